Source: an optimization exercise on an open RTL-to-GDS flow (aim: small area, a short achievable clock period and few clock cycles). Production flows keep margins and buffers that such runs may drop. RTL that was checked went through simulation tests only; none was proved equivalent to the original. Runs are listed by start time; runs that overlapped did not see each other's results, and the first one shown may already differ from the original design. Some runs may be left out. An edit can pass the tests and still lose a function that they never use. Only the layout flow was run in runs 5, 6 and 26; the RTL was not checked for function there.

**design/flow/constraint.sdc**
```tcl
create_clock -name core_clock -period 6.0 [get_ports {clk}]
set_input_delay 1.2000 -clock core_clock [delete_from_list [all_inputs] [get_ports {clk}]]
set_output_delay 1.2000 -clock core_clock [all_outputs]
set_load 0.01 [all_outputs]
```
**design/flow/design.v**
```verilog
package tlv_pkg;
	localparam logic [4:0] ALGO_COUNT   = 5'd20;
	localparam logic [2:0] HDR_BYTES    = 3'd6;
	localparam logic [1:0] OUTER_FIELDS = 2'd3;
	localparam logic [1:0] INNER_FIELDS = 2'd2;
	localparam logic [1:0] KIND_OTHER  = 2'd0;
	localparam logic [1:0] KIND_DIGEST = 2'd1;
	localparam logic [1:0] KIND_PATH   = 2'd2;
	typedef struct packed {
		logic        first;
		logic [31:0] total_length;
		logic [7:0]  data_byte;
	} tlv_in_t;
	typedef struct packed {
		logic [1:0] byte_kind;
		logic [7:0] value_byte;
		logic [4:0] algo_code;
		logic       done_res;
		logic       status;
	} tlv_res_t;
	function automatic logic [6:0] digest_size(input logic [4:0] algo);
		logic [6:0] s;
		begin
			case (algo)
				5'd0, 5'd1, 5'd8, 5'd14:                  s = 7'd16;
				5'd2, 5'd3, 5'd15:                        s = 7'd20;
				5'd16:                                    s = 7'd24;
				5'd7:                                     s = 7'd28;
				5'd4, 5'd9, 5'd11, 5'd17, 5'd18:          s = 7'd32;
				5'd10:                                    s = 7'd40;
				5'd5, 5'd12:                              s = 7'd48;
				5'd6, 5'd13, 5'd19:                       s = 7'd64;
				default:                                  s = 7'd0;
			endcase
			digest_size = s;
		end
	endfunction
endpackage
module tlv_fifo (
	input  logic             clk,
	input  logic             arst_n,
	input  logic             in_valid,
	output logic             in_ready,
	input  tlv_pkg::tlv_in_t in_data,
	output logic             out_valid,
	input  logic             out_ready,
	output tlv_pkg::tlv_in_t out_data
);
	tlv_pkg::tlv_in_t    mem0_q, mem1_q;
	logic       wr_q, rd_q;
	logic [1:0] cnt_q;
	logic       push, pop;
	assign in_ready  = (cnt_q != 2'd2);
	assign out_valid = (cnt_q != 2'd0);
	assign out_data  = rd_q ? mem1_q : mem0_q;
	assign push      = in_valid && in_ready;
	assign pop       = out_valid && out_ready;
	always_ff @(posedge clk) begin
		if (push && !wr_q) mem0_q <= in_data;
		if (push && wr_q) mem1_q <= in_data;
	end
	always_ff @(posedge clk or negedge arst_n) begin
		if (!arst_n) begin
			wr_q  <= 1'b0;
			rd_q  <= 1'b0;
			cnt_q <= 2'd0;
		end else begin
			if (push) wr_q <= ~wr_q;
			if (pop) rd_q <= ~rd_q;
			cnt_q <= cnt_q + {1'b0, push} - {1'b0, pop};
		end
	end
endmodule
module tlv_entry_parser (
	input  logic              clk,
	input  logic              arst_n,
	input  logic              in_valid,
	output logic              in_ready,
	input  tlv_pkg::tlv_in_t  in_data,
	output logic              out_valid,
	input  logic              out_ready,
	output tlv_pkg::tlv_res_t out_data
);
	logic [31:0] outer_left_q, inner_left_q, value_left_q;
	logic [47:0] hdr_q;
	logic [2:0]  hcnt_q;
	logic        nest_q;
	logic [1:0]  field_q;
	logic [4:0]  algo_q;
	logic [7:0]  algo_hi_q;
	logic        failed_q;
	tlv_pkg::tlv_res_t    res_q;
	logic        res_valid_q;
	logic [31:0] ol, il, vl, ol_d, il_d, vl_d, avail, rem, len;
	logic [47:0] hdr_d;
	logic [2:0]  hc, hc_d;
	logic        nest, nest_d, failed, failed_d;
	logic [1:0]  field_d, kind;
	logic [4:0]  algo_d;
	logic [7:0]  algo_hi_d, b;
	logic        have, done;
	logic [15:0] fld, code;
	logic        take;
	assign in_ready = !res_valid_q || out_ready;
	assign take     = in_valid && in_ready;
	assign b        = in_data.data_byte;
	always_comb begin
		ol = outer_left_q; il = inner_left_q; vl = value_left_q;
		hdr_d = hdr_q; hc = hcnt_q; nest = nest_q; field_d = field_q;
		algo_d = algo_q; algo_hi_d = algo_hi_q; failed = failed_q;
		kind = tlv_pkg::KIND_OTHER; done = 1'b0; have = 1'b0;
		avail = '0; rem = '0; len = '0; fld = '0; code = '0;
		if (in_data.first) begin
			ol = in_data.total_length; il = '0; vl = '0; hdr_d = '0; hc = '0;
			nest = 1'b0; field_d = '0; algo_d = tlv_pkg::ALGO_COUNT; algo_hi_d = '0;
			failed = 1'b0;
			if (in_data.total_length == '0) done = 1'b1;
			else have = 1'b1;
		end else if (ol != '0) begin
			have = 1'b1;
		end
		if (have) begin
			if (failed) begin
				ol = ol - 32'd1;
			end else begin
				avail = nest ? il : ol;
				ol = ol - 32'd1;
				if (nest) il = il - 32'd1;
				if (vl != '0) begin
					vl = vl - 32'd1;
					if (nest) begin
						kind = (field_d == 2'd0) ? tlv_pkg::KIND_DIGEST : tlv_pkg::KIND_PATH;
					end else if (field_d == 2'd0) begin
						if (vl == 32'd1) begin
							algo_hi_d = b;
						end else if (vl == '0) begin
							code = {algo_hi_d, b};
							if (code >= {11'd0, tlv_pkg::ALGO_COUNT}) failed = 1'b1;
							else algo_d = code[4:0];
						end
					end
				end else if (hc == '0 && avail < {29'd0, tlv_pkg::HDR_BYTES}) begin
					failed = 1'b1;
				end else begin
					hdr_d = {hdr_d[39:0], b};
					hc = hc + 3'd1;
					if (hc >= tlv_pkg::HDR_BYTES) begin
						hc = '0;
						rem = nest ? il : ol;
						fld = hdr_d[47:32];
						len = hdr_d[31:0];
						if (fld >= {14'd0, (nest ? tlv_pkg::INNER_FIELDS : tlv_pkg::OUTER_FIELDS)}
							|| len > rem) begin
							failed = 1'b1;
						end else if (len != '0) begin
							field_d = fld[1:0];
							if (!nest && fld == 16'd0 && len != 32'd2) failed = 1'b1;
							else if (!nest && fld == 16'd1 && len != 32'd4) failed = 1'b1;
							else if (!nest && fld == 16'd2) begin
								nest = 1'b1; il = len; vl = '0; hc = '0;
							end else if (nest && fld == 16'd0 && (algo_d >= tlv_pkg::ALGO_COUNT
								|| len != {25'd0, tlv_pkg::digest_size(algo_d)})) begin
								failed = 1'b1;
							end else begin
								vl = len;
							end
						end
					end
				end
				if (!failed && nest && il == '0) nest = 1'b0;
				if (failed) kind = tlv_pkg::KIND_OTHER;
			end
			if (ol == '0) done = 1'b1;
		end
		ol_d = ol; il_d = il; vl_d = vl; hc_d = hc; nest_d = nest; failed_d = failed;
	end
	always_ff @(posedge clk or negedge arst_n) begin
		if (!arst_n) begin
			outer_left_q <= '0; inner_left_q <= '0; value_left_q <= '0;
			hdr_q <= '0; hcnt_q <= '0; nest_q <= 1'b0; field_q <= '0;
			algo_q <= tlv_pkg::ALGO_COUNT; algo_hi_q <= '0; failed_q <= 1'b0;
			res_valid_q <= 1'b0;
		end else begin
			if (take) begin
				outer_left_q <= ol_d; inner_left_q <= il_d; value_left_q <= vl_d;
				hdr_q <= hdr_d; hcnt_q <= hc_d; nest_q <= nest_d; field_q <= field_d;
				algo_q <= algo_d; algo_hi_q <= algo_hi_d; failed_q <= failed_d;
			end
			if (take) res_valid_q <= 1'b1;
			else if (out_ready) res_valid_q <= 1'b0;
		end
	end
	always_ff @(posedge clk) begin
		if (take) begin
			res_q.byte_kind  <= kind;
			res_q.value_byte <= (kind != tlv_pkg::KIND_OTHER) ? b : 8'd0;
			res_q.algo_code  <= algo_d;
			res_q.done_res   <= done;
			res_q.status     <= failed_d;
		end
	end
	assign out_valid = res_valid_q;
	assign out_data  = res_q;
endmodule
module tlv_digest_list_validator (
	input  logic        clk,
	input  logic        arst_n,
	input  logic        s_axis_tvalid,
	output logic        s_axis_tready,
	input  logic [39:0] s_axis_tdata,   
	input  logic        s_axis_tuser,   
	output logic        m_axis_tvalid,
	input  logic        m_axis_tready,
	output logic [15:0] m_axis_tdata,   
	output logic [2:0]  m_axis_tuser,   
	output logic        m_axis_tlast    
);
	tlv_pkg::tlv_in_t  in_beat, q_beat;
	tlv_pkg::tlv_res_t res;
	logic     q_valid, q_ready;
	assign in_beat.first        = s_axis_tuser;
	assign in_beat.total_length = s_axis_tdata[31:0];
	assign in_beat.data_byte    = s_axis_tdata[39:32];
	tlv_fifo u_fifo (
		.clk(clk), .arst_n(arst_n),
		.in_valid(s_axis_tvalid), .in_ready(s_axis_tready), .in_data(in_beat),
		.out_valid(q_valid), .out_ready(q_ready), .out_data(q_beat)
	);
	tlv_entry_parser u_parse (
		.clk(clk), .arst_n(arst_n),
		.in_valid(q_valid), .in_ready(q_ready), .in_data(q_beat),
		.out_valid(m_axis_tvalid), .out_ready(m_axis_tready), .out_data(res)
	);
	assign m_axis_tdata = {3'd0, res.algo_code, res.value_byte};
	assign m_axis_tuser = {res.status, res.byte_kind};
	assign m_axis_tlast = res.done_res;
endmodule
```
**design/flow/run.sh**
```bash
#!/bin/bash
# synth_recipe.tcl (not shown) runs the flow's synth.tcl, then flattens the netlist and writes it again
# the make line also repeats each setting of config.mk as NAME=value (left out here)
make -C /OpenROAD-flow-scripts/flow DESIGN_CONFIG=/design/flow/config.mk WORK_HOME=/design/flow/orfs CLKGATE_MAP_FILE= SYNTH_SCRIPT=/design/flow/synth_recipe.tcl finish
```
**design/flow/config.mk**
```make
export PLATFORM = sky130hd
export DESIGN_NAME = tlv_digest_list_validator
export DESIGN_NICKNAME = tlv_digest_list_validator
export VERILOG_FILES = /design/flow/design.v
export SDC_FILE = /design/flow/constraint.sdc
export NUM_CORES = 4
export LEC_CHECK = 0
export CAP_MARGIN = 20
export CORE_MARGIN = 2
export CORE_UTILIZATION = 40
export SLEW_MARGIN = 20
```
==> results by group, run 1 <==
Run status
  • Outcome: finished clean

Route
  • First drt pass iteration count: 6
  • Detailed Route WL: 55,600 um
  • Antenna Nets Post-Route: 0
  • Metal3 WL: 3450 um
  • Vias post-DR: 14.7k
  • M1 WL: 24,200 um
  • DR WL met2: 25,700 um
  • Post-DR vias/cell: 6.21
  • Top Metal Used: met4
  • Drt drc: 0
  • Drt initial violations: 1,726
  • Routed len/inst: 23.4 um

STA
  • Fin. Hold Viols: 0
  • Setup_tns: 0 ns
  • Clock skew: 0.0179 ns
  • RSZ-0062 raised after global routing: false
  • Max transition margin: 36.5%
  • Worst slew pin tran: 0.944 ns
  • Final Cycle Share: 93.5%
  • Final-report setup violation count: 0
  • Final hold slack: 0.489 ns
  • Fin. max-slew vios: 0
  • Minimum clock period: 5.61 ns
  • Max Clk Rate: 178 MHz

Critical path
  • Crit end category: flip-flop
  • Startpoint Class: flip-flop
  • Required @ worst endpoint: 6.41 ns
  • Crit path largest cell delay: 0.59 ns
  • Slowest stage cell, crit path: dfrtp_2
  • Top cell by count, worst path: buf_4
  • Crit path cell chain: buf_4 > mux2i_1 > nor4_1 > nand3_1 > or2_2 > nor3_1 > xor2_1 > o21ai_0 > ha_1 > a21o_1 > a21o_1 > a21oi_1 > nor2_1 > a2111oi_1 > buf_4 > nor2_1 > nor3_2 > buf_4 > buf_12 > mux2i_1 > o21ai_0
  • Reg-to-reg slack, setup: 0.39 ns
  • CP max FO: 18
  • CP Data Arrival Time: 6.02 ns
  • Setup CP Type: flip-flop to flip-flop

Finish
  • Antenna diode count: 0
  • Syn-to-layout area delta: 15.0%
  • Post-route cell area: 0.0191 mm^2
  • # fillers: 3,910
  • Fin util: 46.8%
  • Fraction of layout cells with a size suffix above 1: 10.2%
  • Layout Nets: 1,910

Floorplanning
  • Starting Density: 40.7%
  • CORE AREA: 0.0409 mm^2
  • Die H: 208 um
  • Die W: 208 um
  • Row cnt: 74
  • I/O Pins: 67
  • Die Footprint: 0.0432 mm^2

Clocking
  • Num CTS Buffers: 30
  • CTS H-Tree Depth: 1
  • Clock sinks: 260
  • CTS tree: built
  • Clock Tree Buf Depth: 3
  • Clk pin slew, worst setup/hold paths: 0.07 ns
  • Clock Root Buffer: clkbuf_16
  • # Post-CTS Setup Buffers: 0
  • Post-CTS Hold Buffers: 0
  • Worst-skew pair later-pin latency: 0.58 ns

Synthesis
  • Synth area leader: dfrtp_1
  • Synth top area share: 23.9%
  • Top-count cell post-synth: nand2_1
  • Yosys warns: 2
  • Seq cells post-synth: 260
  • Synth unique cells: 102
  • Area contributors post-synth: dfrtp_1, edfxtp_1, mux2i_1, nand2_1, o21ai_0
  • Synth Cell Area: 0.0166 mm^2
  • Post-Syn Instances: 1,762
  • Commonest cells post-synth: nand2_1, dfrtp_1, mux2i_1
  • Synthesized area per cell: 9.44 um^2
  • Post-synth EDFFs: 99
  • Top_reg_cell synth: dfrtp_1
  • Post-synthesis sequential area ratio: 42.1%
  • Async SR Flop Fraction: 61.9%

Global route
  • Pin count of the biggest net entering global routing: 85
  • All-Layer GR Usage: 25.1%
  • Initial antenna violation count: 0
  • Vias in the first global route: 14.3k
  • Global-route wire length before repair: 86,300 um
  • Total global routing overflow: 0

Placed design
  • # port buffers: 63
  • RePlAce Congestion: 0.940
  • Area after DPL: 0.0180 mm^2
  • Post-DP HPWL: 41,000 um

Job
  • Maxcap violations: 0

Worst hold path
  • Worst hold path type: flip-flop to flip-flop
-- stage by stage --
stage	instances	worst slack [ns]
CTS	2373	0.241
floorplan	1764	0.505
global route	2373	0.0453
finish	2373	0.392
detailed placement	2317	0.254
global placement	2316	0.304
-- sequential cells by signal, summed over array words and instances (netlist names) --
signal,flops
u_parse.algo_hi_q,8
u_parse.res_valid_q,1
u_parse.algo_q,5
u_parse.nest_q,1
u_fifo.cnt_q,2
u_fifo.wr_q,1
u_parse.outer_left_q,32
u_parse.failed_q,1
u_parse.res_q,17
u_parse.field_q,2
u_parse.hdr_q,40
u_parse.value_left_q,32
u_fifo.mem1_q,41
u_fifo.mem0_q,41
u_parse.hcnt_q,3
u_parse.inner_left_q,32
u_fifo.rd_q,1
-- routing by layer --
layer | up-vias | GRT usage, %
li1 | 6712 | -
met1 | 7237 | 34.4
met2 | 641 | 40.8
met3 | 139 | 3.25
met4 | 0 | 8.71
met5 | - | 0
-- final cells by class --
class	count	area (um^2)	area share (%)
multi-input cells	1344	8950	46.8
flip-flops and latches	260	7010	36.6
repair buffers	129	1200	6.28
clock buffers	37	850	4.44
well taps	532	666	3.48
clock inverters	19	270	1.41
inverters	52	195	1.02
-- timing repair --
| item | in CTS | in global routing |
|---|---|---|
| endpoints found under the setup margin | 0 | 51 |
| endpoints found under the hold margin | 0 | 0 |
| gates resized for setup | 0 | 6 |
-- worst max-delay path, delay by kind of cell, from the launching register on --
kind | cells | cell delay, ns
flops | 1 | 0.59
simple gates | 7 | 1.59
xor+xnor | 1 | 0.29
mux | 2 | 0.46
fa+ha+maj | 1 | 0.31
compound gates | 6 | 1.18
buf+inv | 4 | 0.98
-- cells in the final DEF (no fill, tap or decap), types with 12 or more instances in the layout --
cell type        netlist  final
a22o_1                46     46
edfxtp_1              99     99
dfrtp_1              159    158
a22oi_1               15     15
nor4_1                84     81
a21o_1                16     16
o31ai_1               15     15
nor2_1               116    112
inv_1                 51     50
or4_1                 13     13
xnor2_1               34     34
nor2b_1               15     15
a21oi_1               49     49
nor3_1                62     61
nand4_1               30     30
and2_1                12     12
buf_4                  3     60
mux2i_1              147    146
ha_1                  48     48
o21ai_0              136    135
xor2_1                31     31
clkbuf_16              0     32
a31oi_1               15     15
nand2_1              215    215
nand3_1               41     41
or3_1                 12     12
clkdlybuf4s50_1        0     62
-- cell families (layout without fill, tap and decap cells) --
family | after synthesis | in the layout | share of synthesized area (%)
compound gates | 394 | 394 | 15.9
xor+xnor | 65 | 65 | 3.42
fa+ha+maj | 48 | 48 | 3.61
buf+inv | 160 | 237 | 4.60
flops | 260 | 260 | 42.1
mux | 153 | 153 | 9.37
other cells | 1 | 3 | 0.0225
simple gates | 681 | 681 | 20.9
-- final timing paths --
check | start | to | cells after the start
max in group asynchronous | arst_n | u_fifo.rd_q$_DFFE_PN0P_ | 2
setup / recovery | u_fifo.rd_q$_DFFE_PN0P_ | u_parse.inner_left_q[10]$_DFFE_PN0P_ | 21
setup reg to reg | u_fifo.rd_q$_DFFE_PN0P_ | u_parse.inner_left_q[10]$_DFFE_PN0P_ | 21
min in group asynchronous | arst_n | u_parse.value_left_q[24]$_DFFE_PN0P_ | 1
hold / removal | u_parse.field_q[0]$_DFFE_PN0P_ | u_parse.field_q[0]$_DFFE_PN0P_ | 1
hold reg to reg | u_parse.field_q[0]$_DFFE_PN0P_ | u_parse.field_q[0]$_DFFE_PN0P_ | 1
Testbench counts, summed over its fixed seeds: cycles 61,224.
Power of run 1 is not shown: the default activity estimate is doubtful for this run.
==> inputs of run 2 (changes only) <==
==> design/flow/design.v (replaced) <==
package tlv_pkg;
	localparam logic [4:0] ALGO_COUNT   = 5'd20;
	localparam logic [2:0] HDR_BYTES    = 3'd6;
	localparam logic [1:0] OUTER_FIELDS = 2'd3;
	localparam logic [1:0] INNER_FIELDS = 2'd2;
	localparam logic [1:0] KIND_OTHER  = 2'd0;
	localparam logic [1:0] KIND_DIGEST = 2'd1;
	localparam logic [1:0] KIND_PATH   = 2'd2;
	typedef struct packed {
		logic        first;
		logic [31:0] total_length;
		logic [7:0]  data_byte;
	} tlv_in_t;
	typedef struct packed {
		logic [1:0] byte_kind;
		logic [7:0] value_byte;
		logic [4:0] algo_code;
		logic       done_res;
		logic       status;
	} tlv_res_t;
	function automatic logic [6:0] digest_size(input logic [4:0] algo);
		logic [6:0] s;
		begin
			case (algo)
				5'd0, 5'd1, 5'd8, 5'd14:                  s = 7'd16;
				5'd2, 5'd3, 5'd15:                        s = 7'd20;
				5'd16:                                    s = 7'd24;
				5'd7:                                     s = 7'd28;
				5'd4, 5'd9, 5'd11, 5'd17, 5'd18:          s = 7'd32;
				5'd10:                                    s = 7'd40;
				5'd5, 5'd12:                              s = 7'd48;
				5'd6, 5'd13, 5'd19:                       s = 7'd64;
				default:                                  s = 7'd0;
			endcase
			digest_size = s;
		end
	endfunction
endpackage
module tlv_digest_list_validator (
	input  logic        clk,
	input  logic        arst_n,
	input  logic        s_axis_tvalid,
	output logic        s_axis_tready,
	input  logic [39:0] s_axis_tdata,   
	input  logic        s_axis_tuser,   
	output logic        m_axis_tvalid,
	input  logic        m_axis_tready,
	output logic [15:0] m_axis_tdata,   
	output logic [2:0]  m_axis_tuser,   
	output logic        m_axis_tlast    
);
	logic        first;
	logic [31:0] tl;
	logic [7:0]  b;
	assign first = s_axis_tuser;
	assign tl    = s_axis_tdata[31:0];
	assign b     = s_axis_tdata[39:32];
	logic        open_q, failed_q, vld_q;
	logic [4:0]  algo_q;
	logic [31:0] ol_q, il_q, vl_q;
	logic [2:0]  hc_q;
	logic [1:0]  field_q;
	logic        fb_q, nest_q, val_q;
	logic [1:0]  kind_q;
	logic [7:0]  byte_q;
	logic        done_q;
	logic take;
	assign s_axis_tready = !vld_q || m_axis_tready;
	assign take          = s_axis_tvalid && s_axis_tready;
	logic [31:0] avail, len;
	logic        hc0, hc1, hc5, len0, len_ge, dig_bad, fail_end, fail_c, enter_nest;
	logic        ol_one, il_one, vl_one, vl_two;
	assign avail  = nest_q ? il_q : ol_q;           
	assign len    = {vl_q[23:0], b};                
	assign hc0    = (hc_q == 3'd0);
	assign hc1    = (hc_q == 3'd1);
	assign hc5    = (hc_q == 3'd5);
	assign len0   = (len == 32'd0);
	assign len_ge = (len >= avail);                 
	assign ol_one = (ol_q == 32'd1);
	assign il_one = (il_q == 32'd1);
	assign vl_one = (vl_q == 32'd1);
	assign vl_two = (vl_q == 32'd2);
	assign dig_bad = (algo_q >= tlv_pkg::ALGO_COUNT)
		|| (len != {25'd0, tlv_pkg::digest_size(algo_q)});
	assign fail_end = fb_q || len_ge || (!len0 && (nest_q
		? (field_q == 2'd0 && dig_bad)
		: ((field_q == 2'd0 && len != 32'd2) || (field_q == 2'd1 && len != 32'd4))));
	assign fail_c = val_q
		? (!nest_q && field_q == 2'd0 && vl_one && (fb_q || b >= 8'd20))
		: (hc0 ? (avail < 32'd6) : (hc5 && fail_end));
	assign enter_nest = !val_q && hc5 && !nest_q && field_q == 2'd2 && !len0;
	logic [31:0] ol_d, il_d, vl_d;
	logic [2:0]  hc_d;
	logic [1:0]  field_d, kind_d;
	logic [4:0]  algo_d;
	logic        fb_d, nest_d, val_d, open_d, failed_d, done_d, algo_ok;
	assign algo_ok = open_q && !failed_q && val_q && !nest_q && field_q == 2'd0 && vl_one
		&& !fb_q && b < 8'd20;
	always_comb begin
		ol_d    = (first ? tl : ol_q) - 32'd1;
		il_d    = enter_nest ? len : il_q - 32'd1;
		vl_d    = (val_q && !first) ? vl_q - 32'd1 : len;
		field_d = (!val_q && hc1) ? b[1:0] : field_q;
		if (first) begin
			open_d   = (tl[31:1] != 31'd0);
			done_d   = (tl[31:1] == 31'd0);
			failed_d = (tl[31:3] == 29'd0) && (tl[2:0] != 3'd0) && (tl[2:0] < 3'd6);
			algo_d   = tlv_pkg::ALGO_COUNT;
			nest_d   = 1'b0;
			val_d    = 1'b0;
			hc_d     = 3'd1;
			fb_d     = (b != 8'd0);
			kind_d   = tlv_pkg::KIND_OTHER;
		end else begin
			open_d   = open_q && !ol_one;
			done_d   = open_q && ol_one;
			failed_d = failed_q || (open_q && fail_c);
			algo_d   = algo_ok ? b[4:0] : algo_q;
			nest_d   = enter_nest || (nest_q && !il_one);
			if (val_q) begin
				val_d = !vl_one;
				hc_d  = 3'd0;
				fb_d  = (b != 8'd0);
			end else begin
				val_d = hc5 && !len0 && !enter_nest;
				hc_d  = hc5 ? 3'd0 : hc_q + 3'd1;
				fb_d  = hc0 ? (b != 8'd0)
					: hc1 ? (fb_q || b >= (nest_q ? {6'd0, tlv_pkg::INNER_FIELDS}
					                               : {6'd0, tlv_pkg::OUTER_FIELDS}))
					: fb_q;
			end
			if (open_q && !failed_q && val_q && nest_q)
				kind_d = (field_q == 2'd0) ? tlv_pkg::KIND_DIGEST : tlv_pkg::KIND_PATH;
			else
				kind_d = tlv_pkg::KIND_OTHER;
		end
	end
	always_ff @(posedge clk or negedge arst_n) begin
		if (!arst_n) begin
			open_q   <= 1'b0;
			failed_q <= 1'b0;
			algo_q   <= tlv_pkg::ALGO_COUNT;
			vld_q    <= 1'b0;
		end else begin
			if (take) begin
				open_q   <= open_d;
				failed_q <= failed_d;
				algo_q   <= algo_d;
			end
			vld_q <= take || (vld_q && !m_axis_tready);
		end
	end
	always_ff @(posedge clk) begin
		if (take) begin
			ol_q    <= ol_d;
			il_q    <= il_d;
			vl_q    <= vl_d;
			hc_q    <= hc_d;
			field_q <= field_d;
			fb_q    <= fb_d;
			nest_q  <= nest_d;
			val_q   <= val_d;
			kind_q  <= kind_d;
			byte_q  <= (kind_d != tlv_pkg::KIND_OTHER) ? b : 8'd0;
			done_q  <= done_d;
		end
	end
	assign m_axis_tvalid = vld_q;
	assign m_axis_tdata  = {3'd0, algo_q, byte_q};
	assign m_axis_tuser  = {failed_q, kind_q};
	assign m_axis_tlast  = done_q;
endmodule
==> run 2 against run 1 <==
Effect of this change:
- global-route usage fell by 4.2 points
- sequential cell count fell by 137
- sequential share of layout area fell by 1.4 points
- critical path depth fell by 12
- non-clock buffer count fell by 61
- die area fell by 46%
- hold slack improved by 0.042 ns
- final cell count fell by 47%
==> results by group, run 2 <==
STA
  • Setup_tns: 0 ns
  • Max transition margin: 38.6%
  • Minimum clock period: 3.77 ns
  • RSZ-0062 raised after global routing: false
  • Final-report setup violation count: 0
  • Final Cycle Share: 62.9%
  • Clock skew: 0.0123 ns
  • Max Clk Rate: 265 MHz
  • Fin. max-slew vios: 0
  • Fin. Hold Viols: 0
  • Worst slew pin tran: 0.920 ns

Finish
  • Syn-to-layout area delta: 16.2%
  • Storage element area: 0.00366 mm^2
  • Antenna diode count: 0
  • Most frequent cells in the layout: edfxtp_1, nand2_1, nor2_1
  • Fraction of layout cells with a size suffix above 1: 6.44%
  • Area of the multi-input gates: 0.00498 mm^2
  • Commonest non-fill, non-tap cell in the layout: edfxtp_1
  • Top Registers: il_q x32, ol_q x32, vl_q x32
  • Layout Nets: 1,058
  • # fillers: 2,062

Synthesis
  • Post-Syn Instances: 920
  • Area contributors post-synth: edfxtp_1, mux2i_1, ha_1, xnor2_1, xor2_1
  • Seq cells post-synth: 123
  • Top_reg_cell synth: edfxtp_1
  • Top-count cell post-synth: edfxtp_1
  • Post-synthesis sequential area ratio: 40.9%
  • Post-synth EDFFs: 115
  • Synthesized area per cell: 9.71 um^2
  • Commonest cells post-synth: edfxtp_1, nand2_1, nor2_1
  • Yosys warns: 1
  • Synth area leader: edfxtp_1
  • Synth Cell Area: 0.00893 mm^2
  • Synth unique cells: 62
  • Synth top area share: 38.7%
  • Async SR Flop Fraction: 6.50%

Critical path
  • Reg-to-reg slack, setup: 2.68 ns
  • Slowest stage cell, crit path: or4_1
  • Crit path cell chain: buf_4 > buf_4 > or4_1 > o2bb2ai_1 > nand4_1 > nor4_2 > o21ai_1 > nor4_2 > xnor2_1
  • Crit end category: flip-flop
  • Setup CP Type: input pin to flip-flop
  • CP max FO: 57
  • Worst r2r dst: nest_q$_SDFFCE_PP0P_
  • Critical R2R Launch: vl_q[6]$_DFFE_PP_
  • Worst r2r path cells: 8
  • CP Data Arrival Time: 3.93 ns
  • Required @ worst endpoint: 6.16 ns
  • Startpoint Class: input pin
  • Crit path largest cell delay: 0.55 ns
  • Worst Setup SP: s_axis_tuser

Clocking
  • Clock sinks: 123
  • Clock Root Buffer: clkbuf_16
  • Post-CTS Resized: 0
  • CTS H-Tree Depth: 4
  • Num CTS Buffers: 17
  • Post-CTS Hold Buffers: 0
  • # Post-CTS Setup Buffers: 0
  • Worst-skew pair later-pin latency: 0.42 ns
  • CTS tree: built
  • Clk pin slew, worst setup/hold paths: 0.06 ns
  • Clock Tree Buf Depth: 2

Route
  • First drt pass iteration count: 6
  • Drt initial violations: 553
  • Vias post-DR: 7,201
  • Post-DR vias/cell: 5.72
  • Routed len/inst: 19.3 um
  • Detailed Route WL: 24,300 um
  • Antenna Nets Post-Route: 0
  • Drt drc: 0

Floorplanning
  • Die H: 153 um
  • Die W: 153 um
  • Die Footprint: 0.0235 mm^2
  • I/O Pins: 67
  • CORE AREA: 0.0219 mm^2
  • Starting Density: 40.8%
  • Row cnt: 54

Global route
  • All-Layer GR Usage: 20.9%
  • Initial antenna violation count: 0
  • Grt met3 use: 5.08%
  • Total global routing overflow: 0
  • Met1 GRT Util: 29.2%
  • Global-route wire length before repair: 38,500 um
  • Pin count of the biggest net entering global routing: 69
  • Vias in the first global route: 6,799
  • Grt peak-use layer: met2
  • Met2 global-route usage: 32.5%

Worst hold path
  • Hold Crit Start: vld_q$_DFF_PN0_
  • Worst hold path type: flip-flop to flip-flop
  • Hold Path Stages: 2
  • Sink of the worst hold path: vld_q$_DFF_PN0_

Placed design
  • # port buffers: 63
  • RePlAce Congestion: 0.874
  • Post-DP HPWL: 17,500 um

Run status
  • Outcome: finished clean

Job
  • Maxcap violations: 0
==> run 2: through the flow <==
step,std cells,util (%),setup WS [ns],area (um^2),hold slack (ns)
after CTS,1259,47.4,2.26,10400,0.534
after global routing,1259,47.4,2.08,10400,0.576
after global placement,1228,44.4,2.01,9730,0.497
final,1259,47.4,2.23,10400,0.531
after detailed placement,1228,44.4,1.87,9730,0.521
after floorplan,922,-,0.956,8940,0.472
==> run 2: worst max-delay path by stage <==
stage	endpoint	slack, ns	depth (start not counted)
floorplan	algo_q[3]$_DFFE_PN0P_	0.96	5
global placement	ol_q[30]$_DFFE_PP_	2.01	9
detailed placement	ol_q[30]$_DFFE_PP_	1.87	9
CTS	ol_q[30]$_DFFE_PP_	2.26	9
global route	ol_q[30]$_DFFE_PP_	2.08	9
finish	ol_q[30]$_DFFE_PP_	2.23	9
==> run 2: kinds of logic (layout without fill, tap and decap cells) <==
| kind of cell | count (synthesis) | after routing | synth area share, % |
|---|---|---|---|
| other | 1 | 3 | 0.0420 |
| and+or+nand+nor | 363 | 363 | 21.2 |
| AOI/OAI and AO/OA | 163 | 163 | 10.9 |
| adders and majority gates | 46 | 46 | 6.44 |
| DFF | 123 | 123 | 40.9 |
| muxes | 69 | 69 | 7.82 |
| buffers and inverters | 61 | 118 | 3.50 |
| xor gates and xnor gates | 94 | 94 | 9.22 |
==> run 2: critical path, delay by kind of cell <==
| family | cells | cell delay, ns |
|---|---|---|
| compound gates | 2 | 0.50 |
| buf+inv | 2 | 0.68 |
| xor+xnor | 1 | 0.11 |
| simple gates | 4 | 1.41 |
==> run 2: layout make-up <==
cell class | count | share of cell area, %
Clock buffer | 18 | 4.13
Clock inverter | 13 | 2.16
Inverter | 19 | 0.711
Multi-Input combinational cell | 738 | 48.0
Sequential cell | 123 | 35.2
Tap cell | 280 | 3.37
Timing Repair Buffer | 68 | 6.41
==> run 2: per-layer routing <==
metal	up-vias	share of wire, %
li1	3500	-
met1	3407	45
met2	274	46
met3	20	7.6
met4	0	1.4
met5	-	0
Testbench counts for the RTL of run 2, summed over its fixed seeds: cycles 61,216.
Power of run 2 is not shown: the default activity estimate is doubtful for this run.
==> inputs of run 3 (changes only) <==
--- a/design/flow/config.mk
+++ b/design/flow/config.mk
@@ -9,3 +9,4 @@
 export CORE_MARGIN = 2
 export CORE_UTILIZATION = 40
+export SETUP_SLACK_MARGIN = 3.1
 export SLEW_MARGIN = 20
==> run 3 against run 2 <==
Effect of this change:
- still clean
- register-to-register slack improved by 0.50 ns
- hold slack got worse by 0.0016 ns
- die area did not move
- largest cell class unchanged
==> results by group, run 3 <==
Synthesis
  • Post-Syn Instances: 920
  • Post-synthesis sequential area ratio: 40.9%
  • Seq cells post-synth: 123
  • Async SR Flop Fraction: 6.50%
  • Commonest cells post-synth: edfxtp_1, nand2_1, nor2_1
  • Synthesized area per cell: 9.71 um^2
  • Top-count cell post-synth: edfxtp_1
  • Synth area leader: edfxtp_1
  • Synth unique cells: 62
  • Synth top area share: 38.7%
  • Synth Cell Area: 0.00893 mm^2
  • Top_reg_cell synth: edfxtp_1
  • Yosys warns: 1
  • Post-synth EDFFs: 115
  • Area contributors post-synth: edfxtp_1, mux2i_1, ha_1, xnor2_1, xor2_1

Floorplanning
  • Die W: 153 um
  • Die H: 153 um
  • Starting Density: 40.8%
  • I/O Pins: 67
  • Row cnt: 54
  • CORE AREA: 0.0219 mm^2
  • Die Footprint: 0.0235 mm^2

Critical path
  • Worst Setup SP: s_axis_tuser
  • Required @ worst endpoint: 6.17 ns
  • Startpoint Class: input pin
  • CP max FO: 5
  • CP Data Arrival Time: 3.04 ns
  • Critical R2R Launch: vl_q[14]$_DFFE_PP_
  • Setup CP Type: input pin to flip-flop
  • Crit end category: flip-flop

Clocking
  • Clock Tree Buf Depth: 2
  • CTS H-Tree Depth: 4
  • Clk pin slew, worst setup/hold paths: 0.06 ns
  • Worst-skew pair later-pin latency: 0.42 ns
  • CTS tree: built
  • Num CTS Buffers: 17
  • Clock sinks: 123
  • Clock Root Buffer: clkbuf_16
  • Post-CTS Hold Buffers: 0

STA
  • Max transition margin: 37.2%
  • Clock skew: 0.00737 ns
  • Final Cycle Share: 47.9%
  • Fin. Hold Viols: 0
  • Max Clk Rate: 348 MHz
  • Setup_tns: 0 ns
  • RSZ-0062 raised after global routing: true
  • Fin. max-slew vios: 0
  • Worst slew pin tran: 0.940 ns
  • Final-report setup violation count: 0
  • Minimum clock period: 2.88 ns

Finish
  • Post-route cell area: 0.0111 mm^2
  • # fillers: 2,019
  • Commonest non-fill, non-tap cell in the layout: edfxtp_1
  • Top Registers: il_q x32, ol_q x32, vl_q x32
  • Fraction of layout cells with a size suffix above 1: 15.0%
  • Storage element area: 0.00366 mm^2
  • Most frequent cells in the layout: edfxtp_1, nand2_1, nor2_1
  • Layout Nets: 1,100
  • Antenna diode count: 0
  • Area of the multi-input gates: 0.00534 mm^2
  • Syn-to-layout area delta: 23.8%

Route
  • Vias post-DR: 7,572
  • First drt pass iteration count: 5
  • Post-DR vias/cell: 5.82
  • Routed len/inst: 20.1 um
  • Detailed Route WL: 26,100 um
  • Drt initial violations: 641
  • Drt drc: 0
  • Antenna Nets Post-Route: 0

Global route
  • All-Layer GR Usage: 21.8%
  • Pin count of the biggest net entering global routing: 69
  • Global-route wire length before repair: 40,400 um
  • Vias in the first global route: 7,152
  • Initial antenna violation count: 0
  • Total global routing overflow: 0

Job
  • Maxcap violations: 0

Placed design
  • RePlAce Congestion: 0.863
  • Post-DP HPWL: 17,800 um
  • Area after DPL: 0.00980 mm^2
  • # port buffers: 63

Worst hold path
  • Hold Crit Start: open_q$_DFFE_PN0P_
  • Worst hold path type: flip-flop to flip-flop

Run status
  • Outcome: finished clean
run 3: cell counts after synthesis:
No cell type changed its count.
run 3: repair_timing:
item                       in CTS  in global routing
pin swaps                      17                 20
gates resized for setup        69                 64
setup buffers                  19                 15
setup endpoints to repair     136                119
cloned                          4                  3
run 3: cells by family (layout without fill, tap and decap cells):
logic type,after synthesis,count (layout),share of synthesized area (%)
adder cells (fa/ha/maj),46,46,6.44
flip-flops,123,123,40.9
AND/OR/NAND/NOR,363,363,21.2
AO/OA/AOI/OAI,163,163,10.9
XOR/XNOR,94,94,9.22
other,1,3,0.0420
buffers and inverters,61,159,3.50
multiplexers,69,69,7.82
run 3: path summary, 6_finish.rpt:
path,endpoint,slack (ns),cells after the start
setup reg to reg,algo_q[3]$_DFFE_PN0P_,3.18,7
max in group asynchronous,algo_q[4]$_DFFE_PN1P_,4.61,1
min in group asynchronous,vld_q$_DFF_PN0_,1.07,1
setup / recovery,ol_q[16]$_DFFE_PP_,3.12,10
hold reg to reg,open_q$_DFFE_PN0P_,0.53,2
hold / removal,open_q$_DFFE_PN0P_,0.53,2
run 3: routing by layer:
layer | GRT usage, % | share of wire [%] | vias up
met3 | 3.26 | 6.0 | 35
li1 | - | - | 3586
met1 | 30.8 | 45 | 3672
met5 | 0 | 0 | -
met4 | 7.03 | 2.0 | 0
met2 | 34.6 | 47 | 279
run 3: area by class of cell:
type	count	share of cell area [%]
Clock buffer	20	3.95
Clock inverter	10	0.498
Inverter	19	0.679
Multi-Input combinational cell	738	48.3
Sequential cell	123	33.1
Tap cell	280	3.17
Timing Repair Buffer	109	10.3
Timing Repair inverter	1	0.0452
run 3: worst max-delay path, stage by stage:
cell and delay (ns):
buf_16 0.12, buf_16 0.13, or4_4 0.42, o2bb2ai_4 0.16
nand4_1 0.23, buf_4 0.21, buf_4 0.14, nor2_2 0.16
o211a_1 0.20, xnor2_1 0.07
run 3: stage by stage:
step	util, %	cells	hold WS, ns	worst slack (ns)
detailed placement	44.8	1229	0.509	1.83
global route	50.5	1300	0.576	3.06
global placement	44.8	1229	0.508	1.89
finish	50.5	1300	0.530	3.12
floorplan	-	922	0.475	1.87
CTS	49.1	1282	0.524	3.06
Power of run 3 is not shown: the default activity estimate is doubtful for this run.
==> inputs of run 4 (changes only) <==
--- a/design/flow/config.mk
+++ b/design/flow/config.mk
@@ -9,4 +9,4 @@
 export CORE_MARGIN = 2
 export CORE_UTILIZATION = 40
-export SETUP_SLACK_MARGIN = 3.1
+export SETUP_SLACK_MARGIN = 2.6
 export SLEW_MARGIN = 20
==> run 4 against run 3 <==
Effect of this change:
- still clean
- count of clock-buffer cells in the layout is 2 lower
- register-to-register slack worse by 0.22 ns
- utilization is 2.8 points lower
- critical path depth is 7 lower
- die area stayed put
- critical path type is now input pin to primary output
- largest cell class unchanged
==> results by group, run 4 <==
Floorplanning
  • CORE AREA: 0.0219 mm^2
  • Row cnt: 54
  • Die H: 153 um
  • Die W: 153 um
  • Starting Density: 40.8%
  • I/O Pins: 67
  • Die Footprint: 0.0235 mm^2

Route
  • Detailed Route WL: 24,400 um
  • First drt pass iteration count: 5
  • Drt initial violations: 628
  • Vias post-DR: 7,293
  • Drt drc: 0
  • Antenna Nets Post-Route: 0
  • Post-DR vias/cell: 5.75
  • Routed len/inst: 19.2 um

Worst hold path
  • Hold Path Stages: 2
  • Worst hold path type: flip-flop to flip-flop

Global route
  • Vias in the first global route: 6,868
  • Pin count of the biggest net entering global routing: 66
  • All-Layer GR Usage: 21.0%
  • Global-route wire length before repair: 38,700 um
  • Total global routing overflow: 0
  • Initial antenna violation count: 0

Synthesis
  • Top_reg_cell synth: edfxtp_1
  • Synth area leader: edfxtp_1
  • Post-Syn Instances: 920
  • Seq cells post-synth: 123
  • Synth unique cells: 62
  • Area contributors post-synth: edfxtp_1, mux2i_1, ha_1, xnor2_1, xor2_1
  • Synth top area share: 38.7%
  • Post-synthesis sequential area ratio: 40.9%
  • Synthesized area per cell: 9.71 um^2
  • Synth Cell Area: 0.00893 mm^2
  • Async SR Flop Fraction: 6.50%
  • Post-synth EDFFs: 115
  • Yosys warns: 1
  • Top-count cell post-synth: edfxtp_1
  • Commonest cells post-synth: edfxtp_1, nand2_1, nor2_1

Placed design
  • RePlAce Congestion: 0.898
  • Post-DP HPWL: 17,600 um
  • # port buffers: 63

STA
  • Max transition margin: 36.1%
  • Fin. max-slew vios: 0
  • Clock skew: 0.0133 ns
  • Final-report setup violation count: 0
  • RSZ-0062 raised after global routing: false
  • Final Cycle Share: 54.2%
  • Minimum clock period: 3.25 ns
  • Setup_tns: 0 ns
  • Max Clk Rate: 307 MHz
  • Worst slew pin tran: 0.956 ns
  • Fin. Hold Viols: 0

Finish
  • Antenna diode count: 0
  • Syn-to-layout area delta: 17.0%
  • Layout Nets: 1,067
  • Most frequent cells in the layout: edfxtp_1, nand2_1, nor2_1
  • Commonest non-fill, non-tap cell in the layout: edfxtp_1
  • Top Registers: il_q x32, ol_q x32, vl_q x32
  • Fraction of layout cells with a size suffix above 1: 7.89%

Clocking
  • Clk pin slew, worst setup/hold paths: 0.06 ns
  • Clock sinks: 123
  • Num CTS Buffers: 17
  • CTS H-Tree Depth: 4
  • Clock Root Buffer: clkbuf_16
  • Clock Tree Buf Depth: 2
  • Post-CTS Hold Buffers: 0
  • Worst-skew pair later-pin latency: 0.43 ns
  • CTS tree: built

Critical path
  • Crit path largest cell delay: 0.46 ns
  • Crit end category: primary output
  • Crit path cell chain: clkdlybuf4s50_1 > nand2b_4 > dlygate4sd2_1
  • Worst r2r path cells: 9
  • Required @ worst endpoint: 4.80 ns
  • Setup CP Type: input pin to primary output
  • Slowest stage cell, crit path: clkdlybuf4s50_1
  • CP max FO: 3
  • Startpoint Class: input pin
  • CP Data Arrival Time: 2.05 ns

Job
  • Maxcap violations: 0

Run status
  • Outcome: finished clean
-- run 4: kinds of logic after synthesis --
| group | after synthesis | synth area share [%] |
|---|---|---|
| and+or+nand+nor | 363 | 21.2 |
| AOI/OAI and AO/OA | 163 | 10.9 |
| DFF | 123 | 40.9 |
| xor gates and xnor gates | 94 | 9.22 |
| muxes | 69 | 7.82 |
| buffers and inverters | 61 | 3.50 |
| adders and majority gates | 46 | 6.44 |
| other | 1 | 0.0420 |
-- run 4: routing by layer --
layer	vias to the layer above	global-route usage (%)	wire (um)
li1	3519	-	-
met1	3509	29.4	11300
met2	242	33.0	11300
met3	23	4.42	1330
met4	0	6.03	401
met5	-	0	0
-- run 4: worst max-delay path, delay by kind of cell --
family / cells / cell delay (ns)
buf+inv: 2 / 0.72
simple gates: 1 / 0.13
-- run 4: stage by stage --
step | instance area, um^2 | std cells | utilization, % | setup slack, ns | hold WS, ns
finish | 10500 | 1269 | 47.7 | 2.75 | 0.515
global route | 10500 | 1269 | 47.7 | 2.61 | 0.551
detailed placement | 9780 | 1231 | 44.7 | 1.89 | 0.502
global placement | 9780 | 1231 | 44.7 | 1.93 | 0.494
floorplan | 9010 | 922 | - | 1.87 | 0.472
CTS | 10400 | 1267 | 47.5 | 2.58 | 0.516
-- run 4: path summary, 6_finish.rpt --
kind                                              end  slack, ns                from
worst max register to register     il_q[20]$_DFFE_PP_       2.96   vl_q[6]$_DFFE_PP_
worst max-delay path                    s_axis_tready       2.75       m_axis_tready
min in group asynchronous          open_q$_DFFE_PN0P_       1.07              arst_n
worst min-delay path               open_q$_DFFE_PN0P_       0.51  open_q$_DFFE_PN0P_
worst min register to register     open_q$_DFFE_PN0P_       0.51  open_q$_DFFE_PN0P_
max in group asynchronous       algo_q[2]$_DFFE_PN1P_       4.61              arst_n
-- run 4: final cells by class --
class / instances / area (um^2)
Timing Repair Buffer: 77 / 782
Sequential cell: 123 / 3660
Inverter: 19 / 75.1
Fill cell: 2100 / 11400
Multi-Input combinational cell: 738 / 5030
Clock inverter: 14 / 130
Tap cell: 280 / 350
Clock buffer: 18 / 429
-- run 4: repair_timing --
action	in CTS	in global routing
pin swaps	1	2
resized for setup	7	10
setup endpoints to repair	42	41
setup buffers	4	2
Power of run 4 is not shown: the default activity estimate is doubtful for this run.
==> inputs of run 5 (changes only) <==
--- a/design/flow/design.v
+++ b/design/flow/design.v
@@ -58,5 +58,5 @@
 	logic        open_q, failed_q, vld_q;
 	logic [4:0]  algo_q;
-	logic [31:0] ol_q, il_q, vl_q;
+	logic [31:0] ot_q, il_q, vl_q;
 	logic [2:0]  hc_q;
 	logic [1:0]  field_q;
@@ -68,8 +68,11 @@
 	assign s_axis_tready = !vld_q || m_axis_tready;
 	assign take          = s_axis_tvalid && s_axis_tready;
-	logic [31:0] avail, len;
-	logic        hc0, hc1, hc5, len0, len_ge, dig_bad, fail_end, fail_c, enter_nest;
+	logic [31:0] ot_dec, avail, len;
+	logic [23:0] len_hi;
+	logic        hi_gt, hi_eq, lo_ge;
+	logic        hdr_end_out, hc0, hc1, hc5, len0, len_ge, dig_bad, fail_end, fail_c, enter_nest;
 	logic        ol_one, il_one, vl_one, vl_two;
-	assign avail  = nest_q ? il_q : ol_q;           
+	assign ot_dec = ot_q - 32'd1;                   
+	assign avail  = nest_q ? il_q : ot_dec;         
 	assign len    = {vl_q[23:0], b};                
 	assign hc0    = (hc_q == 3'd0);
@@ -77,6 +80,10 @@
 	assign hc5    = (hc_q == 3'd5);
 	assign len0   = (len == 32'd0);
-	assign len_ge = (len >= avail);                 
-	assign ol_one = (ol_q == 32'd1);
+	assign len_hi = vl_q[23:0];
+	assign hi_gt  = (len_hi > avail[31:8]);
+	assign hi_eq  = (len_hi == avail[31:8]);
+	assign lo_ge  = (b >= avail[7:0]);
+	assign len_ge = hi_gt || (hi_eq && lo_ge);
+	assign ol_one = (ot_q == 32'd2);
 	assign il_one = (il_q == 32'd1);
 	assign vl_one = (vl_q == 32'd1);
@@ -89,7 +96,8 @@
 	assign fail_c = val_q
 		? (!nest_q && field_q == 2'd0 && vl_one && (fb_q || b >= 8'd20))
-		: (hc0 ? (avail < 32'd6) : (hc5 && fail_end));
+		: (hc0 ? (nest_q ? (il_q < 32'd6) : (ot_q < 32'd7)) : (hc5 && fail_end));
 	assign enter_nest = !val_q && hc5 && !nest_q && field_q == 2'd2 && !len0;
-	logic [31:0] ol_d, il_d, vl_d;
+	assign hdr_end_out = !val_q && hc5 && !nest_q;
+	logic [31:0] ot_d, il_d, vl_d;
 	logic [2:0]  hc_d;
 	logic [1:0]  field_d, kind_d;
@@ -99,6 +107,6 @@
 		&& !fb_q && b < 8'd20;
 	always_comb begin
-		ol_d    = (first ? tl : ol_q) - 32'd1;
-		il_d    = enter_nest ? len : il_q - 32'd1;
+		ot_d    = first ? tl : ot_dec;
+		il_d    = hdr_end_out ? len : il_q - 32'd1;   
 		vl_d    = (val_q && !first) ? vl_q - 32'd1 : len;
 		field_d = (!val_q && hc1) ? b[1:0] : field_q;
@@ -154,5 +162,5 @@
 	always_ff @(posedge clk) begin
 		if (take) begin
-			ol_q    <= ol_d;
+			ot_q    <= ot_d;
 			il_q    <= il_d;
 			vl_q    <= vl_d;
--- a/design/flow/config.mk
+++ b/design/flow/config.mk
@@ -9,4 +9,4 @@
 export CORE_MARGIN = 2
 export CORE_UTILIZATION = 40
-export SETUP_SLACK_MARGIN = 2.6
+export SETUP_SLACK_MARGIN = 3.1
 export SLEW_MARGIN = 20
==> run 5 against run 4 <==
Effect of this change:
- hold slack gained 0.13 ns
- die area shrank 4.0%
- still clean
- global-route usage shrank 0.27 points
- critical path depth grew 12
==> results by group, run 5 <==
Global route
  • All-Layer GR Usage: 20.7%
  • Vias in the first global route: 6,613
  • Total global routing overflow: 0
  • Initial antenna violation count: 0
  • Global-route wire length before repair: 35,900 um
  • Pin count of the biggest net entering global routing: 53

Critical path
  • Crit path cell chain: or4_4 > nor3_4 > nand3_2 > or2_4 > nor2_1 > xor2_1 > mux2i_1 > ha_1 > a211oi_1 > nor2_1 > nor4_1 > a21oi_1 > a2111oi_4 > o221ai_1 > o2bb2ai_1
  • CP Data Arrival Time: 4.20 ns
  • Required @ worst endpoint: 6.29 ns
  • Top cell by count, worst path: nor2_1
  • Slowest stage cell, crit path: or4_4
  • Critical R2R Launch: ot_q[7]$_DFFE_PP_
  • Crit path largest cell delay: 0.59 ns
  • Buf/Inv on CP: 0
  • Cell family with most CP delay: simple AND/OR/NAND/NOR gates
  • Worst Setup SP: ot_q[7]$_DFFE_PP_
  • CP max FO: 5
  • Startpoint Class: flip-flop
  • Crit end category: flip-flop
  • Setup CP Type: flip-flop to flip-flop

Clocking
  • CTS tree: built
  • Clock sinks: 123
  • Num CTS Buffers: 17
  • Clock Tree Buf Depth: 2
  • Worst-skew pair later-pin latency: 0.43 ns
  • Clock Root Buffer: clkbuf_16
  • CTS H-Tree Depth: 4
  • Clk pin slew, worst setup/hold paths: 0.05 ns

Synthesis
  • Top_reg_cell synth: edfxtp_1
  • Synth top area share: 40.3%
  • Post-Syn Instances: 863
  • Post-synthesis sequential area ratio: 42.7%
  • Commonest cells post-synth: edfxtp_1, nand2_1, o21ai_0
  • Synth area leader: edfxtp_1
  • Area contributors post-synth: edfxtp_1, ha_1, nand2_1, mux2_2, xnor2_1
  • Async SR Flop Fraction: 6.50%
  • Synthesized area per cell: 9.93 um^2
  • Seq cells post-synth: 123
  • Synth Cell Area: 0.00857 mm^2
  • Yosys warns: 1
  • Top-count cell post-synth: edfxtp_1
  • Post-synth EDFFs: 115
  • Synth unique cells: 68

Finish
  • Post-route cell area: 0.0105 mm^2
  • Commonest non-fill, non-tap cell in the layout: edfxtp_1
  • Most frequent cells in the layout: edfxtp_1, nand2_1, o21ai_0
  • Top Registers: il_q x32, ot_q x32, vl_q x32
  • Antenna diode count: 0
  • Fraction of layout cells with a size suffix above 1: 15.2%
  • Syn-to-layout area delta: 22.4%
  • Layout Nets: 1,030

STA
  • Final hold slack: 0.644 ns
  • Final-report setup violation count: 0
  • Post-layout worst setup margin: 2.10 ns
  • Fin. Hold Viols: 0
  • Fin. max-slew vios: 0
  • RSZ-0062 raised after global routing: true
  • Clock skew: 0.00869 ns
  • Minimum clock period: 3.90 ns
  • Worst slew pin tran: 0.963 ns
  • Final Cycle Share: 65.1%
  • Max transition margin: 35.8%
  • Setup_tns: 0 ns
  • Max Clk Rate: 256 MHz

Route
  • Vias post-DR: 6,869
  • First drt pass iteration count: 6
  • Drt drc: 0
  • Detailed Route WL: 22,700 um
  • Routed len/inst: 18.6 um
  • Antenna Nets Post-Route: 0
  • Drt initial violations: 499
  • Post-DR vias/cell: 5.61

Job
  • Maxcap violations: 0

Floorplanning
  • Row cnt: 53
  • Die H: 150 um
  • Die Footprint: 0.0226 mm^2
  • Die W: 150 um
  • CORE AREA: 0.0210 mm^2
  • Starting Density: 40.8%
  • I/O Pins: 67

Run status
  • Outcome: finished clean

Worst hold path
  • Hold Crit Start: algo_q[4]$_DFFE_PN1P_
  • Worst hold path type: flip-flop to flip-flop

Placed design
  • Post-place setup slack: 1.28 ns
  • Post-DP HPWL: 15,900 um
  • # port buffers: 63
  • Area after DPL: 0.00947 mm^2
  • RePlAce Congestion: 0.859
run 5: cell types whose count changed after synthesis, moves of 6 or more:
cell / delta
xnor2_1: -13
nor2_1: -21
nand4_1: -6
a21oi_1: -18
mux2i_1: -34
o21ai_1: -21
buf_6: -8
nor3_1: -21
mux2_2: +27
buf_2: -7
clkbuf_1: +15
o21ai_0: +20
nand3_1: -8
nand2_1: +21
run 5: repair_timing:
| action | CTS | global route |
|---|---|---|
| setup buffers | 11 | 12 |
| hold buffers | 0 | 0 |
| resized for setup | 36 | 21 |
| endpoints found under the setup margin | 91 | 104 |
| cloned | 1 | 0 |
| pin swaps | 14 | 9 |
run 5: through the flow:
step           instances  utilization (%)
3_3_place_gp        1169             45.1
5_1_grt             1225             49.9
4_1_cts             1213             48.9
2_1_floorplan        865                -
3_5_place_dp        1169             45.1
6_report            1225             49.9
run 5: kinds of logic (layout without fill, tap and decap cells):
family          after synthesis  after routing  share of synthesized area, %
simple gates                335            335                          20.5
other cells                   1              3                        0.0438
mux                          62             62                          7.72
xor+xnor                     84             84                          8.59
flops                       123            123                          42.7
fa+ha+maj                    48             48                          7.01
buf+inv                      60            145                          2.80
compound gates              150            150                          10.6
run 5: tightest hold or removal path, cell delays in order (launching register included):
cell and delay [ns]:
dfstp_2 0.43, inv_1 0.12, a22oi_1 0.09
run 5: worst paths after layout:
| kind | depth (start not counted) | to | slack [ns] |
|---|---|---|---|
| worst min register to register | 2 | algo_q[4]$_DFFE_PN1P_ | 0.64 |
| worst max-delay path | 15 | failed_q$_DFFE_PN0P_ | 2.10 |
| worst max register to register | 15 | failed_q$_DFFE_PN0P_ | 2.10 |
| max in group asynchronous | 1 | algo_q[4]$_DFFE_PN1P_ | 4.53 |
| min in group asynchronous | 1 | algo_q[1]$_DFFE_PN0P_ | 1.11 |
| worst min-delay path | 2 | algo_q[4]$_DFFE_PN1P_ | 0.64 |
run 5: layout make-up:
cell class,count,area [um^2]
Timing Repair inverter,1,7.51
Sequential cell,123,3660
Fill cell,1904,10500
Tap cell,275,344
Inverter,20,78.8
Timing Repair Buffer,92,872
Multi-Input combinational cell,682,4940
Clock inverter,9,121
Clock buffer,23,468
run 5: routing by layer:
| metal | track usage (%) | share of wire (%) | up-vias |
|---|---|---|---|
| met4 | 7.45 | 1.9 | 0 |
| met3 | 3.18 | 4.8 | 32 |
| met5 | 0 | 0 | - |
| met2 | 31.7 | 45 | 174 |
| met1 | 29.8 | 48 | 3317 |
| li1 | - | - | 3346 |
Power of run 5 is not shown: the default activity estimate is doubtful for this run.
==> inputs of run 6 (changes only) <==
--- a/design/flow/config.mk
+++ b/design/flow/config.mk
@@ -9,4 +9,4 @@
 export CORE_MARGIN = 2
 export CORE_UTILIZATION = 40
-export SETUP_SLACK_MARGIN = 3.1
+export SETUP_SLACK_MARGIN = 3.4
 export SLEW_MARGIN = 20
==> run 6 against run 5 <==
Effect of this change:
- synthesized cell count unchanged
- register-to-register slack got worse by 0.02 ns
- utilization increased by 2.9 points
- worst setup slack got worse by 0.017 ns
- critical path type unchanged
- largest cell class unchanged
==> results by group, run 6 <==
Synthesis
  • Fraction of the mapped netlist area in adder cells: 7.01%
  • Synthesized area per cell: 9.93 um^2
  • Synth Cell Area: 0.00857 mm^2
  • Xor/xnor share of the synthesized area: 8.59%
  • Async SR Flop Fraction: 6.50%
  • Seq cells post-synth: 123
  • Largest family of logic cells by synthesized area: simple AND/OR/NAND/NOR gates
  • Post-Syn Instances: 863
  • Top_reg_cell synth: edfxtp_1
  • Area contributors post-synth: edfxtp_1, ha_1, nand2_1, mux2_2, xnor2_1
  • Post-synth EDFFs: 115
  • Simple-Gate Fraction of Synth Area: 20.5%
  • Synth top area share: 40.3%
  • Top-count cell post-synth: edfxtp_1
  • Compound-Gate Fraction of Synth Area: 10.6%
  • Yosys warns: 1
  • Post-synthesis sequential area ratio: 42.7%
  • Synth unique cells: 68
  • Commonest cells post-synth: edfxtp_1, nand2_1, o21ai_0
  • Synth area leader: edfxtp_1
  • Mux cell area share after synthesis: 7.72%

Route
  • DR WL met2: 11,000 um
  • Drt drc: 0
  • Detailed Route WL: 24,100 um
  • First drt pass iteration count: 6
  • Top Metal Used: met4
  • Post-DR vias/cell: 5.67
  • Antenna Nets Post-Route: 0
  • Routed len/inst: 18.9 um
  • Drt initial violations: 619
  • Vias post-DR: 7,207
  • M1 WL: 11,200 um
  • Metal3 WL: 1420 um

Critical path
  • Startpoint Class: flip-flop
  • Crit end category: flip-flop
  • Required @ worst endpoint: 6.34 ns
  • Setup CP Type: flip-flop to flip-flop
  • CP max FO: 5
  • CP Data Arrival Time: 4.26 ns

Finish
  • Fraction of layout cells with a size suffix above 1: 21.7%
  • Commonest non-fill, non-tap cell in the layout: edfxtp_1
  • # fillers: 1,826
  • Antenna diode count: 0
  • Layout Nets: 1,077
  • Syn-to-layout area delta: 29.4%
  • Storage element area: 0.00366 mm^2
  • Top Registers: il_q x32, ot_q x32, vl_q x32
  • Most frequent cells in the layout: edfxtp_1, nand2_1, o21ai_0
  • Area of the multi-input gates: 0.00509 mm^2
  • Post-route cell area: 0.0111 mm^2

STA
  • Final Cycle Share: 65.3%
  • RSZ-0062 raised after global routing: true
  • Final-report setup violation count: 0
  • Max Clk Rate: 255 MHz
  • Fin. Hold Viols: 0
  • Minimum clock period: 3.92 ns
  • Max transition margin: 38.7%
  • Fin. max-slew vios: 0
  • Setup_tns: 0 ns
  • Worst slew pin tran: 0.914 ns
  • Clock skew: 0.0102 ns

Clocking
  • Num CTS Buffers: 17
  • CTS H-Tree Depth: 4
  • Clock Tree Buf Depth: 2
  • Clock sinks: 123
  • Clock Root Buffer: clkbuf_16
  • Clk pin slew, worst setup/hold paths: 0.06 ns
  • Post-CTS Hold Buffers: 0
  • Worst-skew pair later-pin latency: 0.42 ns
  • CTS tree: built

Placed design
  • Area after DPL: 0.00947 mm^2
  • # port buffers: 63
  • RePlAce Congestion: 0.875
  • Post-DP HPWL: 15,900 um

Run status
  • Outcome: finished clean

Floorplanning
  • Die Footprint: 0.0226 mm^2
  • CORE AREA: 0.0210 mm^2
  • Die H: 150 um
  • Die W: 150 um
  • I/O Pins: 67
  • Row cnt: 53
  • Starting Density: 40.8%

Global route
  • All-Layer GR Usage: 21.9%
  • Total global routing overflow: 0
  • Vias in the first global route: 6,888
  • Global-route wire length before repair: 37,900 um
  • Initial antenna violation count: 0
  • Pin count of the biggest net entering global routing: 63

Worst hold path
  • Worst hold path type: flip-flop to flip-flop

Job
  • Maxcap violations: 0
[run 6: cell counts after synthesis]
Identical to the previous run, type by type.
[run 6: what timing repair did]
item,CTS,global route
setup endpoints to repair,183,126
gates resized for setup,74,51
gates cloned,3,0
setup buffers,34,34
endpoints found under the hold margin,0,0
pin swaps,16,20
[run 6: through the flow]
step / hold WS [ns] / utilization [%] / std cells / worst slack [ns]
after floorplan: 0.559 / - / 865 / 2.24
after global placement: 0.554 / 45.1 / 1169 / 1.48
final: 0.685 / 52.7 / 1272 / 2.08
after global routing: 0.716 / 52.7 / 1272 / 1.90
after CTS: 0.671 / 50.7 / 1238 / 2.03
after detailed placement: 0.575 / 45.1 / 1169 / 1.29
[run 6: area by class of cell]
type                    count  share of cell area, %
repair buffers            140                   11.8
well taps                 275                   3.10
multi-input cells         682                   45.9
inverters                  20                  0.745
clock inverters             8                   1.06
flip-flops and latches    123                   33.0
clock buffers              24                   4.34
[run 6: cell families (layout without fill, tap and decap cells)]
logic type / after synthesis / after routing
AO/OA/AOI/OAI: 150 / 150
XOR/XNOR: 84 / 84
adder cells (fa/ha/maj): 48 / 48
buffers and inverters: 60 / 192
flip-flops: 123 / 123
multiplexers: 62 / 62
other: 1 / 3
AND/OR/NAND/NOR: 335 / 335
[run 6: final timing paths]
| check | startpoint | end | slack, ns | cells after the start |
|---|---|---|---|---|
| setup / recovery | ot_q[12]$_DFFE_PP_ | failed_q$_DFFE_PN0P_ | 2.08 | 15 |
| hold / removal | algo_q[0]$_DFFE_PN0P_ | algo_q[0]$_DFFE_PN0P_ | 0.68 | 2 |
| setup reg to reg | ot_q[12]$_DFFE_PP_ | failed_q$_DFFE_PN0P_ | 2.08 | 15 |
| hold reg to reg | algo_q[0]$_DFFE_PN0P_ | algo_q[0]$_DFFE_PN0P_ | 0.68 | 2 |
| max in group asynchronous | arst_n | algo_q[2]$_DFFE_PN1P_ | 4.55 | 1 |
| min in group asynchronous | arst_n | algo_q[0]$_DFFE_PN0P_ | 1.10 | 1 |
[run 6: routing by layer]
layer,vias to the layer above,track usage (%)
met5,-,0
met4,0,8.21
met3,35,4.18
met2,239,33.3
met1,3474,31.0
li1,3459,-
[run 6: critical path: stages (launching register included)]
cell       delay, ns
edfxtp_1        0.41
or4_4           0.58
nor4_4          0.21
nand3_2         0.14
or2_4           0.28
nor4_4          0.15
xor2_1          0.24
mux2i_1         0.13
ha_1            0.32
nand4_1         0.13
nor4_4          0.29
nand4_1         0.29
a31oi_2         0.30
a2111oi_4       0.08
o221ai_1        0.16
o2bb2ai_1       0.13
Power of run 6 is not shown: the default activity estimate is doubtful for this run.
==> inputs of run 7 (changes only) <==
--- a/design/flow/design.v
+++ b/design/flow/design.v
@@ -61,5 +61,5 @@
 	logic [2:0]  hc_q;
 	logic [1:0]  field_q;
-	logic        fb_q, nest_q, val_q;
+	logic        fb_q, nest_q, val_q, pf_q;
 	logic [1:0]  kind_q;
 	logic [7:0]  byte_q;
@@ -68,11 +68,10 @@
 	assign s_axis_tready = !vld_q || m_axis_tready;
 	assign take          = s_axis_tvalid && s_axis_tready;
-	logic [31:0] ot_dec, avail, len;
+	logic [31:0] avail, len;
 	logic [23:0] len_hi;
 	logic        hi_gt, hi_eq, lo_ge;
 	logic        hdr_end_out, hc0, hc1, hc5, len0, len_ge, dig_bad, fail_end, fail_c, enter_nest;
 	logic        ol_one, il_one, vl_one, vl_two;
-	assign ot_dec = ot_q - 32'd1;                   
-	assign avail  = nest_q ? il_q : ot_dec;         
+	assign avail  = nest_q ? il_q : ot_q;           
 	assign len    = {vl_q[23:0], b};                
 	assign hc0    = (hc_q == 3'd0);
@@ -85,5 +84,5 @@
 	assign lo_ge  = (b >= avail[7:0]);
 	assign len_ge = hi_gt || (hi_eq && lo_ge);
-	assign ol_one = (ot_q == 32'd2);
+	assign ol_one = pf_q ? (ot_q == 32'd2) : (ot_q == 32'd1);    
 	assign il_one = (il_q == 32'd1);
 	assign vl_one = (vl_q == 32'd1);
@@ -96,8 +95,16 @@
 	assign fail_c = val_q
 		? (!nest_q && field_q == 2'd0 && vl_one && (fb_q || b >= 8'd20))
-		: (hc0 ? (nest_q ? (il_q < 32'd6) : (ot_q < 32'd7)) : (hc5 && fail_end));
+		: (hc0 ? (avail < 32'd6) : (hc5 && fail_end));
 	assign enter_nest = !val_q && hc5 && !nest_q && field_q == 2'd2 && !len0;
 	assign hdr_end_out = !val_q && hc5 && !nest_q;
-	logic [31:0] ot_d, il_d, vl_d;
+	function automatic logic [31:0] dec(input logic [31:0] x, input logic t);
+		logic z;
+		z = 1'b1;
+		for (int i = 0; i < 32; i++) begin
+			dec[i] = x[i] ^ (t && z);
+			z = z && !x[i];
+		end
+	endfunction
+	logic [31:0] ot_d, il_d, vl_d, ot_hi;
 	logic [2:0]  hc_d;
 	logic [1:0]  field_d, kind_d;
@@ -107,7 +114,8 @@
 		&& !fb_q && b < 8'd20;
 	always_comb begin
-		ot_d    = first ? tl : ot_dec;
-		il_d    = hdr_end_out ? len : il_q - 32'd1;   
-		vl_d    = (val_q && !first) ? vl_q - 32'd1 : len;
+		ot_hi   = dec({1'b0, ot_q[31:1]}, take && (pf_q || !ot_q[0]));
+		ot_d    = (take && first) ? tl : {ot_hi[30:0], ot_q[0] ^ (take && !pf_q)};
+		il_d    = (take && hdr_end_out) ? len : dec(il_q, take);   
+		vl_d    = (take && !(val_q && !first)) ? len : dec(vl_q, take);
 		field_d = (!val_q && hc1) ? b[1:0] : field_q;
 		if (first) begin
@@ -161,8 +169,9 @@
 	end
 	always_ff @(posedge clk) begin
+		ot_q <= ot_d;
+		il_q <= il_d;
+		vl_q <= vl_d;
 		if (take) begin
-			ot_q    <= ot_d;
-			il_q    <= il_d;
-			vl_q    <= vl_d;
+			pf_q    <= first;
 			hc_q    <= hc_d;
 			field_q <= field_d;
--- a/design/flow/config.mk
+++ b/design/flow/config.mk
@@ -9,4 +9,5 @@
 export CORE_MARGIN = 2
 export CORE_UTILIZATION = 40
-export SETUP_SLACK_MARGIN = 3.4
+export CTS_BUF_LIST = sky130_fd_sc_hd__clkbuf_8
+export SETUP_SLACK_MARGIN = 3.1
 export SLEW_MARGIN = 20
==> run 7 against run 6 <==
Effect of this change:
- synthesized cell count rose by 1.5%
- via count shrank 9.3%
- die area fell by 13%
- still clean
- worst setup slack better by 1.1 ns
- critical path depth down 12
- synthesized area shrank 14%
- final cell count is 7.5% lower
- sequential cell count rose by 1
- global-route usage fell by 0.67 points
- largest cell class unchanged
- clock skew is 0.0063 ns higher
==> results by group, run 7 <==
Clocking
  • Clk pin slew, worst setup/hold paths: 0.08 ns
  • Num CTS Buffers: 17
  • CTS tree: built
  • Worst-skew pair later-pin latency: 0.45 ns
  • CTS H-Tree Depth: 4
  • Clock Root Buffer: clkbuf_8
  • Clock sinks: 124
  • Clock Tree Buf Depth: 2
  • Post-CTS Hold Buffers: 0

Finish
  • Fraction of layout cells with a size suffix above 1: 10.2%
  • Commonest non-fill, non-tap cell in the layout: nor2_1
  • # fillers: 1,734
  • Antenna diode count: 0
  • Fin util: 49.9%
  • Top Registers: il_q x32, ot_q x32, vl_q x32
  • Syn-to-layout area delta: 21.8%
  • Layout Nets: 1,024
  • Post-route cell area: 0.00899 mm^2
  • Finished Layout Cells: 1,176
  • Most frequent cells in the layout: nor2_1, dfxtp_1, nand2_1

Critical path
  • Setup CP Type: input pin to primary output
  • Crit path cell chain: clkdlybuf4s15_1 > nand2b_4 > buf_6
  • Slowest stage cell, crit path: nand2b_4
  • Crit path largest cell delay: 0.17 ns
  • CP Data Arrival Time: 1.67 ns
  • Startpoint Class: input pin
  • CP max FO: 3
  • Crit end category: primary output
  • Required @ worst endpoint: 4.80 ns

Synthesis
  • Async SR Flop Fraction: 6.45%
  • Synth area leader: dfxtp_1
  • Post-synth EDFFs: 20
  • Area contributors post-synth: dfxtp_1, edfxtp_1, ha_1, xnor2_1, nor2_1
  • Yosys warns: 1
  • Commonest cells post-synth: nor2_1, dfxtp_1, nand2_1
  • Synth unique cells: 63
  • Seq cells post-synth: 124
  • Top_reg_cell synth: dfxtp_1
  • Synthesized area per cell: 8.43 um^2
  • Top-count cell post-synth: nor2_1
  • Synth Cell Area: 0.00738 mm^2
  • Post-Syn Instances: 876
  • Synth top area share: 26.0%
  • Post-synthesis sequential area ratio: 36.9%

Route
  • Routed len/inst: 17.5 um
  • Drt drc: 0
  • Antenna Nets Post-Route: 0
  • First drt pass iteration count: 5
  • Vias post-DR: 6,540
  • Post-DR vias/cell: 5.56
  • Detailed Route WL: 20,500 um
  • Drt initial violations: 440

Floorplanning
  • Die W: 140 um
  • CORE AREA: 0.0180 mm^2
  • Starting Density: 41.0%
  • Die Footprint: 0.0196 mm^2
  • I/O Pins: 67
  • Row cnt: 49
  • Die H: 140 um

STA
  • Max transition margin: 47.1%
  • RSZ-0062 raised after global routing: true
  • Final Cycle Share: 47.8%
  • Minimum clock period: 2.87 ns
  • Fin. Hold Viols: 0
  • Final-report setup violation count: 0
  • Fin. max-slew vios: 0
  • Worst slew pin tran: 0.793 ns
  • Max Clk Rate: 349 MHz
  • Clock skew: 0.0165 ns
  • Setup_tns: 0 ns

Global route
  • Vias in the first global route: 6,139
  • Global-route wire length before repair: 32,600 um
  • All-Layer GR Usage: 21.3%
  • Initial antenna violation count: 0
  • Pin count of the biggest net entering global routing: 65
  • Total global routing overflow: 0

Job
  • Maxcap violations: 0

Worst hold path
  • Worst hold path type: flip-flop to flip-flop

Placed design
  • RePlAce Congestion: 0.850
  • Area after DPL: 0.00820 mm^2
  • Placed instance count: 1,132
  • # port buffers: 63
  • Post-DP HPWL: 14,600 um

Run status
  • Outcome: finished clean
==> run 7: cell types whose count changed after synthesis, moves of 30 or more <==
cell / change
nor2_1: +65
edfxtp_1: -95
mux2_2: -30
nand2_1: -40
dfxtp_1: +96
a21oi_1: +48
==> run 7: final timing paths <==
check	cells after the start	slack, ns	endpoint	startpoint
max	3	3.13	s_axis_tready	m_axis_tready
min reg2reg	2	0.52	il_q[3]$_DFF_P_	il_q[3]$_DFF_P_
max in group asynchronous	1	4.63	algo_q[2]$_DFFE_PN1P_	arst_n
min in group asynchronous	1	1.05	algo_q[1]$_DFFE_PN0P_	arst_n
min	2	0.52	il_q[3]$_DFF_P_	il_q[3]$_DFF_P_
max reg2reg	9	3.22	failed_q$_DFFE_PN0P_	nest_q$_SDFFCE_PP0P_
==> run 7: metal layers <==
layer	routed length, um	GRT usage (%)
met1	9770	29.4
met2	9570	34.0
met3	937	4.34
met4	253	5.58
met5	0	0
==> run 7: worst max-delay path, delay by kind of cell <==
family	cells	cell delay [ns]
buffers and inverters	2	0.29
AND/OR/NAND/NOR	1	0.17
==> run 7: repair_timing <==
| action | 4_1_cts | 5_1_grt |
|---|---|---|
| cloned | 3 | 0 |
| endpoints found under the setup margin | 104 | 15 |
| gates resized for setup | 45 | 23 |
| setup buffers | 7 | 2 |
| pin swaps | 4 | 10 |
==> run 7: logic make-up (layout without fill, tap and decap cells) <==
| logic type | Yosys count | in the layout | share of synthesized area [%] |
|---|---|---|---|
| simple gates | 357 | 358 | 23.6 |
| xor+xnor | 80 | 80 | 9.49 |
| buf+inv | 60 | 128 | 3.32 |
| mux | 36 | 36 | 4.93 |
| compound gates | 173 | 173 | 14.1 |
| other cells | 1 | 3 | 0.0508 |
| flops | 124 | 124 | 36.9 |
| fa+ha+maj | 45 | 45 | 7.63 |
==> run 7: metrics by stage <==
step | setup WS, ns | hold WS [ns]
final | 3.13 | 0.518
after global routing | 3.07 | 0.540
after CTS | 3.07 | 0.507
after detailed placement | 2.10 | 0.496
after global placement | 2.02 | 0.495
after floorplan | 3.09 | 0.464
==> run 7: layout make-up <==
cell class | count | area, um^2 | area share [%]
multi-input combinational | 695 | 4630 | 51.5
inverter | 18 | 75.1 | 0.835
timing repair buffer | 78 | 812 | 9.03
clock inverter | 15 | 224 | 2.49
tap | 229 | 287 | 3.19
clock buffer | 17 | 234 | 2.60
sequential | 124 | 2730 | 30.3
Testbench counts for the RTL of run 7, summed over its fixed seeds: cycles 61,216.
Power of run 7 is not shown: the default activity estimate is doubtful for this run.
==> inputs of run 8 (changes only) <==
--- a/design/flow/config.mk
+++ b/design/flow/config.mk
@@ -9,5 +9,4 @@
 export CORE_MARGIN = 2
 export CORE_UTILIZATION = 40
-export CTS_BUF_LIST = sky130_fd_sc_hd__clkbuf_8
 export SETUP_SLACK_MARGIN = 3.1
 export SLEW_MARGIN = 20
==> run 8 against run 7 <==
Effect of this change:
- non-clock buffer count grew 4
- synthesized area did not move
- sequential share of layout area is 0.66 points lower
- via count is 0.50% higher
- synthesized cell count is the same
- die area did not move
- register-to-register slack improved by 0.02 ns
- clock skew shrank 0.0059 ns
- final cell count up 0.34%
- first-iteration DRC count is 4.3% higher
- sequential cell count unchanged
- routed wire length increased by 1.5%
==> results by group, run 8 <==
Clocking
  • CTS tree: built
  • Worst-skew pair later-pin latency: 0.42 ns
  • Num CTS Buffers: 17
  • Post-CTS Hold Buffers: 0
  • Clock Root Buffer: clkbuf_16
  • Clk pin slew, worst setup/hold paths: 0.06 ns
  • Clock sinks: 124
  • CTS H-Tree Depth: 4
  • Clock Tree Buf Depth: 2

Placed design
  • RePlAce Congestion: 0.850
  • Placed instance count: 1,132
  • Post-place setup slack: 2.10 ns
  • Post-DP HPWL: 14,600 um
  • # port buffers: 63

Critical path
  • Worst r2r dst: failed_q$_DFFE_PN0P_
  • Setup crit end: s_axis_tready
  • CP Data Arrival Time: 1.65 ns
  • Levels on crit path: 3
  • Startpoint Class: input pin
  • Worst Setup SP: m_axis_tready
  • CP max FO: 4
  • Slowest stage cell, crit path: clkdlybuf4s15_1
  • Reg-to-reg slack, setup: 3.24 ns
  • Crit path cell chain: clkdlybuf4s15_1 > nand2b_4 > buf_6
  • Required @ worst endpoint: 4.80 ns
  • Buf/Inv on CP: 2
  • Critical R2R Launch: nest_q$_SDFFCE_PP0P_
  • Worst r2r path cells: 10
  • Crit path largest cell delay: 0.16 ns
  • Cell family with most CP delay: buffers and inverters
  • Setup CP Type: input pin to primary output
  • Crit end category: primary output

Finish
  • Syn-to-layout area delta: 24.5%
  • Finished Layout Cells: 1,180
  • Antenna diode count: 0
  • Most frequent cells in the layout: nor2_1, dfxtp_1, nand2_1
  • Storage element area: 0.00273 mm^2
  • Area of the multi-input gates: 0.00462 mm^2
  • Fraction of layout cells with a size suffix above 1: 10.7%
  • Layout Nets: 1,028
  • Commonest non-fill, non-tap cell in the layout: nor2_1
  • Fin util: 51.0%
  • # fillers: 1,715
  • Top Registers: il_q x32, ot_q x32, vl_q x32

STA
  • Worst slew pin tran: 0.771 ns
  • Clock skew: 0.0105 ns
  • RSZ-0062 raised after global routing: false
  • Max transition margin: 48.6%
  • Final-report setup violation count: 0
  • Post-layout worst setup margin: 3.15 ns
  • Fin. max-slew vios: 0
  • Setup_tns: 0 ns
  • Minimum clock period: 2.85 ns
  • Final Cycle Share: 47.5%
  • Max Clk Rate: 351 MHz
  • Fin. Hold Viols: 0

Synthesis
  • Simple-Gate Fraction of Synth Area: 23.6%
  • Synth area leader: dfxtp_1
  • Xor/xnor share of the synthesized area: 9.49%
  • Post-Syn Instances: 876
  • Yosys warns: 1
  • Mux cell area share after synthesis: 4.93%
  • Seq cells post-synth: 124
  • Post-synth EDFFs: 20
  • Synth Cell Area: 0.00738 mm^2
  • Compound-Gate Fraction of Synth Area: 14.1%
  • Area contributors post-synth: dfxtp_1, edfxtp_1, ha_1, xnor2_1, nor2_1
  • Async SR Flop Fraction: 6.45%
  • Synth top area share: 26.0%
  • Fraction of the mapped netlist area in adder cells: 7.63%
  • Post-synthesis sequential area ratio: 36.9%
  • Synthesized area per cell: 8.43 um^2
  • Largest family of logic cells by synthesized area: simple AND/OR/NAND/NOR gates
  • Top_reg_cell synth: dfxtp_1
  • Top-count cell post-synth: nor2_1
  • Synth unique cells: 63
  • Commonest cells post-synth: nor2_1, dfxtp_1, nand2_1

Job
  • Maxcap violations: 0

Global route
  • Initial antenna violation count: 0
  • Pin count of the biggest net entering global routing: 65
  • Global-route wire length before repair: 32,800 um
  • Total global routing overflow: 0
  • All-Layer GR Usage: 21.4%
  • Vias in the first global route: 6,140

Route
  • First drt pass iteration count: 5
  • Routed len/inst: 17.7 um
  • Drt drc: 0
  • Post-DR vias/cell: 5.57
  • Drt initial violations: 459
  • Detailed Route WL: 20,800 um
  • Vias post-DR: 6,573
  • Antenna Nets Post-Route: 0

Floorplanning
  • CORE AREA: 0.0180 mm^2
  • Die W: 140 um
  • Die Footprint: 0.0196 mm^2
  • Row cnt: 49
  • Starting Density: 41.0%
  • I/O Pins: 67
  • Die H: 140 um

Run status
  • Outcome: finished clean

Worst hold path
  • Worst hold path type: flip-flop to flip-flop
[run 8: how the worst min path moves through the flow]
stage          slack, ns            start  depth (start not counted)              end
4_1_cts             0.50  il_q[3]$_DFF_P_                          2  il_q[3]$_DFF_P_
3_5_place_dp        0.50  il_q[3]$_DFF_P_                          2  il_q[3]$_DFF_P_
5_1_grt             0.54  il_q[3]$_DFF_P_                          2  il_q[3]$_DFF_P_
2_1_floorplan       0.46  il_q[3]$_DFF_P_                          2  il_q[3]$_DFF_P_
6_report            0.51  il_q[2]$_DFF_P_                          2  il_q[2]$_DFF_P_
3_3_place_gp        0.49  il_q[2]$_DFF_P_                          2  il_q[2]$_DFF_P_
[run 8: metal layers]
metal  part of all wire (%)  up-vias  GRT usage (%)  routed length (um)
li1                       -     3272              -                   -
met1                     47     3123           29.4                9770
met4                    1.5        0           5.74                 308
met2                     47      158           34.6                9820
met5                      0        -              0                   0
met3                    4.6       20           4.20                 950
[run 8: cell families (layout without fill, tap and decap cells)]
kind of cell             after synthesis  in the layout
AO/OA/AOI/OAI                        173            173
XOR/XNOR                              80             80
adder cells (fa/ha/maj)               45             45
buffers and inverters                 60            132
flip-flops                           124            124
multiplexers                          36             36
other                                  1              3
AND/OR/NAND/NOR                      357            358
[run 8: tightest hold or removal path, stage by stage (launching register included)]
cell and delay (ns):
dfxtp_1 0.33, nand2_1 0.06, a31oi_1 0.07
[run 8: area by class of cell]
class,instances,share of cell area [%]
repair buffers,82,9.01
flip-flops and latches,124,29.7
clock inverters,14,2.40
clock buffers,18,4.67
multi-input cells,695,50.3
well taps,229,3.12
inverters,18,0.817
[run 8: what timing repair did]
action / 4_1_cts / 5_1_grt
pin swaps: 8 / 8
setup endpoints to repair: 105 / 22
resized for setup: 50 / 21
setup buffers: 9 / 4
gates cloned: 3 / 0
[run 8: per-stage QoR]
stage | instance area [um^2] | hold WS [ns]
after floorplan | 7430 | 0.464
after global placement | 8200 | 0.495
after detailed placement | 8200 | 0.496
after CTS | 9090 | 0.502
after global routing | 9190 | 0.537
final | 9190 | 0.510
Power of run 8 is not shown: the default activity estimate is doubtful for this run.
==> inputs of run 9 (changes only) <==
--- a/design/flow/config.mk
+++ b/design/flow/config.mk
@@ -9,4 +9,7 @@
 export CORE_MARGIN = 2
 export CORE_UTILIZATION = 40
+export CTS_BUF_LIST = sky130_fd_sc_hd__clkbuf_8
+export CTS_CLUSTER_DIAMETER = 100
+export CTS_CLUSTER_SIZE = 40
 export SETUP_SLACK_MARGIN = 3.1
 export SLEW_MARGIN = 20
==> run 9 against run 8 <==
Effect of this change:
- still clean on timing, DRC and antenna
- global-route usage decreased by 0.17 points
- synthesized area stayed put
- sequential cell count unchanged
- die area stayed put
- final cell count is 0.34% lower
- critical endpoint unchanged
==> results by group, run 9 <==
Synthesis
  • Post-Syn Instances: 876
  • Top_reg_cell synth: dfxtp_1
  • Synth unique cells: 63
  • Top-count cell post-synth: nor2_1
  • Synthesized area per cell: 8.43 um^2
  • Post-synth EDFFs: 20
  • Post-synthesis sequential area ratio: 36.9%
  • Commonest cells post-synth: nor2_1, dfxtp_1, nand2_1
  • Synth top area share: 26.0%
  • Synth Cell Area: 0.00738 mm^2
  • Synth area leader: dfxtp_1
  • Seq cells post-synth: 124
  • Async SR Flop Fraction: 6.45%
  • Area contributors post-synth: dfxtp_1, edfxtp_1, ha_1, xnor2_1, nor2_1
  • Yosys warns: 1

Finish
  • # fillers: 1,734
  • Antenna diode count: 0
  • Top Registers: il_q x32, ot_q x32, vl_q x32
  • Commonest non-fill, non-tap cell in the layout: nor2_1
  • Fraction of layout cells with a size suffix above 1: 10.2%
  • Syn-to-layout area delta: 21.8%
  • Most frequent cells in the layout: nor2_1, dfxtp_1, nand2_1
  • Layout Nets: 1,024

Clocking
  • CTS H-Tree Depth: 4
  • Num CTS Buffers: 17
  • CTS tree: built
  • Clk pin slew, worst setup/hold paths: 0.08 ns
  • Clock Root Buffer: clkbuf_8
  • Clock Tree Buf Depth: 2
  • Worst-skew pair later-pin latency: 0.45 ns
  • Clock sinks: 124

Route
  • Routed len/inst: 17.5 um
  • Detailed Route WL: 20,500 um
  • Drt initial violations: 440
  • Antenna Nets Post-Route: 0
  • First drt pass iteration count: 5
  • Vias post-DR: 6,540
  • Post-DR vias/cell: 5.56
  • Drt drc: 0

Critical path
  • Crit path cell chain: clkdlybuf4s15_1 > nand2b_4 > buf_6
  • Levels on crit path: 3
  • Crit path largest cell delay: 0.17 ns
  • Required @ worst endpoint: 4.80 ns
  • Cell family with most CP delay: buffers and inverters
  • Setup CP Type: input pin to primary output
  • Buf/Inv on CP: 2
  • CP max FO: 3
  • Slowest stage cell, crit path: nand2b_4
  • Startpoint Class: input pin
  • CP Data Arrival Time: 1.67 ns
  • Worst r2r path cells: 9
  • Crit end category: primary output

STA
  • RSZ-0062 raised after global routing: true
  • Max Clk Rate: 349 MHz
  • Fin. max-slew vios: 0
  • Worst slew pin tran: 0.793 ns
  • Max transition margin: 47.1%
  • Setup_tns: 0 ns
  • Final Cycle Share: 47.8%
  • Clock skew: 0.0165 ns
  • Final-report setup violation count: 0
  • Minimum clock period: 2.87 ns
  • Fin. Hold Viols: 0

Placed design
  • RePlAce Congestion: 0.850
  • # port buffers: 63
  • Post-DP HPWL: 14,600 um

Global route
  • All-Layer GR Usage: 21.3%
  • Initial antenna violation count: 0
  • Pin count of the biggest net entering global routing: 65
  • Global-route wire length before repair: 32,600 um
  • Vias in the first global route: 6,139
  • Total global routing overflow: 0

Floorplanning
  • Die W: 140 um
  • I/O Pins: 67
  • Starting Density: 41.0%
  • Row cnt: 49
  • Die Footprint: 0.0196 mm^2
  • CORE AREA: 0.0180 mm^2
  • Die H: 140 um

Job
  • Maxcap violations: 0

Worst hold path
  • Worst hold path type: flip-flop to flip-flop
  • Hold Path Stages: 2

Run status
  • Outcome: finished clean
==> run 9: cell families after synthesis <==
kind of cell / synth area share [%]
DFF: 36.9
other: 0.0508
AOI/OAI and AO/OA: 14.1
muxes: 4.93
xor gates and xnor gates: 9.49
buffers and inverters: 3.32
and+or+nand+nor: 23.6
adders and majority gates: 7.63
==> run 9: worst register-to-register path, stage by stage (launching register included) <==
cell and delay, ns:
edfxtp_1 0.43, buf_12 0.19, mux2i_4 0.21, ha_1 0.35
nand2_1 0.10, or4_4 0.58, nor3_4 0.18, nand2_1 0.10
a2111oi_2 0.36, a31oi_1 0.14
==> run 9: final timing paths <==
path	start	to	slack (ns)
max in group asynchronous	arst_n	algo_q[2]$_DFFE_PN1P_	4.63
worst min-delay path	il_q[3]$_DFF_P_	il_q[3]$_DFF_P_	0.52
worst min register to register	il_q[3]$_DFF_P_	il_q[3]$_DFF_P_	0.52
worst max-delay path	m_axis_tready	s_axis_tready	3.13
worst max register to register	nest_q$_SDFFCE_PP0P_	failed_q$_DFFE_PN0P_	3.22
min in group asynchronous	arst_n	algo_q[1]$_DFFE_PN0P_	1.05
==> run 9: metrics by stage <==
stage | cells | hold slack [ns] | area, um^2 | util [%] | setup WS [ns]
3_5_place_dp | 1132 | 0.496 | 8200 | 45.5 | 2.10
2_1_floorplan | 878 | 0.464 | 7430 | - | 3.09
6_report | 1176 | 0.518 | 8990 | 49.9 | 3.13
4_1_cts | 1174 | 0.507 | 8900 | 49.4 | 3.07
5_1_grt | 1176 | 0.540 | 8990 | 49.9 | 3.07
3_3_place_gp | 1132 | 0.495 | 8200 | 45.5 | 2.02
==> run 9: final cells by class <==
| class | count | area, um^2 | share of cell area [%] |
|---|---|---|---|
| multi-input combinational | 695 | 4630 | 51.5 |
| timing repair buffer | 78 | 812 | 9.03 |
| tap | 229 | 287 | 3.19 |
| inverter | 18 | 75.1 | 0.835 |
| clock inverter | 15 | 224 | 2.49 |
| sequential | 124 | 2730 | 30.3 |
| clock buffer | 17 | 234 | 2.60 |
==> run 9: what timing repair did <==
action | in CTS | in global routing
gates resized for setup | 45 | 23
pin swaps | 4 | 10
setup buffers | 7 | 2
hold buffers | 0 | 0
gates cloned | 3 | 0
endpoints found under the setup margin | 104 | 15
==> run 9: per-layer routing <==
layer	GRT usage (%)	wire [um]
met1	29.4	9770
met2	34.0	9570
met5	0	0
met3	4.34	937
met4	5.58	253
Power of run 9 is not shown: the default activity estimate is doubtful for this run.
==> inputs of run 10 (changes only) <==
==> design/flow/flow/run.sh (new file) <==
#!/bin/bash
# Standard layout with two changes: the port buffers are the smallest plain buffer instead
# of the delay buffer buffer_ports picks by default (repair may still upsize them), and the
# clock tree is built from smaller buffers without dummy loads.
set -o pipefail
export BUFFER_PORTS_ARGS="-buffer_cell sky130_fd_sc_hd__buf_1"
export CTS_ARGS="-sink_clustering_enable -repair_clock_nets -buf_list sky130_fd_sc_hd__clkbuf_4 -dont_use_dummy_load -sink_clustering_size 30 -sink_clustering_max_diameter 80"
bash standard.sh > standard.log 2>&1
==> design/flow/standard.sh (new file) <==
#!/bin/bash
# synth_recipe.tcl (not shown) runs the flow's synth.tcl, then flattens the netlist and writes it again
# the make line also repeats each setting of config.mk as NAME=value (left out here)
make -C /OpenROAD-flow-scripts/flow DESIGN_CONFIG=/design/flow/config.mk WORK_HOME=/design/flow/orfs CLKGATE_MAP_FILE= SYNTH_SCRIPT=/design/flow/synth_recipe.tcl "${@:-finish}"
--- a/design/flow/config.mk
+++ b/design/flow/config.mk
@@ -9,7 +9,4 @@
 export CORE_MARGIN = 2
 export CORE_UTILIZATION = 40
-export CTS_BUF_LIST = sky130_fd_sc_hd__clkbuf_8
-export CTS_CLUSTER_DIAMETER = 100
-export CTS_CLUSTER_SIZE = 40
 export SETUP_SLACK_MARGIN = 3.1
 export SLEW_MARGIN = 20
removed: design/flow/run.sh
==> run 10 against run 9 <==
Effect of this change:
- still clean on timing, DRC and antenna
- first-iteration DRC count rose by 0.45%
- count of clock-buffer cells in the layout unchanged
- non-clock buffer count is 1 higher
- clock skew grew 0.022 ns
- via count fell by 2.1%
- hold slack worse by 0.014 ns
- synthesized area unchanged
- register-to-register slack worse by 0.07 ns
- worst setup slack worse by 0.0027 ns
- die area unchanged
- critical endpoint is now failed_q$_DFFE_PN0P_
- largest cell class unchanged
- highest routed layer unchanged
==> results by group, run 10 <==
Synthesis
  • Synth Cell Area: 0.00738 mm^2
  • Area contributors post-synth: dfxtp_1, edfxtp_1, ha_1, xnor2_1, nor2_1
  • Synth unique cells: 63
  • Synth top area share: 26.0%
  • Seq cells post-synth: 124
  • Post-Syn Instances: 876
  • Top-count cell post-synth: nor2_1
  • Synthesized area per cell: 8.43 um^2
  • Top_reg_cell synth: dfxtp_1
  • Yosys warns: 1
  • Synth area leader: dfxtp_1
  • Post-synthesis sequential area ratio: 36.9%
  • Commonest cells post-synth: nor2_1, dfxtp_1, nand2_1
  • Post-synth EDFFs: 20
  • Async SR Flop Fraction: 6.45%

Finish
  • Top Registers: il_q x32, ot_q x32, vl_q x32
  • Syn-to-layout area delta: 10.4%
  • Most frequent cells in the layout: nor2_1, dfxtp_1, nand2_1
  • Fraction of layout cells with a size suffix above 1: 7.62%
  • Fin util: 45.2%
  • Layout Nets: 1,024
  • Commonest non-fill, non-tap cell in the layout: nor2_1
  • Antenna diode count: 0

STA
  • Fin. max-slew vios: 0
  • Final Cycle Share: 47.8%
  • Fin. Hold Viols: 0
  • Final-report setup violation count: 0
  • Max transition margin: 50.1%
  • Worst slew pin tran: 0.749 ns
  • Setup_tns: 0 ns
  • RSZ-0062 raised after global routing: true
  • Post-layout worst setup margin: 3.13 ns
  • Max Clk Rate: 348 MHz
  • Clock skew: 0.0385 ns
  • Minimum clock period: 2.87 ns

Critical path
  • CP Data Arrival Time: 3.27 ns
  • Worst Setup SP: s_axis_tdata[32]
  • Crit end category: flip-flop
  • Worst r2r dst: failed_q$_DFFE_PN0P_
  • Reg-to-reg slack, setup: 3.15 ns
  • Worst r2r path cells: 11
  • Startpoint Class: input pin
  • CP max FO: 7
  • Setup CP Type: input pin to flip-flop
  • Required @ worst endpoint: 6.40 ns
  • Critical R2R Launch: nest_q$_SDFFCE_PP0P_

Global route
  • Global-route wire length before repair: 31,800 um
  • Total global routing overflow: 0
  • Pin count of the biggest net entering global routing: 65
  • All-Layer GR Usage: 20.4%
  • Initial antenna violation count: 0
  • Vias in the first global route: 6,054

Placed design
  • Post-place setup slack: 2.37 ns
  • RePlAce Congestion: 0.837
  • # port buffers: 63
  • Post-DP HPWL: 14,400 um

Worst hold path
  • Hold Path Stages: 2
  • Hold Crit Start: il_q[3]$_DFF_P_
  • Worst hold path type: flip-flop to flip-flop
  • Sink of the worst hold path: il_q[3]$_DFF_P_

Route
  • Drt initial violations: 442
  • Antenna Nets Post-Route: 0
  • Post-DR vias/cell: 5.51
  • Routed len/inst: 16.9 um
  • First drt pass iteration count: 5
  • Detailed Route WL: 19,600 um
  • Drt drc: 0
  • Vias post-DR: 6,400

Clocking
  • CTS tree: built
  • Worst-skew pair later-pin latency: 0.54 ns
  • CTS H-Tree Depth: 4
  • Num CTS Buffers: 17
  • Clk pin slew, worst setup/hold paths: 0.10 ns
  • Clock Root Buffer: clkbuf_4
  • Clock sinks: 124
  • Post-CTS Hold Buffers: 0
  • Clock Tree Buf Depth: 2

Floorplanning
  • Die W: 140 um
  • I/O Pins: 67
  • Die H: 140 um
  • CORE AREA: 0.0180 mm^2
  • Die Footprint: 0.0196 mm^2
  • Starting Density: 41.0%
  • Row cnt: 49

Job
  • Maxcap violations: 0

Run status
  • Outcome: finished clean
## run 10: area by class of cell
cell class                      count  area (um^2)
Clock buffer                       17          128
Fill cell                        1850         9870
Inverter                           18         70.1
Multi-Input combinational cell    694         4550
Sequential cell                   124         2730
Tap cell                          229          287
Timing Repair Buffer               79          392
## run 10: through the flow
step           cell area (um^2)  hold slack (ns)  std cells
6_report                   8150            0.504       1161
5_1_grt                    8150            0.547       1161
4_1_cts                    8000            0.503       1153
3_5_place_dp               7800            0.485       1132
3_3_place_gp               7800            0.493       1132
2_1_floorplan              7430            0.464        878
## run 10: worst max-delay path by stage
stage,end
final,failed_q$_DFFE_PN0P_
after floorplan,vl_q[29]$_DFF_P_
after CTS,failed_q$_DFFE_PN0P_
after global routing,failed_q$_DFFE_PN0P_
after detailed placement,failed_q$_DFFE_PN0P_
after global placement,failed_q$_DFFE_PN0P_
## run 10: what timing repair did
action                                 in CTS  in global routing
resized for setup                          13                 16
setup buffers                               4                  7
endpoints found under the hold margin       0                  0
setup endpoints to repair                  38                 10
pin swaps                                   1                  3
gates cloned                                0                  1
## run 10: cell families (layout without fill, tap and decap cells)
family                     Yosys count  after routing  share of synthesized area [%]
buffers and inverters               60            114                           3.32
DFF                                124            124                           36.9
other                                1              3                         0.0508
adders and majority gates           45             45                           7.63
muxes                               36             36                           4.93
AOI/OAI and AO/OA                  173            173                           14.1
and+or+nand+nor                    357            357                           23.6
xor gates and xnor gates            80             80                           9.49
## run 10: worst max-delay path, cell delays in order
cell and delay [ns]:
buf_1 0.29, inv_1 0.18, ha_1 0.31, nand2b_1 0.15, a21o_1 0.18, a211oi_1 0.26, o21ai_0 0.16, a211o_1 0.31
o211ai_1 0.10, a31oi_1 0.12
## run 10: routing by layer
layer / wire [um] / track usage, % / up-vias
li1: - / - / 3236
met1: 9450 / 28.3 / 3019
met2: 9030 / 32.7 / 125
met3: 854 / 4.27 / 20
met4: 242 / 4.53 / 0
met5: 0 / 0 / -
Power of run 10 is not shown: the default activity estimate is doubtful for this run.
==> inputs of run 11 (changes only) <==
--- a/design/flow/flow/run.sh
+++ b/design/flow/flow/run.sh
@@ -5,4 +5,4 @@
 set -o pipefail
 export BUFFER_PORTS_ARGS="-buffer_cell sky130_fd_sc_hd__buf_1"
-export CTS_ARGS="-sink_clustering_enable -repair_clock_nets -buf_list sky130_fd_sc_hd__clkbuf_4 -dont_use_dummy_load -sink_clustering_size 30 -sink_clustering_max_diameter 80"
+export CTS_ARGS="-sink_clustering_enable -repair_clock_nets -buf_list sky130_fd_sc_hd__clkbuf_8 -dont_use_dummy_load"
 bash standard.sh > standard.log 2>&1
==> run 11 against run 10 <==
Effect of this change:
- first-iteration DRC count increased by 5.0%
- still clean
- highest routed layer unchanged
- synthesized area unchanged
- via count increased by 0.81%
- global-route usage about the same
- worst setup slack improved by 0.0096 ns
==> results by group, run 11 <==
Synthesis
  • Commonest cells post-synth: nor2_1, dfxtp_1, nand2_1
  • Area contributors post-synth: dfxtp_1, edfxtp_1, ha_1, xnor2_1, nor2_1
  • Post-synth EDFFs: 20
  • Synth area leader: dfxtp_1
  • Yosys warns: 1
  • Post-Syn Instances: 876
  • Top-count cell post-synth: nor2_1
  • Async SR Flop Fraction: 6.45%
  • Synth top area share: 26.0%
  • Seq cells post-synth: 124
  • Top_reg_cell synth: dfxtp_1
  • Synthesized area per cell: 8.43 um^2
  • Synth Cell Area: 0.00738 mm^2
  • Post-synthesis sequential area ratio: 36.9%
  • Synth unique cells: 63

Critical path
  • Crit path largest cell delay: 0.42 ns
  • Startpoint Class: flip-flop
  • Reg-to-reg slack, setup: 3.14 ns
  • CP max FO: 20
  • Critical R2R Launch: nest_q$_SDFFCE_PP0P_
  • Required @ worst endpoint: 6.31 ns
  • CP Data Arrival Time: 3.17 ns
  • Crit end category: flip-flop
  • Setup CP Type: flip-flop to flip-flop
  • Crit path cell chain: buf_4 > buf_4 > mux2_2 > ha_1 > nand2b_1 > a21o_1 > a211oi_1 > o21ai_0 > a211o_1 > o211ai_1 > a31oi_1
  • Setup crit end: failed_q$_DFFE_PN0P_
  • Worst Setup SP: nest_q$_SDFFCE_PP0P_
  • Worst r2r path cells: 11
  • Slowest stage cell, crit path: edfxtp_1
  • Worst r2r dst: failed_q$_DFFE_PN0P_
  • Top cell by count, worst path: buf_4

Global route
  • Global-route wire length before repair: 31,800 um
  • Total global routing overflow: 0
  • All-Layer GR Usage: 20.4%
  • Initial antenna violation count: 0
  • Pin count of the biggest net entering global routing: 65
  • Vias in the first global route: 6,054

Job
  • Maxcap violations: 0

Clocking
  • Clock sinks: 124
  • Clock Tree Buf Depth: 2
  • CTS H-Tree Depth: 4
  • Post-CTS Hold Buffers: 0
  • Clk pin slew, worst setup/hold paths: 0.07 ns
  • Num CTS Buffers: 17
  • Worst-skew pair later-pin latency: 0.45 ns
  • Clock Root Buffer: clkbuf_8
  • CTS tree: built

STA
  • Final Cycle Share: 47.7%
  • Final-report setup violation count: 0
  • Clock skew: 0.0247 ns
  • Minimum clock period: 2.86 ns
  • Max transition margin: 47.9%
  • Setup_tns: 0 ns
  • RSZ-0062 raised after global routing: true
  • Fin. max-slew vios: 0
  • Fin. Hold Viols: 0
  • Max Clk Rate: 350 MHz
  • Worst slew pin tran: 0.781 ns

Placed design
  • Post-DP HPWL: 14,400 um
  • # port buffers: 63
  • RePlAce Congestion: 0.837
  • Area after DPL: 0.00780 mm^2

Floorplanning
  • Row cnt: 49
  • Starting Density: 41.0%
  • Die H: 140 um
  • I/O Pins: 67
  • Die Footprint: 0.0196 mm^2
  • Die W: 140 um
  • CORE AREA: 0.0180 mm^2

Finish
  • Top Registers: il_q x32, ot_q x32, vl_q x32
  • Post-route cell area: 0.00823 mm^2
  • Antenna diode count: 0
  • Layout Nets: 1,018
  • Commonest non-fill, non-tap cell in the layout: nor2_1
  • Syn-to-layout area delta: 11.5%
  • Fraction of layout cells with a size suffix above 1: 7.13%
  • Most frequent cells in the layout: nor2_1, dfxtp_1, nand2_1

Worst hold path
  • Worst hold path type: flip-flop to flip-flop

Route
  • Drt drc: 0
  • Routed len/inst: 17.1 um
  • Post-DR vias/cell: 5.59
  • Drt initial violations: 464
  • Detailed Route WL: 19,700 um
  • First drt pass iteration count: 7
  • Vias post-DR: 6,452
  • Antenna Nets Post-Route: 0

Run status
  • Outcome: finished clean
==> run 11: how the worst min path moves through the flow <==
stage                            to       startpoint  depth (start not counted)
floorplan           il_q[3]$_DFF_P_  il_q[3]$_DFF_P_                          2
global placement    il_q[3]$_DFF_P_  il_q[3]$_DFF_P_                          2
detailed placement  il_q[3]$_DFF_P_  il_q[3]$_DFF_P_                          2
CTS                 il_q[3]$_DFF_P_  il_q[3]$_DFF_P_                          2
global route        il_q[3]$_DFF_P_  il_q[3]$_DFF_P_                          2
finish              il_q[3]$_DFF_P_  il_q[3]$_DFF_P_                          2
==> run 11: final cells by class <==
cell class / instances / area (um^2)
clock buffer: 17 / 234
fill: 1840 / 9790
inverter: 18 / 72.6
multi-input combinational: 694 / 4570
sequential: 124 / 2730
tap: 229 / 287
timing repair buffer: 73 / 344
==> run 11: cell families after synthesis <==
group / Yosys count / synth area share [%]
flops: 124 / 36.9
buf+inv: 60 / 3.32
compound gates: 173 / 14.1
mux: 36 / 4.93
xor+xnor: 80 / 9.49
other cells: 1 / 0.0508
simple gates: 357 / 23.6
fa+ha+maj: 45 / 7.63
==> run 11: timing repair <==
action                                 4_1_cts  5_1_grt
setup buffers                                2        3
setup endpoints to repair                   45       11
endpoints found under the hold margin        0        0
pin swaps                                    1        4
resized for setup                           11       20
cloned                                       0        1
==> run 11: per-layer routing <==
layer,global-route usage [%],up-vias,wire length (um)
met5,0,-,0
li1,-,3236,-
met3,4.13,20,857
met4,5.00,0,275
met1,28.2,3029,9480
met2,32.7,167,9090
==> run 11: worst max-delay path: cells and delay by family, from the launching register on <==
family / cells / cell delay [ns]
AOI/OAI and AO/OA: 6 / 1.14
adders and majority gates: 1 / 0.26
buffers and inverters: 2 / 0.39
DFF: 1 / 0.42
muxes: 1 / 0.37
and+or+nand+nor: 1 / 0.15
==> run 11: metrics by stage <==
| step | hold slack (ns) | utilization, % | std cells | setup WS [ns] |
|---|---|---|---|---|
| 4_1_cts | 0.498 | 44.8 | 1151 | 2.85 |
| 3_3_place_gp | 0.493 | 43.3 | 1132 | 2.41 |
| 3_5_place_dp | 0.485 | 43.3 | 1132 | 2.37 |
| 6_report | 0.513 | 45.7 | 1155 | 3.14 |
| 5_1_grt | 0.542 | 45.7 | 1155 | 3.02 |
| 2_1_floorplan | 0.464 | - | 878 | 3.09 |
Power of run 11 is not shown: the default activity estimate is doubtful for this run.
==> inputs of run 12 (changes only) <==
==> design/flow/flow/run.sh (replaced) <==
#!/bin/bash
# Standard layout with three changes:
#  - synthesis maps the logic with ABC's area-oriented mapper (flow/abc.script in place of
#    ORFS's abc_speed.script) and leaves adders to ABC too (no ADDER_MAP_FILE);
#    everything else in synthesis, registers included, is ORFS's;
#  - the port buffers are the smallest plain buffer instead of the delay buffer buffer_ports
#    picks by default (repair may still upsize them);
#  - the clock tree is built from smaller buffers, without dummy loads.
set -eo pipefail
here=$(pwd)
rm -rf scripts_mod
cp -r "$FLOW_HOME/scripts" scripts_mod
cp flow/abc.script scripts_mod/abc_speed.script
export BUFFER_PORTS_ARGS="-buffer_cell sky130_fd_sc_hd__buf_1"
export CTS_ARGS="-sink_clustering_enable -repair_clock_nets -buf_list sky130_fd_sc_hd__clkbuf_8 -dont_use_dummy_load"
ADDER_MAP_FILE= SCRIPTS_DIR=$here/scripts_mod bash standard.sh synth > synth.log 2>&1
bash standard.sh > standard.log 2>&1
==> design/flow/flow/abc.script (new file) <==
strash
&get -n
&st
&dch -f
&nf -a -R 1000
&put
--- a/design/flow/config.mk
+++ b/design/flow/config.mk
@@ -9,4 +9,4 @@
 export CORE_MARGIN = 2
 export CORE_UTILIZATION = 40
-export SETUP_SLACK_MARGIN = 3.1
+export SETUP_SLACK_MARGIN = 3.3
 export SLEW_MARGIN = 20
==> run 12 against run 11 <==
Effect of this change:
- maximum frequency is 23% lower
- via count up 5.0%
- sequential share of layout area is 1.4 points lower
- count of clock-buffer cells in the layout stayed put
- synthesized cell count shrank 5.6%
- routed wire length increased by 3.0%
- synthesized area is 8.7% lower
- non-clock buffer count is 51 higher
- critical path depth grew 4
- critical path type is now input pin to flip-flop
- global-route usage grew 2.5 points
- utilization is 6.3 points higher
- die area is 8.4% lower
==> results by group, run 12 <==
Synthesis
  • Post-synth EDFFs: 20
  • Post-synthesis sequential area ratio: 40.4%
  • Synthesized area per cell: 8.15 um^2
  • Synth top area share: 28.5%
  • Synth Cell Area: 0.00674 mm^2
  • Post-Syn Instances: 827
  • Yosys warns: 1
  • Seq cells post-synth: 124
  • Top_reg_cell synth: dfxtp_1
  • Async SR Flop Fraction: 6.45%
  • Synth area leader: dfxtp_1
  • Synth unique cells: 53
  • Area contributors post-synth: dfxtp_1, edfxtp_1, o21ai_0, nor2_1, nand2_1
  • Top-count cell post-synth: nor2_1
  • Commonest cells post-synth: nor2_1, nand2_1, o21ai_0

STA
  • Worst slew pin tran: 0.909 ns
  • Final-report setup violation count: 0
  • RSZ-0062 raised after global routing: true
  • Setup_tns: 0 ns
  • Max Clk Rate: 270 MHz
  • Final Cycle Share: 61.8%
  • Fin. Hold Viols: 0
  • Clock skew: 0.0220 ns
  • Minimum clock period: 3.71 ns
  • Fin. max-slew vios: 0
  • Max transition margin: 38.8%

Finish
  • Top Registers: il_q x32, ot_q x32, vl_q x32
  • Commonest non-fill, non-tap cell in the layout: nor2_1
  • Layout Nets: 1,016
  • Syn-to-layout area delta: 27.3%
  • Post-route cell area: 0.00858 mm^2
  • Antenna diode count: 0
  • Fin util: 51.9%
  • Most frequent cells in the layout: nor2_1, dfxtp_1, nand2_1
  • Fraction of layout cells with a size suffix above 1: 17.0%

Worst hold path
  • Worst hold path type: flip-flop to flip-flop

Route
  • Drt initial violations: 721
  • Drt drc: 0
  • First drt pass iteration count: 5
  • Post-DR vias/cell: 5.70
  • Antenna Nets Post-Route: 0
  • Vias post-DR: 6,776
  • Routed len/inst: 17.1 um
  • Detailed Route WL: 20,300 um

Clocking
  • Worst-skew pair later-pin latency: 0.45 ns
  • Post-CTS Hold Buffers: 0
  • Num CTS Buffers: 17
  • CTS H-Tree Depth: 4
  • Clock Tree Buf Depth: 2
  • Clk pin slew, worst setup/hold paths: 0.07 ns
  • Clock sinks: 124
  • Clock Root Buffer: clkbuf_8
  • CTS tree: built

Floorplanning
  • Die W: 134 um
  • Die Footprint: 0.0179 mm^2
  • CORE AREA: 0.0165 mm^2
  • Die H: 134 um
  • Starting Density: 40.8%
  • I/O Pins: 67
  • Row cnt: 47

Global route
  • Pin count of the biggest net entering global routing: 44
  • Vias in the first global route: 6,166
  • Initial antenna violation count: 0
  • All-Layer GR Usage: 22.9%
  • Total global routing overflow: 0
  • Global-route wire length before repair: 32,600 um

Placed design
  • RePlAce Congestion: 0.828
  • Post-DP HPWL: 13,500 um
  • Area after DPL: 0.00754 mm^2
  • # port buffers: 63

Critical path
  • Crit path largest cell delay: 0.35 ns
  • Top cell by count, worst path: or3_4
  • CP max FO: 3
  • Required @ worst endpoint: 6.33 ns
  • Crit path cell chain: buf_1 > nand2b_4 > nand2_8 > clkinv_16 > nand2_8 > nor4_4 > and4_1 > nand2_2 > or3_4 > or3_4 > or3_4 > or3_4 > or3_4 > o21ai_1 > a31oi_1
  • CP Data Arrival Time: 4.04 ns
  • Startpoint Class: input pin
  • Crit end category: flip-flop
  • Reg-to-reg slack, setup: 2.52 ns
  • Setup CP Type: input pin to flip-flop
  • Slowest stage cell, crit path: or3_4

Run status
  • Outcome: finished clean

Job
  • Maxcap violations: 0
run 12: final timing paths:
path / start / end / cells past startpoint
worst max-delay path: m_axis_tready / ot_q[27]$_DFF_P_ / 15
worst min-delay path: vl_q[30]$_DFF_P_ / vl_q[30]$_DFF_P_ / 2
worst max register to register: ot_q[5]$_DFF_P_ / ot_q[27]$_DFF_P_ / 10
worst min register to register: vl_q[30]$_DFF_P_ / vl_q[30]$_DFF_P_ / 2
max in group asynchronous: arst_n / algo_q[2]$_DFFE_PN1P_ / 1
min in group asynchronous: arst_n / vld_q$_DFF_PN0_ / 1
run 12: cell families (layout without fill, tap and decap cells):
logic type      after synthesis  in the layout  synth area share, %
xor+xnor                     61             61                 7.92
buf+inv                      11            149                0.835
fa+ha+maj                     1              1                0.148
simple gates                379            381                 26.9
compound gates              214            214                 18.4
other cells                   1              3               0.0556
flops                       124            124                 40.4
mux                          36             36                 5.40
run 12: per-layer routing:
layer | share of wire, % | global-route usage [%]
met2 | 45 | 35.3
met5 | 0 | 0
met3 | 5.4 | 4.65
met4 | 1.7 | 5.97
met1 | 48 | 32.9
run 12: what timing repair did:
action / in CTS / in global routing
gates cloned: 2 / 1
resized for setup: 63 / 40
setup endpoints to repair: 65 / 77
pin swaps: 33 / 23
setup buffers: 45 / 11
run 12: layout make-up:
| cell class | count | area, um^2 |
|---|---|---|
| clock buffer | 17 | 234 |
| fill | 1568 | 7940 |
| inverter | 7 | 55.1 |
| multi-input combinational | 696 | 4480 |
| sequential | 124 | 2730 |
| tap | 220 | 275 |
| timing repair buffer | 124 | 793 |
| timing repair inverter | 1 | 16.3 |
run 12: worst max-delay path: cells and delay by family:
| kind | cells | cell delay [ns] |
|---|---|---|
| AND/OR/NAND/NOR | 11 | 2.45 |
| AO/OA/AOI/OAI | 2 | 0.24 |
| buffers and inverters | 2 | 0.13 |
run 12: through the flow:
step                cells  setup WS, ns  hold WS [ns]
floorplan             829          1.65         0.439
global placement     1113          1.32         0.458
detailed placement   1113          1.28         0.467
CTS                  1177          2.30         0.475
global route         1189          2.19         0.499
finish               1189          2.29         0.476
Power of run 12 is not shown: the default activity estimate is doubtful for this run.
==> inputs of run 13 (changes only) <==
==> design/flow/flow/run.sh (replaced) <==
#!/bin/bash
# Standard layout with two changes: the port buffers are the smallest plain buffer instead
# of the delay buffer buffer_ports picks by default (repair may still upsize them), and the
# clock tree is built from smaller buffers without dummy loads.
set -o pipefail
export BUFFER_PORTS_ARGS="-buffer_cell sky130_fd_sc_hd__buf_1"
export CTS_ARGS="-sink_clustering_enable -repair_clock_nets -buf_list sky130_fd_sc_hd__clkbuf_8 -dont_use_dummy_load"
bash standard.sh > standard.log 2>&1
--- a/design/flow/config.mk
+++ b/design/flow/config.mk
@@ -9,4 +9,4 @@
 export CORE_MARGIN = 2
 export CORE_UTILIZATION = 40
-export SETUP_SLACK_MARGIN = 3.3
+export SETUP_SLACK_MARGIN = 3.5
 export SLEW_MARGIN = 20
removed: design/flow/flow/abc.script
==> run 13 against run 12 <==
Effect of this change:
- worst setup slack improved by 0.97 ns
- sequential cell count unchanged
- die area up 9.2%
- critical path depth shrank 12
- global-route usage shrank 1.4 points
- clock skew grew 0.0024 ns
- synthesized cell count up 5.9%
- highest routed layer unchanged
==> results by group, run 13 <==
STA
  • Worst slew pin tran: 0.735 ns
  • Max Clk Rate: 365 MHz
  • RSZ-0062 raised after global routing: true
  • Final Cycle Share: 45.7%
  • Clock skew: 0.0243 ns
  • Fin. Hold Viols: 0
  • Minimum clock period: 2.74 ns
  • Final-report setup violation count: 0
  • Setup_tns: 0 ns
  • Final hold slack: 0.518 ns
  • Fin. max-slew vios: 0
  • Post-layout worst setup margin: 3.26 ns
  • Max transition margin: 51.0%

Clocking
  • Post-CTS Hold Buffers: 0
  • CTS tree: built
  • Clock Tree Buf Depth: 2
  • Clock Root Buffer: clkbuf_8
  • Clk pin slew, worst setup/hold paths: 0.06 ns
  • CTS H-Tree Depth: 4
  • Worst-skew pair later-pin latency: 0.45 ns
  • Clock sinks: 124
  • Num CTS Buffers: 17

Synthesis
  • Yosys warns: 1
  • Post-synth EDFFs: 20
  • Synth unique cells: 63
  • Synth top area share: 26.0%
  • Post-synthesis sequential area ratio: 36.9%
  • Synthesized area per cell: 8.43 um^2
  • Top-count cell post-synth: nor2_1
  • Area contributors post-synth: dfxtp_1, edfxtp_1, ha_1, xnor2_1, nor2_1
  • Commonest cells post-synth: nor2_1, dfxtp_1, nand2_1
  • Post-Syn Instances: 876
  • Synth area leader: dfxtp_1
  • Synth Cell Area: 0.00738 mm^2
  • Top_reg_cell synth: dfxtp_1
  • Seq cells post-synth: 124
  • Async SR Flop Fraction: 6.45%

Floorplanning
  • Die W: 140 um
  • Starting Density: 41.0%
  • I/O Pins: 67
  • Die Footprint: 0.0196 mm^2
  • CORE AREA: 0.0180 mm^2
  • Die H: 140 um
  • Row cnt: 49

Global route
  • Total global routing overflow: 0
  • Initial antenna violation count: 0
  • All-Layer GR Usage: 21.5%
  • Pin count of the biggest net entering global routing: 64
  • Vias in the first global route: 6,266
  • Global-route wire length before repair: 33,500 um

Critical path
  • Startpoint Class: input pin
  • CP Data Arrival Time: 1.54 ns
  • Required @ worst endpoint: 4.80 ns
  • Crit end category: primary output
  • CP max FO: 2
  • Setup CP Type: input pin to primary output

Route
  • Vias post-DR: 6,768
  • Post-DR vias/cell: 5.66
  • Drt initial violations: 435
  • Routed len/inst: 18.1 um
  • First drt pass iteration count: 5
  • Antenna Nets Post-Route: 0
  • Drt drc: 0
  • Detailed Route WL: 21,700 um

Finish
  • Fraction of layout cells with a size suffix above 1: 16.9%
  • Commonest non-fill, non-tap cell in the layout: nor2_1
  • Top Registers: il_q x32, ot_q x32, vl_q x32
  • Antenna diode count: 0
  • Fin util: 49.4%
  • Syn-to-layout area delta: 20.7%
  • # fillers: 1,788
  • Storage element area: 0.00276 mm^2
  • Area of the multi-input gates: 0.00484 mm^2
  • Most frequent cells in the layout: nor2_1, dfxtp_1, a21oi_1
  • Layout Nets: 1,058

Placed design
  • Post-place setup slack: 2.41 ns
  • RePlAce Congestion: 0.863
  • Post-DP HPWL: 14,300 um
  • # port buffers: 63

Run status
  • Outcome: finished clean

Job
  • Maxcap violations: 0

Worst hold path
  • Worst hold path type: flip-flop to flip-flop
-- run 13: layout make-up --
| cell class | instances | share of cell area (%) |
|---|---|---|
| Tap cell | 229 | 3.22 |
| Multi-Input combinational cell | 697 | 54.3 |
| Timing Repair Buffer | 109 | 7.93 |
| Inverter | 18 | 0.899 |
| Clock buffer | 17 | 2.63 |
| Timing Repair inverter | 1 | 0.0983 |
| Sequential cell | 124 | 30.9 |
-- run 13: through the flow --
stage / cells / cell area (um^2)
after global routing: 1195 / 8910
after global placement: 1131 / 7870
after CTS: 1172 / 8520
after floorplan: 878 / 7540
after detailed placement: 1131 / 7870
final: 1195 / 8910
-- run 13: per-layer routing --
metal,global-route usage (%),up-vias,part of all wire (%)
met5,0,-,0
met4,7.58,0,2.1
met3,4.40,31,4.9
met2,33.8,190,46
met1,29.5,3240,47
li1,-,3307,-
-- run 13: critical path, cell delays in order --
cell and delay (ns):
buf_1 0.07, nand2b_4 0.15, buf_6 0.12
-- run 13: cell families (layout without fill, tap and decap cells) --
group / count (synthesis) / count (layout) / share of synthesized area [%]
multiplexers: 36 / 36 / 4.93
adder cells (fa/ha/maj): 45 / 45 / 7.63
AO/OA/AOI/OAI: 173 / 173 / 14.1
XOR/XNOR: 80 / 80 / 9.49
flip-flops: 124 / 124 / 36.9
AND/OR/NAND/NOR: 357 / 360 / 23.6
other: 1 / 3 / 0.0508
buffers and inverters: 60 / 145 / 3.32
-- run 13: timing repair --
item                       4_1_cts  5_1_grt
setup endpoints to repair       82       62
setup buffers                   21       20
pin swaps                       17       19
gates resized for setup         54       51
hold endpoints to repair         0        0
gates cloned                     3        3
-- run 13: worst paths after layout --
path                       depth (start not counted)            startpoint                    end  slack, ns
min                                                2       il_q[2]$_DFF_P_        il_q[2]$_DFF_P_       0.52
max                                                3         m_axis_tready          s_axis_tready       3.26
max in group asynchronous                          1                arst_n        vld_q$_DFF_PN0_       4.85
max reg2reg                                       11  nest_q$_SDFFCE_PP0P_   failed_q$_DFFE_PN0P_       3.30
min reg2reg                                        2       il_q[2]$_DFF_P_        il_q[2]$_DFF_P_       0.52
min in group asynchronous                          1                arst_n  algo_q[3]$_DFFE_PN0P_       0.74
Power of run 13 is not shown: the default activity estimate is doubtful for this run.
==> inputs of run 14 (changes only) <==
--- a/design/flow/config.mk
+++ b/design/flow/config.mk
@@ -9,4 +9,4 @@
 export CORE_MARGIN = 2
 export CORE_UTILIZATION = 40
-export SETUP_SLACK_MARGIN = 3.5
+export SETUP_SLACK_MARGIN = 3.7
 export SLEW_MARGIN = 20
==> run 14 against run 13 <==
Effect of this change:
- still clean on timing, DRC and antenna
- clock skew rose by 0.0012 ns
- first-iteration DRC count is 36% higher
- final cell count rose by 2.7%
- final area grew 7.8%
- synthesized area did not move
- die area is the same
- critical path depth up 7
- register-to-register slack got worse by 0.05 ns
- utilization increased by 3.8 points
- non-clock buffer count is 31 higher
- via count rose by 3.7%
- sequential share of layout area down 2.2 points
- highest routed layer unchanged
==> results by group, run 14 <==
Synthesis
  • Synth unique cells: 63
  • Post-synth EDFFs: 20
  • Post-synthesis sequential area ratio: 36.9%
  • Synth Cell Area: 0.00738 mm^2
  • Area contributors post-synth: dfxtp_1, edfxtp_1, ha_1, xnor2_1, nor2_1
  • Synthesized area per cell: 8.43 um^2
  • Yosys warns: 1
  • Post-Syn Instances: 876
  • Synth area leader: dfxtp_1
  • Async SR Flop Fraction: 6.45%
  • Synth top area share: 26.0%
  • Commonest cells post-synth: nor2_1, dfxtp_1, nand2_1
  • Top-count cell post-synth: nor2_1
  • Top_reg_cell synth: dfxtp_1
  • Seq cells post-synth: 124

Critical path
  • Startpoint Class: flip-flop
  • Top cell by count, worst path: a2111oi_2
  • CP max FO: 5
  • CP Data Arrival Time: 3.05 ns
  • Cell family with most CP delay: compound AO/OA/AOI/OAI gates
  • Buf/Inv on CP: 1
  • Crit end category: flip-flop
  • Slowest stage cell, crit path: edfxtp_1
  • Critical R2R Launch: nest_q$_SDFFCE_PP0P_
  • Worst r2r path cells: 10
  • Reg-to-reg slack, setup: 3.25 ns
  • Setup CP Type: flip-flop to flip-flop
  • Levels on crit path: 10
  • Worst r2r dst: failed_q$_DFFE_PN0P_
  • Crit path cell chain: buf_8 > mux2i_4 > ha_4 > a211oi_2 > nor2_1 > o31a_1 > a2111oi_2 > o21ai_1 > a2111oi_2 > a31oi_1
  • Crit path largest cell delay: 0.41 ns
  • Required @ worst endpoint: 6.30 ns

Route
  • Antenna Nets Post-Route: 0
  • Detailed Route WL: 22,900 um
  • Drt drc: 0
  • First drt pass iteration count: 5
  • Drt initial violations: 590
  • Post-DR vias/cell: 5.72
  • Vias post-DR: 7,018
  • Routed len/inst: 18.7 um

Placed design
  • Placed instance count: 1,131
  • Post-DP HPWL: 14,300 um
  • RePlAce Congestion: 0.904
  • # port buffers: 63

Floorplanning
  • CORE AREA: 0.0180 mm^2
  • Starting Density: 41.0%
  • Die W: 140 um
  • Die H: 140 um
  • Die Footprint: 0.0196 mm^2
  • I/O Pins: 67
  • Row cnt: 49

STA
  • Setup_tns: 0 ns
  • Worst slew pin tran: 0.692 ns
  • Fin. max-slew vios: 0
  • Max transition margin: 53.9%
  • Final hold slack: 0.506 ns
  • Final Cycle Share: 45.8%
  • Minimum clock period: 2.75 ns
  • Max Clk Rate: 364 MHz
  • RSZ-0062 raised after global routing: true
  • Fin. Hold Viols: 0
  • Clock skew: 0.0256 ns
  • Final-report setup violation count: 0

Finish
  • Commonest non-fill, non-tap cell in the layout: nor2_1
  • Top Registers: il_q x32, ot_q x32, vl_q x32
  • Syn-to-layout area delta: 30.0%
  • Fin util: 53.3%
  • Fraction of layout cells with a size suffix above 1: 23.8%
  • Most frequent cells in the layout: nor2_1, dfxtp_1, a21oi_1
  • Layout Nets: 1,090
  • Antenna diode count: 0
  • Finished Layout Cells: 1,227

Run status
  • Outcome: finished clean

Clocking
  • Clock Tree Buf Depth: 2
  • Clk pin slew, worst setup/hold paths: 0.06 ns
  • CTS H-Tree Depth: 4
  • CTS tree: built
  • Clock sinks: 124
  • Clock Root Buffer: clkbuf_8
  • Num CTS Buffers: 17
  • Worst-skew pair later-pin latency: 0.45 ns

Global route
  • Total global routing overflow: 0
  • Vias in the first global route: 6,403
  • Pin count of the biggest net entering global routing: 64
  • Initial antenna violation count: 0
  • All-Layer GR Usage: 22.6%
  • Global-route wire length before repair: 34,900 um

Job
  • Maxcap violations: 0

Worst hold path
  • Sink of the worst hold path: il_q[3]$_DFF_P_
  • Hold Path Stages: 2
  • Hold Crit Start: il_q[3]$_DFF_P_
  • Worst hold path type: flip-flop to flip-flop
==> run 14: cell counts after synthesis <==
Identical to the previous run, type by type.
==> run 14: through the flow <==
step	setup WS (ns)	area (um^2)
after CTS	3.25	8810
after detailed placement	2.40	7880
final	3.25	9600
after global routing	3.14	9600
after global placement	2.49	7880
after floorplan	3.17	7560
==> run 14: cell families (layout without fill, tap and decap cells) <==
kind of cell | Yosys count | in the layout | synth area share, %
AOI/OAI and AO/OA | 173 | 173 | 14.1
xor gates and xnor gates | 80 | 80 | 9.49
adders and majority gates | 45 | 45 | 7.63
buffers and inverters | 60 | 176 | 3.32
DFF | 124 | 124 | 36.9
muxes | 36 | 36 | 4.93
other | 1 | 3 | 0.0508
and+or+nand+nor | 357 | 361 | 23.6
==> run 14: area by class of cell <==
cell class	instances	area [um^2]
repair buffers	140	1030
well taps	229	287
flip-flops and latches	124	2760
multi-input cells	698	5200
inverters	18	80.1
repair inverters	1	6.26
clock buffers	17	234
fillers	1732	8420
==> run 14: worst max path at each step <==
stage / start / endpoint
2_1_floorplan: m_axis_tready / vl_q[29]$_DFF_P_
3_3_place_gp: s_axis_tuser / failed_q$_DFFE_PN0P_
3_5_place_dp: nest_q$_SDFFCE_PP0P_ / failed_q$_DFFE_PN0P_
4_1_cts: nest_q$_SDFFCE_PP0P_ / failed_q$_DFFE_PN0P_
5_1_grt: nest_q$_SDFFCE_PP0P_ / failed_q$_DFFE_PN0P_
6_report: nest_q$_SDFFCE_PP0P_ / failed_q$_DFFE_PN0P_
==> run 14: what timing repair did <==
item | 4_1_cts | 5_1_grt
endpoints found under the setup margin | 112 | 69
gates resized for setup | 103 | 98
gates cloned | 6 | 2
hold buffers | 0 | 0
setup buffers | 29 | 42
pin swaps | 31 | 62
==> run 14: layer usage <==
layer  track usage, %  share of wire (%)
met5                0                  0
met4             7.84                2.2
met1             32.1                 45
met2             34.6                 46
met3             3.85                6.3
==> run 14: worst reg2reg max path: cells and delay by family (launching register included) <==
family          cells  cell delay (ns)
fa+ha+maj           1             0.24
simple gates        1             0.07
mux                 1             0.28
compound gates      6             1.44
buf+inv             1             0.16
flops               1             0.41
Power of run 14 is not shown: the default activity estimate is doubtful for this run.
==> inputs of run 15 (changes only) <==
--- a/design/flow/config.mk
+++ b/design/flow/config.mk
@@ -8,5 +8,5 @@
 export CAP_MARGIN = 20
 export CORE_MARGIN = 2
-export CORE_UTILIZATION = 40
-export SETUP_SLACK_MARGIN = 3.7
+export CORE_UTILIZATION = 55
+export SETUP_SLACK_MARGIN = 3.3
 export SLEW_MARGIN = 20
==> run 15 against run 14 <==
Effect of this change:
- still clean on timing, DRC and antenna
- die area fell by 27%
- critical path type unchanged
- maximum frequency fell by 4.6%
- worst setup slack got worse by 0.13 ns
- synthesized cell count did not move
- final area fell by 13%
- count of clock-buffer cells in the layout did not move
- non-clock buffer count fell by 59
- highest routed layer unchanged
- sequential share of layout area rose by 4.2 points
- first-iteration DRC count fell by 33%
==> results by group, run 15 <==
Global route
  • Total global routing overflow: 0
  • All-Layer GR Usage: 28.4%
  • Global-route wire length before repair: 31,700 um
  • Initial antenna violation count: 0
  • Vias in the first global route: 6,326
  • Pin count of the biggest net entering global routing: 65

Synthesis
  • Area contributors post-synth: dfxtp_1, edfxtp_1, ha_1, xnor2_1, nor2_1
  • Async SR Flop Fraction: 6.45%
  • Synth top area share: 26.0%
  • Synth Cell Area: 0.00738 mm^2
  • Commonest cells post-synth: nor2_1, dfxtp_1, nand2_1
  • Yosys warns: 1
  • Post-synth EDFFs: 20
  • Top-count cell post-synth: nor2_1
  • Synth area leader: dfxtp_1
  • Post-synthesis sequential area ratio: 36.9%
  • Top_reg_cell synth: dfxtp_1
  • Synthesized area per cell: 8.43 um^2
  • Synth unique cells: 63
  • Seq cells post-synth: 124
  • Post-Syn Instances: 876

STA
  • Final-report setup violation count: 0
  • Setup_tns: 0 ns
  • Max transition margin: 42.1%
  • Final hold slack: 0.528 ns
  • RSZ-0062 raised after global routing: true
  • Minimum clock period: 2.88 ns
  • Worst slew pin tran: 0.866 ns
  • Final Cycle Share: 48.0%
  • Max Clk Rate: 347 MHz
  • Clock skew: 0.0197 ns
  • Fin. max-slew vios: 0
  • Fin. Hold Viols: 0

Route
  • Drt drc: 0
  • Routed len/inst: 17.9 um
  • Vias post-DR: 6,569
  • Drt initial violations: 395
  • First drt pass iteration count: 5
  • Antenna Nets Post-Route: 0
  • Detailed Route WL: 19,900 um
  • Post-DR vias/cell: 5.92

Floorplanning
  • Die Footprint: 0.0144 mm^2
  • Die H: 120 um
  • Starting Density: 56.0%
  • Die W: 120 um
  • CORE AREA: 0.0132 mm^2
  • Row cnt: 42
  • I/O Pins: 67

Critical path
  • Startpoint Class: flip-flop
  • Setup CP Type: flip-flop to flip-flop
  • CP Data Arrival Time: 3.21 ns
  • Crit end category: flip-flop
  • CP max FO: 5
  • Reg-to-reg slack, setup: 3.12 ns
  • Required @ worst endpoint: 6.33 ns

Clocking
  • CTS H-Tree Depth: 4
  • CTS tree: built
  • Clock Root Buffer: clkbuf_8
  • Clk pin slew, worst setup/hold paths: 0.08 ns
  • Post-CTS Hold Buffers: 0
  • Num CTS Buffers: 17
  • Clock sinks: 124
  • Clock Tree Buf Depth: 2
  • Worst-skew pair later-pin latency: 0.45 ns

Finish
  • Antenna diode count: 0
  • Fraction of layout cells with a size suffix above 1: 10.3%
  • Layout Nets: 1,026
  • Storage element area: 0.00274 mm^2
  • # fillers: 1,180
  • Fin util: 63.1%
  • Syn-to-layout area delta: 12.7%
  • Top Registers: il_q x32, ot_q x32, vl_q x32
  • Most frequent cells in the layout: nor2_1, dfxtp_1, nand2_1
  • Area of the multi-input gates: 0.00463 mm^2
  • Commonest non-fill, non-tap cell in the layout: nor2_1
  • Post-route cell area: 0.00832 mm^2

Run status
  • Outcome: finished clean

Placed design
  • # port buffers: 63
  • Area after DPL: 0.00775 mm^2
  • RePlAce Congestion: 0.908
  • Post-DP HPWL: 14,600 um

Worst hold path
  • Worst hold path type: flip-flop to flip-flop

Job
  • Maxcap violations: 0
## run 15: cell counts after synthesis
No cell type changed its count.
## run 15: worst paths after layout
path / from / end / cells after the start
hold / removal: ot_q[30]$_DFF_P_ / ot_q[30]$_DFF_P_ / 2
setup / recovery: nest_q$_SDFFCE_PP0P_ / failed_q$_DFFE_PN0P_ / 11
setup reg to reg: nest_q$_SDFFCE_PP0P_ / failed_q$_DFFE_PN0P_ / 11
max in group asynchronous: arst_n / algo_q[4]$_DFFE_PN1P_ / 1
hold reg to reg: ot_q[30]$_DFF_P_ / ot_q[30]$_DFF_P_ / 2
min in group asynchronous: arst_n / failed_q$_DFFE_PN0P_ / 1
## run 15: through the flow
stage / setup WS, ns / instances
2_1_floorplan: 3.16 / 878
3_3_place_gp: 2.58 / 1077
3_5_place_dp: 2.43 / 1077
4_1_cts: 3.08 / 1103
5_1_grt: 2.97 / 1110
6_report: 3.12 / 1110
## run 15: logic make-up (layout without fill, tap and decap cells)
family / after synthesis / after routing / share of synthesized area, %
AND/OR/NAND/NOR: 357 / 357 / 23.6
AO/OA/AOI/OAI: 173 / 173 / 14.1
flip-flops: 124 / 124 / 36.9
XOR/XNOR: 80 / 80 / 9.49
buffers and inverters: 60 / 116 / 3.32
adder cells (fa/ha/maj): 45 / 45 / 7.63
multiplexers: 36 / 36 / 4.93
other: 1 / 3 / 0.0508
## run 15: area by class of cell
cell class	count	share of cell area, %
Multi-Input combinational cell	694	55.7
Clock buffer	17	2.81
Inverter	18	0.902
Timing Repair Buffer	81	5.07
Tap cell	176	2.65
Sequential cell	124	32.9
## run 15: critical path, stage by stage (launching register included)
cell       delay, ns
edfxtp_1        0.49
buf_4           0.20
clkbuf_16       0.15
mux2i_1         0.25
ha_1            0.30
buf_4           0.14
a21oi_1         0.13
nor2_1          0.07
a2111oi_2       0.38
o21ai_1         0.22
a2111oi_2       0.32
a31oi_1         0.13
## run 15: what timing repair did
| item | 4_1_cts | 5_1_grt |
|---|---|---|
| resized for setup | 24 | 31 |
| setup endpoints to repair | 42 | 28 |
| setup buffers | 9 | 6 |
| cloned | 0 | 1 |
| pin swaps | 8 | 17 |
## run 15: layer usage
metal  up-vias  share of wire (%)  global-route usage [%]  wire length (um)
met5         -                  0                       0                 0
met3        37                4.7                    5.94               936
met1      3122                 44                    35.6              8830
met2       171                 48                    47.6              9600
li1       3239                  -                       -                 -
met4         0                2.8                    11.6               552
Power of run 15 is not shown: the default activity estimate is doubtful for this run.
==> inputs of run 16 (changes only) <==
--- a/design/flow/design.v
+++ b/design/flow/design.v
@@ -61,5 +61,5 @@
 	logic [2:0]  hc_q;
 	logic [1:0]  field_q;
-	logic        fb_q, nest_q, val_q, pf_q;
+	logic        fb_q, nest_q, val_q, pf_q, ah_q;
 	logic [1:0]  kind_q;
 	logic [7:0]  byte_q;
@@ -94,5 +94,5 @@
 		: ((field_q == 2'd0 && len != 32'd2) || (field_q == 2'd1 && len != 32'd4))));
 	assign fail_c = val_q
-		? (!nest_q && field_q == 2'd0 && vl_one && (fb_q || b >= 8'd20))
+		? (ah_q && (fb_q || b >= 8'd20))
 		: (hc0 ? (avail < 32'd6) : (hc5 && fail_end));
 	assign enter_nest = !val_q && hc5 && !nest_q && field_q == 2'd2 && !len0;
@@ -110,7 +110,6 @@
 	logic [1:0]  field_d, kind_d;
 	logic [4:0]  algo_d;
-	logic        fb_d, nest_d, val_d, open_d, failed_d, done_d, algo_ok;
-	assign algo_ok = open_q && !failed_q && val_q && !nest_q && field_q == 2'd0 && vl_one
-		&& !fb_q && b < 8'd20;
+	logic        fb_d, nest_d, val_d, open_d, failed_d, done_d, algo_ok, ah_d;
+	assign algo_ok = open_q && ah_q && !fb_q && b < 8'd20;    
 	always_comb begin
 		ot_hi   = dec({1'b0, ot_q[31:1]}, take && (pf_q || !ot_q[0]));
@@ -129,5 +128,7 @@
 			fb_d     = (b != 8'd0);
 			kind_d   = tlv_pkg::KIND_OTHER;
+			ah_d     = 1'b0;
 		end else begin
+			ah_d     = open_q && !failed_q && val_q && !nest_q && field_q == 2'd0 && vl_two;
 			open_d   = open_q && !ol_one;
 			done_d   = open_q && ol_one;
@@ -174,4 +175,5 @@
 		if (take) begin
 			pf_q    <= first;
+			ah_q    <= ah_d;
 			hc_q    <= hc_d;
 			field_q <= field_d;
--- a/design/flow/config.mk
+++ b/design/flow/config.mk
@@ -8,5 +8,5 @@
 export CAP_MARGIN = 20
 export CORE_MARGIN = 2
-export CORE_UTILIZATION = 55
+export CORE_UTILIZATION = 40
 export SETUP_SLACK_MARGIN = 3.3
 export SLEW_MARGIN = 20
==> run 16 against run 15 <==
Effect of this change:
- critical endpoint unchanged
- count of clock-buffer cells in the layout is the same
- die area grew 38%
- sequential cell count grew 1
- clock skew up 0.0036 ns
- via count increased by 3.0%
- utilization decreased by 18 points
- critical path depth shrank 3
- sequential share of layout area fell by 0.079 points
- first-iteration DRC count increased by 24%
- global-route usage is 6.5 points lower
==> results by group, run 16 <==
Critical path
  • CP Data Arrival Time: 3.04 ns
  • Startpoint Class: input pin
  • Cell family with most CP delay: compound AO/OA/AOI/OAI gates
  • Levels on crit path: 8
  • Reg-to-reg slack, setup: 3.34 ns
  • Crit path cell chain: buf_1 > ha_1 > a21oi_1 > a21boi_0 > o2111ai_1 > a21boi_0 > o31ai_2 > a31oi_1
  • Worst r2r path cells: 6
  • Required @ worst endpoint: 6.30 ns
  • Buf/Inv on CP: 1
  • Top cell by count, worst path: a21boi_0
  • Crit end category: flip-flop
  • CP max FO: 10
  • Setup CP Type: input pin to flip-flop
  • Slowest stage cell, crit path: buf_1
  • Crit path largest cell delay: 0.49 ns
  • Worst r2r dst: val_q$_SDFFCE_PP0P_
  • Worst Setup SP: s_axis_tdata[34]
  • Setup crit end: failed_q$_DFFE_PN0P_
  • Critical R2R Launch: vl_q[16]$_DFF_P_

Clocking
  • CTS tree: built
  • Clock Tree Buf Depth: 2
  • Num CTS Buffers: 17
  • Clock Root Buffer: clkbuf_8
  • Post-CTS Hold Buffers: 0
  • Clock sinks: 125
  • Worst-skew pair later-pin latency: 0.45 ns
  • CTS H-Tree Depth: 4
  • Clk pin slew, worst setup/hold paths: 0.07 ns

Finish
  • Top Registers: il_q x32, ot_q x32, vl_q x32
  • Layout Nets: 1,041
  • Syn-to-layout area delta: 12.7%
  • Antenna diode count: 0
  • # fillers: 1,853
  • Most frequent cells in the layout: nor2_1, dfxtp_1, a21oi_1
  • Fraction of layout cells with a size suffix above 1: 7.80%
  • Commonest non-fill, non-tap cell in the layout: nor2_1

Floorplanning
  • Row cnt: 50
  • CORE AREA: 0.0185 mm^2
  • Starting Density: 40.4%
  • I/O Pins: 67
  • Die Footprint: 0.0198 mm^2
  • Die H: 141 um
  • Die W: 141 um

STA
  • Final-report setup violation count: 0
  • Clock skew: 0.0233 ns
  • Worst slew pin tran: 0.996 ns
  • Fin. Hold Viols: 0
  • Setup_tns: 0 ns
  • Max Clk Rate: 365 MHz
  • Max transition margin: 33.6%
  • Minimum clock period: 2.74 ns
  • Final Cycle Share: 45.7%
  • RSZ-0062 raised after global routing: true
  • Fin. max-slew vios: 0

Synthesis
  • Post-synthesis sequential area ratio: 36.8%
  • Post-Syn Instances: 896
  • Largest family of logic cells by synthesized area: simple AND/OR/NAND/NOR gates
  • Synthesized area per cell: 8.35 um^2
  • Synth Cell Area: 0.00748 mm^2
  • Async SR Flop Fraction: 6.40%
  • Top-count cell post-synth: nor2_1
  • Commonest cells post-synth: nor2_1, dfxtp_1, a21oi_1
  • Fraction of the mapped netlist area in adder cells: 7.53%
  • Top_reg_cell synth: dfxtp_1
  • Mux cell area share after synthesis: 5.03%
  • Synth top area share: 25.7%
  • Synth unique cells: 63
  • Yosys warns: 1
  • Compound-Gate Fraction of Synth Area: 14.4%
  • Area contributors post-synth: dfxtp_1, edfxtp_1, ha_1, nor2_1, xnor2_1
  • Synth area leader: dfxtp_1
  • Xor/xnor share of the synthesized area: 9.13%
  • Post-synth EDFFs: 21
  • Simple-Gate Fraction of Synth Area: 23.5%
  • Seq cells post-synth: 125

Worst hold path
  • Worst hold path type: flip-flop to flip-flop

Route
  • Vias post-DR: 6,764
  • Detailed Route WL: 21,400 um
  • Drt drc: 0
  • Post-DR vias/cell: 5.72
  • Drt initial violations: 491
  • Routed len/inst: 18.1 um
  • Antenna Nets Post-Route: 0
  • First drt pass iteration count: 7

Placed design
  • # port buffers: 63
  • RePlAce Congestion: 0.871
  • Post-DP HPWL: 15,600 um

Global route
  • Total global routing overflow: 0
  • Initial antenna violation count: 0
  • Global-route wire length before repair: 34,100 um
  • All-Layer GR Usage: 21.9%
  • Vias in the first global route: 6,337
  • Pin count of the biggest net entering global routing: 64

Job
  • Maxcap violations: 0

Run status
  • Outcome: finished clean
==> run 16: cell count changes after synthesis, sizes merged, moves of 5 or more <==
cell    before  now
a21oi       68   75
xnor2       54   48
nor2       124  117
o21ai       46   62
nor3        39   32
nand3b       1    6
nand3       15   24
or3         12    5
==> run 16: tightest hold or removal path, cell delays in order, from the launching register on <==
cell and delay (ns):
dfxtp_2 0.36, nand2_1 0.06, o21ai_0 0.06
==> run 16: how the worst min path moves through the flow <==
stage / startpoint / end / slack (ns) / cells past startpoint
floorplan: ot_q[14]$_DFF_P_ / ot_q[14]$_DFF_P_ / 0.47 / 2
global placement: ot_q[14]$_DFF_P_ / ot_q[14]$_DFF_P_ / 0.52 / 2
detailed placement: ot_q[14]$_DFF_P_ / ot_q[14]$_DFF_P_ / 0.52 / 2
CTS: ot_q[14]$_DFF_P_ / ot_q[14]$_DFF_P_ / 0.53 / 2
global route: ot_q[14]$_DFF_P_ / ot_q[14]$_DFF_P_ / 0.56 / 2
finish: vl_q[17]$_DFF_P_ / il_q[25]$_DFF_P_ / 0.52 / 2
==> run 16: layout make-up <==
cell class                 count  area, um^2  share of cell area, %
multi-input combinational    710        4690                   55.6
clock buffer                  17         234                   2.78
timing repair buffer          76         363                   4.31
sequential                   125        2770                   32.8
tap                          234         293                   3.47
inverter                      21        86.3                   1.02
==> run 16: logic make-up after synthesis <==
group,Yosys count
and+or+nand+nor,357
buffers and inverters,64
xor gates and xnor gates,78
muxes,37
other,1
adders and majority gates,45
AOI/OAI and AO/OA,189
DFF,125
==> run 16: per-stage QoR <==
stage | instance area (um^2) | worst slack [ns] | hold WS, ns | util (%) | instances
global placement | 7940 | 2.46 | 0.519 | 42.9 | 1156
detailed placement | 7940 | 2.38 | 0.521 | 42.9 | 1156
global route | 8430 | 3.17 | 0.562 | 45.5 | 1183
floorplan | 7570 | 3.20 | 0.469 | - | 898
CTS | 8280 | 3.19 | 0.529 | 44.7 | 1179
finish | 8430 | 3.26 | 0.522 | 45.5 | 1183
==> run 16: what timing repair did <==
item | 4_1_cts | 5_1_grt
endpoints found under the hold margin | 0 | 0
endpoints found under the setup margin | 65 | 25
pin swaps | 1 | 2
setup buffers | 5 | 4
gates resized for setup | 16 | 24
gates cloned | 1 | 0
==> run 16: routing by layer <==
layer | GRT usage [%] | part of all wire, %
met3 | 4.48 | 5.2
met4 | 7.53 | 2.3
met2 | 35.2 | 45
met1 | 29.4 | 47
met5 | 0 | 0
Testbench counts for the RTL of run 16, summed over its fixed seeds: cycles 61,216.
Power of run 16 is not shown: the default activity estimate is doubtful for this run.
==> inputs of run 17 (changes only) <==
--- a/design/flow/design.v
+++ b/design/flow/design.v
@@ -61,5 +61,5 @@
 	logic [2:0]  hc_q;
 	logic [1:0]  field_q;
-	logic        fb_q, nest_q, val_q, pf_q, ah_q;
+	logic        fb_q, nest_q, val_q, pf_q;
 	logic [1:0]  kind_q;
 	logic [7:0]  byte_q;
@@ -94,5 +94,5 @@
 		: ((field_q == 2'd0 && len != 32'd2) || (field_q == 2'd1 && len != 32'd4))));
 	assign fail_c = val_q
-		? (ah_q && (fb_q || b >= 8'd20))
+		? (!nest_q && field_q == 2'd0 && vl_one && (fb_q || b >= 8'd20))
 		: (hc0 ? (avail < 32'd6) : (hc5 && fail_end));
 	assign enter_nest = !val_q && hc5 && !nest_q && field_q == 2'd2 && !len0;
@@ -110,6 +110,7 @@
 	logic [1:0]  field_d, kind_d;
 	logic [4:0]  algo_d;
-	logic        fb_d, nest_d, val_d, open_d, failed_d, done_d, algo_ok, ah_d;
-	assign algo_ok = open_q && ah_q && !fb_q && b < 8'd20;    
+	logic        fb_d, nest_d, val_d, open_d, failed_d, done_d, algo_ok;
+	assign algo_ok = open_q && !failed_q && val_q && !nest_q && field_q == 2'd0 && vl_one
+		&& !fb_q && b < 8'd20;
 	always_comb begin
 		ot_hi   = dec({1'b0, ot_q[31:1]}, take && (pf_q || !ot_q[0]));
@@ -128,7 +129,5 @@
 			fb_d     = (b != 8'd0);
 			kind_d   = tlv_pkg::KIND_OTHER;
-			ah_d     = 1'b0;
 		end else begin
-			ah_d     = open_q && !failed_q && val_q && !nest_q && field_q == 2'd0 && vl_two;
 			open_d   = open_q && !ol_one;
 			done_d   = open_q && ol_one;
@@ -175,5 +174,4 @@
 		if (take) begin
 			pf_q    <= first;
-			ah_q    <= ah_d;
 			hc_q    <= hc_d;
 			field_q <= field_d;
--- a/design/flow/config.mk
+++ b/design/flow/config.mk
@@ -11,2 +11,3 @@
 export SETUP_SLACK_MARGIN = 3.3
 export SLEW_MARGIN = 20
+export TNS_END_PERCENT = 10
==> run 17 against run 16 <==
Effect of this change:
- sequential share of layout area is 0.33 points lower
- maximum frequency is 2.1% lower
- still clean on timing, DRC and antenna
- highest routed layer unchanged
- sequential cell count is 1 lower
- largest cell class unchanged
- via count down 4.7%
- clock skew increased by 0.0092 ns
- synthesized area is 1.3% lower
- critical path type is now input pin to primary output
- register-to-register slack worse by 0.08 ns
- routed wire length is 7.4% lower
==> results by group, run 17 <==
Run status
  • Outcome: finished clean

Synthesis
  • Post-synthesis sequential area ratio: 36.9%
  • Commonest cells post-synth: nor2_1, dfxtp_1, nand2_1
  • Post-synth EDFFs: 20
  • Synth top area share: 26.0%
  • Synth Cell Area: 0.00738 mm^2
  • Synthesized area per cell: 8.43 um^2
  • Area contributors post-synth: dfxtp_1, edfxtp_1, ha_1, xnor2_1, nor2_1
  • Async SR Flop Fraction: 6.45%
  • Top-count cell post-synth: nor2_1
  • Post-Syn Instances: 876
  • Top_reg_cell synth: dfxtp_1
  • Synth area leader: dfxtp_1
  • Synth unique cells: 63
  • Seq cells post-synth: 124
  • Yosys warns: 1

Critical path
  • CP Data Arrival Time: 1.60 ns
  • Required @ worst endpoint: 4.80 ns
  • Worst r2r path cells: 7
  • Crit end category: primary output
  • Setup CP Type: input pin to primary output
  • Worst r2r dst: algo_q[3]$_DFFE_PN0P_
  • Critical R2R Launch: vl_q[17]$_DFF_P_
  • Reg-to-reg slack, setup: 3.26 ns
  • Worst Setup SP: m_axis_tready
  • CP max FO: 7
  • Setup crit end: s_axis_tready
  • Startpoint Class: input pin

Placed design
  • Post-DP HPWL: 14,300 um
  • Area after DPL: 0.00782 mm^2
  • RePlAce Congestion: 0.842
  • # port buffers: 63

Clocking
  • CTS tree: built
  • Clock sinks: 124
  • Clock Tree Buf Depth: 2
  • Clock Root Buffer: clkbuf_8
  • Clk pin slew, worst setup/hold paths: 0.06 ns
  • Num CTS Buffers: 17
  • CTS H-Tree Depth: 4
  • Worst-skew pair later-pin latency: 0.44 ns
  • Post-CTS Hold Buffers: 0

Finish
  • Fraction of layout cells with a size suffix above 1: 8.86%
  • Post-route cell area: 0.00839 mm^2
  • Top Registers: il_q x32, ot_q x32, vl_q x32
  • Commonest non-fill, non-tap cell in the layout: nor2_1
  • Syn-to-layout area delta: 13.6%
  • Layout Nets: 1,029
  • Most frequent cells in the layout: nor2_1, dfxtp_1, nand2_1
  • Fin util: 46.5%
  • Antenna diode count: 0

STA
  • Final-report setup violation count: 0
  • RSZ-0062 raised after global routing: true
  • Fin. Hold Viols: 0
  • Final Cycle Share: 46.6%
  • Minimum clock period: 2.80 ns
  • Worst slew pin tran: 0.653 ns
  • Max Clk Rate: 357 MHz
  • Final hold slack: 0.509 ns
  • Setup_tns: 0 ns
  • Fin. max-slew vios: 0
  • Max transition margin: 56.1%
  • Clock skew: 0.0325 ns

Global route
  • Global-route wire length before repair: 31,600 um
  • Initial antenna violation count: 0
  • Vias in the first global route: 6,070
  • Total global routing overflow: 0
  • Pin count of the biggest net entering global routing: 65
  • All-Layer GR Usage: 20.2%

Route
  • Detailed Route WL: 19,800 um
  • First drt pass iteration count: 5
  • Post-DR vias/cell: 5.53
  • Drt initial violations: 327
  • Vias post-DR: 6,444
  • Routed len/inst: 17.0 um
  • Drt drc: 0
  • Antenna Nets Post-Route: 0

Floorplanning
  • Die Footprint: 0.0196 mm^2
  • I/O Pins: 67
  • Row cnt: 49
  • Die W: 140 um
  • CORE AREA: 0.0180 mm^2
  • Starting Density: 41.0%
  • Die H: 140 um

Worst hold path
  • Worst hold path type: flip-flop to flip-flop

Job
  • Maxcap violations: 0
==> run 17: through the flow <==
| step | cells | worst slack [ns] |
|---|---|---|
| 6_report | 1166 | 3.20 |
| 5_1_grt | 1166 | 3.12 |
| 4_1_cts | 1155 | 3.01 |
| 3_5_place_dp | 1132 | 2.22 |
| 3_3_place_gp | 1132 | 2.27 |
| 2_1_floorplan | 878 | 3.16 |
==> run 17: worst max-delay path: stages <==
cell	delay (ns)
buf_1	0.07
nand2b_4	0.17
buf_2	0.16
==> run 17: cell type report <==
cell class	instances	area [um^2]
clock buffers	17	234
flip-flops and latches	124	2730
repair buffers	84	459
inverters	18	72.6
fillers	1827	9640
well taps	229	287
multi-input cells	694	4610
==> run 17: timing repair <==
item                                    CTS  global route
setup buffers                             5            10
gates cloned                              1             1
endpoints found under the setup margin   47            56
pin swaps                                 1            10
resized for setup                         6            31
==> run 17: metal layers <==
layer | share of wire (%) | vias up | GRT usage (%)
li1 | - | 3253 | -
met1 | 47 | 3009 | 26.8
met2 | 47 | 157 | 33.5
met3 | 4.8 | 25 | 4.54
met4 | 1.4 | 0 | 5.32
met5 | 0 | - | 0
==> run 17: worst min path at each step <==
stage | startpoint | end | slack (ns) | cells after the start
final | il_q[3]$_DFF_P_ | il_q[3]$_DFF_P_ | 0.51 | 2
after global routing | il_q[3]$_DFF_P_ | il_q[3]$_DFF_P_ | 0.53 | 2
after CTS | il_q[3]$_DFF_P_ | il_q[3]$_DFF_P_ | 0.50 | 2
after detailed placement | il_q[3]$_DFF_P_ | il_q[3]$_DFF_P_ | 0.49 | 2
after global placement | il_q[3]$_DFF_P_ | il_q[3]$_DFF_P_ | 0.48 | 2
after floorplan | il_q[3]$_DFF_P_ | il_q[3]$_DFF_P_ | 0.46 | 2
==> run 17: kinds of logic after synthesis <==
kind of cell             count (synthesis)  synth area share (%)
AO/OA/AOI/OAI                          173                  14.1
XOR/XNOR                                80                  9.49
adder cells (fa/ha/maj)                 45                  7.63
buffers and inverters                   60                  3.32
flip-flops                             124                  36.9
multiplexers                            36                  4.93
other                                    1                0.0508
AND/OR/NAND/NOR                        357                  23.6
Testbench counts for the RTL of run 17, summed over its fixed seeds: cycles 61,216.
Power of run 17 is not shown: the default activity estimate is doubtful for this run.
==> inputs of run 18 (changes only) <==
--- a/design/flow/config.mk
+++ b/design/flow/config.mk
@@ -11,3 +11,2 @@
 export SETUP_SLACK_MARGIN = 3.3
 export SLEW_MARGIN = 20
-export TNS_END_PERCENT = 10
==> run 18 against run 17 <==
Effect of this change:
- still clean
- first-iteration DRC count increased by 10%
- worst setup slack improved by 0.070 ns
- sequential share of layout area decreased by 0.052 points
- die area unchanged
- routed wire length increased by 1.2%
- maximum frequency increased by 2.6%
- count of clock-buffer cells in the layout unchanged
- final cell count about the same
- critical path depth unchanged
- clock skew decreased by 0.016 ns
- synthesized area unchanged
- synthesized cell count unchanged
- critical path type unchanged
- largest cell class unchanged
==> results by group, run 18 <==
STA
  • Max transition margin: 56.4%
  • Minimum clock period: 2.73 ns
  • Worst slew pin tran: 0.654 ns
  • Setup_tns: 0 ns
  • Fin. Hold Viols: 0
  • Clock skew: 0.0162 ns
  • Fin. max-slew vios: 0
  • Max Clk Rate: 367 MHz
  • Final Cycle Share: 45.5%
  • RSZ-0062 raised after global routing: true
  • Final-report setup violation count: 0

Route
  • Drt drc: 0
  • Drt initial violations: 360
  • Top Metal Used: met4
  • DR WL met2: 9100 um
  • First drt pass iteration count: 5
  • Metal3 WL: 948 um
  • Vias post-DR: 6,498
  • Antenna Nets Post-Route: 0
  • Routed len/inst: 17.2 um
  • M1 WL: 9730 um
  • Post-DR vias/cell: 5.58
  • Detailed Route WL: 20,000 um

Critical path
  • Crit end category: primary output
  • Reg-to-reg slack, setup: 3.32 ns
  • Startpoint Class: input pin
  • Setup CP Type: input pin to primary output
  • CP Data Arrival Time: 1.53 ns
  • Worst r2r path cells: 10
  • Required @ worst endpoint: 4.80 ns
  • CP max FO: 3

Synthesis
  • Area contributors post-synth: dfxtp_1, edfxtp_1, ha_1, xnor2_1, nor2_1
  • Post-synth EDFFs: 20
  • Synthesized area per cell: 8.43 um^2
  • Post-Syn Instances: 876
  • Commonest cells post-synth: nor2_1, dfxtp_1, nand2_1
  • Synth area leader: dfxtp_1
  • Synth Cell Area: 0.00738 mm^2
  • Async SR Flop Fraction: 6.45%
  • Top_reg_cell synth: dfxtp_1
  • Yosys warns: 1
  • Top-count cell post-synth: nor2_1
  • Synth unique cells: 63
  • Synth top area share: 26.0%
  • Post-synthesis sequential area ratio: 36.9%
  • Seq cells post-synth: 124

Job
  • Maxcap violations: 0

Global route
  • Pin count of the biggest net entering global routing: 65
  • Total global routing overflow: 0
  • Initial antenna violation count: 0
  • All-Layer GR Usage: 20.5%
  • Vias in the first global route: 6,046
  • Global-route wire length before repair: 32,000 um

Clocking
  • Post-CTS Hold Buffers: 0
  • Worst-skew pair later-pin latency: 0.44 ns
  • Clock sinks: 124
  • Clk pin slew, worst setup/hold paths: 0.06 ns
  • Clock Tree Buf Depth: 2
  • CTS tree: built
  • Clock Root Buffer: clkbuf_8
  • CTS H-Tree Depth: 4
  • Num CTS Buffers: 17

Finish
  • Antenna diode count: 0
  • Syn-to-layout area delta: 14.0%
  • Fraction of layout cells with a size suffix above 1: 10.1%
  • # fillers: 1,837
  • Layout Nets: 1,028
  • Most frequent cells in the layout: nor2_1, dfxtp_1, nand2_1, a21oi_1, buf_1
  • Commonest non-fill, non-tap cell in the layout: nor2_1
  • Top Registers: il_q x32, ot_q x32, vl_q x32
  • Post-route cell area: 0.00841 mm^2

Floorplanning
  • Row cnt: 49
  • Die Footprint: 0.0196 mm^2
  • I/O Pins: 67
  • Die H: 140 um
  • CORE AREA: 0.0180 mm^2
  • Starting Density: 41.0%
  • Die W: 140 um

Placed design
  • # port buffers: 63
  • RePlAce Congestion: 0.874
  • Area after DPL: 0.00782 mm^2
  • Post-DP HPWL: 14,300 um

Worst hold path
  • Hold Path Stages: 2
  • Worst hold path type: flip-flop to flip-flop

Run status
  • Outcome: finished clean
-- run 18: cell counts after synthesis --
Identical to the previous run, type by type.
-- run 18: critical path, stage by stage --
cell and delay, ns:
buf_1 0.07, nand2b_4 0.14, buf_6 0.12
-- run 18: timing repair --
action                     CTS  global route
pin swaps                   12            10
gates resized for setup     28            24
gates cloned                 0             1
setup buffers               16             1
setup endpoints to repair   47            27
-- run 18: cells by family (layout without fill, tap and decap cells) --
group                      Yosys count  in the layout  share of synthesized area (%)
DFF                                124            124                           36.9
AOI/OAI and AO/OA                  173            173                           14.1
muxes                               36             36                           4.93
buffers and inverters               60            117                           3.32
adders and majority gates           45             45                           7.63
other                                1              3                         0.0508
and+or+nand+nor                    357            358                           23.6
xor gates and xnor gates            80             80                           9.49
-- run 18: area by class of cell --
| type | instances | area (um^2) | share of cell area, % |
|---|---|---|---|
| multi-input cells | 695 | 4670 | 55.5 |
| flip-flops and latches | 124 | 2730 | 32.4 |
| repair buffers | 82 | 422 | 5.01 |
| well taps | 229 | 287 | 3.41 |
| clock buffers | 17 | 234 | 2.78 |
| inverters | 18 | 75.1 | 0.892 |
-- run 18: final timing paths --
check	start	endpoint
worst max-delay path	m_axis_tready	s_axis_tready
worst min-delay path	il_q[3]$_DFF_P_	il_q[3]$_DFF_P_
worst max register to register	nest_q$_SDFFCE_PP0P_	failed_q$_DFFE_PN0P_
worst min register to register	il_q[3]$_DFF_P_	il_q[3]$_DFF_P_
max in group asynchronous	arst_n	algo_q[3]$_DFFE_PN0P_
min in group asynchronous	arst_n	algo_q[0]$_DFFE_PN0P_
-- run 18: per-layer routing --
| metal | GRT usage (%) | up-vias |
|---|---|---|
| met5 | 0 | - |
| li1 | - | 3245 |
| met3 | 3.72 | 19 |
| met4 | 7.63 | 0 |
| met2 | 31.1 | 172 |
| met1 | 29.1 | 3062 |
-- run 18: stage by stage --
step	worst slack (ns)	util, %	cells	hold slack [ns]
finish	3.27	46.7	1165	0.507
global route	3.19	46.7	1165	0.536
CTS	3.26	46.0	1163	0.506
detailed placement	2.34	43.4	1130	0.493
global placement	2.36	43.4	1130	0.485
floorplan	3.16	-	878	0.464
Power of run 18 is not shown: the default activity estimate is doubtful for this run.
==> inputs of run 19 (changes only) <==
--- a/design/flow/flow/run.sh
+++ b/design/flow/flow/run.sh
@@ -5,4 +5,4 @@
 set -o pipefail
 export BUFFER_PORTS_ARGS="-buffer_cell sky130_fd_sc_hd__buf_1"
-export CTS_ARGS="-sink_clustering_enable -repair_clock_nets -buf_list sky130_fd_sc_hd__clkbuf_8 -dont_use_dummy_load"
+export CTS_ARGS="-sink_clustering_enable -repair_clock_nets -buf_list {sky130_fd_sc_hd__clkbuf_4 sky130_fd_sc_hd__clkbuf_8} -dont_use_dummy_load"
 bash standard.sh > standard.log 2>&1
==> run 19 against run 18 <==
Effect of this change:
- maximum frequency did not move
- first-iteration DRC count did not move
- final area did not move
- sequential cell count did not move
- synthesized area did not move
- non-clock buffer count did not move
- utilization did not move
- largest cell class unchanged
- worst setup slack did not move
- synthesized cell count did not move
==> results by group, run 19 <==
STA
  • Max Clk Rate: 367 MHz
  • Final Cycle Share: 45.5%
  • Fin. max-slew vios: 0
  • RSZ-0062 raised after global routing: true
  • Setup_tns: 0 ns
  • Fin. Hold Viols: 0
  • Minimum clock period: 2.73 ns
  • Clock skew: 0.0162 ns
  • Max transition margin: 56.4%
  • Worst slew pin tran: 0.654 ns
  • Final-report setup violation count: 0

Synthesis
  • Top_reg_cell synth: dfxtp_1
  • Synth area leader: dfxtp_1
  • Seq cells post-synth: 124
  • Area contributors post-synth: dfxtp_1, edfxtp_1, ha_1, xnor2_1, nor2_1
  • Top-count cell post-synth: nor2_1
  • Synth Cell Area: 0.00738 mm^2
  • Post-Syn Instances: 876
  • Synth unique cells: 63
  • Commonest cells post-synth: nor2_1, dfxtp_1, nand2_1
  • Post-synth EDFFs: 20
  • Async SR Flop Fraction: 6.45%
  • Yosys warns: 1
  • Synthesized area per cell: 8.43 um^2
  • Post-synthesis sequential area ratio: 36.9%
  • Synth top area share: 26.0%

Route
  • Post-DR vias/cell: 5.58
  • Antenna Nets Post-Route: 0
  • Drt initial violations: 360
  • Drt drc: 0
  • First drt pass iteration count: 5
  • Vias post-DR: 6,498
  • Routed len/inst: 17.2 um
  • Detailed Route WL: 20,000 um

Floorplanning
  • Starting Density: 41.0%
  • CORE AREA: 0.0180 mm^2
  • Row cnt: 49
  • Die W: 140 um
  • Die H: 140 um
  • I/O Pins: 67
  • Die Footprint: 0.0196 mm^2

Clocking
  • CTS H-Tree Depth: 4
  • Clock sinks: 124
  • Clock Tree Buf Depth: 2
  • Clk pin slew, worst setup/hold paths: 0.06 ns
  • CTS tree: built
  • Clock Root Buffer: clkbuf_8
  • Num CTS Buffers: 17
  • Worst-skew pair later-pin latency: 0.44 ns

Finish
  • Commonest non-fill, non-tap cell in the layout: nor2_1
  • Top Registers: il_q x32, ot_q x32, vl_q x32
  • Layout Nets: 1,028
  • Fraction of layout cells with a size suffix above 1: 10.1%
  • Most frequent cells in the layout: nor2_1, dfxtp_1, nand2_1, a21oi_1, buf_1
  • Syn-to-layout area delta: 14.0%
  • Antenna diode count: 0

Critical path
  • Worst r2r path cells: 10
  • Startpoint Class: input pin
  • CP Data Arrival Time: 1.53 ns
  • Setup CP Type: input pin to primary output
  • Crit end category: primary output
  • Critical R2R Launch: nest_q$_SDFFCE_PP0P_
  • Reg-to-reg slack, setup: 3.32 ns
  • CP max FO: 3
  • Worst r2r dst: failed_q$_DFFE_PN0P_
  • Required @ worst endpoint: 4.80 ns

Worst hold path
  • Hold Path Stages: 2
  • Hold Crit Start: il_q[3]$_DFF_P_
  • Sink of the worst hold path: il_q[3]$_DFF_P_
  • Worst hold path type: flip-flop to flip-flop

Global route
  • Global-route wire length before repair: 32,000 um
  • Pin count of the biggest net entering global routing: 65
  • Total global routing overflow: 0
  • Vias in the first global route: 6,046
  • Initial antenna violation count: 0
  • All-Layer GR Usage: 20.5%

Placed design
  • # port buffers: 63
  • Post-DP HPWL: 14,300 um
  • RePlAce Congestion: 0.874

Run status
  • Outcome: finished clean

Job
  • Maxcap violations: 0
## run 19: cell counts after synthesis
Identical to the previous run, type by type.
## run 19: kinds of logic (layout without fill, tap and decap cells)
family | count (synthesis) | after routing | synth area share (%)
and+or+nand+nor | 357 | 358 | 23.6
AOI/OAI and AO/OA | 173 | 173 | 14.1
DFF | 124 | 124 | 36.9
xor gates and xnor gates | 80 | 80 | 9.49
buffers and inverters | 60 | 117 | 3.32
adders and majority gates | 45 | 45 | 7.63
muxes | 36 | 36 | 4.93
other | 1 | 3 | 0.0508
## run 19: critical path, stage by stage
cell	delay (ns)
buf_1	0.07
nand2b_4	0.14
buf_6	0.12
## run 19: worst max path at each step
stage          depth (start not counted)              endpoint  slack [ns]                 start
2_1_floorplan                          9      vl_q[29]$_DFF_P_        3.16         m_axis_tready
3_3_place_gp                           6       il_q[5]$_DFF_P_        2.36         m_axis_tready
3_5_place_dp                           6      il_q[12]$_DFF_P_        2.34         m_axis_tready
4_1_cts                                5  failed_q$_DFFE_PN0P_        3.26          s_axis_tuser
5_1_grt                               11  failed_q$_DFFE_PN0P_        3.19  nest_q$_SDFFCE_PP0P_
6_report                               3         s_axis_tready        3.27         m_axis_tready
## run 19: layer usage
| layer | vias up | track usage [%] | routed length, um |
|---|---|---|---|
| li1 | 3245 | - | - |
| met1 | 3062 | 29.1 | 9730 |
| met2 | 172 | 31.1 | 9100 |
| met3 | 19 | 3.72 | 948 |
| met4 | 0 | 7.63 | 261 |
| met5 | - | 0 | 0 |
## run 19: what timing repair did
| item | CTS | global route |
|---|---|---|
| pin swaps | 12 | 10 |
| setup buffers | 16 | 1 |
| cloned | 0 | 1 |
| gates resized for setup | 28 | 24 |
| endpoints found under the setup margin | 47 | 27 |
| hold buffers | 0 | 0 |
## run 19: layout make-up
cell class | count | area, um^2
well taps | 229 | 287
fillers | 1837 | 9610
inverters | 18 | 75.1
flip-flops and latches | 124 | 2730
repair buffers | 82 | 422
multi-input cells | 695 | 4670
clock buffers | 17 | 234
## run 19: per-stage QoR
step	std cells	area [um^2]	utilization, %	setup slack [ns]	hold slack (ns)
floorplan	878	7490	-	3.16	0.464
global placement	1130	7820	43.4	2.36	0.485
detailed placement	1130	7820	43.4	2.34	0.493
CTS	1163	8290	46.0	3.26	0.506
global route	1165	8410	46.7	3.19	0.536
finish	1165	8410	46.7	3.27	0.507
Power of run 19 is not shown: the default activity estimate is doubtful for this run.
==> inputs of run 20 (changes only) <==
--- a/design/flow/flow/run.sh
+++ b/design/flow/flow/run.sh
@@ -5,4 +5,4 @@
 set -o pipefail
 export BUFFER_PORTS_ARGS="-buffer_cell sky130_fd_sc_hd__buf_1"
-export CTS_ARGS="-sink_clustering_enable -repair_clock_nets -buf_list {sky130_fd_sc_hd__clkbuf_4 sky130_fd_sc_hd__clkbuf_8} -dont_use_dummy_load"
+export CTS_ARGS="-sink_clustering_enable -repair_clock_nets -buf_list sky130_fd_sc_hd__clkbuf_8 -dont_use_dummy_load"
 bash standard.sh > standard.log 2>&1
--- a/design/flow/config.mk
+++ b/design/flow/config.mk
@@ -9,4 +9,5 @@
 export CORE_MARGIN = 2
 export CORE_UTILIZATION = 40
+export PLACE_DENSITY = 0.75
 export SETUP_SLACK_MARGIN = 3.3
 export SLEW_MARGIN = 20
==> run 20 against run 19 <==
Effect of this change:
- still clean
- routed wire length down 3.7%
- sequential share of layout area down 0.13 points
- non-clock buffer count up 4
- register-to-register slack worse by 0.14 ns
- global-route usage down 0.60 points
- sequential cell count unchanged
- highest routed layer unchanged
==> results by group, run 20 <==
Route
  • Routed len/inst: 16.5 um
  • Detailed Route WL: 19,300 um
  • Antenna Nets Post-Route: 0
  • Vias post-DR: 6,713
  • Post-DR vias/cell: 5.74
  • Drt drc: 0
  • Drt initial violations: 481
  • First drt pass iteration count: 5

Global route
  • Total global routing overflow: 0
  • Met1 GRT Util: 27.7%
  • Vias in the first global route: 6,120
  • All-Layer GR Usage: 19.9%
  • Met2 global-route usage: 30.9%
  • Grt met3 use: 4.06%
  • Global-route wire length before repair: 31,300 um
  • Grt peak-use layer: met2
  • Pin count of the biggest net entering global routing: 64
  • Initial antenna violation count: 0

STA
  • Setup_tns: 0 ns
  • Minimum clock period: 2.82 ns
  • Final hold slack: 0.505 ns
  • RSZ-0062 raised after global routing: true
  • Final-report setup violation count: 0
  • Max Clk Rate: 355 MHz
  • Clock skew: 0.0174 ns
  • Max transition margin: 52.2%
  • Final Cycle Share: 47.0%
  • Fin. max-slew vios: 0
  • Worst slew pin tran: 0.717 ns
  • Fin. Hold Viols: 0

Clocking
  • Clock sinks: 124
  • Post-CTS Hold Buffers: 0
  • CTS tree: built
  • Worst-skew pair later-pin latency: 0.45 ns
  • Clk pin slew, worst setup/hold paths: 0.06 ns
  • Clock Root Buffer: clkbuf_8
  • Num CTS Buffers: 17
  • Clock Tree Buf Depth: 2
  • CTS H-Tree Depth: 4

Floorplanning
  • Die W: 140 um
  • Row cnt: 49
  • CORE AREA: 0.0180 mm^2
  • Die H: 140 um
  • Die Footprint: 0.0196 mm^2
  • Starting Density: 41.0%
  • I/O Pins: 67

Finish
  • Top Registers: il_q x32, ot_q x32, vl_q x32
  • Syn-to-layout area delta: 14.3%
  • Antenna diode count: 0
  • Most frequent cells in the layout: nor2_1, dfxtp_1, nand2_1
  • Finished Layout Cells: 1,169
  • Commonest non-fill, non-tap cell in the layout: nor2_1
  • Layout Nets: 1,032
  • # fillers: 1,758
  • Fraction of layout cells with a size suffix above 1: 10.2%

Placed design
  • Post-DP HPWL: 13,700 um
  • # port buffers: 63
  • Placed instance count: 1,131
  • RePlAce Congestion: 0.895

Synthesis
  • Synth unique cells: 63
  • Synth area leader: dfxtp_1
  • Yosys warns: 1
  • Synth top area share: 26.0%
  • Top-count cell post-synth: nor2_1
  • Post-synth EDFFs: 20
  • Synthesized area per cell: 8.43 um^2
  • Top_reg_cell synth: dfxtp_1
  • Commonest cells post-synth: nor2_1, dfxtp_1, nand2_1
  • Seq cells post-synth: 124
  • Async SR Flop Fraction: 6.45%
  • Post-Syn Instances: 876
  • Area contributors post-synth: dfxtp_1, edfxtp_1, ha_1, xnor2_1, nor2_1
  • Synth Cell Area: 0.00738 mm^2
  • Post-synthesis sequential area ratio: 36.9%

Critical path
  • Required @ worst endpoint: 6.32 ns
  • Reg-to-reg slack, setup: 3.18 ns
  • CP Data Arrival Time: 3.14 ns
  • Crit end category: flip-flop
  • CP max FO: 15
  • Startpoint Class: flip-flop
  • Setup CP Type: flip-flop to flip-flop

Job
  • Maxcap violations: 0

Run status
  • Outcome: finished clean

Worst hold path
  • Worst hold path type: flip-flop to flip-flop
## run 20: cell types whose count changed in the layout (fill, tap and decap cells not counted), sizes merged
cell,delta
buf,+4
clkbuf,-1
and3,-1
or4,+1
bufbuf,+1
## run 20: timing repair
item | 4_1_cts | 5_1_grt
setup buffers | 8 | 11
setup endpoints to repair | 44 | 47
pin swaps | 6 | 8
gates resized for setup | 18 | 30
gates cloned | 2 | 0
## run 20: worst max-delay path, stage by stage (launching register included)
cell and delay [ns]:
edfxtp_1 0.45, buf_12 0.19, buf_4 0.13, mux2i_1 0.13, ha_1 0.36, nand2_1 0.10, or4_4 0.57, nor3_4 0.22
nand2_1 0.11, a2111oi_2 0.30, a31oi_1 0.13
## run 20: final timing paths
| kind | depth (start not counted) | startpoint | to |
|---|---|---|---|
| max in group asynchronous | 1 | arst_n | algo_q[4]$_DFFE_PN1P_ |
| worst min-delay path | 2 | il_q[3]$_DFF_P_ | il_q[3]$_DFF_P_ |
| worst min register to register | 2 | il_q[3]$_DFF_P_ | il_q[3]$_DFF_P_ |
| worst max register to register | 10 | nest_q$_SDFFCE_PP0P_ | failed_q$_DFFE_PN0P_ |
| min in group asynchronous | 1 | arst_n | vld_q$_DFF_PN0_ |
| worst max-delay path | 10 | nest_q$_SDFFCE_PP0P_ | failed_q$_DFFE_PN0P_ |
## run 20: stage by stage
stage	util [%]	cell area, um^2	setup WS [ns]
2_1_floorplan	-	7490	3.16
3_3_place_gp	43.4	7820	2.44
3_5_place_dp	43.4	7820	2.40
4_1_cts	45.6	8230	2.96
5_1_grt	46.8	8440	3.09
6_report	46.8	8440	3.18
## run 20: final cells by class
cell class,instances,area (um^2),share of cell area (%)
clock buffers,17,234,2.77
multi-input cells,695,4650,55.1
well taps,229,287,3.40
repair buffers,86,465,5.52
flip-flops and latches,124,2730,32.3
inverters,18,75.1,0.890
## run 20: layer usage
layer | up-vias | part of all wire, %
met2 | 221 | 46
met3 | 29 | 6.6
met4 | 0 | 1.9
met1 | 3203 | 45
met5 | - | 0
li1 | 3260 | -
## run 20: kinds of logic (layout without fill, tap and decap cells)
family | Yosys count | after routing | share of synthesized area, %
AND/OR/NAND/NOR | 357 | 358 | 23.6
AO/OA/AOI/OAI | 173 | 173 | 14.1
flip-flops | 124 | 124 | 36.9
XOR/XNOR | 80 | 80 | 9.49
buffers and inverters | 60 | 121 | 3.32
adder cells (fa/ha/maj) | 45 | 45 | 7.63
multiplexers | 36 | 36 | 4.93
other | 1 | 3 | 0.0508
Power of run 20 is not shown: the default activity estimate is doubtful for this run.
==> inputs of run 21 (changes only) <==
--- a/design/flow/config.mk
+++ b/design/flow/config.mk
@@ -9,5 +9,4 @@
 export CORE_MARGIN = 2
 export CORE_UTILIZATION = 40
-export PLACE_DENSITY = 0.75
-export SETUP_SLACK_MARGIN = 3.3
+export SETUP_SLACK_MARGIN = 3.2
 export SLEW_MARGIN = 20
==> run 21 against run 20 <==
Effect of this change:
- critical path depth fell by 2
- die area stayed put
- synthesized area unchanged
- final cell count is essentially flat
- utilization fell by 0.33 points
- worst setup slack lost 0.017 ns
- count of clock-buffer cells in the layout did not move
- maximum frequency down 0.58%
==> results by group, run 21 <==
Floorplanning
  • CORE AREA: 0.0180 mm^2
  • Die W: 140 um
  • Row cnt: 49
  • Die H: 140 um
  • I/O Pins: 67
  • Die Footprint: 0.0196 mm^2
  • Starting Density: 41.0%

Job
  • Maxcap violations: 0

STA
  • RSZ-0062 raised after global routing: true
  • Fin. max-slew vios: 0
  • Final-report setup violation count: 0
  • Clock skew: 0.0150 ns
  • Fin. Hold Viols: 0
  • Max transition margin: 54.0%
  • Setup_tns: 0 ns
  • Final Cycle Share: 47.3%
  • Worst slew pin tran: 0.690 ns
  • Max Clk Rate: 352 MHz
  • Minimum clock period: 2.84 ns

Global route
  • All-Layer GR Usage: 20.1%
  • Vias in the first global route: 5,942
  • Initial antenna violation count: 0
  • Global-route wire length before repair: 31,400 um
  • Total global routing overflow: 0
  • Pin count of the biggest net entering global routing: 65

Clocking
  • Clock sinks: 124
  • Clock Root Buffer: clkbuf_8
  • Post-CTS Hold Buffers: 0
  • Clock Tree Buf Depth: 2
  • Num CTS Buffers: 17
  • CTS tree: built
  • CTS H-Tree Depth: 4
  • Worst-skew pair later-pin latency: 0.44 ns
  • Clk pin slew, worst setup/hold paths: 0.06 ns

Finish
  • Antenna diode count: 0
  • Fraction of layout cells with a size suffix above 1: 9.05%
  • Commonest non-fill, non-tap cell in the layout: nor2_1
  • Top Registers: il_q x32, ot_q x32, vl_q x32
  • Syn-to-layout area delta: 13.5%
  • Most frequent cells in the layout: nor2_1, dfxtp_1, nand2_1
  • Layout Nets: 1,031

Critical path
  • Required @ worst endpoint: 6.35 ns
  • Setup CP Type: input pin to flip-flop
  • Buf/Inv on CP: 1
  • Cell family with most CP delay: compound AO/OA/AOI/OAI gates
  • Crit path largest cell delay: 0.46 ns
  • Worst r2r path cells: 11
  • CP Data Arrival Time: 3.19 ns
  • Reg-to-reg slack, setup: 3.24 ns
  • Top cell by count, worst path: a31oi_1
  • Crit path cell chain: buf_1 > nor4_2 > nand4_1 > a2111oi_0 > nand2_1 > o21ai_0 > a31oi_1 > a31oi_1
  • Worst r2r dst: failed_q$_DFFE_PN0P_
  • Slowest stage cell, crit path: a2111oi_0
  • Startpoint Class: input pin
  • CP max FO: 2
  • Critical R2R Launch: nest_q$_SDFFCE_PP0P_
  • Crit end category: flip-flop

Placed design
  • # port buffers: 63
  • RePlAce Congestion: 0.856
  • Post-DP HPWL: 14,400 um

Route
  • M1 WL: 9690 um
  • Drt drc: 0
  • Antenna Nets Post-Route: 0
  • Drt initial violations: 494
  • Vias post-DR: 6,453
  • Routed len/inst: 17.3 um
  • Post-DR vias/cell: 5.52
  • Metal3 WL: 1050 um
  • Top Metal Used: met4
  • First drt pass iteration count: 5
  • Detailed Route WL: 20,200 um
  • DR WL met2: 9110 um

Synthesis
  • Synthesized area per cell: 8.43 um^2
  • Top-count cell post-synth: nor2_1
  • Async SR Flop Fraction: 6.45%
  • Synth Cell Area: 0.00738 mm^2
  • Post-synthesis sequential area ratio: 36.9%
  • Yosys warns: 1
  • Post-Syn Instances: 876
  • Top_reg_cell synth: dfxtp_1
  • Commonest cells post-synth: nor2_1, dfxtp_1, nand2_1
  • Seq cells post-synth: 124
  • Post-synth EDFFs: 20
  • Area contributors post-synth: dfxtp_1, edfxtp_1, ha_1, xnor2_1, nor2_1
  • Synth area leader: dfxtp_1
  • Synth top area share: 26.0%
  • Synth unique cells: 63

Worst hold path
  • Hold Crit Start: il_q[3]$_DFF_P_
  • Worst hold path type: flip-flop to flip-flop
  • Sink of the worst hold path: il_q[3]$_DFF_P_
  • Hold Path Stages: 2

Run status
  • Outcome: finished clean
run 21: cell counts after synthesis:
Identical to the previous run, type by type.
run 21: logic make-up (layout without fill, tap and decap cells):
kind of cell / Yosys count / after routing / share of synthesized area [%]
multiplexers: 36 / 36 / 4.93
buffers and inverters: 60 / 120 / 3.32
AO/OA/AOI/OAI: 173 / 173 / 14.1
other: 1 / 3 / 0.0508
adder cells (fa/ha/maj): 45 / 45 / 7.63
XOR/XNOR: 80 / 80 / 9.49
AND/OR/NAND/NOR: 357 / 358 / 23.6
flip-flops: 124 / 124 / 36.9
run 21: metal layers:
metal / vias up / GRT usage [%]
met4: 0 / 5.26
met1: 3031 / 27.2
met3: 25 / 5.09
met5: - / 0
met2: 146 / 32.0
li1: 3251 / -
run 21: layout make-up:
type,instances,area [um^2]
Clock buffer,17,234
Fill cell,1802,9640
Inverter,18,72.6
Multi-Input combinational cell,695,4600
Sequential cell,124,2730
Tap cell,229,287
Timing Repair Buffer,85,462
run 21: how the worst max path moves through the flow:
stage                               from                    to  depth (start not counted)
finish                  s_axis_tdata[30]  failed_q$_DFFE_PN0P_                          8
global route        nest_q$_SDFFCE_PP0P_  failed_q$_DFFE_PN0P_                         10
CTS                 nest_q$_SDFFCE_PP0P_  failed_q$_DFFE_PN0P_                         10
detailed placement  nest_q$_SDFFCE_PP0P_  failed_q$_DFFE_PN0P_                         10
global placement    nest_q$_SDFFCE_PP0P_  failed_q$_DFFE_PN0P_                         10
floorplan                  m_axis_tready      vl_q[29]$_DFF_P_                          9
run 21: stage by stage:
| stage | hold WS (ns) | instances | util [%] | worst slack [ns] | area [um^2] |
|---|---|---|---|---|---|
| CTS | 0.505 | 1155 | 45.2 | 2.86 | 8140 |
| global route | 0.539 | 1168 | 46.5 | 3.13 | 8380 |
| detailed placement | 0.496 | 1131 | 43.4 | 2.27 | 7820 |
| floorplan | 0.464 | 878 | - | 3.11 | 7460 |
| finish | 0.507 | 1168 | 46.5 | 3.16 | 8380 |
| global placement | 0.492 | 1131 | 43.4 | 2.28 | 7820 |
run 21: worst register-to-register path: cells and delay by family, from the launching register on:
family,cells,cell delay (ns)
and+or+nand+nor,4,0.90
buffers and inverters,3,0.45
DFF,1,0.43
AOI/OAI and AO/OA,2,0.40
adders and majority gates,1,0.28
muxes,1,0.14
run 21: repair_timing:
action                     4_1_cts  5_1_grt
setup endpoints to repair       47       13
pin swaps                        2        9
gates resized for setup         10       27
cloned                           0        3
setup buffers                    7       10
Power of run 21 is not shown: the default activity estimate is doubtful for this run.
==> inputs of run 22 (changes only) <==
--- a/design/flow/config.mk
+++ b/design/flow/config.mk
@@ -9,4 +9,4 @@
 export CORE_MARGIN = 2
 export CORE_UTILIZATION = 40
-export SETUP_SLACK_MARGIN = 3.2
+export SETUP_SLACK_MARGIN = 3.4
 export SLEW_MARGIN = 20
==> run 22 against run 21 <==
Effect of this change:
- first-iteration DRC count fell by 19%
- critical path type is now input pin to primary output
- die area did not move
- non-clock buffer count rose by 8
- final cell count rose by 0.86%
- worst setup slack improved by 0.090 ns
==> results by group, run 22 <==
Run status
  • Outcome: finished clean

Floorplanning
  • Die H: 140 um
  • I/O Pins: 67
  • Row cnt: 49
  • CORE AREA: 0.0180 mm^2
  • Die W: 140 um
  • Die Footprint: 0.0196 mm^2
  • Starting Density: 41.0%

Finish
  • Fraction of layout cells with a size suffix above 1: 12.8%
  • Top Registers: il_q x32, ot_q x32, vl_q x32
  • Commonest non-fill, non-tap cell in the layout: nor2_1
  • Area of the multi-input gates: 0.00476 mm^2
  • Finished Layout Cells: 1,178
  • Storage element area: 0.00274 mm^2
  • # fillers: 1,791
  • Antenna diode count: 0
  • Most frequent cells in the layout: nor2_1, dfxtp_1, nand2_1
  • Layout Nets: 1,041
  • Syn-to-layout area delta: 17.3%

Worst hold path
  • Sink of the worst hold path: il_q[3]$_DFF_P_
  • Worst hold path type: flip-flop to flip-flop
  • Hold Crit Start: il_q[3]$_DFF_P_
  • Hold Path Stages: 2

Clocking
  • Post-CTS Hold Buffers: 0
  • CTS H-Tree Depth: 4
  • Clock Tree Buf Depth: 2
  • Clk pin slew, worst setup/hold paths: 0.06 ns
  • Clock sinks: 124
  • Clock Root Buffer: clkbuf_8
  • Num CTS Buffers: 17
  • CTS tree: built
  • Worst-skew pair later-pin latency: 0.45 ns

Critical path
  • CP Data Arrival Time: 1.55 ns
  • Setup CP Type: input pin to primary output
  • Reg-to-reg slack, setup: 3.27 ns
  • Startpoint Class: input pin
  • Worst r2r path cells: 12
  • CP max FO: 2
  • Worst r2r dst: failed_q$_DFFE_PN0P_
  • Crit end category: primary output
  • Worst Setup SP: m_axis_tready
  • Required @ worst endpoint: 4.80 ns
  • Critical R2R Launch: nest_q$_SDFFCE_PP0P_

Synthesis
  • Synth unique cells: 63
  • Async SR Flop Fraction: 6.45%
  • Synthesized area per cell: 8.43 um^2
  • Post-synth EDFFs: 20
  • Post-synthesis sequential area ratio: 36.9%
  • Top-count cell post-synth: nor2_1
  • Yosys warns: 1
  • Synth area leader: dfxtp_1
  • Synth top area share: 26.0%
  • Area contributors post-synth: dfxtp_1, edfxtp_1, ha_1, xnor2_1, nor2_1
  • Top_reg_cell synth: dfxtp_1
  • Seq cells post-synth: 124
  • Commonest cells post-synth: nor2_1, dfxtp_1, nand2_1
  • Synth Cell Area: 0.00738 mm^2
  • Post-Syn Instances: 876

Route
  • Antenna Nets Post-Route: 0
  • Routed len/inst: 18.0 um
  • Post-DR vias/cell: 5.63
  • Detailed Route WL: 21,200 um
  • Drt drc: 0
  • First drt pass iteration count: 5
  • Vias post-DR: 6,634
  • Drt initial violations: 400

Placed design
  • RePlAce Congestion: 0.853
  • Placed instance count: 1,131
  • # port buffers: 63
  • Post-DP HPWL: 14,400 um

STA
  • Worst slew pin tran: 0.671 ns
  • RSZ-0062 raised after global routing: true
  • Fin. max-slew vios: 0
  • Setup_tns: 0 ns
  • Clock skew: 0.0184 ns
  • Final Cycle Share: 45.8%
  • Minimum clock period: 2.75 ns
  • Final-report setup violation count: 0
  • Max transition margin: 55.3%
  • Fin. Hold Viols: 0
  • Max Clk Rate: 364 MHz

Global route
  • Pin count of the biggest net entering global routing: 65
  • Total global routing overflow: 0
  • Global-route wire length before repair: 32,100 um
  • All-Layer GR Usage: 20.8%
  • Initial antenna violation count: 0
  • Vias in the first global route: 6,105

Job
  • Maxcap violations: 0
==> run 22: changes by cell type in the layout (fill, tap and decap cells not counted), moves of 3 or more <==
cell,delta
dfxtp_1,-8
buf_6,+3
nor3_2,+3
dfxtp_2,+8
nor4_1,-5
nor3_1,-4
buf_4,+5
nor4_4,+6
==> run 22: worst max path at each step <==
stage	end	slack, ns
after floorplan	vl_q[29]$_DFF_P_	3.16
final	s_axis_tready	3.25
after detailed placement	il_q[2]$_DFF_P_	2.41
after CTS	failed_q$_DFFE_PN0P_	3.23
after global placement	failed_q$_DFFE_PN0P_	2.39
after global routing	failed_q$_DFFE_PN0P_	3.10
==> run 22: critical path, cell delays in order <==
cell and delay (ns):
buf_1 0.07, nand2b_4 0.15, buf_6 0.12
==> run 22: final cells by class <==
cell class                 count  share of cell area [%]
tap                          229                    3.31
timing repair buffer          93                    6.41
clock buffer                  17                    2.70
inverter                      18                   0.925
multi-input combinational    696                    55.0
sequential                   124                    31.6
timing repair inverter         1                   0.101
==> run 22: stage by stage <==
step / setup WS [ns] / utilization [%] / cell area [um^2] / hold slack (ns)
2_1_floorplan: 3.16 / - / 7530 / 0.464
3_3_place_gp: 2.39 / 43.6 / 7860 / 0.498
3_5_place_dp: 2.41 / 43.6 / 7860 / 0.493
4_1_cts: 3.23 / 46.6 / 8410 / 0.508
5_1_grt: 3.10 / 48.0 / 8660 / 0.532
6_report: 3.25 / 48.0 / 8660 / 0.513
==> run 22: kinds of logic (layout without fill, tap and decap cells) <==
| family | count (synthesis) | in the layout | synth area share [%] |
|---|---|---|---|
| XOR/XNOR | 80 | 80 | 9.49 |
| flip-flops | 124 | 124 | 36.9 |
| other | 1 | 3 | 0.0508 |
| AO/OA/AOI/OAI | 173 | 173 | 14.1 |
| adder cells (fa/ha/maj) | 45 | 45 | 7.63 |
| multiplexers | 36 | 36 | 4.93 |
| AND/OR/NAND/NOR | 357 | 359 | 23.6 |
| buffers and inverters | 60 | 129 | 3.32 |
==> run 22: repair_timing <==
item                                    4_1_cts  5_1_grt
gates resized for setup                      32       40
endpoints found under the setup margin       69       36
gates cloned                                  2        3
pin swaps                                     8       17
setup buffers                                18        7
==> run 22: layer usage <==
layer	GRT usage [%]	routed length, um	share of wire [%]	up-vias
met4	5.63	340	1.6	0
met2	34.4	9930	47	137
li1	-	-	-	3280
met3	4.30	788	3.7	29
met1	27.6	10100	48	3188
met5	0	0	0	-
Power of run 22 is not shown: the default activity estimate is doubtful for this run.
==> inputs of run 23 (changes only) <==
--- a/design/flow/flow/run.sh
+++ b/design/flow/flow/run.sh
@@ -5,4 +5,4 @@
 set -o pipefail
 export BUFFER_PORTS_ARGS="-buffer_cell sky130_fd_sc_hd__buf_1"
-export CTS_ARGS="-sink_clustering_enable -repair_clock_nets -buf_list sky130_fd_sc_hd__clkbuf_8 -dont_use_dummy_load"
+export CTS_ARGS="-sink_clustering_enable -repair_clock_nets -buf_list sky130_fd_sc_hd__clkbuf_4 -dont_use_dummy_load"
 bash standard.sh > standard.log 2>&1
--- a/design/flow/config.mk
+++ b/design/flow/config.mk
@@ -9,4 +9,4 @@
 export CORE_MARGIN = 2
 export CORE_UTILIZATION = 40
-export SETUP_SLACK_MARGIN = 3.4
+export SETUP_SLACK_MARGIN = 3.3
 export SLEW_MARGIN = 20
==> run 23 against run 22 <==
Effect of this change:
- still clean
- final cell count shrank 1.4%
- hold slack better by 0.0019 ns
- die area did not move
- first-iteration DRC count up 7.2%
- sequential share of layout area up 1.9 points
- global-route usage decreased by 0.43 points
- routed wire length down 7.6%
- worst setup slack worse by 0.034 ns
- via count down 3.3%
- critical path type is now flip-flop to flip-flop
- critical endpoint is now failed_q$_DFFE_PN0P_
==> results by group, run 23 <==
Run status
  • Outcome: finished clean

Critical path
  • Top cell by count, worst path: a2111oi_2
  • Crit path cell chain: buf_12 > mux2i_1 > ha_1 > a211oi_1 > nor2_1 > o31a_1 > a2111oi_2 > o21ai_1 > a2111oi_2 > a31oi_1
  • Slowest stage cell, crit path: edfxtp_1
  • Crit end category: flip-flop
  • Startpoint Class: flip-flop
  • Setup CP Type: flip-flop to flip-flop
  • Required @ worst endpoint: 6.43 ns
  • Crit path largest cell delay: 0.41 ns
  • CP max FO: 9
  • CP Data Arrival Time: 3.21 ns

STA
  • Clock skew: 0.0309 ns
  • Max transition margin: 44.7%
  • Minimum clock period: 2.78 ns
  • RSZ-0062 raised after global routing: true
  • Worst slew pin tran: 0.828 ns
  • Final-report setup violation count: 0
  • Fin. Hold Viols: 0
  • Fin. max-slew vios: 0
  • Max Clk Rate: 360 MHz
  • Setup_tns: 0 ns
  • Final Cycle Share: 46.4%

Global route
  • Initial antenna violation count: 1
  • Vias in the first global route: 5,974
  • Total global routing overflow: 0
  • All-Layer GR Usage: 20.3%
  • Pin count of the biggest net entering global routing: 65
  • Global-route wire length before repair: 31,700 um

Placed design
  • # port buffers: 63
  • Placed instance count: 1,130
  • RePlAce Congestion: 0.874
  • Post-DP HPWL: 14,300 um
  • Area after DPL: 0.00782 mm^2

Job
  • Maxcap violations: 0

Finish
  • Fin util: 45.4%
  • Fraction of layout cells with a size suffix above 1: 8.92%
  • Layout Nets: 1,023
  • Post-route cell area: 0.00818 mm^2
  • Top Registers: il_q x32, ot_q x32, vl_q x32
  • # fillers: 1,867
  • Storage element area: 0.00274 mm^2
  • Syn-to-layout area delta: 10.8%
  • Area of the multi-input gates: 0.00458 mm^2
  • Most frequent cells in the layout: nor2_1, dfxtp_1, nand2_1
  • Commonest non-fill, non-tap cell in the layout: nor2_1
  • Finished Layout Cells: 1,161

Synthesis
  • Post-Syn Instances: 876
  • Post-synth EDFFs: 20
  • Synth top area share: 26.0%
  • Commonest cells post-synth: nor2_1, dfxtp_1, nand2_1
  • Async SR Flop Fraction: 6.45%
  • Synth Cell Area: 0.00738 mm^2
  • Yosys warns: 1
  • Area contributors post-synth: dfxtp_1, edfxtp_1, ha_1, xnor2_1, nor2_1
  • Post-synthesis sequential area ratio: 36.9%
  • Top_reg_cell synth: dfxtp_1
  • Synth unique cells: 63
  • Synth area leader: dfxtp_1
  • Seq cells post-synth: 124
  • Top-count cell post-synth: nor2_1
  • Synthesized area per cell: 8.43 um^2

Floorplanning
  • Die Footprint: 0.0196 mm^2
  • I/O Pins: 67
  • Starting Density: 41.0%
  • CORE AREA: 0.0180 mm^2
  • Row cnt: 49
  • Die W: 140 um
  • Die H: 140 um

Clocking
  • Worst-skew pair later-pin latency: 0.55 ns
  • Num CTS Buffers: 17
  • Clock Tree Buf Depth: 2
  • Clock sinks: 124
  • CTS tree: built
  • CTS H-Tree Depth: 4
  • Clock Root Buffer: clkbuf_4
  • Clk pin slew, worst setup/hold paths: 0.10 ns
  • Post-CTS Hold Buffers: 0

Route
  • First drt pass iteration count: 5
  • Drt initial violations: 429
  • Detailed Route WL: 19,600 um
  • Drt drc: 0
  • Vias post-DR: 6,417
  • Routed len/inst: 16.9 um
  • Antenna Nets Post-Route: 0
  • Post-DR vias/cell: 5.53

Worst hold path
  • Worst hold path type: flip-flop to flip-flop
-- run 23: cell types whose count changed in the layout (fill, tap and decap cells not counted), sizes merged --
cell and change:
or4 -1, clkinv -1, buf -12, and3 -1
diode +1, clkbuf -2, bufbuf -1
-- run 23: worst max-delay path: cells and delay by family, from the launching register on --
kind	cells	cell delay [ns]
AOI/OAI and AO/OA	6	1.57
adders and majority gates	1	0.27
buffers and inverters	1	0.17
DFF	1	0.41
muxes	1	0.19
and+or+nand+nor	1	0.07
-- run 23: logic make-up after synthesis --
group                      synth area share [%]
DFF                                        36.9
AOI/OAI and AO/OA                          14.1
other                                    0.0508
xor gates and xnor gates                   9.49
muxes                                      4.93
buffers and inverters                      3.32
adders and majority gates                  7.63
and+or+nand+nor                            23.6
-- run 23: final timing paths --
path / start / to / slack, ns / cells after the start
worst max-delay path: nest_q$_SDFFCE_PP0P_ / failed_q$_DFFE_PN0P_ / 3.22 / 10
worst min-delay path: il_q[3]$_DFF_P_ / il_q[3]$_DFF_P_ / 0.51 / 2
worst max register to register: nest_q$_SDFFCE_PP0P_ / failed_q$_DFFE_PN0P_ / 3.22 / 10
worst min register to register: il_q[3]$_DFF_P_ / il_q[3]$_DFF_P_ / 0.51 / 2
max in group asynchronous: arst_n / open_q$_DFFE_PN0P_ / 4.98 / 1
min in group asynchronous: arst_n / algo_q[0]$_DFFE_PN0P_ / 0.62 / 1
-- run 23: area by class of cell --
type | instances | share of cell area (%)
diodes | 1 | 0.0306
clock buffers | 17 | 1.56
flip-flops and latches | 124 | 33.5
well taps | 229 | 3.50
multi-input cells | 694 | 56.0
inverters | 18 | 0.918
repair buffers | 78 | 4.56
-- run 23: repair_timing --
action,CTS,global route
setup endpoints to repair,41,30
pin swaps,8,4
gates cloned,0,0
resized for setup,20,17
setup buffers,13,0
-- run 23: routing by layer --
metal / vias up / wire [um] / global-route usage (%)
li1: 3260 / - / -
met1: 2979 / 9670 / 29.1
met2: 158 / 8650 / 30.4
met3: 20 / 916 / 3.85
met4: 0 / 350 / 7.74
met5: - / 0 / 0
-- run 23: stage by stage --
step,hold slack (ns),worst slack (ns)
floorplan,0.464,3.16
global placement,0.485,2.36
detailed placement,0.493,2.34
CTS,0.510,2.97
global route,0.548,3.13
finish,0.515,3.22
Power of run 23 is not shown: the default activity estimate is doubtful for this run.
==> inputs of run 24 (changes only) <==
--- a/design/flow/design.v
+++ b/design/flow/design.v
@@ -61,5 +61,5 @@
 	logic [2:0]  hc_q;
 	logic [1:0]  field_q;
-	logic        fb_q, nest_q, val_q, pf_q;
+	logic        fb_q, nest_q, val_q, pf_q, ah_q;
 	logic [1:0]  kind_q;
 	logic [7:0]  byte_q;
@@ -94,5 +94,5 @@
 		: ((field_q == 2'd0 && len != 32'd2) || (field_q == 2'd1 && len != 32'd4))));
 	assign fail_c = val_q
-		? (!nest_q && field_q == 2'd0 && vl_one && (fb_q || b >= 8'd20))
+		? (ah_q && (fb_q || b >= 8'd20))
 		: (hc0 ? (avail < 32'd6) : (hc5 && fail_end));
 	assign enter_nest = !val_q && hc5 && !nest_q && field_q == 2'd2 && !len0;
@@ -110,7 +110,6 @@
 	logic [1:0]  field_d, kind_d;
 	logic [4:0]  algo_d;
-	logic        fb_d, nest_d, val_d, open_d, failed_d, done_d, algo_ok;
-	assign algo_ok = open_q && !failed_q && val_q && !nest_q && field_q == 2'd0 && vl_one
-		&& !fb_q && b < 8'd20;
+	logic        fb_d, nest_d, val_d, open_d, failed_d, done_d, algo_ok, ah_d;
+	assign algo_ok = open_q && ah_q && !fb_q && b < 8'd20;    
 	always_comb begin
 		ot_hi   = dec({1'b0, ot_q[31:1]}, take && (pf_q || !ot_q[0]));
@@ -129,5 +128,7 @@
 			fb_d     = (b != 8'd0);
 			kind_d   = tlv_pkg::KIND_OTHER;
+			ah_d     = 1'b0;
 		end else begin
+			ah_d     = open_q && !failed_q && val_q && !nest_q && field_q == 2'd0 && vl_two;
 			open_d   = open_q && !ol_one;
 			done_d   = open_q && ol_one;
@@ -174,4 +175,5 @@
 		if (take) begin
 			pf_q    <= first;
+			ah_q    <= ah_d;
 			hc_q    <= hc_d;
 			field_q <= field_d;
==> run 24 against run 23 <==
Effect of this change:
- still clean
- count of clock-buffer cells in the layout did not move
- global-route usage rose by 1.5 points
- first-iteration DRC count rose by 12%
- sequential cell count rose by 1
- final area rose by 1.5%
- sequential share of layout area fell by 0.087 points
- non-clock buffer count fell by 1
- die area rose by 1.3%
- utilization fell by 0.55 points
- critical endpoint is now s_axis_tready
- highest routed layer unchanged
==> results by group, run 24 <==
Finish
  • Fraction of layout cells with a size suffix above 1: 7.89%
  • Layout Nets: 1,042
  • Commonest non-fill, non-tap cell in the layout: nor2_1
  • Fin util: 44.8%
  • Syn-to-layout area delta: 11.0%
  • Top Registers: il_q x32, ot_q x32, vl_q x32
  • Most frequent cells in the layout: nor2_1, dfxtp_1, a21oi_1

Placed design
  • Post-DP HPWL: 15,600 um
  • RePlAce Congestion: 0.871
  • # port buffers: 63

Route
  • Routed len/inst: 18.1 um
  • Drt drc: 0
  • Antenna Nets Post-Route: 0
  • Detailed Route WL: 21,400 um
  • First drt pass iteration count: 5
  • Vias post-DR: 6,719
  • Drt initial violations: 481
  • Post-DR vias/cell: 5.67

Critical path
  • CP max FO: 4
  • Worst r2r path cells: 9
  • Startpoint Class: input pin
  • Critical R2R Launch: nest_q$_SDFFCE_PP0P_
  • Worst r2r dst: failed_q$_DFFE_PN0P_
  • CP Data Arrival Time: 1.55 ns
  • Crit end category: primary output
  • Required @ worst endpoint: 4.80 ns
  • Setup CP Type: input pin to primary output
  • Reg-to-reg slack, setup: 3.34 ns

Global route
  • Global-route wire length before repair: 34,000 um
  • Total global routing overflow: 0
  • Pin count of the biggest net entering global routing: 64
  • Initial antenna violation count: 1
  • All-Layer GR Usage: 21.8%
  • Vias in the first global route: 6,311

Synthesis
  • Top-count cell post-synth: nor2_1
  • Synthesized area per cell: 8.35 um^2
  • Post-synthesis sequential area ratio: 36.8%
  • Post-Syn Instances: 896
  • Post-synth EDFFs: 21
  • Commonest cells post-synth: nor2_1, dfxtp_1, a21oi_1
  • Async SR Flop Fraction: 6.40%
  • Synth top area share: 25.7%
  • Fraction of the mapped netlist area in adder cells: 7.53%
  • Synth area leader: dfxtp_1
  • Largest family of logic cells by synthesized area: simple AND/OR/NAND/NOR gates
  • Simple-Gate Fraction of Synth Area: 23.5%
  • Yosys warns: 1
  • Synth Cell Area: 0.00748 mm^2
  • Compound-Gate Fraction of Synth Area: 14.4%
  • Seq cells post-synth: 125
  • Area contributors post-synth: dfxtp_1, edfxtp_1, ha_1, nor2_1, xnor2_1
  • Top_reg_cell synth: dfxtp_1
  • Synth unique cells: 63
  • Xor/xnor share of the synthesized area: 9.13%
  • Mux cell area share after synthesis: 5.03%

Run status
  • Outcome: finished clean

Clocking
  • Clock Tree Buf Depth: 2
  • Num CTS Buffers: 17
  • Worst-skew pair later-pin latency: 0.55 ns
  • CTS H-Tree Depth: 4
  • CTS tree: built
  • Clock sinks: 125
  • Clock Root Buffer: clkbuf_4
  • Clk pin slew, worst setup/hold paths: 0.11 ns
  • Post-CTS Hold Buffers: 0

Worst hold path
  • Worst hold path type: flip-flop to flip-flop
  • Hold Crit Start: vl_q[17]$_DFF_P_
  • Hold Path Stages: 2
  • Sink of the worst hold path: il_q[25]$_DFF_P_

STA
  • RSZ-0062 raised after global routing: true
  • Max Clk Rate: 363 MHz
  • Setup_tns: 0 ns
  • Final Cycle Share: 45.9%
  • Max transition margin: 39.2%
  • Worst slew pin tran: 0.912 ns
  • Fin. Hold Viols: 0
  • Fin. max-slew vios: 0
  • Final-report setup violation count: 0
  • Minimum clock period: 2.75 ns
  • Clock skew: 0.0319 ns

Floorplanning
  • Row cnt: 50
  • Starting Density: 40.4%
  • Die H: 141 um
  • CORE AREA: 0.0185 mm^2
  • Die W: 141 um
  • Die Footprint: 0.0198 mm^2
  • I/O Pins: 67

Job
  • Maxcap violations: 0
run 24: repair_timing:
item,4_1_cts,5_1_grt
resized for setup,13,23
setup buffers,5,5
cloned,1,0
pin swaps,1,2
endpoints found under the setup margin,58,17
run 24: kinds of logic after synthesis:
kind of cell,Yosys count
xor+xnor,78
compound gates,189
mux,37
other cells,1
fa+ha+maj,45
simple gates,357
buf+inv,64
flops,125
run 24: layout make-up:
cell class / instances / area [um^2]
clock buffers: 17 / 128
flip-flops and latches: 125 / 2770
diodes: 1 / 2.50
repair buffers: 77 / 365
fillers: 1860 / 10200
well taps: 234 / 293
inverters: 21 / 83.8
multi-input cells: 710 / 4660
run 24: worst max-delay path: stages:
cell,delay (ns)
buf_1,0.07
nand2b_4,0.15
buf_6,0.13
run 24: worst max path at each step:
stage                               startpoint                    to  depth (start not counted)
final                            m_axis_tready         s_axis_tready                          3
after global routing      nest_q$_SDFFCE_PP0P_  failed_q$_DFFE_PN0P_                         11
after CTS                 nest_q$_SDFFCE_PP0P_  failed_q$_DFFE_PN0P_                          9
after detailed placement         s_axis_tvalid       il_q[5]$_DFF_P_                          6
after global placement           m_axis_tready  failed_q$_DFFE_PN0P_                          7
after floorplan                  m_axis_tready      vl_q[27]$_DFF_P_                          9
run 24: stage by stage:
stage | cell area, um^2 | cells | setup WS [ns] | hold WS (ns)
2_1_floorplan | 7570 | 898 | 3.20 | 0.469
4_1_cts | 8160 | 1179 | 3.19 | 0.525
3_3_place_gp | 7940 | 1156 | 2.46 | 0.519
6_report | 8300 | 1185 | 3.25 | 0.536
5_1_grt | 8300 | 1185 | 3.18 | 0.529
3_5_place_dp | 7940 | 1156 | 2.38 | 0.521
run 24: metal layers:
metal  wire length [um]  vias to the layer above  GRT usage (%)
met3               1180                       34           4.79
li1                   -                     3319              -
met5                  0                        -              0
met1              10100                     3162           29.4
met2               9720                      204           35.2
met4                458                        0           6.47
Testbench counts for the RTL of run 24, summed over its fixed seeds: cycles 61,216.
Power of run 24 is not shown: the default activity estimate is doubtful for this run.
==> inputs of run 25 (changes only) <==
--- a/design/flow/design.v
+++ b/design/flow/design.v
@@ -62,5 +62,5 @@
 	logic [1:0]  field_q;
 	logic        fb_q, nest_q, val_q, pf_q, ah_q;
-	logic [1:0]  kind_q;
+	logic        kv_q;      
 	logic [7:0]  byte_q;
 	logic        done_q;
@@ -108,7 +108,7 @@
 	logic [31:0] ot_d, il_d, vl_d, ot_hi;
 	logic [2:0]  hc_d;
-	logic [1:0]  field_d, kind_d;
+	logic [1:0]  field_d;
 	logic [4:0]  algo_d;
-	logic        fb_d, nest_d, val_d, open_d, failed_d, done_d, algo_ok, ah_d;
+	logic        fb_d, nest_d, val_d, open_d, failed_d, done_d, algo_ok, ah_d, kv_d;
 	assign algo_ok = open_q && ah_q && !fb_q && b < 8'd20;    
 	always_comb begin
@@ -127,5 +127,5 @@
 			hc_d     = 3'd1;
 			fb_d     = (b != 8'd0);
-			kind_d   = tlv_pkg::KIND_OTHER;
+			kv_d     = 1'b0;
 			ah_d     = 1'b0;
 		end else begin
@@ -148,8 +148,5 @@
 					: fb_q;
 			end
-			if (open_q && !failed_q && val_q && nest_q)
-				kind_d = (field_q == 2'd0) ? tlv_pkg::KIND_DIGEST : tlv_pkg::KIND_PATH;
-			else
-				kind_d = tlv_pkg::KIND_OTHER;
+			kv_d     = open_q && !failed_q && val_q && nest_q;
 		end
 	end
@@ -181,12 +178,14 @@
 			nest_q  <= nest_d;
 			val_q   <= val_d;
-			kind_q  <= kind_d;
-			byte_q  <= (kind_d != tlv_pkg::KIND_OTHER) ? b : 8'd0;
+			kv_q    <= kv_d;
+			byte_q  <= b;
 			done_q  <= done_d;
 		end
 	end
 	assign m_axis_tvalid = vld_q;
-	assign m_axis_tdata  = {3'd0, algo_q, byte_q};
-	assign m_axis_tuser  = {failed_q, kind_q};
+	assign m_axis_tdata  = {3'd0, algo_q, kv_q ? byte_q : 8'd0};
+	assign m_axis_tuser  = {failed_q, kv_q ? ((field_q == 2'd0) ? tlv_pkg::KIND_DIGEST
+	                                                         : tlv_pkg::KIND_PATH)
+	                                     : tlv_pkg::KIND_OTHER};
 	assign m_axis_tlast  = done_q;
 endmodule
==> run 25 against run 24 <==
Effect of this change:
- utilization hardly changed
- non-clock buffer count shrank 1
- final cell count is 1.9% lower
- worst setup slack gained 0.029 ns
- synthesized area fell by 0.50%
==> results by group, run 25 <==
Run status
  • Outcome: finished clean

Synthesis
  • Synth top area share: 25.8%
  • Async SR Flop Fraction: 6.45%
  • Top_reg_cell synth: dfxtp_1
  • Top-count cell post-synth: nor2_1
  • Synth unique cells: 67
  • Synthesized area per cell: 8.41 um^2
  • Synth area leader: dfxtp_1
  • Commonest cells post-synth: nor2_1, a21oi_1, dfxtp_1
  • Post-synth EDFFs: 20
  • Synth Cell Area: 0.00744 mm^2
  • Post-Syn Instances: 885
  • Yosys warns: 1
  • Post-synthesis sequential area ratio: 36.6%
  • Seq cells post-synth: 124
  • Area contributors post-synth: dfxtp_1, edfxtp_1, ha_1, nor2_1, a21oi_1

Clocking
  • Num CTS Buffers: 17
  • Clk pin slew, worst setup/hold paths: 0.09 ns
  • CTS tree: built
  • Clock Tree Buf Depth: 2
  • CTS H-Tree Depth: 4
  • Clock sinks: 124
  • Worst-skew pair later-pin latency: 0.55 ns
  • Clock Root Buffer: clkbuf_4

Route
  • Routed len/inst: 16.9 um
  • First drt pass iteration count: 5
  • Post-DR vias/cell: 5.63
  • Detailed Route WL: 19,700 um
  • Vias post-DR: 6,544
  • Drt drc: 0
  • Drt initial violations: 507
  • Antenna Nets Post-Route: 0

Placed design
  • # port buffers: 63
  • Post-DP HPWL: 14,600 um
  • RePlAce Congestion: 0.846

Critical path
  • CP max FO: 2
  • Setup CP Type: input pin to primary output
  • Crit end category: primary output
  • Buf/Inv on CP: 2
  • CP Data Arrival Time: 1.52 ns
  • Cell family with most CP delay: buffers and inverters
  • Required @ worst endpoint: 4.80 ns
  • Crit path largest cell delay: 0.14 ns
  • Crit path cell chain: buf_1 > nand2b_4 > buf_6
  • Slowest stage cell, crit path: nand2b_4
  • Startpoint Class: input pin

Floorplanning
  • Die H: 140 um
  • CORE AREA: 0.0181 mm^2
  • Starting Density: 41.2%
  • Die W: 140 um
  • I/O Pins: 67
  • Row cnt: 49
  • Die Footprint: 0.0197 mm^2

Finish
  • Most frequent cells in the layout: nor2_1, a21oi_1, dfxtp_1
  • Syn-to-layout area delta: 8.88%
  • Fraction of layout cells with a size suffix above 1: 6.54%
  • # fillers: 1,817
  • Layout Nets: 1,025
  • Commonest non-fill, non-tap cell in the layout: nor2_1
  • Top Registers: il_q x32, ot_q x32, vl_q x32

Global route
  • Global-route wire length before repair: 32,400 um
  • Pin count of the biggest net entering global routing: 65
  • Initial antenna violation count: 1
  • Met1 GRT Util: 29.6%
  • All-Layer GR Usage: 20.8%
  • Grt peak-use layer: met2
  • Total global routing overflow: 0
  • Met2 global-route usage: 31.6%
  • Grt met3 use: 3.76%
  • Vias in the first global route: 6,183

Worst hold path
  • Worst hold path type: flip-flop to flip-flop

STA
  • Final Cycle Share: 45.4%
  • Setup_tns: 0 ns
  • Fin. Hold Viols: 0
  • Final-report setup violation count: 0
  • Fin. max-slew vios: 0
  • Clock skew: 0.0286 ns
  • Max transition margin: 60.5%
  • Worst slew pin tran: 0.593 ns
  • RSZ-0062 raised after global routing: true
  • Minimum clock period: 2.72 ns
  • Max Clk Rate: 367 MHz

Job
  • Maxcap violations: 0
run 25: timing repair:
item	4_1_cts	5_1_grt
pin swaps	0	1
gates resized for setup	4	12
setup buffers	5	2
hold buffers	0	0
endpoints found under the setup margin	68	68
run 25: area by class of cell:
class / count / area (um^2) / area share [%]
diodes: 1 / 2.50 / 0.0309
multi-input cells: 696 / 4530 / 55.9
clock buffers: 17 / 128 / 1.57
well taps: 229 / 287 / 3.54
repair buffers: 76 / 355 / 4.38
flip-flops and latches: 124 / 2730 / 33.6
inverters: 20 / 75.1 / 0.926
run 25: cells by family after synthesis:
group,after synthesis,synth area share (%)
and+or+nand+nor,355,24.2
muxes,33,4.47
AOI/OAI and AO/OA,188,15.0
xor gates and xnor gates,72,8.47
DFF,124,36.6
buffers and inverters,67,3.61
adders and majority gates,45,7.56
other,1,0.0504
run 25: routing by layer:
metal | routed length [um] | vias up
met5 | 0 | -
met4 | 386 | 0
met3 | 916 | 27
met2 | 8470 | 172
met1 | 9890 | 3051
li1 | - | 3294
run 25: through the flow:
step	setup slack [ns]	util, %	area, um^2	hold slack, ns	cells
2_1_floorplan	3.27	-	7500	0.463	887
3_3_place_gp	2.57	43.5	7860	0.489	1138
3_5_place_dp	2.52	43.5	7860	0.486	1138
4_1_cts	3.23	44.4	8040	0.505	1160
5_1_grt	3.25	44.8	8100	0.526	1163
6_report	3.28	44.8	8100	0.507	1163
run 25: final timing paths:
path	start	end	slack, ns	cells after the start
setup / recovery	m_axis_tready	s_axis_tready	3.28	3
hold reg to reg	il_q[3]$_DFF_P_	il_q[3]$_DFF_P_	0.51	2
hold / removal	il_q[3]$_DFF_P_	il_q[3]$_DFF_P_	0.51	2
max in group asynchronous	arst_n	algo_q[2]$_DFFE_PN1P_	5.00	1
setup reg to reg	vl_q[17]$_DFF_P_	failed_q$_DFFE_PN0P_	3.36	5
min in group asynchronous	arst_n	vld_q$_DFF_PN0_	0.61	1
run 25: tightest hold or removal path: stages, from the launching register on:
cell and delay (ns):
dfxtp_1 0.33, nand2_1 0.06, a31oi_1 0.08
Testbench counts for the RTL of run 25, summed over its fixed seeds: cycles 61,216.
Power of run 25 is not shown: the default activity estimate is doubtful for this run.
==> inputs of run 26 (changes only) <==
--- a/design/flow/design.v
+++ b/design/flow/design.v
@@ -64,5 +64,5 @@
 	logic        kv_q;      
 	logic [7:0]  byte_q;
-	logic        done_q;
+	logic        had_q;     
 	logic take;
 	assign s_axis_tready = !vld_q || m_axis_tready;
@@ -110,5 +110,5 @@
 	logic [1:0]  field_d;
 	logic [4:0]  algo_d;
-	logic        fb_d, nest_d, val_d, open_d, failed_d, done_d, algo_ok, ah_d, kv_d;
+	logic        fb_d, nest_d, val_d, open_d, failed_d, algo_ok, ah_d, kv_d;
 	assign algo_ok = open_q && ah_q && !fb_q && b < 8'd20;    
 	always_comb begin
@@ -120,5 +120,4 @@
 		if (first) begin
 			open_d   = (tl[31:1] != 31'd0);
-			done_d   = (tl[31:1] == 31'd0);
 			failed_d = (tl[31:3] == 29'd0) && (tl[2:0] != 3'd0) && (tl[2:0] < 3'd6);
 			algo_d   = tlv_pkg::ALGO_COUNT;
@@ -132,5 +131,4 @@
 			ah_d     = open_q && !failed_q && val_q && !nest_q && field_q == 2'd0 && vl_two;
 			open_d   = open_q && !ol_one;
-			done_d   = open_q && ol_one;
 			failed_d = failed_q || (open_q && fail_c);
 			algo_d   = algo_ok ? b[4:0] : algo_q;
@@ -180,5 +178,5 @@
 			kv_q    <= kv_d;
 			byte_q  <= b;
-			done_q  <= done_d;
+			had_q   <= first || open_q;
 		end
 	end
@@ -188,4 +186,4 @@
 	                                                         : tlv_pkg::KIND_PATH)
 	                                     : tlv_pkg::KIND_OTHER};
-	assign m_axis_tlast  = done_q;
+	assign m_axis_tlast  = had_q && !open_q;
 endmodule
==> run 26 against run 25 <==
Effect of this change:
- critical endpoint is now failed_q$_DFFE_PN0P_
- die area is essentially flat
- global-route usage shrank 0.39 points
- utilization grew 0.84 points
- synthesized area is essentially flat
- sequential cell count is the same
- first-iteration DRC count shrank 13%
- maximum frequency shrank 2.8%
- routed wire length grew 1.6%
- register-to-register slack lost 0.16 ns
- worst setup slack lost 0.078 ns
- highest routed layer unchanged
==> results by group, run 26 <==
Floorplanning
  • Die Footprint: 0.0197 mm^2
  • Die W: 140 um
  • Starting Density: 41.1%
  • CORE AREA: 0.0181 mm^2
  • I/O Pins: 67
  • Row cnt: 49
  • Die H: 140 um

Synthesis
  • Top_reg_cell synth: dfxtp_1
  • Synth Cell Area: 0.00744 mm^2
  • Area contributors post-synth: dfxtp_1, edfxtp_1, ha_1, nor2_1, a21oi_1
  • Top-count cell post-synth: nor2_1
  • Synthesized area per cell: 8.36 um^2
  • Post-synthesis sequential area ratio: 36.6%
  • Mux cell area share after synthesis: 4.49%
  • Post-synth EDFFs: 20
  • Simple-Gate Fraction of Synth Area: 24.5%
  • Post-Syn Instances: 890
  • Synth area leader: dfxtp_1
  • Fraction of the mapped netlist area in adder cells: 7.57%
  • Synth unique cells: 64
  • Commonest cells post-synth: nor2_1, a21oi_1, dfxtp_1
  • Synth top area share: 25.8%
  • Xor/xnor share of the synthesized area: 9.06%
  • Largest family of logic cells by synthesized area: simple AND/OR/NAND/NOR gates
  • Yosys warns: 1
  • Async SR Flop Fraction: 6.45%
  • Seq cells post-synth: 124
  • Compound-Gate Fraction of Synth Area: 14.5%

Placed design
  • Area after DPL: 0.00792 mm^2
  • RePlAce Congestion: 0.886
  • Post-DP HPWL: 14,800 um
  • Placed instance count: 1,147
  • # port buffers: 63
  • Post-place setup slack: 2.40 ns

STA
  • Clock skew: 0.0317 ns
  • Max Clk Rate: 357 MHz
  • Setup_tns: 0 ns
  • Post-layout worst setup margin: 3.20 ns
  • Final Cycle Share: 46.7%
  • Fin. Hold Viols: 0
  • RSZ-0062 raised after global routing: true
  • Fin. max-slew vios: 0
  • Final-report setup violation count: 0
  • Worst slew pin tran: 0.655 ns
  • Minimum clock period: 2.80 ns
  • Max transition margin: 55.9%

Global route
  • Initial antenna violation count: 1
  • Pin count of the biggest net entering global routing: 61
  • All-Layer GR Usage: 20.4%
  • Global-route wire length before repair: 31,700 um
  • Vias in the first global route: 5,928
  • Total global routing overflow: 0

Finish
  • Finished Layout Cells: 1,177
  • Post-route cell area: 0.00826 mm^2
  • Fraction of layout cells with a size suffix above 1: 7.39%
  • Most frequent cells in the layout: nor2_1, a21oi_1, dfxtp_1
  • # fillers: 1,817
  • Commonest non-fill, non-tap cell in the layout: nor2_1
  • Layout Nets: 1,039
  • Syn-to-layout area delta: 10.9%
  • Top Registers: il_q x32, ot_q x32, vl_q x32

Critical path
  • CP max FO: 17
  • Crit end category: flip-flop
  • Required @ worst endpoint: 6.45 ns
  • Critical R2R Launch: nest_q$_SDFFCE_PP0P_
  • Setup CP Type: flip-flop to flip-flop
  • Worst Setup SP: nest_q$_SDFFCE_PP0P_
  • Startpoint Class: flip-flop
  • CP Data Arrival Time: 3.25 ns

Clocking
  • Worst-skew pair later-pin latency: 0.55 ns
  • Clock Tree Buf Depth: 2
  • CTS tree: built
  • Num CTS Buffers: 17
  • Clk pin slew, worst setup/hold paths: 0.11 ns
  • CTS H-Tree Depth: 4
  • Clock sinks: 124
  • Post-CTS Hold Buffers: 0
  • Clock Root Buffer: clkbuf_4

Route
  • Drt initial violations: 441
  • Vias post-DR: 6,554
  • Routed len/inst: 17.0 um
  • Post-DR vias/cell: 5.57
  • First drt pass iteration count: 4
  • Detailed Route WL: 20,000 um
  • Drt drc: 0
  • Antenna Nets Post-Route: 0

Run status
  • Outcome: finished clean

Worst hold path
  • Worst hold path type: flip-flop to flip-flop
  • Hold Crit Start: vl_q[25]$_DFF_P_

Job
  • Maxcap violations: 0
## run 26: cell count changes after synthesis, sizes merged, moves of 4 or more
cell,before,now
o21ai,20,33
o21a,8,0
o41ai,5,0
nand3,18,13
or4,13,5
nor4,25,36
nand2,33,45
xnor2,47,52
or3,7,11
nand2b,9,13
a2111oi,0,5
## run 26: layout make-up
class                   count  area (um^2)  area share (%)
diodes                      1         2.50          0.0303
repair buffers             81          414            5.02
clock buffers              17          128            1.55
inverters                  17         63.8           0.773
well taps                 229          287            3.47
flip-flops and latches    124         2730            33.0
multi-input cells         708         4640            56.2
## run 26: through the flow
stage,util [%],hold slack (ns)
after detailed placement,43.8,0.515
final,45.7,0.531
after floorplan,-,0.472
after global routing,45.7,0.553
after CTS,44.9,0.532
after global placement,43.8,0.505
## run 26: path summary, 6_finish.rpt
check	cells after the start	end	slack (ns)
max	10	failed_q$_DFFE_PN0P_	3.20
min	2	vl_q[25]$_DFF_P_	0.53
max reg2reg	10	failed_q$_DFFE_PN0P_	3.20
min reg2reg	2	vl_q[25]$_DFF_P_	0.53
max in group asynchronous	1	algo_q[4]$_DFFE_PN1P_	5.09
min in group asynchronous	1	algo_q[3]$_DFFE_PN0P_	0.57
## run 26: logic make-up after synthesis
logic type,Yosys count
AND/OR/NAND/NOR,364
flip-flops,124
buffers and inverters,60
other,1
XOR/XNOR,77
AO/OA/AOI/OAI,186
multiplexers,33
adder cells (fa/ha/maj),45
## run 26: worst max-delay path: stages, from the launching register on
cell and delay [ns]:
edfxtp_1 0.49, buf_4 0.20, clkbuf_16 0.19, mux2i_1 0.14, ha_1 0.32, nand4_1 0.15, nor4_1 0.48, o21ai_0 0.17
o2111ai_1 0.25, a21oi_1 0.13, o21ai_0 0.18
## run 26: layer usage
layer	up-vias	global-route usage, %	share of wire, %
li1	3310	-	-
met1	3045	29.2	48
met2	173	31.3	44
met3	26	3.69	5.2
met4	0	6.43	1.9
met5	-	0	0
## run 26: repair_timing
item,CTS,global route
endpoints found under the hold margin,0,0
setup buffers,6,5
pin swaps,2,2
resized for setup,7,18
cloned,0,1
setup endpoints to repair,58,46
Power of run 26 is not shown: the default activity estimate is doubtful for this run.
==> inputs of run 27 (changes only) <==
--- a/design/flow/design.v
+++ b/design/flow/design.v
@@ -64,5 +64,5 @@
 	logic        kv_q;      
 	logic [7:0]  byte_q;
-	logic        had_q;     
+	logic        done_q;
 	logic take;
 	assign s_axis_tready = !vld_q || m_axis_tready;
@@ -110,5 +110,5 @@
 	logic [1:0]  field_d;
 	logic [4:0]  algo_d;
-	logic        fb_d, nest_d, val_d, open_d, failed_d, algo_ok, ah_d, kv_d;
+	logic        fb_d, nest_d, val_d, open_d, failed_d, done_d, algo_ok, ah_d, kv_d;
 	assign algo_ok = open_q && ah_q && !fb_q && b < 8'd20;    
 	always_comb begin
@@ -120,4 +120,5 @@
 		if (first) begin
 			open_d   = (tl[31:1] != 31'd0);
+			done_d   = (tl[31:1] == 31'd0);
 			failed_d = (tl[31:3] == 29'd0) && (tl[2:0] != 3'd0) && (tl[2:0] < 3'd6);
 			algo_d   = tlv_pkg::ALGO_COUNT;
@@ -131,4 +132,5 @@
 			ah_d     = open_q && !failed_q && val_q && !nest_q && field_q == 2'd0 && vl_two;
 			open_d   = open_q && !ol_one;
+			done_d   = open_q && ol_one;
 			failed_d = failed_q || (open_q && fail_c);
 			algo_d   = algo_ok ? b[4:0] : algo_q;
@@ -178,5 +180,5 @@
 			kv_q    <= kv_d;
 			byte_q  <= b;
-			had_q   <= first || open_q;
+			done_q  <= done_d;
 		end
 	end
@@ -186,4 +188,4 @@
 	                                                         : tlv_pkg::KIND_PATH)
 	                                     : tlv_pkg::KIND_OTHER};
-	assign m_axis_tlast  = had_q && !open_q;
+	assign m_axis_tlast  = done_q;
 endmodule
--- a/design/flow/config.mk
+++ b/design/flow/config.mk
@@ -9,4 +9,4 @@
 export CORE_MARGIN = 2
 export CORE_UTILIZATION = 40
-export SETUP_SLACK_MARGIN = 3.3
+export SETUP_SLACK_MARGIN = 3.25
 export SLEW_MARGIN = 20
==> run 27 against run 26 <==
Effect of this change:
- still clean on timing, DRC and antenna
- die area is essentially flat
- via count shrank 1.2%
- sequential cell count is the same
- routed wire length shrank 2.5%
- count of clock-buffer cells in the layout is the same
- final area shrank 2.2%
- clock skew grew 0.010 ns
- highest routed layer unchanged
==> results by group, run 27 <==
Run status
  • Outcome: finished clean

Route
  • Drt drc: 0
  • Post-DR vias/cell: 5.58
  • Drt initial violations: 540
  • Vias post-DR: 6,478
  • Detailed Route WL: 19,500 um
  • First drt pass iteration count: 5
  • Antenna Nets Post-Route: 0
  • Routed len/inst: 16.8 um

Finish
  • Storage element area: 0.00273 mm^2
  • Layout Nets: 1,022
  • Top Registers: il_q x32, ot_q x32, vl_q x32
  • Syn-to-layout area delta: 8.51%
  • Area of the multi-input gates: 0.00452 mm^2
  • Fraction of layout cells with a size suffix above 1: 5.91%
  • # fillers: 1,803
  • Commonest non-fill, non-tap cell in the layout: nor2_1
  • Most frequent cells in the layout: nor2_1, a21oi_1, dfxtp_1

STA
  • Post-layout worst setup margin: 3.27 ns
  • Minimum clock period: 2.73 ns
  • Max Clk Rate: 366 MHz
  • Worst slew pin tran: 0.612 ns
  • Fin. max-slew vios: 0
  • Max transition margin: 59.2%
  • Clock skew: 0.0419 ns
  • Fin. Hold Viols: 0
  • RSZ-0062 raised after global routing: false
  • Final-report setup violation count: 0
  • Final Cycle Share: 45.5%
  • Setup_tns: 0 ns

Synthesis
  • Post-synth EDFFs: 20
  • Synth Cell Area: 0.00744 mm^2
  • Synth top area share: 25.8%
  • Commonest cells post-synth: nor2_1, a21oi_1, dfxtp_1
  • Seq cells post-synth: 124
  • Area contributors post-synth: dfxtp_1, edfxtp_1, ha_1, nor2_1, a21oi_1
  • Post-Syn Instances: 885
  • Post-synthesis sequential area ratio: 36.6%
  • Synthesized area per cell: 8.41 um^2
  • Yosys warns: 1
  • Top_reg_cell synth: dfxtp_1
  • Top-count cell post-synth: nor2_1
  • Async SR Flop Fraction: 6.45%
  • Synth area leader: dfxtp_1
  • Synth unique cells: 67

Placed design
  • Post-DP HPWL: 14,400 um
  • # port buffers: 63
  • Post-place setup slack: 2.45 ns
  • RePlAce Congestion: 0.858

Floorplanning
  • Die H: 140 um
  • I/O Pins: 67
  • Starting Density: 41.2%
  • Die Footprint: 0.0197 mm^2
  • Die W: 140 um
  • Row cnt: 49
  • CORE AREA: 0.0181 mm^2

Critical path
  • Critical R2R Launch: vl_q[17]$_DFF_P_
  • Buf/Inv on CP: 2
  • Worst r2r dst: failed_q$_DFFE_PN0P_
  • Worst Setup SP: m_axis_tready
  • Reg-to-reg slack, setup: 3.37 ns
  • Crit path cell chain: buf_1 > nand2b_4 > buf_6
  • Crit end category: primary output
  • Slowest stage cell, crit path: nand2b_4
  • Worst r2r path cells: 5
  • Setup CP Type: input pin to primary output
  • Cell family with most CP delay: buffers and inverters
  • Required @ worst endpoint: 4.80 ns
  • Crit path largest cell delay: 0.14 ns
  • CP max FO: 2
  • Levels on crit path: 3
  • Startpoint Class: input pin
  • CP Data Arrival Time: 1.53 ns

Clocking
  • CTS tree: built
  • Clk pin slew, worst setup/hold paths: 0.06 ns
  • Clock sinks: 124
  • Clock Root Buffer: clkbuf_4
  • Clock Tree Buf Depth: 2
  • CTS H-Tree Depth: 4
  • Num CTS Buffers: 17
  • Post-CTS Hold Buffers: 0
  • Worst-skew pair later-pin latency: 0.55 ns

Global route
  • Pin count of the biggest net entering global routing: 65
  • Total global routing overflow: 0
  • Global-route wire length before repair: 31,300 um
  • All-Layer GR Usage: 20.0%
  • Vias in the first global route: 5,858
  • Initial antenna violation count: 1

Job
  • Maxcap violations: 0

Worst hold path
  • Worst hold path type: flip-flop to flip-flop
  • Hold Crit Start: il_q[3]$_DFF_P_
  • Hold Path Stages: 2
  • Sink of the worst hold path: il_q[3]$_DFF_P_
run 27: cell types whose count changed in the layout (fill, tap and decap cells not counted), moves of 5 or more:
cell / delta
xnor2_1: -5
buf_4: -7
or4_1: +6
o21a_1: +8
nor4_1: -7
nand2_1: -10
nand3_1: +5
or3_1: -5
o21ai_0: -14
run 27: logic make-up after synthesis:
kind of cell               after synthesis  synth area share, %
xor gates and xnor gates                72                 8.47
DFF                                    124                 36.6
adders and majority gates               45                 7.56
and+or+nand+nor                        355                 24.2
AOI/OAI and AO/OA                      188                 15.0
other                                    1               0.0504
muxes                                   33                 4.47
buffers and inverters                   67                 3.61
run 27: what timing repair did:
action | CTS | global route
setup endpoints to repair | 6 | 26
setup buffers | 2 | 2
hold endpoints to repair | 0 | 0
pin swaps | 0 | 1
gates resized for setup | 8 | 10
run 27: routing by layer:
| layer | GRT usage, % | routed length (um) | up-vias |
|---|---|---|---|
| met5 | 0 | 0 | - |
| met1 | 29.9 | 10000 | 3033 |
| met3 | 3.11 | 849 | 16 |
| met4 | 5.85 | 259 | 0 |
| li1 | - | - | 3280 |
| met2 | 29.8 | 8350 | 149 |
run 27: worst max path at each step:
stage	to	slack (ns)
4_1_cts	s_axis_tready	3.26
6_report	s_axis_tready	3.27
5_1_grt	il_q[30]$_DFF_P_	3.25
2_1_floorplan	il_q[30]$_DFF_P_	3.23
3_3_place_gp	failed_q$_DFFE_PN0P_	2.56
3_5_place_dp	failed_q$_DFFE_PN0P_	2.45
run 27: final cells by class:
| class | count | share of cell area [%] |
|---|---|---|
| Antenna cell | 1 | 0.0310 |
| Clock buffer | 17 | 1.58 |
| Inverter | 20 | 0.930 |
| Multi-Input combinational cell | 696 | 56.0 |
| Sequential cell | 124 | 33.7 |
| Tap cell | 229 | 3.55 |
| Timing Repair Buffer | 73 | 4.18 |
run 27: stage by stage:
step	hold WS (ns)	area [um^2]	utilization (%)	std cells
6_report	0.500	8080	44.7	1160
4_1_cts	0.498	8020	44.3	1157
3_5_place_dp	0.490	7850	43.4	1138
3_3_place_gp	0.498	7850	43.4	1138
5_1_grt	0.531	8080	44.7	1160
2_1_floorplan	0.463	7460	-	887
run 27: worst register-to-register path, stage by stage, from the launching register on:
cell,delay (ns)
dfxtp_1,0.40
or4_4,0.55
or3_4,0.36
or4_4,0.53
o41ai_2,0.48
a31oi_1,0.14
Testbench counts for the RTL of run 27, summed over its fixed seeds: cycles 61,216.
Power of run 27 is not shown: the default activity estimate is doubtful for this run.
==> inputs of run 28 (changes only) <==
--- a/design/flow/config.mk
+++ b/design/flow/config.mk
@@ -9,4 +9,4 @@
 export CORE_MARGIN = 2
 export CORE_UTILIZATION = 40
-export SETUP_SLACK_MARGIN = 3.25
+export SETUP_SLACK_MARGIN = 3.4
 export SLEW_MARGIN = 20
==> run 28 against run 27 <==
Effect of this change:
- synthesized area unchanged
- via count increased by 2.7%
- routed wire length increased by 2.1%
- non-clock buffer count increased by 8
- critical endpoint unchanged
- critical path depth unchanged
- synthesized cell count unchanged
- clock skew decreased by 0.0098 ns
- still clean on timing, DRC and antenna
==> results by group, run 28 <==
Critical path
  • Startpoint Class: input pin
  • Required @ worst endpoint: 4.80 ns
  • CP max FO: 2
  • Crit end category: primary output
  • Setup CP Type: input pin to primary output
  • CP Data Arrival Time: 1.52 ns

Finish
  • Fin util: 45.6%
  • Most frequent cells in the layout: nor2_1, a21oi_1, dfxtp_1
  • Layout Nets: 1,030
  • Commonest non-fill, non-tap cell in the layout: nor2_1
  • Fraction of layout cells with a size suffix above 1: 9.38%
  • Syn-to-layout area delta: 10.9%
  • Top Registers: il_q x32, ot_q x32, vl_q x32

Floorplanning
  • Starting Density: 41.2%
  • Die H: 140 um
  • Die W: 140 um
  • Row cnt: 49
  • I/O Pins: 67
  • Die Footprint: 0.0197 mm^2
  • CORE AREA: 0.0181 mm^2

Synthesis
  • Area contributors post-synth: dfxtp_1, edfxtp_1, ha_1, nor2_1, a21oi_1
  • Async SR Flop Fraction: 6.45%
  • Post-synthesis sequential area ratio: 36.6%
  • Post-synth EDFFs: 20
  • Synth top area share: 25.8%
  • Synth area leader: dfxtp_1
  • Seq cells post-synth: 124
  • Synthesized area per cell: 8.41 um^2
  • Commonest cells post-synth: nor2_1, a21oi_1, dfxtp_1
  • Top_reg_cell synth: dfxtp_1
  • Synth unique cells: 67
  • Synth Cell Area: 0.00744 mm^2
  • Post-Syn Instances: 885
  • Top-count cell post-synth: nor2_1
  • Yosys warns: 1

STA
  • Max Clk Rate: 368 MHz
  • Minimum clock period: 2.72 ns
  • Max transition margin: 59.1%
  • Setup_tns: 0 ns
  • Final-report setup violation count: 0
  • Final Cycle Share: 45.3%
  • Fin. max-slew vios: 0
  • Worst slew pin tran: 0.608 ns
  • Clock skew: 0.0321 ns
  • RSZ-0062 raised after global routing: true
  • Fin. Hold Viols: 0

Route
  • First drt pass iteration count: 5
  • Drt drc: 0
  • Vias post-DR: 6,650
  • Drt initial violations: 501
  • Antenna Nets Post-Route: 0
  • Post-DR vias/cell: 5.69
  • Detailed Route WL: 19,900 um
  • Routed len/inst: 17.0 um

Global route
  • Initial antenna violation count: 1
  • All-Layer GR Usage: 20.6%
  • Total global routing overflow: 0
  • Global-route wire length before repair: 32,400 um
  • Pin count of the biggest net entering global routing: 65
  • Vias in the first global route: 6,103

Worst hold path
  • Worst hold path type: flip-flop to flip-flop

Clocking
  • Clock Root Buffer: clkbuf_4
  • Clock sinks: 124
  • Worst-skew pair later-pin latency: 0.55 ns
  • CTS tree: built
  • Post-CTS Hold Buffers: 0
  • Clock Tree Buf Depth: 2
  • CTS H-Tree Depth: 4
  • Clk pin slew, worst setup/hold paths: 0.08 ns
  • Num CTS Buffers: 17

Run status
  • Outcome: finished clean

Placed design
  • RePlAce Congestion: 0.851
  • # port buffers: 63
  • Post-DP HPWL: 14,600 um

Job
  • Maxcap violations: 0
-- run 28: cell count changes in the layout (fill, tap and decap cells not counted), moves of 2 or more --
| cell | before | now |
|---|---|---|
| buf_6 | 2 | 12 |
| o41ai_2 | 2 | 4 |
| buf_1 | 60 | 50 |
| nand3_2 | 1 | 3 |
| buf_2 | 1 | 3 |
| and2_1 | 11 | 3 |
| o41ai_1 | 3 | 1 |
| buf_4 | 8 | 14 |
| and2_4 | 0 | 8 |
-- run 28: cells by family after synthesis --
kind of cell               count (synthesis)  synth area share, %
and+or+nand+nor                          355                 24.2
buffers and inverters                     67                 3.61
muxes                                     33                 4.47
xor gates and xnor gates                  72                 8.47
AOI/OAI and AO/OA                        188                 15.0
DFF                                      124                 36.6
other                                      1               0.0504
adders and majority gates                 45                 7.56
-- run 28: cell type report --
type | count | area (um^2)
fill | 1803 | 9830
inverter | 20 | 78.8
sequential | 124 | 2730
antenna | 2 | 5.00
multi-input combinational | 696 | 4570
clock buffer | 17 | 128
timing repair buffer | 81 | 463
tap | 229 | 287
-- run 28: final timing paths --
path / start / to / slack (ns) / cells after the start
min reg2reg: il_q[3]$_DFF_P_ / il_q[3]$_DFF_P_ / 0.52 / 2
max reg2reg: vl_q[9]$_DFF_P_ / failed_q$_DFFE_PN0P_ / 3.35 / 5
min in group asynchronous: arst_n / vld_q$_DFF_PN0_ / 0.61 / 1
max: m_axis_tready / s_axis_tready / 3.28 / 3
max in group asynchronous: arst_n / failed_q$_DFFE_PN0P_ / 5.01 / 1
min: il_q[3]$_DFF_P_ / il_q[3]$_DFF_P_ / 0.52 / 2
-- run 28: routing by layer --
layer  GRT usage, %  part of all wire, %  vias to the layer above
met5              0                    0                        -
met4           5.10                  1.0                        0
met3           3.69                  5.3                       17
met2           32.0                   44                      198
met1           29.8                   50                     3138
li1               -                    -                     3297
-- run 28: through the flow --
stage	setup WS [ns]	hold WS, ns	instance area (um^2)	cells
after floorplan	3.27	0.463	7530	887
after global placement	2.48	0.487	7880	1138
after detailed placement	2.45	0.501	7880	1138
after CTS	3.28	0.516	8120	1166
after global routing	3.25	0.539	8250	1169
final	3.28	0.519	8250	1169
-- run 28: repair_timing --
| item | 4_1_cts | 5_1_grt |
|---|---|---|
| pin swaps | 1 | 0 |
| cloned | 0 | 1 |
| setup buffers | 11 | 0 |
| resized for setup | 9 | 43 |
| endpoints found under the hold margin | 0 | 0 |
| setup endpoints to repair | 70 | 57 |
-- run 28: critical path, cell delays in order --
cell      delay (ns)
buf_1           0.07
nand2b_4        0.13
buf_6           0.11
Power of run 28 is not shown: the default activity estimate is doubtful for this run.
==> inputs of run 29 (changes only) <==
--- a/design/flow/config.mk
+++ b/design/flow/config.mk
@@ -8,5 +8,5 @@
 export CAP_MARGIN = 20
 export CORE_MARGIN = 2
-export CORE_UTILIZATION = 40
-export SETUP_SLACK_MARGIN = 3.4
+export CORE_UTILIZATION = 30
+export SETUP_SLACK_MARGIN = 3.3
 export SLEW_MARGIN = 20
==> run 29 against run 28 <==
Effect of this change:
- maximum frequency about the same
- synthesized cell count unchanged
- sequential cell count unchanged
- first-iteration DRC count down 3.4%
- critical endpoint unchanged
==> results by group, run 29 <==
Route
  • First drt pass iteration count: 5
  • Drt initial violations: 484
  • Drt drc: 0
  • Post-DR vias/cell: 5.20
  • Antenna Nets Post-Route: 0
  • Vias post-DR: 6,543
  • Detailed Route WL: 20,100 um
  • Routed len/inst: 15.9 um

Global route
  • Total global routing overflow: 0
  • All-Layer GR Usage: 15.8%
  • Vias in the first global route: 6,183
  • Global-route wire length before repair: 32,500 um
  • Pin count of the biggest net entering global routing: 65
  • Initial antenna violation count: 1

Synthesis
  • Synth unique cells: 67
  • Commonest cells post-synth: nor2_1, a21oi_1, dfxtp_1
  • Seq cells post-synth: 124
  • Yosys warns: 1
  • Async SR Flop Fraction: 6.45%
  • Synth top area share: 25.8%
  • Post-Syn Instances: 885
  • Post-synth EDFFs: 20
  • Post-synthesis sequential area ratio: 36.6%
  • Synth Cell Area: 0.00744 mm^2
  • Top_reg_cell synth: dfxtp_1
  • Synthesized area per cell: 8.41 um^2
  • Top-count cell post-synth: nor2_1
  • Synth area leader: dfxtp_1
  • Area contributors post-synth: dfxtp_1, edfxtp_1, ha_1, nor2_1, a21oi_1

STA
  • Final-report setup violation count: 0
  • Minimum clock period: 2.72 ns
  • Worst slew pin tran: 0.623 ns
  • Fin. Hold Viols: 0
  • Setup_tns: 0 ns
  • RSZ-0062 raised after global routing: true
  • Max Clk Rate: 368 MHz
  • Max transition margin: 58.5%
  • Final Cycle Share: 45.3%
  • Clock skew: 0.0258 ns
  • Post-layout worst setup margin: 3.28 ns
  • Fin. max-slew vios: 0

Clocking
  • Clock sinks: 124
  • Clk pin slew, worst setup/hold paths: 0.08 ns
  • CTS tree: built
  • Clock Root Buffer: clkbuf_4
  • Clock Tree Buf Depth: 2
  • Post-CTS Hold Buffers: 0
  • Worst-skew pair later-pin latency: 0.53 ns
  • Num CTS Buffers: 17
  • CTS H-Tree Depth: 4

Critical path
  • Startpoint Class: input pin
  • Crit path largest cell delay: 0.13 ns
  • CP max FO: 2
  • Crit end category: primary output
  • Setup CP Type: input pin to primary output
  • Required @ worst endpoint: 4.80 ns
  • Crit path cell chain: buf_1 > nand2b_4 > buf_6
  • Slowest stage cell, crit path: nand2b_4
  • CP Data Arrival Time: 1.52 ns

Finish
  • Top Registers: il_q x32, ot_q x32, vl_q x32
  • # fillers: 2,552
  • Commonest non-fill, non-tap cell in the layout: nor2_1
  • Finished Layout Cells: 1,259
  • Most frequent cells in the layout: nor2_1, a21oi_1, dfxtp_1
  • Fraction of layout cells with a size suffix above 1: 6.00%
  • Layout Nets: 1,025
  • Syn-to-layout area delta: 10.1%

Floorplanning
  • Starting Density: 30.6%
  • CORE AREA: 0.0243 mm^2
  • Die H: 162 um
  • Die Footprint: 0.0261 mm^2
  • Die W: 162 um
  • Row cnt: 57
  • I/O Pins: 67

Worst hold path
  • Worst hold path type: flip-flop to flip-flop

Placed design
  • # port buffers: 63
  • Placed instance count: 1,233
  • RePlAce Congestion: 0.841
  • Post-place setup slack: 2.65 ns
  • Post-DP HPWL: 15,100 um

Run status
  • Outcome: finished clean

Job
  • Maxcap violations: 0
run 29: worst max-delay path, delay by kind of cell:
family | cells | cell delay [ns]
buf+inv | 2 | 0.19
simple gates | 1 | 0.13
run 29: worst paths after layout:
path / start / to / slack, ns / cells past startpoint
max: m_axis_tready / s_axis_tready / 3.28 / 3
min: vl_q[28]$_DFF_P_ / vl_q[28]$_DFF_P_ / 0.53 / 2
max reg2reg: nest_q$_SDFFCE_PP0P_ / failed_q$_DFFE_PN0P_ / 3.32 / 9
min reg2reg: vl_q[28]$_DFF_P_ / vl_q[28]$_DFF_P_ / 0.53 / 2
max in group asynchronous: arst_n / algo_q[1]$_DFFE_PN0P_ / 4.99 / 1
min in group asynchronous: arst_n / algo_q[0]$_DFFE_PN0P_ / 0.62 / 1
run 29: per-stage QoR:
stage	utilization (%)	area [um^2]	hold slack [ns]
floorplan	-	7500	0.463
global placement	32.8	7980	0.495
global route	33.7	8200	0.546
finish	33.7	8200	0.528
CTS	33.5	8150	0.523
detailed placement	32.8	7980	0.505
run 29: cell type report:
cell class                 count  area [um^2]  area share (%)
antenna                        2         5.00          0.0611
clock buffer                  17          128            1.56
inverter                      20         75.1           0.916
multi-input combinational    696         4500            54.9
sequential                   124         2730            33.2
tap                          324          405            4.95
timing repair buffer          76          355            4.33
run 29: timing repair:
action	CTS	global route
pin swaps	0	2
setup buffers	3	4
resized for setup	4	6
setup endpoints to repair	4	42
run 29: metal layers:
metal / vias up / GRT usage [%] / part of all wire, %
met5: - / 0 / 0
met3: 14 / 3.00 / 4.9
met2: 155 / 24.3 / 44
li1: 3304 / - / -
met1: 3070 / 22.3 / 50
met4: 0 / 4.87 / 1.3
run 29: logic make-up (layout without fill, tap and decap cells):
kind of cell	Yosys count	count (layout)	share of synthesized area, %
fa+ha+maj	45	45	7.56
xor+xnor	72	72	8.47
flops	124	124	36.6
mux	33	33	4.47
other cells	1	5	0.0504
simple gates	355	355	24.2
compound gates	188	188	15.0
buf+inv	67	113	3.61
Power of run 29 is not shown: the default activity estimate is doubtful for this run.
==> inputs of run 30 (changes only) <==
--- a/design/flow/config.mk
+++ b/design/flow/config.mk
@@ -8,5 +8,5 @@
 export CAP_MARGIN = 20
 export CORE_MARGIN = 2
-export CORE_UTILIZATION = 30
+export CORE_UTILIZATION = 50
 export SETUP_SLACK_MARGIN = 3.3
 export SLEW_MARGIN = 20
==> run 30 against run 29 <==
Effect of this change:
- still clean on timing, DRC and antenna
- via count up 2.5%
- count of clock-buffer cells in the layout unchanged
- synthesized area unchanged
- non-clock buffer count rose by 10
- die area shrank 39%
- worst setup slack worse by 0.022 ns
- global-route usage up 9.7 points
- sequential cell count unchanged
- sequential share of layout area is 0.18 points higher
- maximum frequency fell by 0.79%
- utilization is 22 points higher
- routed wire length grew 0.42%
- critical endpoint unchanged
- largest cell class unchanged
==> results by group, run 30 <==
Synthesis
  • Commonest cells post-synth: nor2_1, a21oi_1, dfxtp_1
  • Fraction of the mapped netlist area in adder cells: 7.56%
  • Compound-Gate Fraction of Synth Area: 15.0%
  • Synthesized area per cell: 8.41 um^2
  • Synth top area share: 25.8%
  • Mux cell area share after synthesis: 4.47%
  • Synth unique cells: 67
  • Top-count cell post-synth: nor2_1
  • Top_reg_cell synth: dfxtp_1
  • Area contributors post-synth: dfxtp_1, edfxtp_1, ha_1, nor2_1, a21oi_1
  • Largest family of logic cells by synthesized area: simple AND/OR/NAND/NOR gates
  • Synth area leader: dfxtp_1
  • Synth Cell Area: 0.00744 mm^2
  • Yosys warns: 1
  • Async SR Flop Fraction: 6.45%
  • Post-synthesis sequential area ratio: 36.6%
  • Seq cells post-synth: 124
  • Xor/xnor share of the synthesized area: 8.47%
  • Post-Syn Instances: 885
  • Post-synth EDFFs: 20
  • Simple-Gate Fraction of Synth Area: 24.2%

Critical path
  • Crit path cell chain: buf_1 > nand2b_4 > buf_6
  • Startpoint Class: input pin
  • CP Data Arrival Time: 1.54 ns
  • Required @ worst endpoint: 4.80 ns
  • Crit end category: primary output
  • Slowest stage cell, crit path: nand2b_4
  • Setup CP Type: input pin to primary output
  • Crit path largest cell delay: 0.15 ns
  • CP max FO: 4

Floorplanning
  • Die H: 126 um
  • Die Footprint: 0.0159 mm^2
  • CORE AREA: 0.0145 mm^2
  • Starting Density: 51.2%
  • I/O Pins: 67
  • Row cnt: 44
  • Die W: 126 um

Placed design
  • RePlAce Congestion: 0.947
  • # port buffers: 63
  • Post-DP HPWL: 15,000 um

Clocking
  • Clock Tree Buf Depth: 2
  • Clock Root Buffer: clkbuf_4
  • CTS H-Tree Depth: 4
  • Post-CTS Hold Buffers: 0
  • Clock sinks: 124
  • Clk pin slew, worst setup/hold paths: 0.09 ns
  • Worst-skew pair later-pin latency: 0.53 ns
  • CTS tree: built
  • Num CTS Buffers: 17

Route
  • Antenna Nets Post-Route: 0
  • Detailed Route WL: 20,100 um
  • First drt pass iteration count: 7
  • Drt drc: 0
  • Drt initial violations: 602
  • Post-DR vias/cell: 5.95
  • Routed len/inst: 17.9 um
  • Vias post-DR: 6,707

STA
  • Minimum clock period: 2.74 ns
  • Fin. Hold Viols: 0
  • Setup_tns: 0 ns
  • RSZ-0062 raised after global routing: true
  • Clock skew: 0.0382 ns
  • Worst slew pin tran: 0.638 ns
  • Max transition margin: 57.5%
  • Final Cycle Share: 45.6%
  • Final-report setup violation count: 0
  • Fin. max-slew vios: 0
  • Max Clk Rate: 365 MHz

Finish
  • Top Registers: il_q x32, ot_q x32, vl_q x32
  • Most frequent cells in the layout: nor2_1, a21oi_1, dfxtp_1
  • Commonest non-fill, non-tap cell in the layout: nor2_1
  • Fraction of layout cells with a size suffix above 1: 7.53%
  • Syn-to-layout area delta: 9.53%
  • Antenna diode count: 0
  • Layout Nets: 1,035

Global route
  • Global-route wire length before repair: 32,300 um
  • Initial antenna violation count: 0
  • Total global routing overflow: 0
  • Met2 global-route usage: 40.0%
  • Pin count of the biggest net entering global routing: 65
  • All-Layer GR Usage: 25.5%
  • Grt peak-use layer: met2
  • Vias in the first global route: 6,269
  • Met1 GRT Util: 35.7%
  • Grt met3 use: 4.29%

Worst hold path
  • Worst hold path type: flip-flop to flip-flop

Run status
  • Outcome: finished clean

Job
  • Maxcap violations: 0
-- run 30: changes by cell type in the layout (fill, tap and decap cells not counted), moves of 2 or more --
| cell | change |
|---|---|
| buf_4 | +10 |
| buf_6 | -2 |
| clkbuf_2 | -2 |
| diode_2 | -2 |
| mux2i_1 | -2 |
| mux2i_2 | +2 |
-- run 30: final timing paths --
check | from | cells past startpoint | end | slack [ns]
max | m_axis_tready | 3 | s_axis_tready | 3.26
min | vl_q[28]$_DFF_P_ | 2 | vl_q[28]$_DFF_P_ | 0.51
max reg2reg | nest_q$_SDFFCE_PP0P_ | 9 | failed_q$_DFFE_PN0P_ | 3.39
min reg2reg | vl_q[28]$_DFF_P_ | 2 | vl_q[28]$_DFF_P_ | 0.51
max in group asynchronous | arst_n | 1 | algo_q[4]$_DFFE_PN1P_ | 4.98
min in group asynchronous | arst_n | 1 | vld_q$_DFF_PN0_ | 0.61
-- run 30: per-layer routing --
metal	part of all wire, %	routed length (um)
met4	2.3	472
met5	0	0
met1	47	9390
met2	45	9080
met3	5.9	1200
-- run 30: repair_timing --
action	CTS	global route
setup buffers	4	12
pin swaps	0	2
endpoints found under the setup margin	40	9
resized for setup	9	8
cloned	0	1
endpoints found under the hold margin	0	0
-- run 30: cell families after synthesis --
logic type                 Yosys count
AOI/OAI and AO/OA                  188
xor gates and xnor gates            72
adders and majority gates           45
buffers and inverters               67
DFF                                124
muxes                               33
other                                1
and+or+nand+nor                    355
-- run 30: final cells by class --
type,instances,area [um^2]
sequential,124,2730
inverter,20,78.8
multi-input combinational,696,4540
clock buffer,17,128
tap,184,230
timing repair buffer,86,452
fill,1429,6380
-- run 30: critical path: cells and delay by family --
family / cells / cell delay, ns
simple gates: 1 / 0.15
buf+inv: 2 / 0.19
-- run 30: per-stage QoR --
stage	utilization [%]	std cells	cell area [um^2]	hold WS [ns]	setup WS, ns
6_report	56.1	1127	8150	0.511	3.26
5_1_grt	56.1	1127	8150	0.538	3.24
4_1_cts	55.0	1114	8000	0.512	3.21
3_5_place_dp	53.7	1093	7800	0.498	2.48
3_3_place_gp	53.7	1093	7800	0.493	2.58
2_1_floorplan	-	887	7500	0.463	3.27
Power of run 30 is not shown: the default activity estimate is doubtful for this run.
==> inputs of run 31 (changes only) <==
--- a/design/flow/config.mk
+++ b/design/flow/config.mk
@@ -8,5 +8,6 @@
 export CAP_MARGIN = 20
 export CORE_MARGIN = 2
-export CORE_UTILIZATION = 50
+export CORE_UTILIZATION = 40
+export GPL_TIMING_DRIVEN = 0
 export SETUP_SLACK_MARGIN = 3.3
 export SLEW_MARGIN = 20
==> run 31 against run 30 <==
Effect of this change:
- still clean on timing, DRC and antenna
- global-route usage shrank 3.5 points
- count of clock-buffer cells in the layout unchanged
- via count increased by 0.82%
- synthesized area unchanged
- clock skew up 0.0043 ns
- non-clock buffer count is 34 higher
- critical path type unchanged
- critical endpoint unchanged
- largest cell class unchanged
==> results by group, run 31 <==
Global route
  • Initial antenna violation count: 1
  • Global-route wire length before repair: 34,000 um
  • Met1 GRT Util: 31.7%
  • Pin count of the biggest net entering global routing: 29
  • Met2 global-route usage: 33.4%
  • Vias in the first global route: 6,264
  • Grt peak-use layer: met2
  • Total global routing overflow: 0
  • All-Layer GR Usage: 22.0%
  • Grt met3 use: 3.90%

Finish
  • Fraction of layout cells with a size suffix above 1: 8.39%
  • Top Registers: il_q x32, ot_q x32, vl_q x32
  • Finished Layout Cells: 1,207
  • Layout Nets: 1,069
  • Commonest non-fill, non-tap cell in the layout: nor2_1
  • Most frequent cells in the layout: nor2_1, a21oi_1, dfxtp_1
  • Syn-to-layout area delta: 11.9%

Route
  • First drt pass iteration count: 8
  • Drt initial violations: 544
  • Routed len/inst: 17.5 um
  • Post-DR vias/cell: 5.60
  • Detailed Route WL: 21,100 um
  • Antenna Nets Post-Route: 0
  • Vias post-DR: 6,762
  • Drt drc: 0

Floorplanning
  • I/O Pins: 67
  • Row cnt: 49
  • Die Footprint: 0.0197 mm^2
  • Starting Density: 41.2%
  • Die H: 140 um
  • CORE AREA: 0.0181 mm^2
  • Die W: 140 um

Clocking
  • Clock Root Buffer: clkbuf_4
  • Worst-skew pair later-pin latency: 0.56 ns
  • Clock sinks: 124
  • Clock Tree Buf Depth: 2
  • Clk pin slew, worst setup/hold paths: 0.10 ns
  • Num CTS Buffers: 17
  • CTS H-Tree Depth: 4
  • Post-CTS Hold Buffers: 0
  • CTS tree: built

Critical path
  • CP Data Arrival Time: 1.63 ns
  • Startpoint Class: input pin
  • Worst r2r path cells: 10
  • Reg-to-reg slack, setup: 3.30 ns
  • Setup CP Type: input pin to primary output
  • CP max FO: 4
  • Worst r2r dst: failed_q$_DFFE_PN0P_
  • Required @ worst endpoint: 4.80 ns
  • Crit end category: primary output
  • Worst Setup SP: m_axis_tready
  • Setup crit end: s_axis_tready
  • Critical R2R Launch: nest_q$_SDFFCE_PP0P_

STA
  • Final-report setup violation count: 0
  • Fin. Hold Viols: 0
  • Clock skew: 0.0425 ns
  • Max Clk Rate: 353 MHz
  • Setup_tns: 0 ns
  • Minimum clock period: 2.83 ns
  • Worst slew pin tran: 0.595 ns
  • Fin. max-slew vios: 0
  • Final Cycle Share: 47.2%
  • Max transition margin: 60.3%
  • RSZ-0062 raised after global routing: true

Synthesis
  • Top-count cell post-synth: nor2_1
  • Synth unique cells: 67
  • Post-Syn Instances: 885
  • Post-synthesis sequential area ratio: 36.6%
  • Synth top area share: 25.8%
  • Synth Cell Area: 0.00744 mm^2
  • Synthesized area per cell: 8.41 um^2
  • Yosys warns: 1
  • Seq cells post-synth: 124
  • Synth area leader: dfxtp_1
  • Top_reg_cell synth: dfxtp_1
  • Area contributors post-synth: dfxtp_1, edfxtp_1, ha_1, nor2_1, a21oi_1
  • Commonest cells post-synth: nor2_1, a21oi_1, dfxtp_1
  • Post-synth EDFFs: 20
  • Async SR Flop Fraction: 6.45%

Worst hold path
  • Worst hold path type: flip-flop to flip-flop
  • Hold Crit Start: vl_q[28]$_DFF_P_

Placed design
  • RePlAce Congestion: 0.897
  • # port buffers: 62
  • Post-DP HPWL: 16,200 um
  • Placed instance count: 1,178

Run status
  • Outcome: finished clean

Job
  • Maxcap violations: 0
run 31: cell counts after synthesis:
Identical to the previous run, type by type.
run 31: how the worst min path moves through the flow:
stage	end	slack, ns	depth (start not counted)
2_1_floorplan	ot_q[29]$_DFF_P_	0.46	2
3_3_place_gp	vl_q[28]$_DFF_P_	0.50	2
3_5_place_dp	vl_q[28]$_DFF_P_	0.50	2
4_1_cts	vl_q[28]$_DFF_P_	0.52	2
5_1_grt	il_q[3]$_DFF_P_	0.54	2
6_report	vl_q[28]$_DFF_P_	0.52	2
run 31: per-stage QoR:
stage	setup WS [ns]	hold slack (ns)	area, um^2	utilization [%]
global placement	2.51	0.499	8020	44.3
finish	3.17	0.521	8330	46.1
CTS	3.16	0.518	8220	45.5
floorplan	3.27	0.463	7500	-
global route	3.15	0.541	8330	46.1
detailed placement	2.49	0.505	8020	44.3
run 31: repair_timing:
| item | 4_1_cts | 5_1_grt |
|---|---|---|
| resized for setup | 11 | 27 |
| setup buffers | 3 | 8 |
| setup endpoints to repair | 46 | 66 |
run 31: metal layers:
metal | part of all wire [%] | up-vias
li1 | - | 3379
met1 | 49 | 3150
met2 | 44 | 214
met3 | 5.8 | 19
met4 | 1.5 | 0
met5 | 0 | -
run 31: kinds of logic (layout without fill, tap and decap cells):
group / Yosys count / count (layout) / synth area share [%]
and+or+nand+nor: 355 / 355 / 24.2
other: 1 / 4 / 0.0504
muxes: 33 / 33 / 4.47
adders and majority gates: 45 / 45 / 7.56
DFF: 124 / 124 / 36.6
AOI/OAI and AO/OA: 188 / 188 / 15.0
buffers and inverters: 67 / 157 / 3.61
xor gates and xnor gates: 72 / 72 / 8.47
run 31: critical path, stage by stage:
cell and delay, ns:
buf_1 0.07, nand2b_4 0.13, buf_8 0.12, buf_6 0.11
run 31: cell type report:
class	count	area (um^2)
diodes	1	2.50
plain buffers	47	256
clock buffers	17	128
fillers	1870	9760
inverters	20	75.1
multi-input cells	696	4520
flip-flops and latches	124	2730
well taps	229	287
repair buffers	73	335
Power of run 31 is not shown: the default activity estimate is doubtful for this run.
==> inputs of run 32 (changes only) <==
--- a/design/flow/config.mk
+++ b/design/flow/config.mk
@@ -9,5 +9,5 @@
 export CORE_MARGIN = 2
 export CORE_UTILIZATION = 40
-export GPL_TIMING_DRIVEN = 0
+export GPL_ROUTABILITY_DRIVEN = 0
 export SETUP_SLACK_MARGIN = 3.3
 export SLEW_MARGIN = 20
==> run 32 against run 31 <==
Effect of this change:
- non-clock buffer count down 44
- worst setup slack better by 0.11 ns
- largest cell class unchanged
- final area shrank 2.7%
- synthesized cell count stayed put
- clock skew is 0.014 ns lower
- register-to-register slack improved by 0.06 ns
- utilization fell by 1.2 points
- die area stayed put
- count of clock-buffer cells in the layout did not move
- still clean on timing, DRC and antenna
- synthesized area unchanged
==> results by group, run 32 <==
Run status
  • Outcome: finished clean

Job
  • Maxcap violations: 0

Synthesis
  • Fraction of the mapped netlist area in adder cells: 7.56%
  • Synth top area share: 25.8%
  • Mux cell area share after synthesis: 4.47%
  • Top_reg_cell synth: dfxtp_1
  • Area contributors post-synth: dfxtp_1, edfxtp_1, ha_1, nor2_1, a21oi_1
  • Synthesized area per cell: 8.41 um^2
  • Largest family of logic cells by synthesized area: simple AND/OR/NAND/NOR gates
  • Synth unique cells: 67
  • Xor/xnor share of the synthesized area: 8.47%
  • Simple-Gate Fraction of Synth Area: 24.2%
  • Yosys warns: 1
  • Synth Cell Area: 0.00744 mm^2
  • Post-Syn Instances: 885
  • Compound-Gate Fraction of Synth Area: 15.0%
  • Post-synthesis sequential area ratio: 36.6%
  • Synth area leader: dfxtp_1
  • Commonest cells post-synth: nor2_1, a21oi_1, dfxtp_1
  • Top-count cell post-synth: nor2_1
  • Seq cells post-synth: 124
  • Async SR Flop Fraction: 6.45%
  • Post-synth EDFFs: 20

Clocking
  • CTS H-Tree Depth: 4
  • Clock sinks: 124
  • Post-CTS Hold Buffers: 0
  • Worst-skew pair later-pin latency: 0.55 ns
  • CTS tree: built
  • Num CTS Buffers: 17
  • Clock Root Buffer: clkbuf_4
  • Clock Tree Buf Depth: 2
  • Clk pin slew, worst setup/hold paths: 0.09 ns

Route
  • Drt initial violations: 507
  • Drt drc: 0
  • Detailed Route WL: 19,700 um
  • Routed len/inst: 16.9 um
  • First drt pass iteration count: 5
  • Vias post-DR: 6,544
  • Post-DR vias/cell: 5.63
  • Antenna Nets Post-Route: 0

Global route
  • Total global routing overflow: 0
  • Global-route wire length before repair: 32,400 um
  • Pin count of the biggest net entering global routing: 65
  • Initial antenna violation count: 1
  • Vias in the first global route: 6,183
  • All-Layer GR Usage: 20.8%

Critical path
  • Worst r2r path cells: 5
  • Startpoint Class: input pin
  • Setup CP Type: input pin to primary output
  • Critical R2R Launch: vl_q[17]$_DFF_P_
  • Required @ worst endpoint: 4.80 ns
  • CP max FO: 2
  • Reg-to-reg slack, setup: 3.36 ns
  • CP Data Arrival Time: 1.52 ns
  • Worst r2r dst: failed_q$_DFFE_PN0P_
  • Crit end category: primary output

STA
  • Final-report setup violation count: 0
  • Minimum clock period: 2.72 ns
  • Worst slew pin tran: 0.593 ns
  • RSZ-0062 raised after global routing: true
  • Setup_tns: 0 ns
  • Max transition margin: 60.5%
  • Fin. Hold Viols: 0
  • Final Cycle Share: 45.4%
  • Clock skew: 0.0286 ns
  • Fin. max-slew vios: 0
  • Max Clk Rate: 367 MHz

Finish
  • Syn-to-layout area delta: 8.88%
  • Top Registers: il_q x32, ot_q x32, vl_q x32
  • Fraction of layout cells with a size suffix above 1: 6.54%
  • Layout Nets: 1,025
  • Commonest non-fill, non-tap cell in the layout: nor2_1
  • Most frequent cells in the layout: nor2_1, a21oi_1, dfxtp_1
  • # fillers: 1,817

Floorplanning
  • Die H: 140 um
  • Die Footprint: 0.0197 mm^2
  • Starting Density: 41.2%
  • Die W: 140 um
  • CORE AREA: 0.0181 mm^2
  • I/O Pins: 67
  • Row cnt: 49

Worst hold path
  • Hold Path Stages: 2
  • Worst hold path type: flip-flop to flip-flop
  • Hold Crit Start: il_q[3]$_DFF_P_
  • Sink of the worst hold path: il_q[3]$_DFF_P_

Placed design
  • Post-DP HPWL: 14,600 um
  • # port buffers: 63
## run 32: cell counts after synthesis
Identical to the previous run, type by type.
## run 32: worst max-delay path by stage
stage / cells after the start / endpoint / start / slack, ns
after CTS: 7 / failed_q$_DFFE_PN0P_ / s_axis_tuser / 3.23
after detailed placement: 8 / il_q[31]$_DFF_P_ / s_axis_tvalid / 2.52
after global placement: 8 / il_q[31]$_DFF_P_ / s_axis_tvalid / 2.57
final: 3 / s_axis_tready / m_axis_tready / 3.28
after global routing: 3 / s_axis_tready / m_axis_tready / 3.25
after floorplan: 8 / il_q[30]$_DFF_P_ / m_axis_tready / 3.27
## run 32: routing by layer
layer | track usage (%) | part of all wire [%] | vias to the layer above
li1 | - | - | 3294
met1 | 29.6 | 50 | 3051
met2 | 31.6 | 43 | 172
met3 | 3.76 | 4.7 | 27
met4 | 7.60 | 2.0 | 0
met5 | 0 | 0 | -
## run 32: cells by family after synthesis
| kind of cell | Yosys count |
|---|---|
| AOI/OAI and AO/OA | 188 |
| other | 1 |
| buffers and inverters | 67 |
| DFF | 124 |
| adders and majority gates | 45 |
| xor gates and xnor gates | 72 |
| muxes | 33 |
| and+or+nand+nor | 355 |
## run 32: cell type report
cell class / count / area, um^2 / area share, %
Multi-Input combinational cell: 696 / 4530 / 55.9
Inverter: 20 / 75.1 / 0.926
Timing Repair Buffer: 76 / 355 / 4.38
Sequential cell: 124 / 2730 / 33.6
Clock buffer: 17 / 128 / 1.57
Tap cell: 229 / 287 / 3.54
Antenna cell: 1 / 2.50 / 0.0309
## run 32: worst max-delay path, cell delays in order
cell and delay [ns]:
buf_1 0.07, nand2b_4 0.14, buf_6 0.12
## run 32: through the flow
step / hold WS, ns / cell area, um^2 / worst slack (ns) / util (%) / instances
6_report: 0.507 / 8100 / 3.28 / 44.8 / 1163
3_3_place_gp: 0.489 / 7860 / 2.57 / 43.5 / 1138
2_1_floorplan: 0.463 / 7500 / 3.27 / - / 887
4_1_cts: 0.505 / 8040 / 3.23 / 44.4 / 1160
5_1_grt: 0.526 / 8100 / 3.25 / 44.8 / 1163
3_5_place_dp: 0.486 / 7860 / 2.52 / 43.5 / 1138
## run 32: what timing repair did
action	CTS	global route
pin swaps	0	1
gates resized for setup	4	12
setup buffers	5	2
endpoints found under the setup margin	68	68
gates cloned	0	0
hold endpoints to repair	0	0
Power of run 32 is not shown: the default activity estimate is doubtful for this run.
==> inputs of run 33 (changes only) <==
--- a/design/flow/config.mk
+++ b/design/flow/config.mk
@@ -6,8 +6,7 @@
 export NUM_CORES = 4
 export LEC_CHECK = 0
-export CAP_MARGIN = 20
+export CAP_MARGIN = 0
 export CORE_MARGIN = 2
 export CORE_UTILIZATION = 40
-export GPL_ROUTABILITY_DRIVEN = 0
 export SETUP_SLACK_MARGIN = 3.3
-export SLEW_MARGIN = 20
+export SLEW_MARGIN = 0
==> run 33 against run 32 <==
Effect of this change:
- hold slack unchanged
- clock skew unchanged
- non-clock buffer count unchanged
- largest cell class unchanged
- worst setup slack unchanged
- utilization unchanged
- still clean on timing, DRC and antenna
- highest routed layer unchanged
- sequential cell count unchanged
- critical path type unchanged
==> results by group, run 33 <==
Finish
  • Commonest non-fill, non-tap cell in the layout: nor2_1
  • Layout Nets: 1,025
  • Post-route cell area: 0.00810 mm^2
  • Most frequent cells in the layout: nor2_1, a21oi_1, dfxtp_1
  • Top Registers: il_q x32, ot_q x32, vl_q x32
  • Syn-to-layout area delta: 8.88%
  • Fraction of layout cells with a size suffix above 1: 6.54%

STA
  • Fin. max-slew vios: 0
  • Minimum clock period: 2.72 ns
  • Fin. Hold Viols: 0
  • Max transition margin: 60.5%
  • Max Clk Rate: 367 MHz
  • Clock skew: 0.0286 ns
  • Worst slew pin tran: 0.593 ns
  • Final Cycle Share: 45.4%
  • Setup_tns: 0 ns
  • RSZ-0062 raised after global routing: true
  • Final-report setup violation count: 0

Global route
  • All-Layer GR Usage: 20.8%
  • Total global routing overflow: 0
  • Vias in the first global route: 6,183
  • Global-route wire length before repair: 32,400 um
  • Pin count of the biggest net entering global routing: 65
  • Initial antenna violation count: 1

Route
  • First drt pass iteration count: 5
  • Post-DR vias/cell: 5.63
  • Drt drc: 0
  • Detailed Route WL: 19,700 um
  • Routed len/inst: 16.9 um
  • Vias post-DR: 6,544
  • Drt initial violations: 507
  • Antenna Nets Post-Route: 0

Synthesis
  • Post-Syn Instances: 885
  • Synthesized area per cell: 8.41 um^2
  • Synth area leader: dfxtp_1
  • Commonest cells post-synth: nor2_1, a21oi_1, dfxtp_1
  • Top_reg_cell synth: dfxtp_1
  • Async SR Flop Fraction: 6.45%
  • Post-synthesis sequential area ratio: 36.6%
  • Top-count cell post-synth: nor2_1
  • Post-synth EDFFs: 20
  • Seq cells post-synth: 124
  • Synth unique cells: 67
  • Yosys warns: 1
  • Synth Cell Area: 0.00744 mm^2
  • Area contributors post-synth: dfxtp_1, edfxtp_1, ha_1, nor2_1, a21oi_1
  • Synth top area share: 25.8%

Critical path
  • Startpoint Class: input pin
  • Worst Setup SP: m_axis_tready
  • Slowest stage cell, crit path: nand2b_4
  • Buf/Inv on CP: 2
  • CP Data Arrival Time: 1.52 ns
  • Crit path largest cell delay: 0.14 ns
  • Worst r2r dst: failed_q$_DFFE_PN0P_
  • Worst r2r path cells: 5
  • Cell family with most CP delay: buffers and inverters
  • Reg-to-reg slack, setup: 3.36 ns
  • CP max FO: 2
  • Levels on crit path: 3
  • Crit path cell chain: buf_1 > nand2b_4 > buf_6
  • Setup CP Type: input pin to primary output
  • Crit end category: primary output
  • Critical R2R Launch: vl_q[17]$_DFF_P_
  • Required @ worst endpoint: 4.80 ns
  • Setup crit end: s_axis_tready

Floorplanning
  • Starting Density: 41.2%
  • Row cnt: 49
  • CORE AREA: 0.0181 mm^2
  • I/O Pins: 67
  • Die Footprint: 0.0197 mm^2
  • Die H: 140 um
  • Die W: 140 um

Placed design
  • Area after DPL: 0.00786 mm^2
  • # port buffers: 63
  • Post-DP HPWL: 14,600 um
  • RePlAce Congestion: 0.846

Clocking
  • Clock Tree Buf Depth: 2
  • Clk pin slew, worst setup/hold paths: 0.09 ns
  • CTS H-Tree Depth: 4
  • Worst-skew pair later-pin latency: 0.55 ns
  • Num CTS Buffers: 17
  • CTS tree: built
  • Clock Root Buffer: clkbuf_4
  • Post-CTS Hold Buffers: 0
  • Clock sinks: 124

Job
  • Maxcap violations: 0

Run status
  • Outcome: finished clean

Worst hold path
  • Hold Path Stages: 2
  • Worst hold path type: flip-flop to flip-flop
  • Hold Crit Start: il_q[3]$_DFF_P_
run 33: cell counts after synthesis:
Identical to the previous run, type by type.
run 33: per-layer routing:
metal / vias to the layer above / global-route usage, % / wire length (um)
li1: 3294 / - / -
met1: 3051 / 29.6 / 9890
met2: 172 / 31.6 / 8470
met3: 27 / 3.76 / 916
met4: 0 / 7.60 / 386
met5: - / 0 / 0
run 33: worst reg2reg max path, stage by stage (launching register included):
cell and delay, ns:
dfxtp_1 0.41, or4_4 0.55, or3_4 0.37, or4_4 0.53, o41ai_2 0.51, a31oi_1 0.13
run 33: area by class of cell:
type	count	area [um^2]
Inverter	20	75.1
Fill cell	1817	9980
Multi-Input combinational cell	696	4530
Clock buffer	17	128
Antenna cell	1	2.50
Tap cell	229	287
Sequential cell	124	2730
Timing Repair Buffer	76	355
run 33: metrics by stage:
stage	util (%)	hold WS, ns	setup WS [ns]	instances
global route	44.8	0.526	3.25	1163
floorplan	-	0.463	3.27	887
detailed placement	43.5	0.486	2.52	1138
CTS	44.4	0.505	3.23	1160
finish	44.8	0.507	3.28	1163
global placement	43.5	0.489	2.57	1138
run 33: worst min path at each step:
| stage | slack (ns) | to |
|---|---|---|
| 2_1_floorplan | 0.46 | ot_q[29]$_DFF_P_ |
| 3_3_place_gp | 0.49 | il_q[3]$_DFF_P_ |
| 3_5_place_dp | 0.49 | il_q[3]$_DFF_P_ |
| 4_1_cts | 0.50 | il_q[3]$_DFF_P_ |
| 5_1_grt | 0.53 | il_q[3]$_DFF_P_ |
| 6_report | 0.51 | il_q[3]$_DFF_P_ |
run 33: logic make-up (layout without fill, tap and decap cells):
logic type               Yosys count  after routing  share of synthesized area (%)
AO/OA/AOI/OAI                    188            188                           15.0
XOR/XNOR                          72             72                           8.47
adder cells (fa/ha/maj)           45             45                           7.56
buffers and inverters             67            113                           3.61
flip-flops                       124            124                           36.6
multiplexers                      33             33                           4.47
other                              1              4                         0.0504
AND/OR/NAND/NOR                  355            355                           24.2
run 33: repair_timing:
| action | in CTS | in global routing |
|---|---|---|
| gates resized for setup | 4 | 12 |
| setup buffers | 5 | 2 |
| pin swaps | 0 | 1 |
| setup endpoints to repair | 68 | 68 |
Power of run 33 is not shown: the default activity estimate is doubtful for this run.
==> inputs of run 34 (changes only) <==
--- a/design/flow/config.mk
+++ b/design/flow/config.mk
@@ -6,7 +6,7 @@
 export NUM_CORES = 4
 export LEC_CHECK = 0
-export CAP_MARGIN = 0
+export CAP_MARGIN = 10
 export CORE_MARGIN = 2
 export CORE_UTILIZATION = 40
 export SETUP_SLACK_MARGIN = 3.3
-export SLEW_MARGIN = 0
+export SLEW_MARGIN = 10
==> run 34 against run 33 <==
Effect of this change:
- register-to-register slack about the same
- critical endpoint unchanged
- critical path type unchanged
- non-clock buffer count is the same
- final area did not move
- maximum frequency unchanged
- first-iteration DRC count stayed put
- worst setup slack unchanged
==> results by group, run 34 <==
Finish
  • Most frequent cells in the layout: nor2_1, a21oi_1, dfxtp_1
  • Top Registers: il_q x32, ot_q x32, vl_q x32
  • # fillers: 1,817
  • Area of the multi-input gates: 0.00453 mm^2
  • Storage element area: 0.00273 mm^2
  • Syn-to-layout area delta: 8.88%
  • Fraction of layout cells with a size suffix above 1: 6.54%
  • Finished Layout Cells: 1,163
  • Post-route cell area: 0.00810 mm^2
  • Layout Nets: 1,025
  • Commonest non-fill, non-tap cell in the layout: nor2_1

Clocking
  • Post-CTS Hold Buffers: 0
  • Clock sinks: 124
  • Clock Tree Buf Depth: 2
  • Clock Root Buffer: clkbuf_4
  • CTS H-Tree Depth: 4
  • Worst-skew pair later-pin latency: 0.55 ns
  • Clk pin slew, worst setup/hold paths: 0.09 ns
  • CTS tree: built
  • Num CTS Buffers: 17

Floorplanning
  • Row cnt: 49
  • Die Footprint: 0.0197 mm^2
  • Die H: 140 um
  • I/O Pins: 67
  • CORE AREA: 0.0181 mm^2
  • Starting Density: 41.2%
  • Die W: 140 um

Synthesis
  • Post-synth EDFFs: 20
  • Area contributors post-synth: dfxtp_1, edfxtp_1, ha_1, nor2_1, a21oi_1
  • Async SR Flop Fraction: 6.45%
  • Seq cells post-synth: 124
  • Top-count cell post-synth: nor2_1
  • Post-Syn Instances: 885
  • Post-synthesis sequential area ratio: 36.6%
  • Commonest cells post-synth: nor2_1, a21oi_1, dfxtp_1
  • Synth unique cells: 67
  • Synth top area share: 25.8%
  • Synth area leader: dfxtp_1
  • Synth Cell Area: 0.00744 mm^2
  • Synthesized area per cell: 8.41 um^2
  • Yosys warns: 1
  • Top_reg_cell synth: dfxtp_1

Global route
  • Total global routing overflow: 0
  • All-Layer GR Usage: 20.8%
  • Pin count of the biggest net entering global routing: 65
  • Vias in the first global route: 6,183
  • Global-route wire length before repair: 32,400 um
  • Initial antenna violation count: 1

Placed design
  • Post-DP HPWL: 14,600 um
  • Placed instance count: 1,138
  • RePlAce Congestion: 0.846
  • Area after DPL: 0.00786 mm^2
  • # port buffers: 63

Route
  • Drt drc: 0
  • Routed len/inst: 16.9 um
  • Drt initial violations: 507
  • First drt pass iteration count: 5
  • Detailed Route WL: 19,700 um
  • Vias post-DR: 6,544
  • Post-DR vias/cell: 5.63
  • Antenna Nets Post-Route: 0

Critical path
  • Startpoint Class: input pin
  • Worst r2r dst: failed_q$_DFFE_PN0P_
  • Worst r2r path cells: 5
  • Reg-to-reg slack, setup: 3.36 ns
  • CP Data Arrival Time: 1.52 ns
  • CP max FO: 2
  • Required @ worst endpoint: 4.80 ns
  • Critical R2R Launch: vl_q[17]$_DFF_P_
  • Setup CP Type: input pin to primary output
  • Crit end category: primary output

Run status
  • Outcome: finished clean

STA
  • Worst slew pin tran: 0.593 ns
  • Max Clk Rate: 367 MHz
  • Max transition margin: 60.5%
  • Fin. max-slew vios: 0
  • Setup_tns: 0 ns
  • Fin. Hold Viols: 0
  • Final-report setup violation count: 0
  • Minimum clock period: 2.72 ns
  • Final Cycle Share: 45.4%
  • Clock skew: 0.0286 ns
  • RSZ-0062 raised after global routing: true

Worst hold path
  • Sink of the worst hold path: il_q[3]$_DFF_P_
  • Worst hold path type: flip-flop to flip-flop
  • Hold Crit Start: il_q[3]$_DFF_P_
  • Hold Path Stages: 2

Job
  • Maxcap violations: 0
run 34: metal layers:
layer / share of wire [%] / vias up / track usage, % / wire length, um
met2: 43 / 172 / 31.6 / 8470
met1: 50 / 3051 / 29.6 / 9890
met3: 4.7 / 27 / 3.76 / 916
met5: 0 / - / 0 / 0
met4: 2.0 / 0 / 7.60 / 386
li1: - / 3294 / - / -
run 34: layout make-up:
cell class                 instances  area share (%)
timing repair buffer              76            4.38
sequential                       124            33.6
multi-input combinational        696            55.9
inverter                          20           0.926
tap                              229            3.54
clock buffer                      17            1.57
antenna                            1          0.0309
run 34: how the worst max path moves through the flow:
stage | from | endpoint | slack, ns | cells past startpoint
after floorplan | m_axis_tready | il_q[30]$_DFF_P_ | 3.27 | 8
after global placement | s_axis_tvalid | il_q[31]$_DFF_P_ | 2.57 | 8
after detailed placement | s_axis_tvalid | il_q[31]$_DFF_P_ | 2.52 | 8
after CTS | s_axis_tuser | failed_q$_DFFE_PN0P_ | 3.23 | 7
after global routing | m_axis_tready | s_axis_tready | 3.25 | 3
final | m_axis_tready | s_axis_tready | 3.28 | 3
run 34: metrics by stage:
stage	hold WS [ns]	setup WS, ns	utilization [%]
5_1_grt	0.526	3.25	44.8
4_1_cts	0.505	3.23	44.4
3_5_place_dp	0.486	2.52	43.5
6_report	0.507	3.28	44.8
3_3_place_gp	0.489	2.57	43.5
2_1_floorplan	0.463	3.27	-
run 34: cell families (layout without fill, tap and decap cells):
logic type / count (synthesis) / in the layout / synth area share [%]
adders and majority gates: 45 / 45 / 7.56
AOI/OAI and AO/OA: 188 / 188 / 15.0
buffers and inverters: 67 / 113 / 3.61
muxes: 33 / 33 / 4.47
and+or+nand+nor: 355 / 355 / 24.2
xor gates and xnor gates: 72 / 72 / 8.47
other: 1 / 4 / 0.0504
DFF: 124 / 124 / 36.6
run 34: timing repair:
item,CTS,global route
setup buffers,5,2
gates resized for setup,4,12
pin swaps,0,1
endpoints found under the setup margin,68,68
run 34: critical path, cell delays in order:
cell and delay (ns):
buf_1 0.07, nand2b_4 0.14, buf_6 0.12
Power of run 34 is not shown: the default activity estimate is doubtful for this run.

[port drivers added, routing unchanged]
The results above use ideal ports. As a check the final layouts listed here were re-extracted and re-timed, cells and wires unchanged. Step 1 (the two cells are an assumption about what drives the block):
set clk [get_ports {clk}]
set_driving_cell -lib_cell sky130_fd_sc_hd__clkbuf_16 $clk
set_driving_cell -lib_cell sky130_fd_sc_hd__buf_2 [delete_from_list [all_inputs] $clk]
Step 2, shift: input delay + t, output delay - t, t = (earliest + latest rising clock arrival at the registers) / 2. This alone moves slack from input paths to output paths. a / b / c = no drivers / after step 1 / after step 2; a / b = the first two.
run | t (ns) | slack for setup (ns) | worst register clock-pin slew, ns | cell pins on the clock port's net
run 1 | 0.626 | 0.392 / 0.392 / 0.392 | 0.07 / 0.07 | 1
run 2 | 0.465 | 2.229 / 2.255 / 1.790 | 0.06 / 0.06 | 1
run 3 | 0.461 | 3.125 / 3.020 / 2.559 | 0.06 / 0.06 | 1
run 4 | 0.470 | 2.746 / 2.717 / 2.281 | 0.06 / 0.06 | 1
run 5 | 0.466 | 2.097 / 2.097 / 2.097 | 0.06 / 0.06 | 1
run 6 | 0.465 | 2.080 / 2.080 / 2.080 | 0.06 / 0.06 | 1
run 7 | 0.479 | 3.133 / 3.110 / 2.683 | 0.09 / 0.09 | 1
run 8 | 0.460 | 3.148 / 3.115 / 2.772 | 0.07 / 0.07 | 1
run 9 | 0.479 | 3.133 / 3.110 / 2.683 | 0.09 / 0.09 | 1
run 10 | 0.558 | 3.130 / 3.135 / 2.577 | 0.12 / 0.12 | 1
run 11 | 0.478 | 3.140 / 3.140 / 2.723 | 0.08 / 0.08 | 1
run 12 | 0.481 | 2.291 / 2.306 / 1.825 | 0.08 / 0.08 | 1
run 13 | 0.475 | 3.259 / 3.237 / 2.904 | 0.08 / 0.08 | 1
run 14 | 0.478 | 3.253 / 3.241 / 2.820 | 0.08 / 0.08 | 1
run 15 | 0.480 | 3.119 / 3.119 / 2.762 | 0.08 / 0.08 | 1
run 16 | 0.476 | 3.261 / 3.242 / 2.800 | 0.07 / 0.07 | 1
run 17 | 0.464 | 3.202 / 3.182 / 2.802 | 0.08 / 0.08 | 1
run 18 | 0.467 | 3.272 / 3.253 / 2.848 | 0.07 / 0.07 | 1
run 19 | 0.467 | 3.272 / 3.253 / 2.848 | 0.07 / 0.07 | 1
run 20 | 0.479 | 3.180 / 3.180 / 2.782 | 0.07 / 0.07 | 1
run 21 | 0.471 | 3.163 / 3.180 / 2.710 | 0.07 / 0.07 | 1
run 22 | 0.484 | 3.253 / 3.232 / 2.897 | 0.07 / 0.07 | 1
run 23 | 0.572 | 3.219 / 3.219 / 2.761 | 0.11 / 0.11 | 1
run 24 | 0.581 | 3.247 / 3.228 / 2.795 | 0.11 / 0.11 | 1
run 25 | 0.572 | 3.276 / 3.255 / 2.801 | 0.11 / 0.11 | 1
run 26 | 0.574 | 3.198 / 3.198 / 2.821 | 0.11 / 0.11 | 1
run 27 | 0.562 | 3.271 / 3.252 / 2.812 | 0.12 / 0.12 | 1
run 28 | 0.571 | 3.283 / 3.262 / 2.820 | 0.11 / 0.11 | 1
run 29 | 0.561 | 3.283 / 3.261 / 2.860 | 0.11 / 0.11 | 1
run 30 | 0.555 | 3.261 / 3.240 / 2.862 | 0.11 / 0.11 | 1
run 31 | 0.575 | 3.170 / 3.151 / 2.752 | 0.12 / 0.12 | 1
run 32 | 0.572 | 3.276 / 3.255 / 2.801 | 0.11 / 0.11 | 1
run 33 | 0.572 | 3.276 / 3.255 / 2.801 | 0.11 / 0.11 | 1
run 34 | 0.572 | 3.276 / 3.255 / 2.801 | 0.11 / 0.11 | 1
After both steps every run listed still meets setup and hold. The setup slack of run 3, which loses most, moves by -0.105 ns with the drivers and by -0.566 ns with both steps.
